This is an optimization exercise on Yosys and OpenROAD, whose aim is small area, a short achievable clock period and few clock cycles, not a production implementation. At most, simulation tests tie the RTL to the original design; equivalence was not proved. The runs stand in the order in which they began. Some may have run side by side, so a run need not build on the results above it, and the first need not be the original design. Not every run is shown, and edits may drop behaviour that the tests do not exercise. No functional check of the RTL was part of runs 1 to 3, 7, 20 and 21. Power is estimated from default activity; no workload was simulated.

[config.mk]
export PLATFORM = sky130hd
export DESIGN_NAME = aluTop
export DESIGN_NICKNAME = aluTop
export VERILOG_FILES = /design/flow/design.v
export SDC_FILE = /design/flow/constraint.sdc
export NUM_CORES = 4
export LEC_CHECK = 0
export CAP_MARGIN = 20
export CORE_MARGIN = 2
export CORE_UTILIZATION = 60
export CTS_BUF_LIST = sky130_fd_sc_hd__clkbuf_2 sky130_fd_sc_hd__clkbuf_4 sky130_fd_sc_hd__clkbuf_8
export PLACE_DENSITY = 0.8
export SETUP_SLACK_MARGIN = 5
export SLEW_MARGIN = 20
[constraint.sdc]
create_clock -name core_clock -period 8.5 [get_ports {clk}]
set_input_delay 1.7000 -clock core_clock [delete_from_list [all_inputs] [get_ports {clk}]]
set_output_delay 1.7000 -clock core_clock [all_outputs]
set_load 0.01 [all_outputs]
[design.v]
`default_nettype none
package aluPkg;
    localparam int DataWidth = 32;
    localparam int OpWidth   = 5;
    typedef union packed {
        struct packed {
            logic [5:0] opcode;
            logic [4:0] rs;
            logic [4:0] rt;
            logic [4:0] rd;
            logic [4:0] shamt;
            logic [5:0] func;
        } rType;
        struct packed {
            logic [5:0]  opcode;
            logic [4:0]  rs;
            logic [4:0]  rt;
            logic [15:0] imm;
        } iType;
    } instrWord;
    localparam logic [5:0] OpcRType = 6'b000000;
    localparam logic [5:0] OpcAddi  = 6'b001000;
    localparam logic [5:0] OpcAddiu = 6'b001001;
    localparam logic [5:0] OpcSlti  = 6'b001010;
    localparam logic [5:0] OpcSltiu = 6'b001011;
    localparam logic [5:0] OpcOri   = 6'b001101;
    localparam logic [5:0] OpcXori  = 6'b001110;
    localparam logic [5:0] OpcBeq   = 6'b000100;
    localparam logic [5:0] OpcBne   = 6'b000101;
    localparam logic [5:0] FnSll  = 6'b000000;
    localparam logic [5:0] FnSrl  = 6'b000010;
    localparam logic [5:0] FnSra  = 6'b000011;
    localparam logic [5:0] FnSllv = 6'b000100;
    localparam logic [5:0] FnSrlv = 6'b000110;
    localparam logic [5:0] FnSrav = 6'b000111;
    localparam logic [5:0] FnAdd  = 6'b100000;
    localparam logic [5:0] FnAddu = 6'b100001;
    localparam logic [5:0] FnSub  = 6'b100010;
    localparam logic [5:0] FnSubu = 6'b100011;
    localparam logic [5:0] FnAnd  = 6'b100100;
    localparam logic [5:0] FnOr   = 6'b100101;
    localparam logic [5:0] FnXor  = 6'b100110;
    localparam logic [5:0] FnNor  = 6'b100111;
    localparam logic [5:0] FnSlt  = 6'b101010;
    localparam logic [5:0] FnSltu = 6'b101011;
    localparam logic [OpWidth-1:0] AluAdd    = 5'd0;
    localparam logic [OpWidth-1:0] AluAddOvf = 5'd1;
    localparam logic [OpWidth-1:0] AluSub    = 5'd2;
    localparam logic [OpWidth-1:0] AluSubOvf = 5'd3;
    localparam logic [OpWidth-1:0] AluAnd    = 5'd4;
    localparam logic [OpWidth-1:0] AluOr     = 5'd5;
    localparam logic [OpWidth-1:0] AluXor    = 5'd6;
    localparam logic [OpWidth-1:0] AluNor    = 5'd7;
    localparam logic [OpWidth-1:0] AluSlt    = 5'd8;
    localparam logic [OpWidth-1:0] AluSltu   = 5'd9;
    localparam logic [OpWidth-1:0] AluSll    = 5'd10;
    localparam logic [OpWidth-1:0] AluSrl    = 5'd11;
    localparam logic [OpWidth-1:0] AluSra    = 5'd12;
    localparam logic [OpWidth-1:0] AluBeq    = 5'd13;
    localparam logic [OpWidth-1:0] AluBne    = 5'd14;
    localparam logic [OpWidth-1:0] AluNop    = 5'd15;
    localparam int FlagZero = 2;
    localparam int FlagNeg  = 1;
    localparam int FlagOvf  = 0;
endpackage
`default_nettype wire
`timescale 1ns/1ps
`default_nettype none
module cmdFifo #(
    parameter int Width = 36,
    parameter int Depth = 3
) (
    input  wire logic             clk,
    input  wire logic             rstN,
    input  wire logic             newValid,
    input  wire logic [Width-1:0] newData,
    input  wire logic             credAvail,
    output logic                  present,
    output logic                  outValid,
    output logic      [Width-1:0] head
);
    localparam int CntW = $clog2(Depth + 1);
    logic [Width-1:0] mem [Depth];
    logic [Depth-1:0] wrSel;             
    logic [Depth-1:0] rdSel;
    logic [CntW-1:0]  count;
    logic             headFull;          
    logic             bufNE;
    logic             pending;
    logic             takeBuf;
    logic             push;
    logic [Width-1:0] bufHead;
    assign bufNE   = (count != '0);
    assign pending = headFull || bufNE || newValid;
    assign present = pending && credAvail;
    assign takeBuf = !headFull && bufNE;
    assign push    = newValid && (headFull || bufNE);
    always_comb begin
        bufHead = '0;
        for (int i = 0; i < Depth; i++) begin
            bufHead = bufHead | (rdSel[i] ? mem[i] : '0);
        end
    end
    always_ff @(posedge clk or negedge rstN) begin
        if (!rstN) begin
            outValid <= 1'b0;
            headFull <= 1'b0;
            count    <= '0;
            wrSel    <= Depth'(1);
            rdSel    <= Depth'(1);
        end else begin
            outValid <= present;
            headFull <= pending && !present;
            if (push && !takeBuf) begin
                count <= count + 1'b1;
            end else if (takeBuf && !push) begin
                count <= count - 1'b1;
            end
            if (push) begin
                wrSel <= {wrSel[Depth-2:0], wrSel[Depth-1]};
            end
            if (takeBuf) begin
                rdSel <= {rdSel[Depth-2:0], rdSel[Depth-1]};
            end
        end
    end
    always_ff @(posedge clk) begin
        if (!headFull) begin
            head <= bufNE ? bufHead : newData;
        end
        for (int i = 0; i < Depth; i++) begin
            if (push && wrSel[i]) begin
                mem[i] <= newData;
            end
        end
    end
endmodule
`default_nettype wire
`timescale 1ns/1ps
`default_nettype none
module creditIssue #(
    parameter int OutCredits = 2
) (
    input  wire logic clk,
    input  wire logic rstN,
    input  wire logic present,
    input  wire logic outCredit,
    output logic      credAvail
);
    localparam int CntW = $clog2(OutCredits + 1);
    logic [CntW-1:0] count;
    assign credAvail = (count != '0) || outCredit;
    always_ff @(posedge clk or negedge rstN) begin
        if (!rstN) begin
            count <= CntW'(OutCredits);
        end else begin
            case ({present, outCredit})
                2'b10:   count <= count - 1'b1;
                2'b01:   count <= count + 1'b1;
                default: count <= count;
            endcase
        end
    end
endmodule
`default_nettype wire
`timescale 1ns/1ps
`default_nettype none
import aluPkg::*;
module aluDecode (
    input  wire logic [31:0] instrBits,
    output logic             selSum,    
    output logic             sub,       
    output logic             useImm,    
    output logic             zeroExt,   
    output logic      [3:0]  logicTT,   
    output logic             isBr,      
    output logic             isBne,
    output logic             selShift,
    output logic             shLeft,
    output logic             shArith,
    output logic             shVar,     
    output logic             ovfEn,
    output logic             sltEn,
    output logic             sltuEn,
    output logic             illegal
);
    aluPkg::instrWord instr;
    logic             isR;
    logic [4:0]       rsField;
    logic [4:0]       rtField;
    logic             usesRt;
    logic             badReg;
    logic             badCode;
    localparam logic [3:0] TtAnd = 4'b1000;
    localparam logic [3:0] TtOr  = 4'b1110;
    localparam logic [3:0] TtXor = 4'b0110;
    localparam logic [3:0] TtNor = 4'b0001;
    assign instr   = instrBits;
    assign isR     = (instr.rType.opcode == OpcRType);
    assign rsField = instr.rType.rs;
    assign rtField = instr.rType.rt;
    assign usesRt  = isR || (instr.iType.opcode == OpcBeq) || (instr.iType.opcode == OpcBne);
    assign badReg  = (rsField > 5'd1) || (usesRt && (rtField > 5'd1));
    logic       sumC, subC, immC, zextC, brC, shC, leftC, arithC, varC, ovfC, sltC, sltuC;
    logic [3:0] ttC;
    always_comb begin
        badCode = 1'b0;
        sumC    = 1'b0;
        subC    = 1'b0;
        immC    = 1'b0;
        zextC   = 1'b0;
        brC     = 1'b0;
        shC     = 1'b0;
        leftC   = 1'b0;
        arithC  = 1'b0;
        varC    = 1'b0;
        ovfC    = 1'b0;
        sltC    = 1'b0;
        sltuC   = 1'b0;
        ttC     = 4'b0000;
        if (isR) begin
            case (instr.rType.func)
                FnAdd:  begin sumC = 1'b1; ovfC = 1'b1; end
                FnAddu: begin sumC = 1'b1; end
                FnSub:  begin sumC = 1'b1; subC = 1'b1; ovfC = 1'b1; end
                FnSubu: begin sumC = 1'b1; subC = 1'b1; end
                FnAnd:  ttC = TtAnd;
                FnOr:   ttC = TtOr;
                FnXor:  ttC = TtXor;
                FnNor:  ttC = TtNor;
                FnSlt:  begin sumC = 1'b1; subC = 1'b1; sltC = 1'b1; end
                FnSltu: begin sumC = 1'b1; subC = 1'b1; sltuC = 1'b1; end
                FnSll:  begin shC = 1'b1; leftC = 1'b1; end
                FnSrl:  begin shC = 1'b1; end
                FnSra:  begin shC = 1'b1; arithC = 1'b1; end
                FnSllv: begin shC = 1'b1; varC = 1'b1; leftC = 1'b1; end
                FnSrlv: begin shC = 1'b1; varC = 1'b1; end
                FnSrav: begin shC = 1'b1; varC = 1'b1; arithC = 1'b1; end
                default: badCode = 1'b1;
            endcase
        end else begin
            immC = 1'b1;
            case (instr.iType.opcode)
                OpcAddi:  begin sumC = 1'b1; ovfC = 1'b1; end
                OpcAddiu: begin sumC = 1'b1; end
                OpcSlti:  begin sumC = 1'b1; subC = 1'b1; sltC = 1'b1; end
                OpcSltiu: begin sumC = 1'b1; subC = 1'b1; sltuC = 1'b1; end
                OpcOri:   begin ttC = TtOr;  zextC = 1'b1; end
                OpcXori:  begin ttC = TtXor; zextC = 1'b1; end
                OpcBeq, OpcBne: begin brC = 1'b1; immC = 1'b0; end
                default: badCode = 1'b1;
            endcase
        end
    end
    assign illegal  = badReg || badCode;
    assign selSum   = sumC;
    assign sub      = subC;
    assign useImm   = immC;
    assign zeroExt  = zextC;
    assign logicTT  = ttC;
    assign isBr     = brC;
    assign isBne    = instr.iType.opcode[0];
    assign selShift = shC;
    assign shLeft   = leftC;
    assign shArith  = arithC;
    assign shVar    = varC;
    assign ovfEn    = ovfC;
    assign sltEn    = sltC;
    assign sltuEn   = sltuC;
endmodule
`default_nettype wire
`timescale 1ns/1ps
`default_nettype none
import aluPkg::*;
module aluExecute (
    input  wire logic [DataWidth-1:0] x,
    input  wire logic [DataWidth-1:0] b,        
    input  wire logic [15:0]          imm,
    input  wire logic                 selSum,
    input  wire logic                 sub,
    input  wire logic [3:0]           logicTT,
    input  wire logic                 isBr,
    input  wire logic                 isBne,
    input  wire logic                 selShift,
    input  wire logic                 shLeft,
    input  wire logic                 shArith,
    input  wire logic                 shVar,
    output logic      [15:0]          lo,       
    output logic      [15:0]          xHi,      
    output logic      [15:0]          bHi,      
    output logic                      carry,    
    output logic                      zero      
);
    logic [DataWidth-1:0] opB;
    logic [16:0]          sumLo;
    logic [DataWidth-1:0] bitw;
    logic [DataWidth-1:0] src;
    logic [4:0]           shAmt;
    logic [DataWidth-1:0] shr;
    logic                 same;
    logic [DataWidth-1:0] brRes;
    logic [DataWidth-1:0] other;
    assign opB    = b ^ {DataWidth{sub}};
    assign sumLo  = {1'b0, x[15:0]} + {1'b0, opB[15:0]} + {16'b0, sub};
    always_comb begin
        for (int i = 0; i < DataWidth; i++) begin
            bitw[i] = logicTT[{x[i], b[i]}];
        end
    end
    always_comb begin
        for (int i = 0; i < DataWidth; i++) begin
            src[i] = shLeft ? b[DataWidth-1-i] : b[i];
        end
    end
    assign shAmt = shVar ? x[4:0] : imm[10:6];
    assign shr   = DataWidth'($signed({shArith & b[DataWidth-1], src}) >>> shAmt);
    assign same  = (x == b);
    assign brRes = (same ^ isBne) ? {{(DataWidth-18){imm[15]}}, imm, 2'b00} : DataWidth'(4);
    assign other = (selShift ? shr : '0) | bitw | (isBr ? brRes : '0);
    assign lo    = selSum ? sumLo[15:0] : other[15:0];
    assign xHi   = selSum ? x[31:16] : other[31:16];
    assign bHi   = opB[31:16];
    assign carry = sumLo[16];
    assign zero  = isBr && same;
endmodule
module aluFinish (
    input  wire logic        selSum,
    input  wire logic        revOut,
    input  wire logic        ovfEn,
    input  wire logic        sltEn,
    input  wire logic        sltuEn,
    input  wire logic        zeroFlag,
    input  wire logic        illegal,
    input  wire logic [15:0] lo,
    input  wire logic [15:0] xHi,
    input  wire logic [15:0] bHi,
    input  wire logic        carry,
    output logic      [35:0] res
);
    logic [16:0] sumHi;
    logic        ovf;
    logic [31:0] word;
    logic [31:0] wordRev;
    logic [31:0] resNext;
    logic [2:0]  flagsNext;
    assign sumHi = {1'b0, xHi} + {1'b0, bHi} + {16'b0, carry};
    assign ovf   = (xHi[15] == bHi[15]) && (sumHi[15] != xHi[15]);
    assign word = {xHi, lo};
    always_comb begin
        for (int i = 0; i < 32; i++) begin
            wordRev[i] = word[31-i];
        end
    end
    assign resNext = selSum ? {sumHi[15:0], lo} : (revOut ? wordRev : word);
    assign flagsNext[FlagZero] = zeroFlag;
    assign flagsNext[FlagNeg]  = (sltEn && (sumHi[15] ^ ovf)) || (sltuEn && !sumHi[16]);
    assign flagsNext[FlagOvf]  = ovfEn && ovf;
    assign res = {illegal, illegal ? 35'b0 : {flagsNext, resNext}};
endmodule
`default_nettype wire
`timescale 1ns/1ps
`default_nettype none
import aluPkg::*;
module aluTop #(
    parameter int OutCredits = 2
) (
    input  wire logic                 clk,
    input  wire logic                 rstN,
    input  wire logic                 inValid,
    input  wire logic [31:0]          instr,
    input  wire logic [DataWidth-1:0] regA,
    input  wire logic [DataWidth-1:0] regB,
    output logic                      inCredit,
    output logic                      outValid,
    output logic      [DataWidth-1:0] result,
    output logic      [2:0]           flags,
    output logic                      illegal,
    input  wire logic                 outCredit
);
    logic dSelSum, dSub, dUseImm, dZeroExt, dIsBr, dIsBne, dSelShift;
    logic dShLeft, dShArith, dShVar, dOvfEn, dSltEn, dSltuEn, dIll;
    logic [3:0] dTT;
    logic                 v1;
    logic [DataWidth-1:0] x1, b1;
    logic [DataWidth-1:0] rtVal;
    logic [DataWidth-1:0] immExt;
    logic [15:0]          imm1;
    logic s1SelSum, s1Sub, s1IsBr, s1IsBne, s1SelShift;
    logic s1ShLeft, s1ShArith, s1ShVar, s1OvfEn, s1SltEn, s1SltuEn, s1Ill;
    logic [3:0] s1TT;
    logic [15:0] eLo, eXHi, eBHi;
    logic        eCarry, eZero;
    logic        v2;
    logic [15:0] lo2, xHi2, bHi2;
    logic        carry2, zero2, selSum2, revOut2, ovfEn2, sltEn2, sltuEn2, ill2;
    logic [35:0] exRes;
    logic [35:0] head;
    logic        present;
    logic        credAvail;
    aluDecode uDecode (
        .instrBits(instr),
        .selSum(dSelSum), .sub(dSub), .useImm(dUseImm), .zeroExt(dZeroExt),
        .logicTT(dTT), .isBr(dIsBr), .isBne(dIsBne), .selShift(dSelShift),
        .shLeft(dShLeft), .shArith(dShArith), .shVar(dShVar), .ovfEn(dOvfEn),
        .sltEn(dSltEn), .sltuEn(dSltuEn), .illegal(dIll)
    );
    always_ff @(posedge clk or negedge rstN) begin
        if (!rstN) begin
            v1 <= 1'b0;
            v2 <= 1'b0;
        end else begin
            v1 <= inValid;
            v2 <= v1;
        end
    end
    assign rtVal  = instr[16] ? regB : regA;
    assign immExt = {{(DataWidth-16){instr[15] & !dZeroExt}}, instr[15:0]};
    always_ff @(posedge clk) begin
        x1         <= instr[21] ? regB : regA;
        b1         <= dUseImm ? immExt : rtVal;
        imm1       <= instr[15:0];
        s1SelSum   <= dSelSum;
        s1Sub      <= dSub;
        s1TT       <= dTT;
        s1IsBr     <= dIsBr;
        s1IsBne    <= dIsBne;
        s1SelShift <= dSelShift;
        s1ShLeft   <= dShLeft;
        s1ShArith  <= dShArith;
        s1ShVar    <= dShVar;
        s1OvfEn    <= dOvfEn;
        s1SltEn    <= dSltEn;
        s1SltuEn   <= dSltuEn;
        s1Ill      <= dIll;
    end
    aluExecute uExecute (
        .x(x1), .b(b1), .imm(imm1),
        .selSum(s1SelSum), .sub(s1Sub),
        .logicTT(s1TT), .isBr(s1IsBr), .isBne(s1IsBne), .selShift(s1SelShift),
        .shLeft(s1ShLeft), .shArith(s1ShArith), .shVar(s1ShVar),
        .lo(eLo), .xHi(eXHi), .bHi(eBHi), .carry(eCarry), .zero(eZero)
    );
    always_ff @(posedge clk) begin
        lo2     <= eLo;
        xHi2    <= eXHi;
        bHi2    <= eBHi;
        carry2  <= eCarry;
        zero2   <= eZero;
        selSum2 <= s1SelSum;
        revOut2 <= s1SelShift && s1ShLeft;
        ovfEn2  <= s1OvfEn;
        sltEn2  <= s1SltEn;
        sltuEn2 <= s1SltuEn;
        ill2    <= s1Ill;
    end
    aluFinish uFinish (
        .selSum(selSum2), .revOut(revOut2), .ovfEn(ovfEn2), .sltEn(sltEn2),
        .sltuEn(sltuEn2), .zeroFlag(zero2), .illegal(ill2),
        .lo(lo2), .xHi(xHi2), .bHi(bHi2), .carry(carry2), .res(exRes)
    );
    cmdFifo #(.Width(36), .Depth(3)) uQueue (
        .clk, .rstN,
        .newValid(v2), .newData(exRes), .credAvail,
        .present, .outValid, .head
    );
    creditIssue #(.OutCredits(OutCredits)) uCredit (
        .clk, .rstN, .present, .outCredit, .credAvail
    );
    assign inCredit = outValid;      
    assign {illegal, flags, result} = head;
endmodule
`default_nettype wire
[run.sh]
#!/bin/bash
# synth_recipe.tcl (not shown) runs the flow's synth.tcl, then flattens the netlist and writes it again
# the make line also repeats each setting of config.mk as NAME=value (left out here)
make -C /OpenROAD-flow-scripts/flow DESIGN_CONFIG=/design/flow/config.mk WORK_HOME=/design/flow/orfs CLKGATE_MAP_FILE= SYNTH_SCRIPT=/design/flow/synth_recipe.tcl finish
==> results of run 1 <==
[cells in the mapped netlist (4+ instances only)]
master    number
dfxtp_1      151
edfxtp_1     144
a21oi_1      119
nand2_1      118
clkbuf_1     112
nor2_1       110
mux2i_1       94
o21ai_0       71
xor2_1        70
a211oi_1      59
mux2_2        55
nor2b_1       41
ha_1          39
a222oi_1      36
mux4_2        32
o22ai_1       27
inv_1         23
nor3_1        19
a32oi_1       17
buf_1         17
xnor2_1       17
a21o_1        16
and2_1        15
nor4_1        14
o21ai_1       13
a31oi_1       12
nand3_1       12
dfrtp_1       11
nand2b_1       9
nand4_1        8
o21a_1         7
o221ai_1       7
o21bai_1       5
or3_1          5
a211o_1        4
a221oi_1       4
nor3b_1        4
o211ai_1       4
o32ai_1        4
[stage by stage]
stage / total power (uW) / hold slack, ns / instances / setup WS [ns]
floorplan: 2385 / 0.3096 / 1587 / 5.261
global placement: 2733 / 0.3138 / 1985 / 4.482
detailed placement: 2752 / 0.3121 / 1985 / 4.410
CTS: 4092 / 0.3352 / 2077 / 5.049
global route: 4268 / 0.3454 / 2077 / 5.034
finish: 4089 / 0.3485 / 2077 / 5.134
[power by group through the flow]
stage	sequential (uW)	clock (uW)	combinational, uW
after floorplan	1840	0	547
after global placement	1850	0	881
after detailed placement	1860	0	893
after CTS	1830	1370	898
after global routing	1840	1430	996
final	1830	1350	909
[critical path, delay by kind of cell, from the launching register on]
family / cells / cell delay, ns
AOI/OAI and AO/OA: 2 / 0.41
buffers and inverters: 1 / 0.40
DFF: 1 / 0.52
muxes: 4 / 1.83
[worst paths after layout]
| check | end | cells past startpoint | from | slack (ns) |
|---|---|---|---|---|
| worst max register to register | lo2[0] | 7 | s1ShVar | 5.13 |
| max in group asynchronous | uQueue.rdSel[2] | 1 | rstN | 6.61 |
| worst max-delay path | lo2[0] | 7 | s1ShVar | 5.13 |
| worst min register to register | v2 | 0 | v1 | 0.35 |
| worst min-delay path | v2 | 0 | v1 | 0.35 |
| min in group asynchronous | uQueue.wrSel[1] | 1 | rstN | 1.50 |
[metal layers]
metal / track usage / vias to the layer above
met1: 0.4481 / 6415
met2: 0.5253 / 720
met3: 0.05860 / 136
li1: - / 6142
met4: 0.1509 / 0
met5: 0 / -
[flip-flops by register name, indices dropped and copies added, names as in the netlist, 2 cells and up]
name,cells
b1,32
uQueue.head,36
uQueue.mem,108
x1,32
uQueue.wrSel,3
lo2,16
xHi2,16
imm1,16
uCredit.count,2
uQueue.count,2
s1TT,3
uQueue.rdSel,3
bHi2,16
[what timing repair did]
item	4_1_cts	5_1_grt
hold buffers	0	0
gates resized for setup	5	6
setup endpoints to repair	11	33
pin swaps	0	0
setup buffers	0	0
cloned	0	0
[kinds of logic (layout without fill, tap and decap cells)]
kind of cell | count (synthesis) | count (layout) | synth area share
AND/OR/NAND/NOR | 365 | 365 | 0.1018
buffers and inverters | 160 | 278 | 0.03796
AO/OA/AOI/OAI | 441 | 441 | 0.1776
XOR/XNOR | 87 | 87 | 0.04587
adder cells (fa/ha/maj) | 42 | 42 | 0.03299
flip-flops | 309 | 309 | 0.4636
multiplexers | 183 | 183 | 0.1402
[area by class of cell]
cell class                 instances  area [um2]  area share
clock inverter                    25       216.5     0.01126
inverter                          23       86.33    0.004491
clock buffer                      67       840.8     0.04374
sequential                       309        7702      0.4007
tap                              372       465.4     0.02421
multi-input combinational       1118        8342      0.4340
timing repair buffer             163        1569     0.08162
==> flow_metrics.tcl, run 1 <==
set metrics [dict create \
    clkPwrFrac 0.330 \
    wl_met3_mm 4.329 \
    max_stage_delay_ns 0.69 \
    io_pins 138 \
    p_comb_frac 0.222 \
    min_path_type "reg -> reg" \
    fin_crit_sh 0.3960 \
    grt_pass1_wl_mm 73.96 \
    fin_util 0.7093 \
    synth_area_leaders "edfxtp_1, dfxtp_1, mux2i_1, mux4_2, mux2_2" \
    ant_nets 0 \
    initial_core_util 0.6130 \
    clockBufferDepth 3 \
    slew_viol_final 0 \
    die_y_um 170.4 \
    wl_met2_mm 21.93 \
    postRouteWirelength_mm 48.08 \
    p_sw_frac 0.2962 \
    syn_area_um2 16610 \
    dieArea_um2 29030 \
    final.fill_count 1973 \
    netlist_instances 1587 \
    grt_overflow 0 \
    grt_pass1_vias 12997 \
    powerDensity_nw_per_um2 212.7 \
    end_kind "flip-flop" \
    cts_tree "built" \
    cp_slowest_cell "mux4_2" \
    diodes 0 \
    crit_top_cell "mux4_2" \
    antenna_found_initial 0 \
    seq_power_share 0.448 \
    drc_errors 0 \
    layout_commonest_cell "dfxtp_1" \
    cts.sinks 309 \
    status "no timing/DRC/antenna violations" \
    path_class "reg -> reg" \
    ys_warn_count 7 \
    ys_seq_area_frac 0.4636 \
    vdd_drop_max_mv 0.1412 \
    ys.flop_type "dfxtp_1" \
    cp.required_ns 8.93 \
    synth_largest_area_cell "edfxtp_1" \
    worst_slew_pin_slew_ns 0.9305 \
    rows 60 \
    placed_area_um2 18120 \
    finalSetupTns_ns 0 \
    htreeDepth 2 \
    p_int_uw 2878 \
    maxCapViolCount 0 \
    slew_headroom 0.3796 \
    cts_buffers 50 \
    ys_ff_latch 309 \
    p_leak_uw 0.007518 \
    worstPathMaxFanout 36 \
    final_cell_mix "dfxtp_1, edfxtp_1, clkdlybuf4s50_1" \
    crit_arrival_ns 3.80 \
    wire_per_inst_um 23.15 \
    finClkSkew_ns 0.03653 \
    startpoint_type "flip-flop" \
    gp_congestion 1.001 \
    final_nets 1807 \
    grt_usage 0.3320 \
    syn-num-nets 1729 \
    clkLatencyLatePin_ns 0.61 \
    die_w_um 170.4 \
    vias_per_cell 6.458 \
    yosys.cell_types.count 73 \
    routed-via-count 13413 \
    design_area_um2 19220 \
    period_minus_slack_ns 3.366 \
    grt_start_max_net_pins 59 \
    core_um2 27100 \
    syn_to_final_growth_pct 15.71 \
    setup_violations 0 \
    wl_met1_mm 19.64 \
    p_sw_uw 1211 \
    syn_area_per_cell_um2 10.47 \
    final_layout_size_suffix_gt1_frac 0.1284 \
    drtIter0Drc 1445 \
    cp_cell_sequence "mux2i_4 -> buf_6 -> mux4_2 -> mux4_2 -> mux2_2 -> a32oi_1 -> o221ai_1" \
    fmax_mhz 297.1 \
    cts_root_buf "clkbuf_8" \
    finalHoldViolCount 0 \
    highest_layer "met4" \
    rsz0062_at_grt "no" \
    async_flop_share 0.04531 \
    synth_edf_count 144 \
    io_buffers 137 \
    dpl.hpwl_mm 34.24 \
    clk_pin_slew_ns 0.06 \
    drt_pass1_iterations 7 \
    yosysTopAreaCellShare 0.2603 \
]
==> run 2: changes to the inputs <==
--- a/design.v
+++ b/design.v
@@ -185,88 +185,66 @@
     output logic             illegal
 );
     aluPkg::instrWord instr;
+    logic [5:0]       opc;
+    logic [5:0]       fn;
     logic             isR;
     logic [4:0]       rsField;
     logic [4:0]       rtField;
     logic             usesRt;
     logic             badReg;
     logic             badCode;
-    localparam logic [3:0] TtAnd = 4'b1000;
-    localparam logic [3:0] TtOr  = 4'b1110;
-    localparam logic [3:0] TtXor = 4'b0110;
-    localparam logic [3:0] TtNor = 4'b0001;
+    logic             isLogic;
+    logic [1:0]       logicOp;
     assign instr   = instrBits;
-    assign isR     = (instr.rType.opcode == OpcRType);
+    assign opc     = instr.rType.opcode;
+    assign fn      = instr.rType.func;
     assign rsField = instr.rType.rs;
     assign rtField = instr.rType.rt;
-    assign usesRt  = isR || (instr.iType.opcode == OpcBeq) || (instr.iType.opcode == OpcBne);
-    assign badReg  = (rsField > 5'd1) || (usesRt && (rtField > 5'd1));
-    logic       sumC, subC, immC, zextC, brC, shC, leftC, arithC, varC, ovfC, sltC, sltuC;
-    logic [3:0] ttC;
     always_comb begin
-        badCode = 1'b0;
-        sumC    = 1'b0;
-        subC    = 1'b0;
-        immC    = 1'b0;
-        zextC   = 1'b0;
-        brC     = 1'b0;
-        shC     = 1'b0;
-        leftC   = 1'b0;
-        arithC  = 1'b0;
-        varC    = 1'b0;
-        ovfC    = 1'b0;
-        sltC    = 1'b0;
-        sltuC   = 1'b0;
-        ttC     = 4'b0000;
-        if (isR) begin
-            case (instr.rType.func)
-                FnAdd:  begin sumC = 1'b1; ovfC = 1'b1; end
-                FnAddu: begin sumC = 1'b1; end
-                FnSub:  begin sumC = 1'b1; subC = 1'b1; ovfC = 1'b1; end
-                FnSubu: begin sumC = 1'b1; subC = 1'b1; end
-                FnAnd:  ttC = TtAnd;
-                FnOr:   ttC = TtOr;
-                FnXor:  ttC = TtXor;
-                FnNor:  ttC = TtNor;
-                FnSlt:  begin sumC = 1'b1; subC = 1'b1; sltC = 1'b1; end
-                FnSltu: begin sumC = 1'b1; subC = 1'b1; sltuC = 1'b1; end
-                FnSll:  begin shC = 1'b1; leftC = 1'b1; end
-                FnSrl:  begin shC = 1'b1; end
-                FnSra:  begin shC = 1'b1; arithC = 1'b1; end
-                FnSllv: begin shC = 1'b1; varC = 1'b1; leftC = 1'b1; end
-                FnSrlv: begin shC = 1'b1; varC = 1'b1; end
-                FnSrav: begin shC = 1'b1; varC = 1'b1; arithC = 1'b1; end
+        if (opc == OpcRType) begin
+            case (fn)
+                FnAdd, FnAddu, FnSub, FnSubu, FnAnd, FnOr, FnXor, FnNor, FnSlt, FnSltu,
+                FnSll, FnSrl, FnSra, FnSllv, FnSrlv, FnSrav: badCode = 1'b0;
                 default: badCode = 1'b1;
             endcase
         end else begin
-            immC = 1'b1;
-            case (instr.iType.opcode)
-                OpcAddi:  begin sumC = 1'b1; ovfC = 1'b1; end
-                OpcAddiu: begin sumC = 1'b1; end
-                OpcSlti:  begin sumC = 1'b1; subC = 1'b1; sltC = 1'b1; end
-                OpcSltiu: begin sumC = 1'b1; subC = 1'b1; sltuC = 1'b1; end
-                OpcOri:   begin ttC = TtOr;  zextC = 1'b1; end
-                OpcXori:  begin ttC = TtXor; zextC = 1'b1; end
-                OpcBeq, OpcBne: begin brC = 1'b1; immC = 1'b0; end
+            case (opc)
+                OpcAddi, OpcAddiu, OpcSlti, OpcSltiu, OpcOri, OpcXori, OpcBeq, OpcBne:
+                    badCode = 1'b0;
                 default: badCode = 1'b1;
             endcase
         end
     end
-    assign illegal  = badReg || badCode;
-    assign selSum   = sumC;
-    assign sub      = subC;
-    assign useImm   = immC;
-    assign zeroExt  = zextC;
-    assign logicTT  = ttC;
-    assign isBr     = brC;
-    assign isBne    = instr.iType.opcode[0];
-    assign selShift = shC;
-    assign shLeft   = leftC;
-    assign shArith  = arithC;
-    assign shVar    = varC;
-    assign ovfEn    = ovfC;
-    assign sltEn    = sltC;
-    assign sltuEn   = sltuC;
+    assign usesRt  = (opc == OpcRType) || (opc == OpcBeq) || (opc == OpcBne);
+    assign badReg  = (rsField > 5'd1) || (usesRt && (rtField > 5'd1));
+    assign illegal = badReg || badCode;
+    assign isR      = !opc[3] && !opc[2];
+    assign useImm   = opc[3];
+    assign zeroExt  = opc[2];
+    assign selSum   = isR ? (fn[5] && !fn[2]) : (opc[3] && !opc[2]);
+    assign sub      = isR ? (fn[5] && !fn[2] && fn[1]) : (opc[3] && !opc[2] && opc[1]);
+    assign isLogic  = isR ? (fn[5] && fn[2]) : (opc[3] && opc[2]);
+    assign logicOp  = isR ? fn[1:0] : opc[1:0];            
+    always_comb begin
+        logicTT = 4'b0000;
+        if (isLogic) begin
+            case (logicOp)
+                2'b00: logicTT = 4'b1000;
+                2'b01: logicTT = 4'b1110;
+                2'b10: logicTT = 4'b0110;
+                2'b11: logicTT = 4'b0001;
+            endcase
+        end
+    end
+    assign isBr     = !opc[3] && opc[2];
+    assign isBne    = opc[0];
+    assign selShift = isR && !fn[5];
+    assign shLeft   = !fn[1];
+    assign shArith  = fn[0];
+    assign shVar    = fn[2];
+    assign ovfEn    = isR ? (fn[5] && !fn[3] && !fn[2] && !fn[0]) : (opc[3] && !opc[2] && !opc[1] && !opc[0]);
+    assign sltEn    = isR ? (fn[5] && fn[3] && !fn[0]) : (opc[3] && !opc[2] && opc[1] && !opc[0]);
+    assign sltuEn   = isR ? (fn[5] && fn[3] && fn[0]) : (opc[3] && !opc[2] && opc[1] && opc[0]);
 endmodule
 `default_nettype wire
 `timescale 1ns/1ps
==> flow/run.sh (new file) <==
#!/bin/bash
set -euo pipefail
bash standard.sh BUFFER_PORTS_ARGS="-buffer_cell sky130_fd_sc_hd__buf_2" finish > flow_make.log 2>&1
==> standard.sh (new file) <==
#!/bin/bash
# synth_recipe.tcl (not shown) runs the flow's synth.tcl, then flattens the netlist and writes it again
# the make line also repeats each setting of config.mk as NAME=value (left out here)
make -C /OpenROAD-flow-scripts/flow DESIGN_CONFIG=/design/flow/config.mk WORK_HOME=/design/flow/orfs CLKGATE_MAP_FILE= SYNTH_SCRIPT=/design/flow/synth_recipe.tcl "${@:-finish}"
removed: run.sh
==> flow_metrics.tcl, run 2 <==
set metrics [dict create \
    status "no timing/DRC/antenna violations" \
    reg_top3 "uQueue.mem (108), uQueue.head (36)" \
    rsz0062_at_grt "no" \
    finalHoldViolCount 0 \
    final_cell_mix "dfxtp_1, edfxtp_1, buf_2" \
    regMostFlops "uQueue.mem" \
    layout_commonest_cell "dfxtp_1" \
    ys_ff_latch 307 \
    vdd_drop_max_mv 0.1456 \
    fmax_mhz 298.5 \
    cts_hold_buf 0 \
    syn_area_per_cell_um2 10.43 \
    slew_headroom 0.2357 \
    reg2reg_to "uQueue.head[26]" \
    routed-via-count 13391 \
    period_minus_slack_ns 3.350 \
    design_area_um2 18330 \
    die_y_um 170.1 \
    crit_end "uQueue.head[26]" \
    finClkSkew_ns 0.03676 \
    grt_pass1_vias 12888 \
    io_pins 138 \
    syn_to_final_growth_pct 10.70 \
    synth_largest_area_cell "edfxtp_1" \
    regToRegSetupSlack_ns 5.15 \
    rows 60 \
    synth.top_cells.by_count "dfxtp_1, edfxtp_1, a21oi_1, nand2_1, nor2_1" \
    yosysTopAreaCellShare 0.2612 \
    grt_pass1_wl_mm 74.64 \
    die_w_um 170.1 \
    ys.flop_type "dfxtp_1" \
    grt_busiest_layer "met2" \
    register_area_um2 7665 \
    use_met2 0.5437 \
    reg2reg_depth 10 \
    clkLatencyLatePin_ns 0.61 \
    setup_violations 0 \
    min_path_cells 0 \
    cts_buffers 47 \
    finalSetupTns_ns 0 \
    grt_start_max_net_pins 66 \
    synth_edf_count 144 \
    slew_viol_final 0 \
    htreeDepth 2 \
    multi_input_area_um2 8272 \
    critical_path.startpoint "bHi2[0]" \
    fin_crit_sh 0.3942 \
    cts.sinks 307 \
    end_kind "flip-flop" \
    final.fill_count 2116 \
    startpoint_type "flip-flop" \
    p_leak_uw 0.007524 \
    post_cts.repair.setup_buffers 0 \
    placed_area_um2 17320 \
    largest_register_ffs 108 \
    cts_root_buf "clkbuf_8" \
    hold_start "s1OvfEn" \
    final_cells 2042 \
    met1_usage 0.4366 \
    ant_nets 0 \
    async_flop_share 0.04560 \
    powerDensity_nw_per_um2 235.6 \
    final_layout_size_suffix_gt1_frac 0.2018 \
    path_class "reg -> reg" \
    syn_area_um2 16550 \
    drtIter0Drc 1456 \
    ys_seq_area_frac 0.4628 \
    grt.met3_usage 0.06116 \
    final_nets 1798 \
    worstPathMaxFanout 3 \
    finalPower_uw 4319 \
    place_inst 1954 \
    antenna_found_initial 0 \
    drt_pass1_iterations 6 \
    maxCapViolCount 0 \
    min_path_type "reg -> reg" \
    grt_overflow 0 \
    postRouteWirelength_mm 49.49 \
    wire_per_inst_um 24.24 \
    clockBufferDepth 3 \
    netlist_instances 1587 \
    yosys.cell_types.count 79 \
    dieArea_um2 28940 \
    worst_slew_pin_slew_ns 1.142 \
    gp_congestion 1.059 \
    post-synth-top-count-cell "dfxtp_1" \
    grt_usage 0.3419 \
    dp_slack_ns 4.985 \
    cts_tree "built" \
    core_um2 27030 \
    syn-num-nets 1723 \
    dpl.hpwl_mm 36.25 \
    vias_per_cell 6.558 \
    synth_area_leaders "edfxtp_1, dfxtp_1, mux2i_1, xor2_1, a21oi_1" \
    initial_core_util 0.6125 \
    drc_errors 0 \
    io_buffers 137 \
    cp.required_ns 8.80 \
    cts_resized 1 \
    clk_pin_slew_ns 0.07 \
    crit_arrival_ns 3.65 \
    r2r-start "bHi2[0]" \
    worst_slack_ns 5.150 \
    ys_warn_count 7 \
]
## run 2: cell type report
| cell class | instances | area share |
|---|---|---|
| clock inverter | 18 | 0.006554 |
| inverter | 26 | 0.005325 |
| multi-input combinational | 1118 | 0.4514 |
| tap | 341 | 0.02328 |
| timing repair buffer | 162 | 0.04806 |
| sequential | 307 | 0.4182 |
| antenna | 1 | 0.0001365 |
| clock buffer | 69 | 0.04704 |
## run 2: where the power goes
part / leakage (uW) / internal [uW] / total, uW / switching [uW]
Combinational: 0.00394 / 462 / 1170 / 711
Clock: 0.000523 / 664 / 1240 / 579
Sequential: 0.00306 / 1750 / 1900 / 155
Total: 0.00752 / 2870 / 4320 / 1450
## run 2: logic make-up after synthesis
logic type               share of synthesized area
AO/OA/AOI/OAI                               0.1756
XOR/XNOR                                   0.04648
adder cells (fa/ha/maj)                    0.02857
buffers and inverters                      0.03945
flip-flops                                  0.4628
multiplexers                                0.1411
AND/OR/NAND/NOR                             0.1060
## run 2: worst min path at each step
stage	end	slack (ns)
6_report	ovfEn2	0.32
2_1_floorplan	ill2	0.31
3_3_place_gp	ill2	0.31
5_1_grt	sltEn2	0.34
3_5_place_dp	ovfEn2	0.31
4_1_cts	ovfEn2	0.33
## run 2: stage by stage
step / hold WS (ns) / utilization
after floorplan: 0.3096 / -
after global placement: 0.3107 / 0.6408
after detailed placement: 0.3143 / 0.6409
after CTS: 0.3278 / 0.6774
after global routing: 0.3403 / 0.6780
final: 0.3234 / 0.6781
## run 2: routing by layer
layer	vias up	wire (um)	part of all wire
met4	0	3297	0.067
met5	-	0	0
met2	778	22470	0.45
li1	6107	-	-
met1	6325	19420	0.39
met3	181	4301	0.087
## run 2: critical path, stage by stage (launching register included)
cell and delay [ns]:
dfxtp_1 0.32, fa_1 0.50, fa_1 0.44, a21o_1 0.20, a21oi_1 0.26, o21ai_0 0.18
a31oi_1 0.27, o21ai_0 0.15, xor2_1 0.16, a21oi_1 0.44, o22ai_1 0.16
==> run 3: changes to the inputs <==
==> run.sh (new file) <==
#!/bin/bash
# synth_recipe.tcl (not shown) runs the flow's synth.tcl, then flattens the netlist and writes it again
# the make line also repeats each setting of config.mk as NAME=value (left out here)
make -C /OpenROAD-flow-scripts/flow DESIGN_CONFIG=/design/flow/config.mk WORK_HOME=/design/flow/orfs CLKGATE_MAP_FILE= SYNTH_SCRIPT=/design/flow/synth_recipe.tcl finish
removed: flow/run.sh
removed: standard.sh
==> flow_metrics.tcl, run 3 <==
set metrics [dict create \
    dpl.hpwl_mm 36.41 \
    final.fill_count 1971 \
    initial_core_util 0.6125 \
    finClkSkew_ns 0.04745 \
    grt_pass1_vias 12853 \
    dieArea_um2 28940 \
    syn_area_per_cell_um2 10.43 \
    yosysTopAreaCellShare 0.2612 \
    largest_register_ffs 108 \
    path_class "reg -> reg" \
    synth.top_cells.by_count "dfxtp_1, edfxtp_1, a21oi_1, nand2_1, nor2_1" \
    grt_pass1_wl_mm 75.91 \
    drc_errors 0 \
    final_cell_mix "dfxtp_1, edfxtp_1, clkdlybuf4s50_1" \
    ys_warn_count 7 \
    syn_to_final_growth_pct 15.31 \
    wire_per_inst_um 24.87 \
    crit_arrival_ns 3.88 \
    vias_per_cell 6.573 \
    async_flop_share 0.04560 \
    cts_hold_buf 0 \
    drt_pass1_iterations 9 \
    htreeDepth 2 \
    routed-via-count 13415 \
    powerDensity_nw_per_um2 237.8 \
    cts_root_buf "clkbuf_8" \
    syn_area_um2 16550 \
    drtIter0Drc 1431 \
    worstPathMaxFanout 17 \
    min_path_cells 0 \
    post_cts.repair.setup_buffers 0 \
    layout_commonest_cell "dfxtp_1" \
    ys_seq_area_frac 0.4628 \
    multi_input_area_um2 8285 \
    slew_headroom 0.3167 \
    grt_usage 0.3486 \
    ys.flop_type "dfxtp_1" \
    final_nets 1798 \
    slew_viol_final 0 \
    die_w_um 170.1 \
    finalPower_uw 4540 \
    rows 60 \
    holdWs_ns 0.3327 \
    syn-num-nets 1723 \
    startpoint_type "flip-flop" \
    end_kind "flip-flop" \
    post-synth-top-count-cell "dfxtp_1" \
    core_um2 27030 \
    io_buffers 137 \
    p_leak_uw 0.007525 \
    worst_slew_pin_slew_ns 1.021 \
    grt_start_max_net_pins 64 \
    grt_overflow 0 \
    cts.sinks 307 \
    min_path_type "reg -> reg" \
    diodes 0 \
    rsz0062_at_grt "no" \
    reg_top3 "uQueue.mem (108), uQueue.head (36)" \
    cts_tree "built" \
    ant_nets 0 \
    fmax_mhz 289.3 \
    status "no timing/DRC/antenna violations" \
    io_pins 138 \
    design_area_um2 19090 \
    clockBufferDepth 3 \
    synth_largest_area_cell "edfxtp_1" \
    yosys.cell_types.count 79 \
    fin_crit_sh 0.4067 \
    clk_pin_slew_ns 0.06 \
    cp.required_ns 8.93 \
    gp_congestion 1.038 \
    placed_area_um2 17990 \
    reg2reg_depth 9 \
    final_layout_size_suffix_gt1_frac 0.1218 \
    regMostFlops "uQueue.mem" \
    synth_area_leaders "edfxtp_1, dfxtp_1, mux2i_1, xor2_1, a21oi_1" \
    antenna_found_initial 1 \
    postRouteWirelength_mm 50.75 \
    register_area_um2 7669 \
    clkLatencyLatePin_ns 0.61 \
    finalHoldViolCount 0 \
    maxCapViolCount 0 \
    finalSetupTns_ns 0 \
    cts_buffers 48 \
    vdd_drop_max_mv 0.1374 \
    ys_ff_latch 307 \
    setup_violations 0 \
    synth_edf_count 144 \
    period_minus_slack_ns 3.457 \
    netlist_instances 1587 \
    die_y_um 170.1 \
]
run 3: cell counts after synthesis:
No cell type changed its count.
run 3: power by group:
| part | internal [uW] | leakage (uW) | switching, uW |
|---|---|---|---|
| clock network | 757 | 0.000556 | 599 |
| logic | 558 | 0.00391 | 710 |
| registers | 1750 | 0.00306 | 169 |
| total | 3060 | 0.00752 | 1480 |
run 3: path summary, 6_finish.rpt:
path                                         to  slack (ns)      from
worst max-delay path                   xHi2[10]        5.04     b1[5]
worst min-delay path                    sltuEn2        0.33  s1SltuEn
worst max register to register         xHi2[10]        5.04     b1[5]
worst min register to register          sltuEn2        0.33  s1SltuEn
max in group asynchronous       uQueue.rdSel[1]        6.62      rstN
min in group asynchronous       uQueue.count[1]        1.50      rstN
run 3: final cells by class:
type / count / share of cell area
multi-input combinational: 1118 / 0.4340
sequential: 307 / 0.4017
timing repair buffer: 161 / 0.08121
clock buffer: 72 / 0.04568
tap: 341 / 0.02235
clock inverter: 16 / 0.009897
inverter: 26 / 0.005112
run 3: metal layers:
layer / vias to the layer above / share of wire / wire [um] / global-route usage
li1: 6105 / - / - / -
met1: 6411 / 0.39 / 19810 / 0.4445
met2: 735 / 0.46 / 23550 / 0.5645
met3: 164 / 0.089 / 4509 / 0.06814
met4: 0 / 0.057 / 2888 / 0.1843
met5: - / 0 / 0 / 0
run 3: through the flow:
step / utilization / setup WS, ns / cells
2_1_floorplan: - / 5.498 / 1587
3_3_place_gp: 0.6654 / 4.862 / 1953
3_5_place_dp: 0.6656 / 4.942 / 1953
4_1_cts: 0.7053 / 5.114 / 2041
5_1_grt: 0.7063 / 5.039 / 2041
6_report: 0.7063 / 5.043 / 2041
run 3: critical path, cell delays in order (launching register included):
cell      delay [ns]
dfxtp_1         0.69
xor2_1          0.24
nor4_1          0.34
nand4_1         0.22
nor2_1          0.38
mux2i_1         0.13
buf_4           0.23
a211oi_4        0.47
o21ai_1         0.27
o22a_1          0.29
run 3: logic make-up after synthesis:
family                   count (synthesis)  synth area share
AO/OA/AOI/OAI                          429            0.1756
AND/OR/NAND/NOR                        381            0.1060
flip-flops                             307            0.4628
multiplexers                           185            0.1411
buffers and inverters                  162           0.03945
XOR/XNOR                                87           0.04648
adder cells (fa/ha/maj)                 36           0.02857
run 3: what timing repair did:
item                                    4_1_cts  5_1_grt
resized for setup                             2        6
endpoints found under the setup margin        2       10
endpoints found under the hold margin         0        0
cloned                                        0        0
==> run 4: changes to the inputs <==
--- a/design.v
+++ b/design.v
@@ -178,7 +178,7 @@
     output logic             selShift,
     output logic             shLeft,
     output logic             shArith,
-    output logic             shVar,     
+    output logic             shConst,   
     output logic             ovfEn,
     output logic             sltEn,
     output logic             sltuEn,
@@ -219,8 +219,8 @@
     assign badReg  = (rsField > 5'd1) || (usesRt && (rtField > 5'd1));
     assign illegal = badReg || badCode;
     assign isR      = !opc[3] && !opc[2];
-    assign useImm   = opc[3];
-    assign zeroExt  = opc[2];
+    assign useImm   = !isR;                                
+    assign zeroExt  = opc[3] && opc[2];
     assign selSum   = isR ? (fn[5] && !fn[2]) : (opc[3] && !opc[2]);
     assign sub      = isR ? (fn[5] && !fn[2] && fn[1]) : (opc[3] && !opc[2] && opc[1]);
     assign isLogic  = isR ? (fn[5] && fn[2]) : (opc[3] && opc[2]);
@@ -241,7 +241,7 @@
     assign selShift = isR && !fn[5];
     assign shLeft   = !fn[1];
     assign shArith  = fn[0];
-    assign shVar    = fn[2];
+    assign shConst  = isR && !fn[5] && !fn[2];
     assign ovfEn    = isR ? (fn[5] && !fn[3] && !fn[2] && !fn[0]) : (opc[3] && !opc[2] && !opc[1] && !opc[0]);
     assign sltEn    = isR ? (fn[5] && fn[3] && !fn[0]) : (opc[3] && !opc[2] && opc[1] && !opc[0]);
     assign sltuEn   = isR ? (fn[5] && fn[3] && fn[0]) : (opc[3] && !opc[2] && opc[1] && opc[0]);
@@ -253,7 +253,7 @@
 module aluExecute (
     input  wire logic [DataWidth-1:0] x,
     input  wire logic [DataWidth-1:0] b,        
-    input  wire logic [15:0]          imm,
+    input  wire logic                 same,     
     input  wire logic                 selSum,
     input  wire logic                 sub,
     input  wire logic [3:0]           logicTT,
@@ -262,7 +262,6 @@
     input  wire logic                 selShift,
     input  wire logic                 shLeft,
     input  wire logic                 shArith,
-    input  wire logic                 shVar,
     output logic      [15:0]          lo,       
     output logic      [15:0]          xHi,      
     output logic      [15:0]          bHi,      
@@ -273,9 +272,7 @@
     logic [16:0]          sumLo;
     logic [DataWidth-1:0] bitw;
     logic [DataWidth-1:0] src;
-    logic [4:0]           shAmt;
     logic [DataWidth-1:0] shr;
-    logic                 same;
     logic [DataWidth-1:0] brRes;
     logic [DataWidth-1:0] other;
     assign opB    = b ^ {DataWidth{sub}};
@@ -290,10 +287,8 @@
             src[i] = shLeft ? b[DataWidth-1-i] : b[i];
         end
     end
-    assign shAmt = shVar ? x[4:0] : imm[10:6];
-    assign shr   = DataWidth'($signed({shArith & b[DataWidth-1], src}) >>> shAmt);
-    assign same  = (x == b);
-    assign brRes = (same ^ isBne) ? {{(DataWidth-18){imm[15]}}, imm, 2'b00} : DataWidth'(4);
+    assign shr   = DataWidth'($signed({shArith & b[DataWidth-1], src}) >>> x[4:0]);
+    assign brRes = (same ^ isBne) ? {b[DataWidth-3:0], 2'b00} : DataWidth'(4);
     assign other = (selShift ? shr : '0) | bitw | (isBr ? brRes : '0);
     assign lo    = selSum ? sumLo[15:0] : other[15:0];
     assign xHi   = selSum ? x[31:16] : other[31:16];
@@ -356,15 +351,16 @@
     input  wire logic                 outCredit
 );
     logic dSelSum, dSub, dUseImm, dZeroExt, dIsBr, dIsBne, dSelShift;
-    logic dShLeft, dShArith, dShVar, dOvfEn, dSltEn, dSltuEn, dIll;
+    logic dShLeft, dShArith, dShConst, dOvfEn, dSltEn, dSltuEn, dIll;
     logic [3:0] dTT;
     logic                 v1;
     logic [DataWidth-1:0] x1, b1;
     logic [DataWidth-1:0] rtVal;
     logic [DataWidth-1:0] immExt;
-    logic [15:0]          imm1;
+    logic                 same1;
+    logic [DataWidth-1:0] rsVal;
     logic s1SelSum, s1Sub, s1IsBr, s1IsBne, s1SelShift;
-    logic s1ShLeft, s1ShArith, s1ShVar, s1OvfEn, s1SltEn, s1SltuEn, s1Ill;
+    logic s1ShLeft, s1ShArith, s1OvfEn, s1SltEn, s1SltuEn, s1Ill;
     logic [3:0] s1TT;
     logic [15:0] eLo, eXHi, eBHi;
     logic        eCarry, eZero;
@@ -379,7 +375,7 @@
         .instrBits(instr),
         .selSum(dSelSum), .sub(dSub), .useImm(dUseImm), .zeroExt(dZeroExt),
         .logicTT(dTT), .isBr(dIsBr), .isBne(dIsBne), .selShift(dSelShift),
-        .shLeft(dShLeft), .shArith(dShArith), .shVar(dShVar), .ovfEn(dOvfEn),
+        .shLeft(dShLeft), .shArith(dShArith), .shConst(dShConst), .ovfEn(dOvfEn),
         .sltEn(dSltEn), .sltuEn(dSltuEn), .illegal(dIll)
     );
     always_ff @(posedge clk or negedge rstN) begin
@@ -391,12 +387,13 @@
             v2 <= v1;
         end
     end
+    assign rsVal  = instr[21] ? regB : regA;
     assign rtVal  = instr[16] ? regB : regA;
     assign immExt = {{(DataWidth-16){instr[15] & !dZeroExt}}, instr[15:0]};
     always_ff @(posedge clk) begin
-        x1         <= instr[21] ? regB : regA;
+        x1         <= {rsVal[DataWidth-1:5], dShConst ? instr[10:6] : rsVal[4:0]};
+        same1      <= (instr[21] == instr[16]) || (regA == regB);
         b1         <= dUseImm ? immExt : rtVal;
-        imm1       <= instr[15:0];
         s1SelSum   <= dSelSum;
         s1Sub      <= dSub;
         s1TT       <= dTT;
@@ -405,17 +402,16 @@
         s1SelShift <= dSelShift;
         s1ShLeft   <= dShLeft;
         s1ShArith  <= dShArith;
-        s1ShVar    <= dShVar;
         s1OvfEn    <= dOvfEn;
         s1SltEn    <= dSltEn;
         s1SltuEn   <= dSltuEn;
         s1Ill      <= dIll;
     end
     aluExecute uExecute (
-        .x(x1), .b(b1), .imm(imm1),
+        .x(x1), .b(b1), .same(same1),
         .selSum(s1SelSum), .sub(s1Sub),
         .logicTT(s1TT), .isBr(s1IsBr), .isBne(s1IsBne), .selShift(s1SelShift),
-        .shLeft(s1ShLeft), .shArith(s1ShArith), .shVar(s1ShVar),
+        .shLeft(s1ShLeft), .shArith(s1ShArith),
         .lo(eLo), .xHi(eXHi), .bHi(eBHi), .carry(eCarry), .zero(eZero)
     );
     always_ff @(posedge clk) begin
==> flow/run.sh (new file) <==
#!/bin/bash
set -euo pipefail
bash standard.sh BUFFER_PORTS_ARGS="-buffer_cell sky130_fd_sc_hd__buf_2" finish > flow_make.log 2>&1
==> standard.sh (new file) <==
#!/bin/bash
# synth_recipe.tcl (not shown) runs the flow's synth.tcl, then flattens the netlist and writes it again
# the make line also repeats each setting of config.mk as NAME=value (left out here)
make -C /OpenROAD-flow-scripts/flow DESIGN_CONFIG=/design/flow/config.mk WORK_HOME=/design/flow/orfs CLKGATE_MAP_FILE= SYNTH_SCRIPT=/design/flow/synth_recipe.tcl "${@:-finish}"
removed: run.sh
==> flow_metrics.tcl, run 4 <==
set metrics [dict create \
    cts_root_buf "clkbuf_8" \
    final.fill_count 2296 \
    synth.top_cells.by_count "edfxtp_1, nand2_1, dfxtp_1" \
    grt_pass1_vias 13599 \
    min_path_type "reg -> reg" \
    post_cts.repair.setup_buffers 0 \
    cts_buffers 46 \
    period_minus_slack_ns 3.170 \
    max_stage_delay_ns 0.65 \
    drc_errors 0 \
    initial_core_util 0.6054 \
    vdd_drop_max_mv 0.1230 \
    syn-num-nets 1802 \
    worstPathMaxFanout 4 \
    htreeDepth 2 \
    ys.flop_type "edfxtp_1" \
    syn_to_final_growth_pct 9.832 \
    muxShareOfSynthArea 0.1770 \
    synthAdderAreaFrac 0.02737 \
    syn_area_per_cell_um2 10.37 \
    clk_pin_slew_ns 0.06 \
    synth_compound_area_frac 0.1770 \
    ant_nets 0 \
    rsz0062_at_grt "no" \
    end_kind "flip-flop" \
    synth_comb_area_leader "multiplexers" \
    fmax_mhz 315.5 \
    io_pins 138 \
    ys_warn_count 7 \
    cts_tree "built" \
    routed-via-count 14426 \
    fin_crit_sh 0.3729 \
    core_um2 28550 \
    drtIter0Drc 1782 \
    antenna_found_initial 2 \
    cp_cell_sequence "fa_1 -> fa_1 -> a211oi_1 -> o21a_1 -> o31ai_1 -> mux2i_1 -> a2111oi_1 -> o21a_1" \
    cp.required_ns 8.93 \
    startpoint_type "flip-flop" \
    ys_seq_area_frac 0.4271 \
    wire_per_inst_um 23.84 \
    path_class "reg -> reg" \
    finClkSkew_ns 0.03768 \
    final_nets 1864 \
    final_layout_size_suffix_gt1_frac 0.2102 \
    worst_slew_pin_slew_ns 0.9965 \
    syn_area_um2 17280 \
    whs_endpoint "sltuEn2" \
    drt_pass1_iterations 7 \
    ys_ff_latch 293 \
    dpl.hpwl_mm 36.58 \
    synth_largest_area_cell "edfxtp_1" \
    dieArea_um2 30180 \
    synth_area_leaders "edfxtp_1, dfxtp_1, mux2i_1, mux4_2, mux2_2" \
    hold_start "s1SltuEn" \
    grt_usage 0.3377 \
    largest_register_ffs 108 \
    vias_per_cell 6.710 \
    reg2reg_depth 8 \
    maxCapViolCount 0 \
    finalSetupTns_ns 0 \
    yosysTopAreaCellShare 0.2502 \
    clkLatencyLatePin_ns 0.57 \
    finalHoldViolCount 0 \
    setup_violations 0 \
    rows 62 \
    synth_xor_area_frac 0.04308 \
    clockBufferDepth 3 \
    status "no timing/DRC/antenna violations" \
    grt_start_max_net_pins 64 \
    die_w_um 173.7 \
    io_buffers 137 \
    yosys.cell_types.count 77 \
    grt_overflow 0 \
    cts_hold_buf 0 \
    slew_viol_final 0 \
    regToRegSetupSlack_ns 5.33 \
    powerDensity_nw_per_um2 222.9 \
    reg2reg_to "uQueue.head[28]" \
    crit_arrival_ns 3.60 \
    post_synth_and_or_nand_nor_area_fraction 0.1079 \
    finalPower_uw 4231 \
    fin_util 0.6649 \
    gp_congestion 1.057 \
    min_path_cells 0 \
    async_flop_share 0.04778 \
    cts.sinks 293 \
    p_leak_uw 0.007790 \
    postRouteWirelength_mm 51.26 \
    grt_pass1_wl_mm 80.00 \
    synth_edf_count 144 \
    cp_slowest_cell "a2111oi_1" \
    die_y_um 173.7 \
    slew_headroom 0.3357 \
    post-synth-top-count-cell "edfxtp_1" \
    netlist_instances 1666 \
    reg_top3 "uQueue.mem (108), uQueue.head (36)" \
    r2r-start "bHi2[0]" \
    regMostFlops "uQueue.mem" \
    layout_commonest_cell "edfxtp_1" \
    final_cell_mix "edfxtp_1, nand2_1, buf_2" \
]
-- run 4: changes by cell type after synthesis, moves of 8 or more --
cell	delta
mux4_2	+21
o21ai_0	+20
mux2i_1	+19
a21oi_1	-18
dfxtp_1	-14
mux2_2	+14
nand2_1	+14
a221oi_1	+11
inv_1	-10
buf_2	+9
nor2b_1	-9
a21o_1	+8
-- run 4: logic make-up (layout without fill, tap and decap cells) --
family / count (synthesis) / after routing
compound gates: 445 / 445
simple gates: 404 / 404
flops: 293 / 293
mux: 235 / 235
buf+inv: 168 / 267
xor+xnor: 85 / 85
fa+ha+maj: 36 / 36
other cells: 0 / 1
-- run 4: area by class of cell --
class / instances / area [um2] / share of cell area
multi-input cells: 1205 / 9208 / 0.4851
flip-flops and latches: 293 / 7390 / 0.3893
repair buffers: 163 / 880.8 / 0.04640
clock buffers: 68 / 835.8 / 0.04403
well taps: 384 / 480.5 / 0.02531
clock inverters: 17 / 113.9 / 0.005998
inverters: 19 / 71.32 / 0.003757
diodes: 1 / 2.502 / 0.0001318
-- run 4: metrics by stage --
stage / cell area [um2] / hold slack (ns) / cells / setup WS (ns)
global placement: 18020 / 0.3140 / 2064 / 5.045
CTS: 18980 / 0.3317 / 2149 / 5.236
floorplan: 17280 / 0.3096 / 1666 / 5.583
detailed placement: 18030 / 0.3172 / 2064 / 5.000
global route: 18980 / 0.3307 / 2149 / 5.100
finish: 18980 / 0.3303 / 2150 / 5.330
-- run 4: worst max path at each step --
stage / from / end / slack (ns) / cells past startpoint
6_report: bHi2[0] / uQueue.head[28] / 5.33 / 8
5_1_grt: bHi2[0] / uQueue.head[28] / 5.10 / 8
4_1_cts: bHi2[0] / uQueue.head[28] / 5.24 / 8
3_5_place_dp: instr[29] / x1[3] / 5.00 / 4
3_3_place_gp: instr[29] / x1[0] / 5.05 / 4
2_1_floorplan: instr[29] / x1[0] / 5.58 / 4
-- run 4: metal layers --
layer	global-route usage	vias up	part of all wire
li1	-	6474	-
met1	0.4629	6850	0.41
met2	0.5176	926	0.44
met3	0.06535	172	0.094
met4	0.1635	4	0.054
met5	0	-	0.0014
-- run 4: power by group --
group | internal (uW) | switching (uW)
clock network | 665 | 548
logic | 486 | 738
registers | 1660 | 136
-- run 4: repair_timing --
action	in CTS	in global routing
gates resized for setup	0	1
setup endpoints to repair	0	4
hold endpoints to repair	0	0
-- run 4: worst max-delay path, delay by kind of cell, from the launching register on --
kind / cells / cell delay [ns]
mux: 1 / 0.14
compound gates: 5 / 1.68
flops: 1 / 0.31
fa+ha+maj: 2 / 0.91
Testbench counts for the RTL of run 4, summed over its fixed seeds: cycles 4,024.
==> run 5: changes to the inputs <==
--- a/config.mk
+++ b/config.mk
@@ -5,6 +5,7 @@
 export SDC_FILE = /design/flow/constraint.sdc
 export NUM_CORES = 4
 export LEC_CHECK = 0
+export ABC_AREA = 1
 export CAP_MARGIN = 20
 export CORE_MARGIN = 2
 export CORE_UTILIZATION = 60
==> flow_metrics.tcl, run 5 <==
set metrics [dict create \
    syn_to_final_growth_pct 9.265 \
    cts.sinks 293 \
    routed-via-count 15793 \
    syn_area_per_cell_um2 7.764 \
    ys.flop_type "edfxtp_1" \
    die_y_um 171.1 \
    final_cell_mix "nand2_1, nand3_1, o21ai_0" \
    vias_per_cell 6.012 \
    powerDensity_nw_per_um2 230.1 \
    drt_pass1_iterations 6 \
    place_inst 2543 \
    startpoint_type "input pin" \
    reg_top3 "uQueue.mem (108), uQueue.head (36)" \
    clockBufferDepth 3 \
    async_flop_share 0.04778 \
    final.fill_count 2373 \
    setup_violations 0 \
    clk_pin_slew_ns 0.06 \
    core_um2 27630 \
    layout_commonest_cell "nand2_1" \
    finalSetupTns_ns 0 \
    crit_arrival_ns 3.47 \
    die_w_um 171.1 \
    finClkSkew_ns 0.04282 \
    grt_overflow 0 \
    path_class "in -> reg" \
    cp.required_ns 9.00 \
    yosysTopAreaCellShare 0.2582 \
    largest_register_ffs 108 \
    rows 61 \
    yosys.cell_types.count 57 \
    reg2reg_to "lo2[13]" \
    min_path_cells 0 \
    period_minus_slack_ns 2.965 \
    synth_edf_count 144 \
    design_area_um2 18300 \
    syn_area_um2 16750 \
    cts_buffers 45 \
    cts_resized 0 \
    syn-num-nets 2293 \
    grt_pass1_wl_mm 77.36 \
    post-synth-top-count-cell "nand2_1" \
    final_nets 2350 \
    fin_crit_sh 0.3488 \
    cts_tree "built" \
    drtIter0Drc 1618 \
    vdd_drop_max_mv 0.1254 \
    rsz0062_at_grt "no" \
    hold_start "s1Ill" \
    io_pins 138 \
    netlist_instances 2157 \
    ys_seq_area_frac 0.4408 \
    grt_usage 0.3416 \
    p_leak_uw 0.008296 \
    dpl.hpwl_mm 36.11 \
    ys_ff_latch 293 \
    initial_core_util 0.6061 \
    min_path_type "reg -> reg" \
    max_stage_delay_ns 0.55 \
    regMostFlops "uQueue.mem" \
    whs_endpoint "ill2" \
    final_layout_size_suffix_gt1_frac 0.1273 \
    grt_pass1_vias 14550 \
    worst_slew_pin_slew_ns 1.063 \
    cp_slowest_cell "nand3_1" \
    slew_headroom 0.2903 \
    io_buffers 137 \
    clkLatencyLatePin_ns 0.60 \
    synth_largest_area_cell "edfxtp_1" \
    ys_warn_count 7 \
    regToRegSetupSlack_ns 5.70 \
    wire_per_inst_um 19.14 \
    fmax_mhz 337.3 \
    cts_hold_buf 0 \
    finalHoldViolCount 0 \
    antenna_found_initial 2 \
    synth_area_leaders "edfxtp_1, dfxtp_1, nand2_1, nand3_1, o21ai_0" \
    final_cells 2627 \
    worstPathMaxFanout 35 \
    r2r-start "x1[4]" \
    htreeDepth 2 \
    drc_errors 0 \
    gp_congestion 1.118 \
    status "no timing/DRC/antenna violations" \
    placed_area_um2 17380 \
    reg2reg_depth 6 \
    maxCapViolCount 0 \
    cp_cell_sequence "buf_2 -> nor2_1 -> buf_4 -> inv_1 -> nand3_1 -> o21ai_0" \
    cts_root_buf "clkbuf_8" \
    postRouteWirelength_mm 50.27 \
    dieArea_um2 29260 \
    synth.top_cells.by_count "nand2_1, nand3_1, o21ai_0" \
    slew_viol_final 0 \
    ant_nets 0 \
    finalPower_uw 4211 \
    grt_start_max_net_pins 48 \
    end_kind "flip-flop" \
    post_cts.repair.setup_buffers 0 \
]
-- run 5: cell count changes after synthesis, sizes merged, moves of 32 or more --
cell,before,now
nand3,19,322
inv,17,128
mux2,60,19
a21oi,105,167
clkbuf,113,81
nand2,137,528
a211oi,47,5
mux4,49,0
o21ai,92,167
mux2i,126,0
a222oi,35,0
-- run 5: through the flow --
stage / util / setup slack [ns] / hold slack, ns
floorplan: - / 5.315 / 0.3096
global placement: 0.6284 / 5.009 / 0.3163
detailed placement: 0.6291 / 4.965 / 0.3334
CTS: 0.6606 / 5.539 / 0.3427
global route: 0.6621 / 5.312 / 0.3374
finish: 0.6623 / 5.535 / 0.3464
-- run 5: worst max path at each step --
stage	start	to	depth (start not counted)
2_1_floorplan	uQueue.headFull	uQueue.mem[0][0]	4
3_3_place_gp	instr[28]	b1[29]	6
5_1_grt	instr[28]	b1[23]	6
4_1_cts	instr[28]	b1[22]	6
3_5_place_dp	instr[28]	b1[20]	6
6_report	instr[28]	b1[22]	6
-- run 5: cells by family after synthesis --
logic type                 after synthesis  synth area share
AOI/OAI and AO/OA                      430            0.1459
and+or+nand+nor                       1027            0.2625
DFF                                    293            0.4408
xor gates and xnor gates                72           0.03766
adders and majority gates               36           0.02824
muxes                                   19           0.01278
buffers and inverters                  280           0.07218
-- run 5: area by class of cell --
cell class	count	area, um2	share of cell area
Antenna cell	2	5.005	0.0002735
Clock buffer	66	783.3	0.04281
Clock inverter	14	87.58	0.004787
Inverter	132	505.5	0.02763
Multi-Input combinational cell	1584	8182	0.4471
Sequential cell	293	7381	0.4034
Tap cell	378	473.0	0.02585
Timing Repair Buffer	158	880.8	0.04814
-- run 5: report_power, final --
| group | switching [uW] | internal [uW] | leakage (uW) |
|---|---|---|---|
| Sequential | 177 | 1670 | 0.00294 |
| Clock | 540 | 597 | 0.000474 |
| Combinational | 817 | 412 | 0.00488 |
| Total | 1530 | 2680 | 0.00830 |
-- run 5: critical path, delay by kind of cell --
family	cells	cell delay [ns]
simple gates	2	0.60
compound gates	1	0.24
buf+inv	3	0.92
-- run 5: per-layer routing --
| layer | share of wire | vias up | track usage |
|---|---|---|---|
| li1 | - | 7493 | - |
| met1 | 0.39 | 7210 | 0.4310 |
| met2 | 0.45 | 908 | 0.5477 |
| met3 | 0.10 | 182 | 0.06546 |
| met4 | 0.063 | 0 | 0.2001 |
| met5 | 0 | - | 0 |
==> run 6: changes to the inputs <==
--- a/config.mk
+++ b/config.mk
@@ -5,7 +5,6 @@
 export SDC_FILE = /design/flow/constraint.sdc
 export NUM_CORES = 4
 export LEC_CHECK = 0
-export ABC_AREA = 1
 export CAP_MARGIN = 20
 export CORE_MARGIN = 2
 export CORE_UTILIZATION = 60
@@ -13,3 +12,4 @@
 export PLACE_DENSITY = 0.8
 export SETUP_SLACK_MARGIN = 5
 export SLEW_MARGIN = 20
+export SYNTH_HIERARCHICAL = 1
==> flow_metrics.tcl, run 6 <==
set metrics [dict create \
    final_layout_size_suffix_gt1_frac 0.2600 \
    grt_start_max_net_pins 52 \
    dpl.hpwl_mm 31.12 \
    largest_register_ffs 108 \
    path_class "reg -> reg" \
    crit_arrival_ns 3.71 \
    finalSetupTns_ns 0 \
    maxCapViolCount 0 \
    dieArea_um2 28640 \
    io_pins 138 \
    design_area_um2 18000 \
    grt_pass1_vias 12360 \
    reg_top3 "uQueue.mem (108), uQueue.head (36)" \
    worst_slew_pin_slew_ns 1.011 \
    ys_seq_area_frac 0.4518 \
    final.fill_count 2055 \
    core_um2 26880 \
    post-synth-top-count-cell "edfxtp_1" \
    io_buffers 137 \
    final_nets 1669 \
    ys.flop_type "edfxtp_1" \
    syn_area_um2 16380 \
    vdd_drop_max_mv 0.09621 \
    register_area_um2 7407 \
    routed-via-count 12612 \
    htreeDepth 2 \
    crit_buf_inv 0 \
    grt_usage 0.3071 \
    finClkSkew_ns 0.02903 \
    clkLatencyLatePin_ns 0.58 \
    cp_top_family "simple AND/OR/NAND/NOR gates" \
    initial_core_util 0.6095 \
    placed_area_um2 17040 \
    gp_congestion 1.038 \
    rsz0062_at_grt "no" \
    dp_slack_ns 4.998 \
    ant_nets 0 \
    layout_commonest_cell "edfxtp_1" \
    holdWs_ns 0.3252 \
    yosys.cell_types.count 87 \
    fmax_mhz 302.9 \
    min_path_type "reg -> reg" \
    yosysTopAreaCellShare 0.2640 \
    cts_root_buf "clkbuf_8" \
    wire_per_inst_um 23.21 \
    clk_pin_slew_ns 0.06 \
    regMostFlops "uQueue.mem" \
    cts_buffers 45 \
    synth_edf_count 144 \
    ys_warn_count 13 \
    fin_crit_sh 0.3885 \
    post_cts.repair.setup_buffers 0 \
    rows 60 \
    slew_viol_final 0 \
    cp_slowest_cell "nor4_1" \
    final_cell_mix "edfxtp_1, buf_2, dfxtp_1" \
    finalHoldViolCount 0 \
    clockBufferDepth 3 \
    syn-num-nets 1585 \
    min_path_cells 0 \
    cts.sinks 294 \
    cp.required_ns 8.91 \
    ys_ff_latch 294 \
    async_flop_share 0.04762 \
    diodes 0 \
    slew_headroom 0.3261 \
    drtIter0Drc 1464 \
    worst_slack_ns 5.198 \
    grt_overflow 0 \
    setup_violations 0 \
    netlist_instances 1448 \
    synth.top_cells.by_count "edfxtp_1, dfxtp_1, a21oi_1" \
    drc_errors 0 \
    drt_pass1_iterations 6 \
    syn_area_per_cell_um2 11.31 \
    die_y_um 169.2 \
    reg2reg_depth 10 \
    startpoint_type "flip-flop" \
    powerDensity_nw_per_um2 228.0 \
    antenna_found_initial 0 \
    grt_pass1_wl_mm 68.41 \
    cts_tree "built" \
    syn_to_final_growth_pct 9.877 \
    synth_area_leaders "edfxtp_1, dfxtp_1, mux4_2, mux2_2, mux2i_1" \
    status "no timing/DRC/antenna violations" \
    cp_num_cells 10 \
    period_minus_slack_ns 3.302 \
    postRouteWirelength_mm 44.33 \
    multi_input_area_um2 8237 \
    cp_cell_sequence "fa_1 -> fa_1 -> a21oi_1 -> o211ai_1 -> nand3_1 -> nand2_1 -> mux2i_1 -> nor4_1 -> nor3_1 -> a21oi_1" \
    p_leak_uw 0.007305 \
    die_w_um 169.2 \
    end_kind "flip-flop" \
    max_stage_delay_ns 0.69 \
    worstPathMaxFanout 4 \
    vias_per_cell 6.603 \
    synth_largest_area_cell "edfxtp_1" \
]
## run 6: worst paths after layout
| path | from | to | slack [ns] |
|---|---|---|---|
| setup / recovery | xHi2[0] | uQueue.head[28] | 5.20 |
| setup reg to reg | xHi2[0] | uQueue.head[28] | 5.20 |
| min in group asynchronous | rstN | uQueue.outValid | 1.02 |
| hold reg to reg | s1SltuEn | sltuEn2 | 0.33 |
| hold / removal | s1SltuEn | sltuEn2 | 0.33 |
| max in group asynchronous | rstN | uQueue.rdSel[0] | 7.19 |
## run 6: layout make-up
type                            instances  area share
Multi-Input combinational cell       1001      0.4577
Clock buffer                           68     0.04609
Sequential cell                       294      0.4116
Clock inverter                         16    0.006813
Tap cell                              341     0.02371
Inverter                               29    0.006048
Timing Repair Buffer                  161     0.04811
## run 6: per-stage QoR
stage,util,total power [uW],cells
after global routing,0.6696,4289,1910
after global placement,0.6340,2876,1826
after floorplan,-,2579,1448
after CTS,0.6695,4104,1910
after detailed placement,0.6340,2901,1826
final,0.6696,4104,1910
## run 6: power by group
part	internal, uW	switching, uW	total (uW)
sequential	1660	138	1800
clock	662	546	1210
combinational	469	624	1090
total	2790	1310	4100
## run 6: cells by family (layout without fill, tap and decap cells)
family | after synthesis | count (layout) | share of synthesized area
AO/OA/AOI/OAI | 375 | 375 | 0.1511
XOR/XNOR | 93 | 93 | 0.04973
adder cells (fa/ha/maj) | 37 | 37 | 0.02964
buffers and inverters | 153 | 274 | 0.04545
flip-flops | 294 | 294 | 0.4518
multiplexers | 209 | 209 | 0.1847
AND/OR/NAND/NOR | 287 | 287 | 0.08754
## run 6: timing repair
action                                  CTS  global route
endpoints found under the setup margin    0             3
resized for setup                         0             1
hold buffers                              0             0
## run 6: routing by layer
metal  GRT usage  part of all wire
met5           0                 0
met4      0.1394             0.048
met3     0.06297             0.098
met2      0.5029              0.47
met1      0.3959              0.38
## run 6: per-module statistics from Yosys, one instance, submodules excluded, a selection
module / flip-flops and latches / cells
aluDecode: 0 / 50
aluFinish: 0 / 227
aluExecute: 0 / 524
aluTop: 138 / 322
==> run 7: changes to the inputs <==
--- a/design.v
+++ b/design.v
@@ -218,12 +218,14 @@
     assign usesRt  = (opc == OpcRType) || (opc == OpcBeq) || (opc == OpcBne);
     assign badReg  = (rsField > 5'd1) || (usesRt && (rtField > 5'd1));
     assign illegal = badReg || badCode;
+    logic legal;
+    assign legal    = !illegal;
     assign isR      = !opc[3] && !opc[2];
     assign useImm   = !isR;                                
     assign zeroExt  = opc[3] && opc[2];
-    assign selSum   = isR ? (fn[5] && !fn[2]) : (opc[3] && !opc[2]);
+    assign selSum   = legal && (isR ? (fn[5] && !fn[2]) : (opc[3] && !opc[2]));
     assign sub      = isR ? (fn[5] && !fn[2] && fn[1]) : (opc[3] && !opc[2] && opc[1]);
-    assign isLogic  = isR ? (fn[5] && fn[2]) : (opc[3] && opc[2]);
+    assign isLogic  = legal && (isR ? (fn[5] && fn[2]) : (opc[3] && opc[2]));
     assign logicOp  = isR ? fn[1:0] : opc[1:0];            
     always_comb begin
         logicTT = 4'b0000;
@@ -236,15 +238,15 @@
             endcase
         end
     end
-    assign isBr     = !opc[3] && opc[2];
+    assign isBr     = legal && !opc[3] && opc[2];
     assign isBne    = opc[0];
-    assign selShift = isR && !fn[5];
-    assign shLeft   = !fn[1];
+    assign selShift = legal && isR && !fn[5];
+    assign shLeft   = isR && !fn[5] && !fn[1];              
     assign shArith  = fn[0];
     assign shConst  = isR && !fn[5] && !fn[2];
-    assign ovfEn    = isR ? (fn[5] && !fn[3] && !fn[2] && !fn[0]) : (opc[3] && !opc[2] && !opc[1] && !opc[0]);
-    assign sltEn    = isR ? (fn[5] && fn[3] && !fn[0]) : (opc[3] && !opc[2] && opc[1] && !opc[0]);
-    assign sltuEn   = isR ? (fn[5] && fn[3] && fn[0]) : (opc[3] && !opc[2] && opc[1] && opc[0]);
+    assign ovfEn    = legal && (isR ? (fn[5] && !fn[3] && !fn[2] && !fn[0]) : (opc[3] && !opc[2] && !opc[1] && !opc[0]));
+    assign sltEn    = legal && (isR ? (fn[5] && fn[3] && !fn[0]) : (opc[3] && !opc[2] && opc[1] && !opc[0]));
+    assign sltuEn   = legal && (isR ? (fn[5] && fn[3] && fn[0]) : (opc[3] && !opc[2] && opc[1] && opc[0]));
 endmodule
 `default_nettype wire
 `timescale 1ns/1ps
@@ -282,11 +284,7 @@
             bitw[i] = logicTT[{x[i], b[i]}];
         end
     end
-    always_comb begin
-        for (int i = 0; i < DataWidth; i++) begin
-            src[i] = shLeft ? b[DataWidth-1-i] : b[i];
-        end
-    end
+    assign src   = b;
     assign shr   = DataWidth'($signed({shArith & b[DataWidth-1], src}) >>> x[4:0]);
     assign brRes = (same ^ isBne) ? {b[DataWidth-3:0], 2'b00} : DataWidth'(4);
     assign other = (selShift ? shr : '0) | bitw | (isBr ? brRes : '0);
@@ -328,7 +326,7 @@
     assign flagsNext[FlagZero] = zeroFlag;
     assign flagsNext[FlagNeg]  = (sltEn && (sumHi[15] ^ ovf)) || (sltuEn && !sumHi[16]);
     assign flagsNext[FlagOvf]  = ovfEn && ovf;
-    assign res = {illegal, illegal ? 35'b0 : {flagsNext, resNext}};
+    assign res = {illegal, flagsNext, resNext};
 endmodule
 `default_nettype wire
 `timescale 1ns/1ps
@@ -357,6 +355,7 @@
     logic [DataWidth-1:0] x1, b1;
     logic [DataWidth-1:0] rtVal;
     logic [DataWidth-1:0] immExt;
+    logic [DataWidth-1:0] rtRev;
     logic                 same1;
     logic [DataWidth-1:0] rsVal;
     logic s1SelSum, s1Sub, s1IsBr, s1IsBne, s1SelShift;
@@ -390,10 +389,15 @@
     assign rsVal  = instr[21] ? regB : regA;
     assign rtVal  = instr[16] ? regB : regA;
     assign immExt = {{(DataWidth-16){instr[15] & !dZeroExt}}, instr[15:0]};
+    always_comb begin
+        for (int i = 0; i < DataWidth; i++) begin
+            rtRev[i] = rtVal[DataWidth-1-i];
+        end
+    end
     always_ff @(posedge clk) begin
         x1         <= {rsVal[DataWidth-1:5], dShConst ? instr[10:6] : rsVal[4:0]};
         same1      <= (instr[21] == instr[16]) || (regA == regB);
-        b1         <= dUseImm ? immExt : rtVal;
+        b1         <= dUseImm ? immExt : (dShLeft ? rtRev : rtVal);
         s1SelSum   <= dSelSum;
         s1Sub      <= dSub;
         s1TT       <= dTT;
==> config.mk (replaced) <==
export PLATFORM = sky130hd
export DESIGN_NAME = aluTop
export DESIGN_NICKNAME = aluTop
export VERILOG_FILES = /design/flow/design.v
export SDC_FILE = /design/flow/constraint.sdc
export NUM_CORES = 4
export LEC_CHECK = 0
export ABC_AREA = 1
export CAP_MARGIN = 20
export CORE_MARGIN = 2
export CORE_UTILIZATION = 60
export CTS_BUF_LIST = sky130_fd_sc_hd__clkbuf_4 sky130_fd_sc_hd__clkbuf_8
export CTS_CLUSTER_DIAMETER = 60
export CTS_CLUSTER_SIZE = 14
export PLACE_DENSITY = 0.8
export SETUP_SLACK_MARGIN = 5
export SLEW_MARGIN = 20
==> flow_metrics.tcl, run 7 <==
set metrics [dict create \
    syn_area_um2 16570 \
    antenna_found_initial 0 \
    period_minus_slack_ns 3.263 \
    dpl.hpwl_mm 36.42 \
    wire_per_inst_um 19.32 \
    worstPathMaxFanout 27 \
    ys_ff_latch 293 \
    gp_congestion 1.025 \
    grt_pass1_vias 14167 \
    cp.required_ns 9.03 \
    crit_arrival_ns 3.79 \
    fin_util 0.6599 \
    yosys.cell_types.count 53 \
    fmax_mhz 306.5 \
    finalHoldViolCount 0 \
    worst_slew_pin_slew_ns 1.064 \
    core_um2 27030 \
    postRouteWirelength_mm 49.69 \
    critical_path.startpoint "instr[29]" \
    cts_buffers 26 \
    die_y_um 170.2 \
    p_leak_uw 0.008081 \
    clkLatencyLatePin_ns 0.60 \
    end_kind "flip-flop" \
    yosysTopAreaCellShare 0.2610 \
    slew_viol_final 0 \
    setup_violations 0 \
    met1_usage 0.4240 \
    die_w_um 170.2 \
    io_buffers 137 \
    rsz0062_at_grt "no" \
    largest_register_ffs 108 \
    post_cts.repair.setup_buffers 0 \
    slew_headroom 0.2860 \
    synth_edf_count 144 \
    htreeDepth 1 \
    placed_area_um2 17300 \
    status "no timing/DRC/antenna violations" \
    grt_overflow 0 \
    fin_crit_sh 0.3839 \
    final.fill_count 2328 \
    min_path_type "reg -> reg" \
    grt.met3_usage 0.04744 \
    diodes 0 \
    vdd_drop_max_mv 0.2424 \
    dieArea_um2 28960 \
    powerDensity_nw_per_um2 217.4 \
    finalSetupTns_ns 0 \
    initial_core_util 0.6131 \
    async_flop_share 0.04778 \
    regToRegSetupSlack_ns 5.49 \
    syn-num-nets 2301 \
    hold_start "s1SltuEn" \
    ys_seq_area_frac 0.4455 \
    finClkSkew_ns 0.02896 \
    synth.top_cells.by_count "nand2_1, nand3_1, inv_1" \
    syn_area_per_cell_um2 7.653 \
    path_class "in -> reg" \
    design_area_um2 17830 \
    regMostFlops "uQueue.mem" \
    layout_commonest_cell "nand2_1" \
    cts_resized 0 \
    routed-via-count 15662 \
    maxCapViolCount 0 \
    clockBufferDepth 3 \
    grt_pass1_wl_mm 75.64 \
    cts_root_buf "clkbuf_8" \
    register_area_um2 7381 \
    post-synth-top-count-cell "nand2_1" \
    grt_usage 0.3345 \
    drc_errors 0 \
    final_cell_mix "nand2_1, nand3_1, inv_1" \
    drtIter0Drc 1812 \
    ant_nets 0 \
    multi_input_area_um2 7859 \
    synth_largest_area_cell "edfxtp_1" \
    cts_hold_buf 0 \
    r2r-start "x1[2]" \
    vias_per_cell 6.089 \
    grt_start_max_net_pins 66 \
    io_pins 138 \
    startpoint_type "input pin" \
    reg_top3 "uQueue.mem (108), uQueue.head (36)" \
    cts.sinks 293 \
    grt_busiest_layer "met2" \
    final_layout_size_suffix_gt1_frac 0.1035 \
    syn_to_final_growth_pct 7.642 \
    final_nets 2350 \
    netlist_instances 2165 \
    cts_tree "built" \
    clk_pin_slew_ns 0.09 \
    drt_pass1_iterations 8 \
    ys.flop_type "edfxtp_1" \
    synth_area_leaders "edfxtp_1, dfxtp_1, nand2_1, nand3_1, o21ai_0" \
    ys_warn_count 7 \
    rows 60 \
    use_met2 0.5675 \
]
run 7: metal layers:
| metal | up-vias | part of all wire |
|---|---|---|
| li1 | 7410 | - |
| met1 | 7198 | 0.39 |
| met5 | - | 0 |
| met3 | 178 | 0.091 |
| met2 | 876 | 0.47 |
| met4 | 0 | 0.055 |
run 7: cells by family (layout without fill, tap and decap cells):
| group | count (synthesis) | in the layout | share of synthesized area |
|---|---|---|---|
| buf+inv | 344 | 410 | 0.08171 |
| fa+ha+maj | 36 | 36 | 0.02855 |
| xor+xnor | 68 | 68 | 0.03595 |
| mux | 6 | 6 | 0.004002 |
| simple gates | 956 | 956 | 0.2420 |
| flops | 293 | 293 | 0.4455 |
| compound gates | 462 | 462 | 0.1624 |
run 7: layout make-up:
cell class | instances | share of cell area
clock buffers | 40 | 0.02631
multi-input cells | 1528 | 0.4406
clock inverters | 5 | 0.002315
well taps | 341 | 0.02392
inverters | 207 | 0.04357
repair buffers | 158 | 0.04939
flip-flops and latches | 293 | 0.4138
run 7: stage by stage:
stage | hold WS, ns | instances | setup WS (ns) | total power, uW
2_1_floorplan | 0.3096 | 2165 | 5.315 | 2653
3_3_place_gp | 0.3133 | 2524 | 4.755 | 3032
3_5_place_dp | 0.3172 | 2526 | 4.695 | 3063
4_1_cts | 0.3118 | 2571 | 5.289 | 3858
5_1_grt | 0.3094 | 2572 | 5.064 | 4076
6_report | 0.3301 | 2572 | 5.237 | 3877
run 7: power by group:
group	internal, uW	switching [uW]
Combinational	410	798
Sequential	1700	150
Clock	357	466
Total	2460	1410
run 7: worst max-delay path, stage by stage:
cell and delay (ns):
buf_2 0.15, nor2_4 0.43, inv_2 0.26, nor2_4 0.15
inv_2 0.06, nor2_4 0.30, inv_2 0.28, o21ai_0 0.23
a21oi_1 0.07, a21oi_1 0.15
run 7: final timing paths:
path	end	depth (start not counted)
worst max-delay path	b1[8]	10
worst min-delay path	sltuEn2	0
worst max register to register	lo2[1]	8
worst min register to register	sltuEn2	0
max in group asynchronous	uQueue.rdSel[0]	1
min in group asynchronous	uQueue.count[0]	1
==> run 8: changes to the inputs <==
==> design.v: back to that of run 4 <==
==> flow/run.sh (replaced) <==
#!/bin/bash
set -euo pipefail
bash standard.sh BUFFER_PORTS_ARGS="-buffer_cell sky130_fd_sc_hd__buf_2" SETUP_SLACK_MARGIN=5.65 finish > flow_make.log 2>&1
--- a/config.mk
+++ b/config.mk
@@ -9,9 +9,6 @@
 export CAP_MARGIN = 20
 export CORE_MARGIN = 2
 export CORE_UTILIZATION = 60
-export CTS_BUF_LIST = sky130_fd_sc_hd__clkbuf_4 sky130_fd_sc_hd__clkbuf_8
-export CTS_CLUSTER_DIAMETER = 60
-export CTS_CLUSTER_SIZE = 14
+export CTS_BUF_LIST = sky130_fd_sc_hd__clkbuf_2 sky130_fd_sc_hd__clkbuf_4 sky130_fd_sc_hd__clkbuf_8
 export PLACE_DENSITY = 0.8
-export SETUP_SLACK_MARGIN = 5
 export SLEW_MARGIN = 20
==> flow_metrics.tcl, run 8 <==
set metrics [dict create \
    status "no timing/DRC/antenna violations" \
    crit_buf_inv 1 \
    maxCapViolCount 0 \
    synth_area_leaders "edfxtp_1, dfxtp_1, nand2_1, nand3_1, o21ai_0" \
    io_buffers 137 \
    final_nets 2355 \
    grt_start_max_net_pins 48 \
    cts_buffers 45 \
    crit_arrival_ns 1.11 \
    max_stage_delay_ns 0.39 \
    regToRegSetupSlack_ns 5.76 \
    whs_endpoint "ill2" \
    ant_nets 0 \
    slew_headroom 0.2770 \
    clkPwrFrac 0.282 \
    clockBufferDepth 3 \
    p_comb_frac 0.289 \
    vias_per_cell 5.984 \
    syn_area_per_cell_um2 7.764 \
    fmax_mhz 355.7 \
    wire_per_inst_um 19.70 \
    die_w_um 171.1 \
    async_flop_share 0.04778 \
    placed_area_um2 17400 \
    ys.flop_type "edfxtp_1" \
    p_leak_uw 0.008338 \
    cp.required_ns 6.80 \
    drtIter0Drc 1896 \
    path_class "reg -> out" \
    layout_commonest_cell "nand2_1" \
    min_path_cells 0 \
    htreeDepth 2 \
    dpl.hpwl_mm 36.82 \
    largest_register_ffs 108 \
    cp_cell_sequence "buf_2" \
    final_cell_mix "nand2_1, nand3_1, o21ai_0" \
    reg2reg_depth 13 \
    rsz0062_at_grt "no" \
    worst_slew_pin_slew_ns 1.083 \
    synth_edf_count 144 \
    cts_hold_buf 0 \
    syn-num-nets 2293 \
    finClkSkew_ns 0.01646 \
    cts_tree "built" \
    fin_crit_sh 0.3307 \
    p_int_uw 2751 \
    die_y_um 171.1 \
    finalHoldViolCount 0 \
    yosysTopAreaCellShare 0.2582 \
    postRouteWirelength_mm 51.88 \
    antenna_found_initial 1 \
    reg_top3 "uQueue.mem (108), uQueue.head (36)" \
    startpoint_type "flip-flop" \
    ys_seq_area_frac 0.4408 \
    hold_start "s1Ill" \
    reg2reg_to "lo2[14]" \
    setup_violations 0 \
    gp_congestion 1.063 \
    post-synth-top-count-cell "nand2_1" \
    cts.sinks 293 \
    netlist_instances 2157 \
    finalSetupTns_ns 0 \
    initial_core_util 0.6061 \
    r2r-start "x1[0]" \
    drc_errors 0 \
    yosys.cell_types.count 57 \
    syn_area_um2 16750 \
    end_kind "output pin" \
    slew_viol_final 0 \
    p_sw_frac 0.3585 \
    grt_usage 0.3530 \
    cts_root_buf "clkbuf_8" \
    syn_to_final_growth_pct 9.855 \
    rows 61 \
    core_um2 27630 \
    cp_top_family "flip-flops" \
    cp_slowest_cell "edfxtp_1" \
    worstPathMaxFanout 1 \
    dieArea_um2 29260 \
    grt_overflow 0 \
    grt_pass1_wl_mm 79.36 \
    io_pins 138 \
    ys_ff_latch 293 \
    design_area_um2 18400 \
    powerDensity_nw_per_um2 233.1 \
    seq_power_share 0.429 \
    clk_pin_slew_ns 0.06 \
    ys_warn_count 7 \
    regMostFlops "uQueue.mem" \
    routed-via-count 15757 \
    final_layout_size_suffix_gt1_frac 0.1323 \
    cp_num_cells 1 \
    synth.top_cells.by_count "nand2_1, nand3_1, o21ai_0" \
    min_path_type "reg -> reg" \
    vdd_drop_max_mv 0.1473 \
    p_sw_uw 1537 \
    clkLatencyLatePin_ns 0.58 \
    period_minus_slack_ns 2.811 \
    synth_largest_area_cell "edfxtp_1" \
    drt_pass1_iterations 6 \
    grt_pass1_vias 14528 \
]
-- run 8: stage by stage --
| stage | power (uW) | utilization | instances | worst slack, ns | hold slack [ns] |
|---|---|---|---|---|---|
| 2_1_floorplan | 2667 | - | 2157 | 5.315 | 0.3096 |
| 3_3_place_gp | 3058 | 0.6298 | 2546 | 4.794 | 0.3208 |
| 3_5_place_dp | 3073 | 0.6298 | 2546 | 4.700 | 0.3221 |
| 4_1_cts | 4279 | 0.6654 | 2631 | 5.664 | 0.3355 |
| 5_1_grt | 4510 | 0.6657 | 2631 | 5.652 | 0.3545 |
| 6_report | 4288 | 0.6658 | 2633 | 5.689 | 0.3345 |
-- run 8: per-layer routing --
layer  vias to the layer above  wire length (um)  track usage
li1                       7495                 -            -
met1                      7198             20550       0.4528
met2                       874             23860       0.5740
met3                       190              4403      0.05043
met4                         0              3065       0.1997
met5                         -                 0            0
-- run 8: kinds of logic (layout without fill, tap and decap cells) --
family                   count (synthesis)  after routing  share of synthesized area
AO/OA/AOI/OAI                          430            430                     0.1459
XOR/XNOR                                72             72                    0.03766
adder cells (fa/ha/maj)                 36             36                    0.02824
buffers and inverters                  280            375                    0.07218
flip-flops                             293            293                     0.4408
multiplexers                            19             19                    0.01278
other                                    0              2                          0
AND/OR/NAND/NOR                       1027           1028                     0.2625
-- run 8: worst max-delay path by stage --
| stage | from | to | slack, ns |
|---|---|---|---|
| floorplan | uQueue.headFull | uQueue.mem[0][0] | 5.31 |
| global placement | instr[29] | s1TT[2] | 4.79 |
| detailed placement | instr[29] | b1[17] | 4.70 |
| CTS | uQueue.head[5] | result[5] | 5.66 |
| global route | uQueue.head[5] | result[5] | 5.65 |
| finish | uQueue.head[5] | result[5] | 5.69 |
-- run 8: power groups by stage --
| stage | sequential [uW] | combinational, uW | clock [uW] |
|---|---|---|---|
| 3_3_place_gp | 1860 | 1200 | 0 |
| 6_report | 1840 | 1240 | 1210 |
| 5_1_grt | 1860 | 1380 | 1280 |
| 4_1_cts | 1830 | 1220 | 1220 |
| 2_1_floorplan | 1790 | 875 | 0 |
| 3_5_place_dp | 1860 | 1210 | 0 |
-- run 8: cell type report --
cell class | count | area (um2)
fillers | 2422 | 9233
diodes | 2 | 5.005
clock buffers | 69 | 843.3
repair buffers | 161 | 869.6
inverters | 132 | 509.2
well taps | 378 | 473.0
clock inverters | 12 | 106.4
flip-flops and latches | 293 | 7385
multi-input cells | 1585 | 8200
repair inverters | 1 | 5.005
-- run 8: worst reg2reg max path: stages (launching register included) --
cell,delay (ns)
dfxtp_1,0.31
buf_4,0.27
nor2_2,0.26
nor2_4,0.07
fa_1,0.43
nand2_1,0.09
nand2_1,0.06
o21ai_0,0.16
o21ai_0,0.20
nand2_1,0.16
nand2_1,0.08
nand2_1,0.07
a21oi_1,0.06
a21oi_1,0.38
-- run 8: timing repair --
item,CTS,global route
pin swaps,1,0
resized for setup,2,3
setup buffers,2,0
setup endpoints to repair,26,2
cloned,2,0
Testbench counts for the RTL of run 8, summed over its fixed seeds: cycles 4,024.
==> run 9: changes to the inputs <==
--- a/design.v
+++ b/design.v
@@ -218,12 +218,14 @@
     assign usesRt  = (opc == OpcRType) || (opc == OpcBeq) || (opc == OpcBne);
     assign badReg  = (rsField > 5'd1) || (usesRt && (rtField > 5'd1));
     assign illegal = badReg || badCode;
+    logic legal;
+    assign legal    = !illegal;
     assign isR      = !opc[3] && !opc[2];
     assign useImm   = !isR;                                
     assign zeroExt  = opc[3] && opc[2];
-    assign selSum   = isR ? (fn[5] && !fn[2]) : (opc[3] && !opc[2]);
+    assign selSum   = legal && (isR ? (fn[5] && !fn[2]) : (opc[3] && !opc[2]));
     assign sub      = isR ? (fn[5] && !fn[2] && fn[1]) : (opc[3] && !opc[2] && opc[1]);
-    assign isLogic  = isR ? (fn[5] && fn[2]) : (opc[3] && opc[2]);
+    assign isLogic  = legal && (isR ? (fn[5] && fn[2]) : (opc[3] && opc[2]));
     assign logicOp  = isR ? fn[1:0] : opc[1:0];            
     always_comb begin
         logicTT = 4'b0000;
@@ -236,15 +238,15 @@
             endcase
         end
     end
-    assign isBr     = !opc[3] && opc[2];
+    assign isBr     = legal && !opc[3] && opc[2];
     assign isBne    = opc[0];
-    assign selShift = isR && !fn[5];
-    assign shLeft   = !fn[1];
+    assign selShift = legal && isR && !fn[5];
+    assign shLeft   = isR && !fn[5] && !fn[1];              
     assign shArith  = fn[0];
     assign shConst  = isR && !fn[5] && !fn[2];
-    assign ovfEn    = isR ? (fn[5] && !fn[3] && !fn[2] && !fn[0]) : (opc[3] && !opc[2] && !opc[1] && !opc[0]);
-    assign sltEn    = isR ? (fn[5] && fn[3] && !fn[0]) : (opc[3] && !opc[2] && opc[1] && !opc[0]);
-    assign sltuEn   = isR ? (fn[5] && fn[3] && fn[0]) : (opc[3] && !opc[2] && opc[1] && opc[0]);
+    assign ovfEn    = legal && (isR ? (fn[5] && !fn[3] && !fn[2] && !fn[0]) : (opc[3] && !opc[2] && !opc[1] && !opc[0]));
+    assign sltEn    = legal && (isR ? (fn[5] && fn[3] && !fn[0]) : (opc[3] && !opc[2] && opc[1] && !opc[0]));
+    assign sltuEn   = legal && (isR ? (fn[5] && fn[3] && fn[0]) : (opc[3] && !opc[2] && opc[1] && opc[0]));
 endmodule
 `default_nettype wire
 `timescale 1ns/1ps
@@ -282,16 +284,12 @@
             bitw[i] = logicTT[{x[i], b[i]}];
         end
     end
-    always_comb begin
-        for (int i = 0; i < DataWidth; i++) begin
-            src[i] = shLeft ? b[DataWidth-1-i] : b[i];
-        end
-    end
+    assign src   = b;
     assign shr   = DataWidth'($signed({shArith & b[DataWidth-1], src}) >>> x[4:0]);
     assign brRes = (same ^ isBne) ? {b[DataWidth-3:0], 2'b00} : DataWidth'(4);
     assign other = (selShift ? shr : '0) | bitw | (isBr ? brRes : '0);
-    assign lo    = selSum ? sumLo[15:0] : other[15:0];
-    assign xHi   = selSum ? x[31:16] : other[31:16];
+    assign lo    = (selSum ? sumLo[15:0] : 16'b0) | other[15:0];
+    assign xHi   = (selSum ? x[31:16] : 16'b0) | other[31:16];
     assign bHi   = opB[31:16];
     assign carry = sumLo[16];
     assign zero  = isBr && same;
@@ -324,11 +322,11 @@
             wordRev[i] = word[31-i];
         end
     end
-    assign resNext = selSum ? {sumHi[15:0], lo} : (revOut ? wordRev : word);
+    assign resNext = revOut ? wordRev : {(selSum ? sumHi[15:0] : xHi), lo};
     assign flagsNext[FlagZero] = zeroFlag;
     assign flagsNext[FlagNeg]  = (sltEn && (sumHi[15] ^ ovf)) || (sltuEn && !sumHi[16]);
     assign flagsNext[FlagOvf]  = ovfEn && ovf;
-    assign res = {illegal, illegal ? 35'b0 : {flagsNext, resNext}};
+    assign res = {illegal, flagsNext, resNext};
 endmodule
 `default_nettype wire
 `timescale 1ns/1ps
@@ -357,6 +355,7 @@
     logic [DataWidth-1:0] x1, b1;
     logic [DataWidth-1:0] rtVal;
     logic [DataWidth-1:0] immExt;
+    logic [DataWidth-1:0] rtRev;
     logic                 same1;
     logic [DataWidth-1:0] rsVal;
     logic s1SelSum, s1Sub, s1IsBr, s1IsBne, s1SelShift;
@@ -390,10 +389,15 @@
     assign rsVal  = instr[21] ? regB : regA;
     assign rtVal  = instr[16] ? regB : regA;
     assign immExt = {{(DataWidth-16){instr[15] & !dZeroExt}}, instr[15:0]};
+    always_comb begin
+        for (int i = 0; i < DataWidth; i++) begin
+            rtRev[i] = rtVal[DataWidth-1-i];
+        end
+    end
     always_ff @(posedge clk) begin
         x1         <= {rsVal[DataWidth-1:5], dShConst ? instr[10:6] : rsVal[4:0]};
         same1      <= (instr[21] == instr[16]) || (regA == regB);
-        b1         <= dUseImm ? immExt : rtVal;
+        b1         <= dUseImm ? immExt : (dShLeft ? rtRev : rtVal);
         s1SelSum   <= dSelSum;
         s1Sub      <= dSub;
         s1TT       <= dTT;
--- a/config.mk
+++ b/config.mk
@@ -9,6 +9,8 @@
 export CAP_MARGIN = 20
 export CORE_MARGIN = 2
 export CORE_UTILIZATION = 60
-export CTS_BUF_LIST = sky130_fd_sc_hd__clkbuf_2 sky130_fd_sc_hd__clkbuf_4 sky130_fd_sc_hd__clkbuf_8
+export CTS_BUF_LIST = sky130_fd_sc_hd__clkbuf_4 sky130_fd_sc_hd__clkbuf_8
+export CTS_CLUSTER_DIAMETER = 60
+export CTS_CLUSTER_SIZE = 14
 export PLACE_DENSITY = 0.8
 export SLEW_MARGIN = 20
==> flow_metrics.tcl, run 9 <==
set metrics [dict create \
    status "no timing/DRC/antenna violations" \
    core_um2 26880 \
    maxCapViolCount 0 \
    drtIter0Drc 1439 \
    yosys.cell_types.count 60 \
    ys_ff_latch 293 \
    min_path_cells 0 \
    rows 60 \
    rsz0062_at_grt "yes" \
    min_path_type "reg -> reg" \
    dieArea_um2 28620 \
    worstPathMaxFanout 1 \
    die_y_um 169.2 \
    crit_buf_inv 1 \
    reg2reg_to "lo2[8]" \
    fmax_mhz 349.8 \
    clkLatencyLatePin_ns 0.60 \
    final_cell_mix "nand2_1, nand3_1, o21ai_0" \
    r2r-start "x1[1]" \
    startpoint_type "flip-flop" \
    grt_pass1_vias 13964 \
    max_stage_delay_ns 0.41 \
    grt_pass1_wl_mm 75.55 \
    cp_cell_sequence "buf_2" \
    fin_crit_sh 0.3364 \
    wire_per_inst_um 18.85 \
    grt_start_max_net_pins 66 \
    io_buffers 137 \
    synth_area_leaders "edfxtp_1, dfxtp_1, nand2_1, nand3_1, o21ai_0" \
    cp.required_ns 6.80 \
    synth_edf_count 144 \
    ys_seq_area_frac 0.4510 \
    ys.flop_type "edfxtp_1" \
    end_kind "output pin" \
    hold_start "s1Ill" \
    grt_overflow 0 \
    crit_arrival_ns 1.16 \
    clockBufferDepth 3 \
    diodes 0 \
    gp_congestion 1.022 \
    setup_violations 0 \
    routed-via-count 15050 \
    cts_buffers 27 \
    p_leak_uw 0.008040 \
    worst_slew_pin_slew_ns 1.019 \
    finalSetupTns_ns 0 \
    slew_viol_final 0 \
    layout_commonest_cell "nand2_1" \
    holdWs_ns 0.3324 \
    reg2reg_depth 10 \
    cts_root_buf "clkbuf_8" \
    ant_nets 0 \
    initial_core_util 0.6090 \
    place_inst 2509 \
    postRouteWirelength_mm 48.28 \
    whs_endpoint "ill2" \
    dpl.hpwl_mm 36.38 \
    yosysTopAreaCellShare 0.2642 \
    reg_top3 "uQueue.mem (108), uQueue.head (36)" \
    final_cells 2562 \
    syn_area_um2 16370 \
    async_flop_share 0.04778 \
    netlist_instances 2128 \
    die_w_um 169.2 \
    syn-num-nets 2264 \
    syn_to_final_growth_pct 8.662 \
    synth_largest_area_cell "edfxtp_1" \
    powerDensity_nw_per_um2 220.1 \
    final_nets 2338 \
    vdd_drop_max_mv 0.1593 \
    regMostFlops "uQueue.mem" \
    worst_slack_ns 5.641 \
    cts_hold_buf 0 \
    period_minus_slack_ns 2.859 \
    grt_usage 0.3366 \
    drc_errors 0 \
    finalHoldViolCount 0 \
    clk_pin_slew_ns 0.09 \
    finClkSkew_ns 0.02979 \
    drt_pass1_iterations 6 \
    final_layout_size_suffix_gt1_frac 0.1117 \
    syn_area_per_cell_um2 7.691 \
    regToRegSetupSlack_ns 5.77 \
    cp_top_family "flip-flops" \
    largest_register_ffs 108 \
    ys_warn_count 7 \
    cp_slowest_cell "edfxtp_1" \
    cts.sinks 293 \
    slew_headroom 0.3200 \
    htreeDepth 1 \
    synth.top_cells.by_count "nand2_1, nand3_1, o21ai_0" \
    cts_tree "built" \
    path_class "reg -> out" \
    antenna_found_initial 0 \
    dp_slack_ns 4.874 \
    io_pins 138 \
    vias_per_cell 5.874 \
    post-synth-top-count-cell "nand2_1" \
]
[run 9: kinds of logic after synthesis]
logic type,after synthesis,share of synthesized area
xor gates and xnor gates,69,0.03692
DFF,293,0.4510
AOI/OAI and AO/OA,483,0.1644
buffers and inverters,319,0.07927
and+or+nand+nor,925,0.2376
adders and majority gates,36,0.02890
muxes,3,0.001911
[run 9: power breakdown]
group          total, uW  switching [uW]  internal [uW]  leakage, uW
clock                919             477            442     0.000321
sequential          1830             141           1690      0.00284
combinational       1160             775            387      0.00488
total               3910            1390           2520      0.00804
[run 9: repair_timing]
action	in CTS	in global routing
endpoints found under the setup margin	50	53
pin swaps	1	1
gates cloned	2	0
gates resized for setup	1	5
hold endpoints to repair	0	0
setup buffers	0	3
[run 9: worst max path at each step]
stage / start / endpoint / slack [ns] / cells after the start
floorplan: uQueue.headFull / uQueue.mem[0][0] / 5.31 / 4
global placement: instr[29] / b1[2] / 4.92 / 8
detailed placement: instr[29] / b1[2] / 4.87 / 8
CTS: x1[1] / lo2[8] / 5.52 / 10
global route: uQueue.head[6] / result[6] / 5.60 / 1
finish: uQueue.head[6] / result[6] / 5.64 / 1
[run 9: metal layers]
layer / track usage / vias up / share of wire
met3: 0.04198 / 158 / 0.074
met2: 0.5418 / 770 / 0.45
li1: - / 7292 / -
met4: 0.2100 / 0 / 0.069
met5: 0 / - / 0
met1: 0.4342 / 6830 / 0.40
[run 9: stage by stage]
stage,area [um2],util,power [uW]
after global placement,17120,0.6372,2977
after CTS,17750,0.6604,3915
after global routing,17780,0.6617,4141
final,17780,0.6617,3915
after floorplan,16370,-,2606
after detailed placement,17120,0.6372,3006
[run 9: area by class of cell]
cell class | count | area, um2
fill | 2338 | 9091
multi-input combinational | 1517 | 7725
tap | 341 | 426.7
clock inverter | 6 | 112.6
sequential | 293 | 7382
inverter | 202 | 764.5
clock buffer | 42 | 496.7
timing repair buffer | 160 | 872.1
timing repair inverter | 1 | 5.005
Testbench counts for the RTL of run 9, summed over its fixed seeds: cycles 4,024.
==> run 10: changes to the inputs <==
--- a/config.mk
+++ b/config.mk
@@ -8,9 +8,9 @@
 export ABC_AREA = 1
 export CAP_MARGIN = 20
 export CORE_MARGIN = 2
-export CORE_UTILIZATION = 60
+export CORE_UTILIZATION = 70
 export CTS_BUF_LIST = sky130_fd_sc_hd__clkbuf_4 sky130_fd_sc_hd__clkbuf_8
 export CTS_CLUSTER_DIAMETER = 60
 export CTS_CLUSTER_SIZE = 14
-export PLACE_DENSITY = 0.8
+export PLACE_DENSITY = 0.85
 export SLEW_MARGIN = 20
==> flow_metrics.tcl, run 10 <==
set metrics [dict create \
    cts_hold_buf 0 \
    crit_buf_inv 1 \
    ys_warn_count 7 \
    io_buffers 137 \
    slew_viol_final 0 \
    fmax_mhz 353.3 \
    synth_edf_count 144 \
    htreeDepth 1 \
    io_pins 138 \
    syn-num-nets 2264 \
    min_path_cells 0 \
    dp_slack_ns 4.835 \
    ys_ff_latch 293 \
    grt_pass1_wl_mm 75.09 \
    syn_area_per_cell_um2 7.691 \
    synth.top_cells.by_count "nand2_1, nand3_1, o21ai_0" \
    design_area_um2 17700 \
    min_path_type "reg -> reg" \
    regMostFlops "uQueue.mem" \
    finalHoldViolCount 0 \
    p_int_uw 2437 \
    die_y_um 156.9 \
    crit_arrival_ns 1.13 \
    worst_slew_pin_slew_ns 1.044 \
    p_leak_uw 0.008010 \
    maxCapViolCount 0 \
    reg2reg_depth 11 \
    p_sw_uw 1401 \
    end_kind "output pin" \
    cts_root_buf "clkbuf_8" \
    final_nets 2337 \
    ys_seq_area_frac 0.4510 \
    die_w_um 156.9 \
    largest_register_ffs 108 \
    grt_usage 0.3930 \
    finalPower_uw 3838 \
    dpl.hpwl_mm 35.81 \
    p_comb_frac 0.303 \
    core_um2 22780 \
    powerDensity_nw_per_um2 216.9 \
    startpoint_type "flip-flop" \
    dieArea_um2 24620 \
    reg_top3 "uQueue.mem (108), uQueue.head (36)" \
    final.fill_count 1682 \
    p_sw_frac 0.3651 \
    finClkSkew_ns 0.03318 \
    synth_largest_area_cell "edfxtp_1" \
    ant_nets 0 \
    cp_cell_sequence "buf_2" \
    path_class "reg -> out" \
    cts_buffers 26 \
    gp_congestion 1.101 \
    clk_pin_slew_ns 0.09 \
    vdd_drop_max_mv 0.2483 \
    placed_area_um2 17080 \
    final_cell_mix "nand2_1, nand3_1, o21ai_0" \
    max_stage_delay_ns 0.39 \
    routed-via-count 15759 \
    finalSetupTns_ns 0 \
    syn_to_final_growth_pct 8.126 \
    yosys.cell_types.count 60 \
    rsz0062_at_grt "yes" \
    clockBufferDepth 3 \
    diodes 0 \
    setup_violations 0 \
    grt_pass1_vias 14253 \
    clkPwrFrac 0.214 \
    fin_crit_sh 0.3330 \
    cts_tree "built" \
    wire_per_inst_um 19.52 \
    cp_slowest_cell "edfxtp_1" \
    seq_power_share 0.483 \
    yosysTopAreaCellShare 0.2642 \
    status "no timing/DRC/antenna violations" \
    grt_start_max_net_pins 66 \
    fin_util 0.7769 \
    syn_area_um2 16370 \
    ys.flop_type "edfxtp_1" \
    period_minus_slack_ns 2.831 \
    layout_commonest_cell "nand2_1" \
    antenna_found_initial 0 \
    worst_slack_ns 5.669 \
    drt_pass1_iterations 8 \
    worstPathMaxFanout 1 \
    slew_headroom 0.3033 \
    initial_core_util 0.7185 \
    async_flop_share 0.04778 \
    clkLatencyLatePin_ns 0.59 \
    synth_area_leaders "edfxtp_1, dfxtp_1, nand2_1, nand3_1, o21ai_0" \
    final_layout_size_suffix_gt1_frac 0.1114 \
    cp_top_family "flip-flops" \
    vias_per_cell 6.229 \
    drc_errors 0 \
    drtIter0Drc 2100 \
    postRouteWirelength_mm 49.39 \
    cp.required_ns 6.80 \
    cts.sinks 293 \
    rows 55 \
    post-synth-top-count-cell "nand2_1" \
    cp_num_cells 1 \
    netlist_instances 2128 \
    grt_overflow 0 \
]
## run 10: cell counts after synthesis
Identical to the previous run, type by type.
## run 10: repair_timing
item,4_1_cts,5_1_grt
gates resized for setup,3,9
cloned,2,0
endpoints found under the setup margin,46,25
setup buffers,1,5
pin swaps,1,1
## run 10: worst register-to-register path, delay by kind of cell, from the launching register on
kind,cells,cell delay [ns]
XOR/XNOR,1,0.16
AND/OR/NAND/NOR,7,0.76
flip-flops,1,0.32
AO/OA/AOI/OAI,1,0.21
adder cells (fa/ha/maj),2,0.97
## run 10: cells by family (layout without fill, tap and decap cells)
family / Yosys count / in the layout / synth area share
adders and majority gates: 36 / 36 / 0.02890
xor gates and xnor gates: 69 / 69 / 0.03692
AOI/OAI and AO/OA: 483 / 483 / 0.1644
DFF: 293 / 293 / 0.4510
muxes: 3 / 3 / 0.001911
and+or+nand+nor: 925 / 926 / 0.2376
buffers and inverters: 319 / 407 / 0.07927
## run 10: worst paths after layout
kind                                     start              end  slack (ns)
worst max-delay path            uQueue.head[1]        result[1]        5.67
worst min-delay path                  s1SltuEn          sltuEn2        0.34
worst max register to register         bHi2[0]  uQueue.head[24]        5.86
worst min register to register        s1SltuEn          sltuEn2        0.34
max in group asynchronous                 rstN  uQueue.rdSel[0]        7.22
min in group asynchronous                 rstN  uQueue.wrSel[1]        1.00
## run 10: metrics by stage
step | hold WS [ns] | cells
final | 0.3384 | 2530
after detailed placement | 0.3121 | 2478
after floorplan | 0.3096 | 2128
after global placement | 0.3115 | 2477
after global routing | 0.3439 | 2530
after CTS | 0.3385 | 2525
## run 10: layout make-up
cell class / count / area (um2) / area share
timing repair inverter: 1 / 5.005 / 0.0002828
sequential: 293 / 7385 / 0.4173
multi-input combinational: 1517 / 7734 / 0.4370
clock buffer: 40 / 469.2 / 0.02651
inverter: 202 / 769.5 / 0.04348
timing repair buffer: 160 / 903.4 / 0.05105
clock inverter: 4 / 40.04 / 0.002262
tap: 313 / 391.6 / 0.02213
## run 10: metal layers
metal	vias to the layer above	share of wire	wire length, um	track usage
met5	-	0	0	0
met3	208	0.099	4911	0.05314
met2	1008	0.46	22960	0.6472
li1	7300	-	-	-
met4	0	0.064	3176	0.2075
met1	7243	0.37	18340	0.5078
## run 10: power groups by stage
stage	clock network, uW	logic (uW)	registers [uW]
2_1_floorplan	0	771	1840
3_3_place_gp	0	1080	1870
3_5_place_dp	0	1130	1880
4_1_cts	820	1140	1850
5_1_grt	864	1290	1870
6_report	822	1160	1850
==> run 11: changes to the inputs <==
==> flow/run.sh (replaced) <==
#!/bin/bash
set -euo pipefail
bash standard.sh BUFFER_PORTS_ARGS="-buffer_cell sky130_fd_sc_hd__buf_1" SETUP_SLACK_MARGIN=5.65 finish > flow_make.log 2>&1
--- a/config.mk
+++ b/config.mk
@@ -8,9 +8,9 @@
 export ABC_AREA = 1
 export CAP_MARGIN = 20
 export CORE_MARGIN = 2
-export CORE_UTILIZATION = 70
+export CORE_UTILIZATION = 60
 export CTS_BUF_LIST = sky130_fd_sc_hd__clkbuf_4 sky130_fd_sc_hd__clkbuf_8
 export CTS_CLUSTER_DIAMETER = 60
 export CTS_CLUSTER_SIZE = 14
-export PLACE_DENSITY = 0.85
+export PLACE_DENSITY = 0.8
 export SLEW_MARGIN = 20
==> flow_metrics.tcl, run 11 <==
set metrics [dict create \
    status "no timing/DRC/antenna violations" \
    drt_pass1_iterations 6 \
    worstPathMaxFanout 1 \
    cp_top_family "flip-flops" \
    multi_input_area_um2 7735 \
    rows 60 \
    vdd_drop_max_mv 0.1890 \
    drtIter0Drc 1517 \
    cts_buffers 26 \
    p_comb_frac 0.298 \
    grt_overflow 0 \
    diodes 0 \
    powerDensity_nw_per_um2 216.9 \
    rsz0062_at_grt "yes" \
    die_y_um 169.2 \
    final_layout_size_suffix_gt1_frac 0.05315 \
    synth_edf_count 144 \
    ys.flop_type "edfxtp_1" \
    grt_pass1_wl_mm 75.47 \
    design_area_um2 17620 \
    crit_buf_inv 1 \
    worst_slew_pin_slew_ns 1.066 \
    clkPwrFrac 0.221 \
    dieArea_um2 28620 \
    clkLatencyLatePin_ns 0.59 \
    cts_tree "built" \
    postRouteWirelength_mm 49.28 \
    synth_largest_area_cell "edfxtp_1" \
    antenna_found_initial 1 \
    wire_per_inst_um 19.24 \
    grt_pass1_vias 13657 \
    crit_arrival_ns 1.13 \
    finalHoldViolCount 0 \
    io_buffers 137 \
    p_int_uw 2436 \
    p_leak_uw 0.007672 \
    final_cell_mix "nand2_1, nand3_1, o21ai_0" \
    cts_root_buf "clkbuf_8" \
    final.fill_count 2376 \
    post-synth-top-count-cell "nand2_1" \
    cts.sinks 293 \
    ant_nets 0 \
    finalSetupTns_ns 0 \
    p_sw_uw 1385 \
    register_area_um2 7385 \
    clk_pin_slew_ns 0.08 \
    startpoint_type "flip-flop" \
    slew_headroom 0.2883 \
    gp_congestion 0.9938 \
    dpl.hpwl_mm 37.12 \
    vias_per_cell 5.879 \
    fin_crit_sh 0.3335 \
    placed_area_um2 16990 \
    drc_errors 0 \
    syn-num-nets 2264 \
    maxCapViolCount 0 \
    cp_slowest_cell "edfxtp_1" \
    synth.top_cells.by_count "nand2_1, nand3_1, o21ai_0" \
    ys_ff_latch 293 \
    seq_power_share 0.481 \
    netlist_instances 2128 \
    largest_register_ffs 108 \
    p_sw_frac 0.3624 \
    finClkSkew_ns 0.04660 \
    core_um2 26880 \
    yosysTopAreaCellShare 0.2642 \
    final_nets 2338 \
    die_w_um 169.2 \
    reg_top3 "uQueue.mem (108), uQueue.head (36)" \
    max_stage_delay_ns 0.41 \
    clockBufferDepth 3 \
    ys_warn_count 7 \
    async_flop_share 0.04778 \
    cts_hold_buf 0 \
    setup_violations 0 \
    end_kind "output pin" \
    syn_area_um2 16370 \
    routed-via-count 15056 \
    yosys.cell_types.count 60 \
    grt_usage 0.3385 \
    initial_core_util 0.6090 \
    holdWs_ns 0.3319 \
    ys_seq_area_frac 0.4510 \
    finalPower_uw 3821 \
    syn_area_per_cell_um2 7.691 \
    path_class "reg -> out" \
    synth_area_leaders "edfxtp_1, dfxtp_1, nand2_1, nand3_1, o21ai_0" \
    cp_cell_sequence "clkbuf_2" \
    regMostFlops "uQueue.mem" \
    layout_commonest_cell "nand2_1" \
    grt_start_max_net_pins 66 \
    slew_viol_final 0 \
    min_path_type "reg -> reg" \
    fmax_mhz 352.8 \
    period_minus_slack_ns 2.835 \
    io_pins 138 \
    cp.required_ns 6.80 \
    syn_to_final_growth_pct 7.629 \
    htreeDepth 1 \
]
## run 11: cell count changes in the layout (fill, tap and decap cells not counted), sizes merged
cell	previous run	this run
clkbuf	42	48
buf	158	154
inv	201	199
clkinvlp	2	0
clkinv	4	8
bufinv	0	1
## run 11: area by class of cell
type / count / share of cell area
multi-input cells: 1517 / 0.4391
flip-flops and latches: 293 / 0.4192
repair buffers: 162 / 0.04375
inverters: 202 / 0.04333
clock buffers: 40 / 0.02628
well taps: 341 / 0.02422
clock inverters: 6 / 0.004120
## run 11: per-layer routing
metal,wire length (um),vias up,global-route usage
li1,-,7308,-
met1,20270,6862,0.4467
met2,22710,756,0.5556
met3,3361,128,0.03545
met4,2917,2,0.1747
met5,13,-,0
## run 11: final timing paths
kind	startpoint	endpoint	slack [ns]	depth (start not counted)
max	uQueue.head[1]	result[1]	5.67	1
min	s1Ill	ill2	0.33	0
max reg2reg	x1[3]	lo2[9]	5.86	6
min reg2reg	s1Ill	ill2	0.33	0
max in group asynchronous	rstN	uQueue.wrSel[1]	6.87	1
min in group asynchronous	rstN	uQueue.rdSel[1]	1.16	1
## run 11: cells by family after synthesis
family | share of synthesized area
and+or+nand+nor | 0.2376
AOI/OAI and AO/OA | 0.1644
buffers and inverters | 0.07927
DFF | 0.4510
xor gates and xnor gates | 0.03692
adders and majority gates | 0.02890
muxes | 0.001911
## run 11: what timing repair did
action / 4_1_cts / 5_1_grt
cloned: 1 / 0
endpoints found under the setup margin: 25 / 31
gates resized for setup: 2 / 13
pin swaps: 1 / 1
setup buffers: 0 / 5
endpoints found under the hold margin: 0 / 0
## run 11: per-stage QoR
stage               worst slack, ns    util  std cells
floorplan                     5.314       -       2128
global placement              4.842  0.6302       2507
detailed placement            4.797  0.6320       2509
CTS                           5.612  0.6524       2556
global route                  5.610  0.6554       2561
finish                        5.665  0.6554       2561
## run 11: power by group through the flow
stage | logic [uW] | clock network, uW | registers (uW)
after floorplan | 771 | 0 | 1840
after global placement | 1090 | 0 | 1870
after detailed placement | 1110 | 0 | 1870
after CTS | 1120 | 854 | 1840
after global routing | 1270 | 910 | 1860
final | 1140 | 844 | 1840
## run 11: worst reg2reg max path, stage by stage (launching register included)
cell and delay (ns):
dfxtp_1 0.33, buf_4 0.32, clkinv_1 0.89, nand2_1 0.48
nand3_1 0.13, nand3_1 0.14, nand3_1 0.19
==> run 12: changes to the inputs <==
==> flow/run.sh (replaced) <==
#!/bin/bash
set -euo pipefail
bash standard.sh BUFFER_PORTS_ARGS="-buffer_cell sky130_fd_sc_hd__buf_1" SETUP_SLACK_MARGIN=5.8 finish > flow_make.log 2>&1
==> flow_metrics.tcl, run 12 <==
set metrics [dict create \
    initial_core_util 0.6090 \
    layout_commonest_cell "nand2_1" \
    cts.sinks 293 \
    rows 60 \
    final.fill_count 2296 \
    cts_tree "built" \
    antenna_found_initial 0 \
    syn_area_per_cell_um2 7.691 \
    min_path_cells 0 \
    dieArea_um2 28620 \
    holdWs_ns 0.3348 \
    final_nets 2336 \
    async_flop_share 0.04778 \
    syn_area_um2 16370 \
    final_cell_mix "nand2_1, nand3_1, o21ai_0" \
    min_path_type "reg -> reg" \
    path_class "reg -> out" \
    post-synth-top-count-cell "nand2_1" \
    maxCapViolCount 0 \
    clk_pin_slew_ns 0.08 \
    final_layout_size_suffix_gt1_frac 0.06625 \
    rsz0062_at_grt "yes" \
    synth_largest_area_cell "edfxtp_1" \
    cp_num_cells 1 \
    grt_pass1_vias 13787 \
    netlist_instances 2128 \
    drt_pass1_iterations 6 \
    die_w_um 169.2 \
    slew_viol_final 0 \
    reg_top3 "uQueue.mem (108), uQueue.head (36)" \
    crit_buf_inv 1 \
    finalPower_uw 3825 \
    regMostFlops "uQueue.mem" \
    drtIter0Drc 1619 \
    synth_area_leaders "edfxtp_1, dfxtp_1, nand2_1, nand3_1, o21ai_0" \
    finalHoldViolCount 0 \
    syn_to_final_growth_pct 7.782 \
    cts_root_buf "clkbuf_8" \
    multi_input_area_um2 7750 \
    yosys.cell_types.count 60 \
    startpoint_type "flip-flop" \
    dpl.hpwl_mm 34.97 \
    max_stage_delay_ns 0.39 \
    grt_pass1_wl_mm 72.39 \
    syn-num-nets 2264 \
    end_kind "output pin" \
    ys.flop_type "edfxtp_1" \
    vias_per_cell 5.939 \
    dp_slack_ns 4.835 \
    crit_arrival_ns 1.09 \
    synth_edf_count 144 \
    cts_buffers 27 \
    status "no timing/DRC/antenna violations" \
    vdd_drop_max_mv 0.1664 \
    wire_per_inst_um 18.26 \
    ant_nets 0 \
    routed-via-count 15203 \
    cp.required_ns 6.80 \
    finalSetupTns_ns 0 \
    ys_warn_count 7 \
    fmax_mhz 357.8 \
    worst_slack_ns 5.705 \
    largest_register_ffs 108 \
    regToRegSetupSlack_ns 5.96 \
    yosysTopAreaCellShare 0.2642 \
    finClkSkew_ns 0.02733 \
    cp_cell_sequence "buf_6" \
    p_leak_uw 0.007734 \
    core_um2 26880 \
    fin_util 0.6564 \
    register_area_um2 7382 \
    cp_top_family "flip-flops" \
    fin_crit_sh 0.3288 \
    diodes 0 \
    cts_hold_buf 0 \
    worst_slew_pin_slew_ns 1.053 \
    worstPathMaxFanout 1 \
    setup_violations 0 \
    ys_seq_area_frac 0.4510 \
    postRouteWirelength_mm 46.76 \
    grt_start_max_net_pins 66 \
    drc_errors 0 \
    clkLatencyLatePin_ns 0.58 \
    grt_overflow 0 \
    gp_congestion 1.017 \
    die_y_um 169.2 \
    io_buffers 137 \
    reg2reg_depth 6 \
    ys_ff_latch 293 \
    slew_headroom 0.2980 \
    period_minus_slack_ns 2.795 \
    io_pins 138 \
    cp_slowest_cell "edfxtp_1" \
    htreeDepth 1 \
    grt_usage 0.3183 \
    clockBufferDepth 3 \
    powerDensity_nw_per_um2 216.8 \
    synth.top_cells.by_count "nand2_1, nand3_1, o21ai_0" \
]
==> run 12: cell type report <==
type | count | area share
Clock buffer | 41 | 0.02702
Clock inverter | 7 | 0.003830
Inverter | 202 | 0.04341
Multi-Input combinational cell | 1517 | 0.4393
Sequential cell | 293 | 0.4185
Tap cell | 341 | 0.02419
Timing Repair Buffer | 159 | 0.04376
==> run 12: routing by layer <==
metal,GRT usage,part of all wire,vias to the layer above
met1,0.4095,0.40,6938
met2,0.5311,0.46,810
met4,0.1579,0.052,0
met3,0.04244,0.079,153
met5,0,0,-
li1,-,-,7302
==> run 12: per-stage QoR <==
stage | cell area (um2) | std cells
after global routing | 17640 | 2560
final | 17640 | 2560
after global placement | 16950 | 2507
after floorplan | 16390 | 2128
after detailed placement | 16950 | 2507
after CTS | 17530 | 2558
==> run 12: what timing repair did <==
action / CTS / global route
gates resized for setup: 3 / 46
gates cloned: 1 / 0
pin swaps: 1 / 0
setup endpoints to repair: 59 / 56
setup buffers: 2 / 0
==> run 12: final timing paths <==
path	start	to
hold reg to reg	s1SltuEn	sltuEn2
setup / recovery	uQueue.head[1]	result[1]
max in group asynchronous	rstN	uQueue.rdSel[2]
hold / removal	s1SltuEn	sltuEn2
min in group asynchronous	rstN	uQueue.outValid
setup reg to reg	x1[3]	lo2[12]
==> run 12: where the power goes <==
| part | total, uW | switching [uW] | leakage [uW] | internal, uW |
|---|---|---|---|---|
| Clock | 834 | 465 | 0.000286 | 369 |
| Sequential | 1840 | 147 | 0.00284 | 1690 |
| Combinational | 1150 | 775 | 0.00460 | 377 |
==> run 12: cell families (layout without fill, tap and decap cells) <==
group / after synthesis / in the layout / share of synthesized area
compound gates: 483 / 483 / 0.1644
xor+xnor: 69 / 69 / 0.03692
fa+ha+maj: 36 / 36 / 0.02890
buf+inv: 319 / 409 / 0.07927
flops: 293 / 293 / 0.4510
mux: 3 / 3 / 0.001911
simple gates: 925 / 926 / 0.2376
==> run 13: changes to the inputs <==
==> flow/run.sh (replaced) <==
#!/bin/bash
set -euo pipefail
bash standard.sh BUFFER_PORTS_ARGS="-buffer_cell sky130_fd_sc_hd__buf_1" SETUP_SLACK_MARGIN=5.65 finish > flow_make.log 2>&1
--- a/config.mk
+++ b/config.mk
@@ -8,9 +8,9 @@
 export ABC_AREA = 1
 export CAP_MARGIN = 20
 export CORE_MARGIN = 2
-export CORE_UTILIZATION = 60
+export CORE_UTILIZATION = 70
 export CTS_BUF_LIST = sky130_fd_sc_hd__clkbuf_4 sky130_fd_sc_hd__clkbuf_8
 export CTS_CLUSTER_DIAMETER = 60
 export CTS_CLUSTER_SIZE = 14
-export PLACE_DENSITY = 0.8
+export PLACE_DENSITY = 0.85
 export SLEW_MARGIN = 20
==> flow_metrics.tcl, run 13 <==
set metrics [dict create \
    rows 55 \
    vias_per_cell 6.260 \
    drt_pass1_iterations 9 \
    grt_busiest_layer "met2" \
    p_leak_uw 0.007649 \
    wire_per_inst_um 21.28 \
    synth.top_cells.by_count "nand2_1, nand3_1, o21ai_0" \
    die_w_um 156.9 \
    clk_pin_slew_ns 0.10 \
    worstPathMaxFanout 1 \
    cts_tree "built" \
    netlist_instances 2128 \
    cp_cell_sequence "buf_6" \
    use_met2 0.6936 \
    place_inst 2478 \
    slew_headroom 0.3124 \
    finClkSkew_ns 0.03399 \
    synth_edf_count 144 \
    cp.required_ns 6.80 \
    cp_top_family "flip-flops" \
    period_minus_slack_ns 3.050 \
    ys_seq_area_frac 0.4510 \
    cts_buffers 26 \
    yosysTopAreaCellShare 0.2642 \
    ant_nets 0 \
    synth_largest_area_cell "edfxtp_1" \
    final_layout_size_suffix_gt1_frac 0.05232 \
    gp_congestion 1.119 \
    postRouteWirelength_mm 53.86 \
    final.fill_count 1605 \
    powerDensity_nw_per_um2 223.7 \
    grt.met3_usage 0.08177 \
    grt_usage 0.4273 \
    dpl.hpwl_mm 38.03 \
    layout_commonest_cell "nand2_1" \
    cts_hold_buf 0 \
    regMostFlops "uQueue.mem" \
    max_stage_delay_ns 0.55 \
    synth_area_leaders "edfxtp_1, dfxtp_1, nand2_1, nand3_1, o21ai_0" \
    syn_to_final_growth_pct 7.270 \
    post-synth-top-count-cell "nand2_1" \
    grt_overflow 0 \
    ys_ff_latch 293 \
    antenna_found_initial 2 \
    clkLatencyLatePin_ns 0.59 \
    worst_slew_pin_slew_ns 1.031 \
    startpoint_type "flip-flop" \
    syn_area_um2 16370 \
    core_um2 22780 \
    fin_crit_sh 0.3588 \
    async_flop_share 0.04778 \
    cp_slowest_cell "edfxtp_1" \
    grt_start_max_net_pins 66 \
    final_nets 2335 \
    ys.flop_type "edfxtp_1" \
    cts_root_buf "clkbuf_8" \
    reg_top3 "uQueue.mem (108), uQueue.head (36)" \
    finalPower_uw 3928 \
    path_class "reg -> out" \
    drtIter0Drc 2309 \
    min_path_type "reg -> reg" \
    routed-via-count 15845 \
    rsz0062_at_grt "yes" \
    yosys.cell_types.count 60 \
    status "no timing/DRC/antenna violations" \
    grt_pass1_vias 14656 \
    slew_viol_final 0 \
    end_kind "output pin" \
    setup_violations 0 \
    finalSetupTns_ns 0 \
    clockBufferDepth 3 \
    initial_core_util 0.7185 \
    dieArea_um2 24620 \
    largest_register_ffs 108 \
    maxCapViolCount 0 \
    cts.sinks 293 \
    multi_input_area_um2 7734 \
    syn_area_per_cell_um2 7.691 \
    final_cell_mix "nand2_1, nand3_1, o21ai_0" \
    htreeDepth 1 \
    crit_buf_inv 1 \
    met1_usage 0.5192 \
    finalHoldViolCount 0 \
    ys_warn_count 7 \
    io_pins 138 \
    fmax_mhz 327.9 \
    io_buffers 137 \
    drc_errors 0 \
    register_area_um2 7385 \
    final_cells 2531 \
    syn-num-nets 2264 \
    vdd_drop_max_mv 0.2762 \
    crit_arrival_ns 1.35 \
    grt_pass1_wl_mm 80.41 \
    die_y_um 156.9 \
]
run 13: cell count changes in the layout (fill, tap and decap cells not counted), moves of 2 or more:
| cell | change |
|---|---|
| buf_1 | +28 |
| buf_4 | +2 |
| clkbuf_2 | -30 |
| clkbuf_8 | -2 |
| clkinvlp_4 | -2 |
| inv_6 | +2 |
| inv_8 | -2 |
run 13: final timing paths:
| check | startpoint | end | slack, ns | cells past startpoint |
|---|---|---|---|---|
| worst max register to register | bHi2[0] | uQueue.head[24] | 5.77 | 11 |
| worst min-delay path | s1SltuEn | sltuEn2 | 0.34 | 0 |
| worst min register to register | s1SltuEn | sltuEn2 | 0.34 | 0 |
| max in group asynchronous | rstN | uQueue.count[1] | 6.91 | 1 |
| worst max-delay path | uQueue.head[0] | result[0] | 5.45 | 1 |
| min in group asynchronous | rstN | uQueue.rdSel[2] | 1.14 | 1 |
run 13: metrics by stage:
stage | setup WS (ns) | cell area (um2) | util | hold slack [ns]
finish | 5.450 | 17560 | 0.7708 | 0.3362
global route | 5.444 | 17550 | 0.7707 | 0.3557
CTS | 5.618 | 17470 | 0.7670 | 0.3399
detailed placement | 4.778 | 16900 | 0.7418 | 0.3135
global placement | 4.823 | 16900 | 0.7418 | 0.3132
floorplan | 5.314 | 16370 | - | 0.3096
run 13: cell families after synthesis:
logic type / count (synthesis) / share of synthesized area
mux: 3 / 0.001911
simple gates: 925 / 0.2376
compound gates: 483 / 0.1644
flops: 293 / 0.4510
buf+inv: 319 / 0.07927
fa+ha+maj: 36 / 0.02890
xor+xnor: 69 / 0.03692
run 13: area by class of cell:
class	count	area share
clock inverters	5	0.003920
inverters	202	0.04347
multi-input cells	1517	0.4405
diodes	1	0.0001425
flip-flops and latches	293	0.4206
clock buffers	41	0.02680
repair buffers	159	0.04226
well taps	313	0.02231
run 13: report_power, final:
group / leakage (uW) / internal [uW] / switching [uW]
sequential: 0.00284 / 1690 / 168
clock: 0.000290 / 388 / 475
combinational: 0.00452 / 364 / 841
run 13: metal layers:
metal / vias to the layer above / routed length (um) / share of wire
li1: 7314 / - / -
met1: 7099 / 18730 / 0.35
met2: 1177 / 24820 / 0.46
met3: 255 / 6158 / 0.11
met4: 0 / 4155 / 0.077
met5: - / 0 / 0
run 13: timing repair:
action                     4_1_cts  5_1_grt
setup buffers                    2        0
resized for setup                4       14
setup endpoints to repair       21       67
pin swaps                        1        0
cloned                           1        0
==> run 14: changes to the inputs <==
==> flow/run.sh (replaced) <==
#!/bin/bash
set -euo pipefail
bash standard.sh BUFFER_PORTS_ARGS="-buffer_cell sky130_fd_sc_hd__buf_1" SETUP_SLACK_MARGIN=5.8 finish > flow_make.log 2>&1
==> config.mk (replaced) <==
export PLATFORM = sky130hd
export DESIGN_NAME = aluTop
export DESIGN_NICKNAME = aluTop
export VERILOG_FILES = /design/flow/design.v
export SDC_FILE = /design/flow/constraint.sdc
export NUM_CORES = 4
export LEC_CHECK = 0
export ABC_AREA = 1
export CAP_MARGIN = 20
export CORE_MARGIN = 2
export CORE_UTILIZATION = 60
export CTS_BUF_LIST = sky130_fd_sc_hd__clkbuf_8 sky130_fd_sc_hd__clkbuf_16
export CTS_CLUSTER_DIAMETER = 80
export CTS_CLUSTER_SIZE = 24
export PLACE_DENSITY = 0.8
export SLEW_MARGIN = 20
==> flow_metrics.tcl, run 14 <==
set metrics [dict create \
    postRouteWirelength_mm 46.72 \
    period_minus_slack_ns 2.724 \
    ys_seq_area_frac 0.4510 \
    antenna_found_initial 0 \
    cp_slowest_cell "edfxtp_1" \
    reg_top3 "uQueue.mem (108), uQueue.head (36)" \
    grt_start_max_net_pins 66 \
    max_stage_delay_ns 0.39 \
    p_comb_frac 0.304 \
    cts_tree "built" \
    powerDensity_nw_per_um2 216.3 \
    p_int_uw 2438 \
    dpl.hpwl_mm 34.97 \
    ant_nets 0 \
    grt_overflow 0 \
    finalHoldViolCount 0 \
    yosys.cell_types.count 60 \
    netlist_instances 2128 \
    cp_cell_sequence "buf_6" \
    crit_arrival_ns 1.02 \
    synth_area_leaders "edfxtp_1, dfxtp_1, nand2_1, nand3_1, o21ai_0" \
    reg2reg_depth 12 \
    design_area_um2 17570 \
    grt_usage 0.3174 \
    drt_pass1_iterations 6 \
    final_nets 2325 \
    drc_errors 0 \
    io_pins 138 \
    holdWs_ns 0.3335 \
    slew_headroom 0.2980 \
    final_layout_size_suffix_gt1_frac 0.05416 \
    slew_viol_final 0 \
    final_cell_mix "nand2_1, inv_1, nand3_1" \
    p_sw_frac 0.3585 \
    post-synth-top-count-cell "nand2_1" \
    synth.top_cells.by_count "nand2_1, nand3_1, o21ai_0" \
    worstPathMaxFanout 1 \
    syn-num-nets 2264 \
    fin_util 0.6538 \
    layout_commonest_cell "nand2_1" \
    syn_to_final_growth_pct 7.362 \
    vdd_drop_max_mv 0.1677 \
    clkLatencyLatePin_ns 0.50 \
    routed-via-count 15170 \
    wire_per_inst_um 18.41 \
    htreeDepth 1 \
    place_inst 2507 \
    grt_pass1_vias 13682 \
    min_path_type "reg -> reg" \
    ys_warn_count 7 \
    startpoint_type "flip-flop" \
    ys.flop_type "edfxtp_1" \
    dieArea_um2 28620 \
    p_sw_uw 1363 \
    cp_num_cells 1 \
    synth_edf_count 144 \
    clk_pin_slew_ns 0.09 \
    initial_core_util 0.6090 \
    diodes 0 \
    fin_crit_sh 0.3205 \
    seq_power_share 0.484 \
    setup_violations 0 \
    fmax_mhz 367.1 \
    vias_per_cell 5.977 \
    largest_register_ffs 108 \
    placed_area_um2 16950 \
    crit_buf_inv 1 \
    gp_congestion 1.017 \
    cp_top_family "flip-flops" \
    p_leak_uw 0.007708 \
    clkPwrFrac 0.212 \
    end_kind "output pin" \
    io_buffers 137 \
    finalSetupTns_ns 0 \
    synth_largest_area_cell "edfxtp_1" \
    syn_area_um2 16370 \
    async_flop_share 0.04778 \
    yosysTopAreaCellShare 0.2642 \
    cts_buffers 16 \
    maxCapViolCount 0 \
    ys_ff_latch 293 \
    rows 60 \
    final_cells 2538 \
    syn_area_per_cell_um2 7.691 \
    worst_slew_pin_slew_ns 1.052 \
    rsz0062_at_grt "yes" \
    cts_root_buf "clkbuf_16" \
    clockBufferDepth 3 \
    die_w_um 169.2 \
    drtIter0Drc 1673 \
    regMostFlops "uQueue.mem" \
    grt_pass1_wl_mm 72.25 \
    cts.sinks 293 \
    path_class "reg -> out" \
    min_path_cells 0 \
    status "no timing/DRC/antenna violations" \
    cp.required_ns 6.80 \
    core_um2 26880 \
    die_y_um 169.2 \
    finClkSkew_ns 0.01856 \
]
## run 14: kinds of logic after synthesis
group	after synthesis	share of synthesized area
simple gates	925	0.2376
buf+inv	319	0.07927
mux	3	0.001911
xor+xnor	69	0.03692
flops	293	0.4510
compound gates	483	0.1644
fa+ha+maj	36	0.02890
## run 14: final cells by class
type | count | area, um2
Sequential cell | 293 | 7382
Inverter | 202 | 763.2
Fill cell | 2299 | 9304
Multi-Input combinational cell | 1517 | 7754
Tap cell | 341 | 426.7
Clock inverter | 9 | 50.05
Clock buffer | 17 | 425.4
Timing Repair Buffer | 159 | 770.7
## run 14: per-stage QoR
| stage | total power (uW) | setup slack (ns) |
|---|---|---|
| after floorplan | 2607 | 5.314 |
| after global placement | 2940 | 4.905 |
| after detailed placement | 2977 | 4.835 |
| after CTS | 3769 | 5.765 |
| after global routing | 4003 | 5.732 |
| final | 3801 | 5.776 |
## run 14: final timing paths
path	startpoint	to	slack, ns
worst min-delay path	s1SltEn	sltEn2	0.33
worst max-delay path	uQueue.head[1]	result[1]	5.78
worst min register to register	s1SltEn	sltEn2	0.33
max in group asynchronous	rstN	uQueue.wrSel[2]	6.82
min in group asynchronous	rstN	uCredit.count[0]	1.23
worst max register to register	x1[1]	lo2[12]	5.92
## run 14: what timing repair did
action	CTS	global route
pin swaps	1	0
resized for setup	7	40
setup endpoints to repair	58	50
hold buffers	0	0
setup buffers	2	0
gates cloned	1	0
## run 14: per-layer routing
metal / wire length [um] / track usage / up-vias
met3: 3326 / 0.03871 / 136
li1: - / - / 7278
met2: 21830 / 0.5311 / 743
met5: 0 / 0 / -
met4: 2440 / 0.1527 / 0
met1: 19120 / 0.4113 / 7013
## run 14: power by group through the flow
stage	logic, uW	clock network (uW)	registers (uW)
floorplan	772	0	1840
global placement	1080	0	1860
global route	1280	865	1860
finish	1160	804	1840
CTS	1120	816	1830
detailed placement	1110	0	1870
==> run 15: changes to the inputs <==
==> flow/run.sh (replaced) <==
#!/bin/bash
set -euo pipefail
cp -r "$FLOW_HOME/scripts" myscripts
chmod -R u+w myscripts
cp flow/abc_area.script myscripts/abc_area.script
KNOBS=(BUFFER_PORTS_ARGS="-buffer_cell sky130_fd_sc_hd__buf_1" SETUP_SLACK_MARGIN=5.8)
bash standard.sh SCRIPTS_DIR="$PWD/myscripts" "${KNOBS[@]}" synth > flow_synth.log 2>&1
bash standard.sh "${KNOBS[@]}" finish > flow_make.log 2>&1
==> flow/abc_area.script (new file) <==
&get -n
&st
&syn2
&dch
&nf -R 1000
&st
&syn2
&dch
&nf -R 1000
&put
topo
stime -c
buffer -c
upsize -c
dnsize -c
==> flow_metrics.tcl, run 15 <==
set metrics [dict create \
    die_y_um 162.5 \
    dp_slack_ns 4.759 \
    worst_slew_pin_slew_ns 1.038 \
    post-synth-top-count-cell "edfxtp_1" \
    drt_pass1_iterations 8 \
    io_buffers 137 \
    holdWs_ns 0.3322 \
    slew_headroom 0.3056 \
    final.fill_count 1836 \
    p_leak_uw 0.006976 \
    final_cell_mix "edfxtp_1, nand2_1, dfxtp_1" \
    max_stage_delay_ns 0.42 \
    synth_area_leaders "edfxtp_1, dfxtp_1, mux2i_1, xor2_1, mux2_2" \
    die_w_um 162.5 \
    layout_commonest_cell "edfxtp_1" \
    synth.top_cells.by_count "edfxtp_1, nand2_1, dfxtp_1" \
    slew_viol_final 0 \
    core_um2 24890 \
    powerDensity_nw_per_um2 211.6 \
    routed-via-count 12419 \
    cp.required_ns 8.86 \
    period_minus_slack_ns 3.150 \
    end_kind "flip-flop" \
    cts_buffers 16 \
    clkLatencyLatePin_ns 0.50 \
    worst_slack_ns 5.350 \
    postRouteWirelength_mm 42.38 \
    ant_nets 0 \
    maxCapViolCount 0 \
    ys_seq_area_frac 0.4895 \
    final_layout_size_suffix_gt1_frac 0.1708 \
    cts_root_buf "clkbuf_16" \
    synth_edf_count 144 \
    htreeDepth 1 \
    dieArea_um2 26410 \
    syn_to_final_growth_pct 14.36 \
    ys_warn_count 7 \
    finClkSkew_ns 0.01706 \
    reg_top3 "uQueue.mem (108), uQueue.head (36)" \
    min_path_type "reg -> reg" \
    cp_slowest_cell "fa_2" \
    drc_errors 0 \
    ys.flop_type "edfxtp_1" \
    cts.sinks 293 \
    antenna_found_initial 0 \
    status "no timing/DRC/antenna violations" \
    clockBufferDepth 3 \
    netlist_instances 1485 \
    regMostFlops "uQueue.mem" \
    wire_per_inst_um 21.78 \
    rsz0062_at_grt "yes" \
    syn_area_per_cell_um2 10.15 \
    grt_overflow 0 \
    path_class "reg -> reg" \
    gp_congestion 1.015 \
    final_nets 1742 \
    crit_arrival_ns 3.51 \
    syn-num-nets 1621 \
    grt_pass1_vias 11685 \
    setup_violations 0 \
    finalHoldViolCount 0 \
    worstPathMaxFanout 2 \
    finalSetupTns_ns 0 \
    grt_start_max_net_pins 75 \
    fin_crit_sh 0.3706 \
    cts_tree "built" \
    drtIter0Drc 1358 \
    multi_input_area_um2 7477 \
    yosysTopAreaCellShare 0.2868 \
    register_area_um2 7407 \
    ys_ff_latch 293 \
    dpl.hpwl_mm 28.84 \
    syn_area_um2 15080 \
    async_flop_share 0.04778 \
    diodes 0 \
    largest_register_ffs 108 \
    rows 58 \
    io_pins 138 \
    fin_util 0.6928 \
    synth_largest_area_cell "edfxtp_1" \
    startpoint_type "flip-flop" \
    initial_core_util 0.6058 \
    vdd_drop_max_mv 0.3048 \
    grt_usage 0.3099 \
    clk_pin_slew_ns 0.09 \
    grt_pass1_wl_mm 64.39 \
    cp_cell_sequence "fa_2 -> fa_2 -> a21o_1 -> a21oi_2 -> o21bai_1 -> a21oi_2 -> o21ai_2 -> nand3_2 -> nand2_2 -> nand3_2 -> nand2_2 -> nand3_2 -> nand2_2 -> and2_4 -> o31a_1 -> a21oi_2 -> nor2_1 -> a21oi_1" \
    yosys.cell_types.count 63 \
    vias_per_cell 6.382 \
    fmax_mhz 317.4 \
]
-- run 15: cell count changes in the layout (fill, tap and decap cells not counted), sizes merged, moves of 22 or more --
cell and change:
a21oi -24, a222oi +39, buf +47, inv -167, mux2 +56, mux2i +82
nand2 -469, nand3 -183, nor2 +34, nor2b +22, o21ai -115, o221ai +24
xor2 +43
-- run 15: cells by family after synthesis --
group	Yosys count	synth area share
AND/OR/NAND/NOR	326	0.09344
adder cells (fa/ha/maj)	36	0.03137
flip-flops	293	0.4895
buffers and inverters	143	0.03618
multiplexers	141	0.09858
XOR/XNOR	92	0.05344
AO/OA/AOI/OAI	454	0.1975
-- run 15: what timing repair did --
action,CTS,global route
hold buffers,0,0
cloned,2,1
pin swaps,22,37
gates resized for setup,43,86
setup buffers,26,29
setup endpoints to repair,243,175
-- run 15: path summary, 6_finish.rpt --
check | start | end | slack, ns | cells after the start
min in group asynchronous | rstN | uQueue.count[0] | 1.23 | 1
max in group asynchronous | rstN | uQueue.wrSel[1] | 6.81 | 1
worst min-delay path | s1SltuEn | sltuEn2 | 0.33 | 0
worst max register to register | carry2 | uQueue.head[30] | 5.35 | 18
worst min register to register | s1SltuEn | sltuEn2 | 0.33 | 0
worst max-delay path | carry2 | uQueue.head[30] | 5.35 | 18
-- run 15: per-layer routing --
metal | vias up | wire length, um | GRT usage
met5 | - | 0 | 0
met4 | 0 | 1698 | 0.1082
met3 | 126 | 3422 | 0.03565
met2 | 640 | 19850 | 0.5203
met1 | 5912 | 17410 | 0.4194
li1 | 5741 | - | -
-- run 15: critical path: cells and delay by family (launching register included) --
family / cells / cell delay, ns
and+or+nand+nor: 8 / 0.64
AOI/OAI and AO/OA: 8 / 1.22
adders and majority gates: 2 / 0.83
DFF: 1 / 0.33
-- run 15: area by class of cell --
cell class              count  share of cell area
clock inverters            11            0.003338
inverters                  33            0.008127
flip-flops and latches    293              0.4295
clock buffers              17             0.02467
multi-input cells        1049              0.4336
repair buffers            213             0.07677
well taps                 330             0.02394
-- run 15: per-stage QoR --
stage	cells	total power, uW	area, um2
after global routing	1946	3821	17240
after floorplan	1485	2438	15260
after detailed placement	1860	2723	15830
final	1946	3649	17240
after global placement	1860	2692	15830
after CTS	1916	3558	16720
-- run 15: where the power goes --
part	switching (uW)	total [uW]	internal, uW
Clock	436	805	369
Combinational	629	1050	421
Sequential	108	1790	1690
==> run 16: changes to the inputs <==
==> flow/abc_area.script (replaced) <==
strash
dch
map -a -B 0.9
strash
dch
map -a -B 0.9
topo
stime -c
buffer -c
upsize -c
dnsize -c
==> flow_metrics.tcl, run 16 <==
set metrics [dict create \
    postRouteWirelength_mm 51.03 \
    initial_core_util 0.6128 \
    drt_pass1_iterations 8 \
    drtIter0Drc 1931 \
    slew_headroom 0.2720 \
    final_cell_mix "nand2_1, o21ai_0, a21oi_1" \
    clkPwrFrac 0.211 \
    syn-num-nets 2003 \
    reg_top3 "uQueue.mem (108), uQueue.head (36)" \
    netlist_instances 1867 \
    htreeDepth 1 \
    dpl.hpwl_mm 36.92 \
    cts_root_buf "clkbuf_16" \
    async_flop_share 0.04778 \
    grt_overflow 0 \
    grt_pass1_vias 13139 \
    min_path_cells 0 \
    cts_hold_buf 0 \
    setup_violations 0 \
    reg2reg_depth 20 \
    ys.flop_type "edfxtp_1" \
    syn_to_final_growth_pct 14.04 \
    grt_start_max_net_pins 66 \
    clockBufferDepth 3 \
    hold_start "s1SltEn" \
    wire_per_inst_um 21.97 \
    ys_seq_area_frac 0.4783 \
    synth_largest_area_cell "edfxtp_1" \
    r2r-start "b1[0]" \
    finalHoldViolCount 0 \
    p_comb_frac 0.323 \
    register_area_um2 7407 \
    place_inst 2243 \
    p_leak_uw 0.007258 \
    die_w_um 164.4 \
    ys_warn_count 7 \
    crit_arrival_ns 3.30 \
    worstPathMaxFanout 3 \
    maxCapViolCount 0 \
    ys_ff_latch 293 \
    multi_input_area_um2 7317 \
    p_int_uw 2531 \
    period_minus_slack_ns 2.925 \
    p_sw_uw 1448 \
    reg2reg_to "lo2[14]" \
    finalSetupTns_ns 0 \
    rsz0062_at_grt "yes" \
    layout_commonest_cell "nand2_1" \
    final_nets 2119 \
    synth.top_cells.by_count "nand2_1, o21ai_0, a21oi_1" \
    io_pins 138 \
    end_kind "flip-flop" \
    grt_pass1_wl_mm 75.59 \
    antenna_found_initial 1 \
    final_cells 2323 \
    fmax_mhz 341.9 \
    syn_area_per_cell_um2 8.265 \
    startpoint_type "flip-flop" \
    whs_endpoint "sltEn2" \
    finClkSkew_ns 0.01981 \
    min_path_type "reg -> reg" \
    largest_register_ffs 108 \
    worst_slew_pin_slew_ns 1.090 \
    regToRegSetupSlack_ns 5.57 \
    synth_edf_count 144 \
    slew_viol_final 0 \
    path_class "reg -> reg" \
    cts_tree "built" \
    cts.sinks 293 \
    wl_met3_mm 4.633 \
    rows 58 \
    highest_layer "met4" \
    dieArea_um2 27020 \
    final_layout_size_suffix_gt1_frac 0.1214 \
    seq_power_share 0.465 \
    vdd_drop_max_mv 0.4943 \
    finalPower_uw 3979 \
    core_um2 25180 \
    diodes 0 \
    grt_usage 0.3693 \
    clk_pin_slew_ns 0.09 \
    post-synth-top-count-cell "nand2_1" \
    drc_errors 0 \
    holdWs_ns 0.3300 \
    final.fill_count 2057 \
    synth_area_leaders "edfxtp_1, dfxtp_1, nand2_1, o21ai_0, a21oi_1" \
    regMostFlops "uQueue.mem" \
    vias_per_cell 6.148 \
    clkLatencyLatePin_ns 0.51 \
    cts_buffers 17 \
    p_sw_frac 0.3640 \
    syn_area_um2 15430 \
    wl_met2_mm 23.74 \
    powerDensity_nw_per_um2 226.1 \
    wl_met1_mm 19.39 \
    yosys.cell_types.count 59 \
    die_y_um 164.4 \
    io_buffers 137 \
    yosysTopAreaCellShare 0.2802 \
    cp.required_ns 8.87 \
    gp_congestion 1.007 \
    ant_nets 0 \
    fin_crit_sh 0.3441 \
    status "no timing/DRC/antenna violations" \
    routed-via-count 14282 \
]
-- run 16: cell count changes in the layout (fill, tap and decap cells not counted), moves of 38 or more --
| cell | change |
|---|---|
| nand3_1 | +38 |
| a21oi_1 | +70 |
| a222oi_1 | -39 |
| o21ai_0 | +112 |
| mux2_2 | -56 |
| mux2i_1 | -74 |
| a22oi_1 | +49 |
| inv_1 | +116 |
| nand2_1 | +203 |
| o21ai_1 | +50 |
-- run 16: cell families (layout without fill, tap and decap cells) --
| logic type | count (synthesis) | after routing | share of synthesized area |
|---|---|---|---|
| xor gates and xnor gates | 66 | 66 | 0.03746 |
| buffers and inverters | 279 | 405 | 0.06876 |
| DFF | 293 | 293 | 0.4783 |
| and+or+nand+nor | 553 | 553 | 0.1466 |
| AOI/OAI and AO/OA | 630 | 630 | 0.2317 |
| adders and majority gates | 36 | 36 | 0.03065 |
| muxes | 10 | 10 | 0.006568 |
-- run 16: metal layers --
metal / GRT usage / vias to the layer above
met5: 0 / -
met4: 0.1897 / 0
met3: 0.05148 / 151
met2: 0.6111 / 851
met1: 0.4748 / 6581
li1: - / 6699
-- run 16: worst max path at each step --
stage                     startpoint       end
after global routing           b1[0]   lo2[14]
after CTS                      x1[0]   lo2[14]
after global placement     instr[29]    b1[30]
after floorplan            instr[20]  s1SelSum
after detailed placement   instr[29]    b1[29]
final                          b1[0]   lo2[14]
-- run 16: area by class of cell --
cell class / instances / area share
Multi-Input combinational cell: 1295 / 0.4158
Inverter: 169 / 0.03648
Clock buffer: 17 / 0.02418
Timing Repair inverter: 1 / 0.0002844
Sequential cell: 293 / 0.4209
Clock inverter: 12 / 0.004835
Tap cell: 330 / 0.02346
Timing Repair Buffer: 206 / 0.07402
-- run 16: per-stage QoR --
step                      worst slack [ns]  utilization  cell area (um2)
after CTS                            5.591       0.6789            17100
after floorplan                      5.697            -            15470
after detailed placement             5.017       0.6410            16140
final                                5.575       0.6988            17600
after global routing                 5.412       0.6988            17600
after global placement               5.083       0.6402            16120
-- run 16: what timing repair did --
action / 4_1_cts / 5_1_grt
endpoints found under the hold margin: 0 / 0
gates resized for setup: 55 / 86
pin swaps: 10 / 27
setup endpoints to repair: 95 / 73
setup buffers: 14 / 29
cloned: 5 / 1
-- run 16: power by group through the flow --
stage                     Clock, uW  Combinational [uW]  Sequential [uW]
after global routing            901                1410             1860
after floorplan                   0                 767             1850
after CTS                       845                1190             1840
after global placement            0                1110             1860
final                           841                1290             1850
after detailed placement          0                1140             1870
-- run 16: worst max-delay path: stages, from the launching register on --
cell	delay, ns
dfxtp_4	0.39
inv_4	0.07
nor2_4	0.04
o21bai_4	0.17
fa_2	0.39
or2_4	0.26
nand2_2	0.06
a21oi_2	0.05
or2_1	0.22
nand2_1	0.09
o21ai_2	0.08
nor3_4	0.14
nand3_2	0.12
o211ai_4	0.10
nand3_2	0.09
nand2_2	0.08
nand2_2	0.06
nand3_2	0.06
o21ai_2	0.06
nor2_2	0.13
o221ai_2	0.11
==> run 17: changes to the inputs <==
==> flow/abc_area.script (replaced) <==
&get -n
&st
&dch
&nf -R 1000
&put
topo
stime -c
buffer -c
upsize -c
dnsize -c
==> flow_metrics.tcl, run 17 <==
set metrics [dict create \
    status "no timing/DRC/antenna violations" \
    cp_cell_sequence "clkbuf_2" \
    cp_top_family "flip-flops" \
    synth.top_cells.by_count "nand2_1, o21ai_0, edfxtp_1" \
    io_buffers 137 \
    layout_commonest_cell "nand2_1" \
    dpl.hpwl_mm 30.50 \
    syn_area_um2 15440 \
    synth_largest_area_cell "edfxtp_1" \
    cts_tree "built" \
    drt_pass1_iterations 8 \
    dieArea_um2 27030 \
    cts.sinks 293 \
    syn_to_final_growth_pct 11.05 \
    cp.required_ns 6.80 \
    ys_seq_area_frac 0.4781 \
    largest_register_ffs 108 \
    syn-num-nets 1718 \
    p_comb_frac 0.278 \
    cts_hold_buf 0 \
    core_um2 25250 \
    yosys.cell_types.count 65 \
    end_kind "output pin" \
    grt_pass1_wl_mm 66.81 \
    ys_ff_latch 293 \
    p_sw_frac 0.3297 \
    netlist_instances 1582 \
    cp_num_cells 1 \
    clk_pin_slew_ns 0.09 \
    gp_congestion 0.9739 \
    dp_slack_ns 4.884 \
    io_pins 138 \
    diodes 0 \
    path_class "reg -> out" \
    final_layout_size_suffix_gt1_frac 0.1593 \
    final_nets 1777 \
    cts_root_buf "clkbuf_16" \
    yosysTopAreaCellShare 0.2801 \
    syn_area_per_cell_um2 9.758 \
    ys.flop_type "edfxtp_1" \
    min_path_cells 0 \
    cts_buffers 16 \
    ys_warn_count 7 \
    grt_usage 0.3173 \
    seq_power_share 0.496 \
    grt_pass1_vias 12026 \
    htreeDepth 1 \
    ant_nets 0 \
    p_sw_uw 1193 \
    routed-via-count 12826 \
    fmax_mhz 351.1 \
    fin_crit_sh 0.3351 \
    async_flop_share 0.04778 \
    setup_violations 0 \
    worst_slack_ns 5.651 \
    reg_top3 "uQueue.mem (108), uQueue.head (36)" \
    grt_start_max_net_pins 64 \
    antenna_found_initial 0 \
    p_int_uw 2425 \
    clkPwrFrac 0.226 \
    finClkSkew_ns 0.01830 \
    regMostFlops "uQueue.mem" \
    vdd_drop_max_mv 0.3352 \
    synth_edf_count 144 \
    wire_per_inst_um 22.15 \
    initial_core_util 0.6113 \
    worst_slew_pin_slew_ns 1.081 \
    startpoint_type "flip-flop" \
    synth_area_leaders "edfxtp_1, dfxtp_1, o21ai_0, nand2_1, xor2_1" \
    vias_per_cell 6.475 \
    maxCapViolCount 0 \
    drc_errors 0 \
    crit_buf_inv 1 \
    rsz0062_at_grt "yes" \
    p_leak_uw 0.006634 \
    reg2reg_depth 14 \
    final_cell_mix "nand2_1, o21ai_0, edfxtp_1" \
    drtIter0Drc 1627 \
    post-synth-top-count-cell "nand2_1" \
    powerDensity_nw_per_um2 211.0 \
    holdWs_ns 0.3369 \
    slew_headroom 0.2786 \
    die_w_um 164.4 \
    postRouteWirelength_mm 43.87 \
    rows 58 \
    grt_overflow 0 \
    clockBufferDepth 3 \
    crit_arrival_ns 1.15 \
    period_minus_slack_ns 2.849 \
    clkLatencyLatePin_ns 0.52 \
    slew_viol_final 0 \
    worstPathMaxFanout 1 \
    finalSetupTns_ns 0 \
    finalHoldViolCount 0 \
    regToRegSetupSlack_ns 5.85 \
    max_stage_delay_ns 0.47 \
    min_path_type "reg -> reg" \
    cp_slowest_cell "edfxtp_1" \
    die_y_um 164.4 \
]
==> run 17: cell types whose count changed in the layout (fill, tap and decap cells not counted), moves of 20 or more <==
cell	previous run	this run
o21ai_0	215	144
nand3_1	47	22
a222oi_1	0	36
nand2_1	338	181
mux2_2	1	51
buf_4	57	26
o21ai_1	64	43
mux2i_1	9	61
xor2_1	55	75
a22oi_1	52	0
a211oi_1	1	23
a21oi_1	185	119
inv_1	155	24
==> run 17: metrics by stage <==
step	utilization	total power [uW]	area, um2	instances
floorplan	-	2432	15710	1582
global placement	0.6372	2684	16090	1933
detailed placement	0.6372	2722	16090	1933
CTS	0.6645	3544	16780	1972
global route	0.6788	3789	17140	1981
finish	0.6788	3617	17140	1981
==> run 17: worst register-to-register path, stage by stage (launching register included) <==
cell and delay (ns):
dfxtp_2 0.33, fa_2 0.41, fa_2 0.38, nand3_2 0.11
nand2_4 0.08, a21oi_4 0.18, o31ai_2 0.10, nand3_1 0.10
nand2_2 0.07, xnor2_1 0.14, nand2_1 0.08, o21ai_2 0.12
o21ai_2 0.10, nor2_2 0.12, a21oi_2 0.04
==> run 17: worst paths after layout <==
path                                 start              end
min                               s1SltuEn          sltuEn2
max in group asynchronous             rstN  uQueue.wrSel[2]
max reg2reg                        bHi2[0]  uQueue.head[30]
max                        uQueue.head[17]       result[17]
min reg2reg                       s1SltuEn          sltuEn2
min in group asynchronous             rstN  uQueue.rdSel[1]
==> run 17: area by class of cell <==
cell class	count	area, um2
clock buffer	17	425.4
clock inverter	11	52.55
fill	1944	8112
inverter	20	91.34
multi-input combinational	1135	7749
sequential	293	7405
tap	330	412.9
timing repair buffer	174	1002
timing repair inverter	1	5.005
==> run 17: cells by family (layout without fill, tap and decap cells) <==
family,Yosys count,after routing,share of synthesized area
AOI/OAI and AO/OA,505,505,0.2054
buffers and inverters,155,223,0.04133
adders and majority gates,36,36,0.03064
xor gates and xnor gates,98,98,0.05560
DFF,293,293,0.4781
and+or+nand+nor,372,373,0.1029
muxes,123,123,0.08607
==> run 17: routing by layer <==
metal  up-vias  GRT usage  part of all wire  wire [um]
li1       5912          -                 -          -
met1      6141     0.4102              0.40      17370
met2       669     0.5485              0.49      21630
met3       104    0.04696             0.077       3382
met4         0     0.1047             0.034       1485
met5         -          0                 0          0
==> run 17: timing repair <==
| action | in CTS | in global routing |
|---|---|---|
| pin swaps | 8 | 15 |
| setup buffers | 9 | 7 |
| endpoints found under the setup margin | 145 | 126 |
| hold endpoints to repair | 0 | 0 |
| gates cloned | 2 | 2 |
| resized for setup | 39 | 105 |
==> run 17: power by group through the flow <==
stage	sequential [uW]	clock, uW	combinational [uW]
after floorplan	1790	0	640
after global placement	1810	0	871
after detailed placement	1820	0	899
after CTS	1790	825	932
after global routing	1810	875	1100
final	1790	818	1000
==> run 18: changes to the inputs <==
==> flow/run.sh (replaced) <==
#!/bin/bash
set -euo pipefail
bash standard.sh BUFFER_PORTS_ARGS="-buffer_cell sky130_fd_sc_hd__buf_1" SETUP_SLACK_MARGIN=5.9 finish > flow_make.log 2>&1
--- a/config.mk
+++ b/config.mk
@@ -9,8 +9,8 @@
 export CAP_MARGIN = 20
 export CORE_MARGIN = 2
 export CORE_UTILIZATION = 60
-export CTS_BUF_LIST = sky130_fd_sc_hd__clkbuf_8 sky130_fd_sc_hd__clkbuf_16
-export CTS_CLUSTER_DIAMETER = 80
-export CTS_CLUSTER_SIZE = 24
+export CTS_BUF_LIST = sky130_fd_sc_hd__clkbuf_16
+export CTS_CLUSTER_DIAMETER = 100
+export CTS_CLUSTER_SIZE = 30
 export PLACE_DENSITY = 0.8
 export SLEW_MARGIN = 20
removed: flow/abc_area.script
==> flow_metrics.tcl, run 18 <==
set metrics [dict create \
    status "no timing/DRC/antenna violations" \
    syn_area_per_cell_um2 7.691 \
    postRouteWirelength_mm 48.26 \
    rsz0062_at_grt "yes" \
    yosys.cell_types.count 60 \
    max_stage_delay_ns 0.45 \
    cts.sinks 293 \
    synth.top_cells.by_count "nand2_1, nand3_1, o21ai_0" \
    rows 60 \
    vdd_drop_max_mv 0.2130 \
    min_path_type "reg -> reg" \
    largest_register_ffs 108 \
    whs_endpoint "sltuEn2" \
    setup_violations 0 \
    layout_commonest_cell "nand2_1" \
    final_cells 2539 \
    design_area_um2 17590 \
    synth_area_leaders "edfxtp_1, dfxtp_1, nand2_1, nand3_1, o21ai_0" \
    slew_viol_final 0 \
    post-synth-top-count-cell "nand2_1" \
    initial_core_util 0.6090 \
    final_nets 2328 \
    cp_top_family "flip-flops" \
    fin_util 0.6545 \
    cp_slowest_cell "edfxtp_1" \
    grt_pass1_vias 14051 \
    finClkSkew_ns 0.02177 \
    antenna_found_initial 1 \
    cts_buffers 13 \
    end_kind "output pin" \
    p_leak_uw 0.007695 \
    grt_pass1_wl_mm 74.91 \
    syn-num-nets 2264 \
    r2r-start "s1Sub" \
    core_um2 26880 \
    vias_per_cell 5.963 \
    clk_pin_slew_ns 0.11 \
    drtIter0Drc 1640 \
    synth_compound_area_frac 0.1644 \
    post_synth_and_or_nand_nor_area_fraction 0.2376 \
    synth_comb_area_leader "simple AND/OR/NAND/NOR gates" \
    routed-via-count 15141 \
    io_buffers 137 \
    holdWs_ns 0.3466 \
    clockBufferDepth 3 \
    cts_root_buf "clkbuf_16" \
    reg_top3 "uQueue.mem (108), uQueue.head (36)" \
    grt_overflow 0 \
    drc_errors 0 \
    ys.flop_type "edfxtp_1" \
    place_inst 2511 \
    dpl.hpwl_mm 35.37 \
    netlist_instances 2128 \
    syn_to_final_growth_pct 7.476 \
    regMostFlops "uQueue.mem" \
    yosysTopAreaCellShare 0.2642 \
    slew_headroom 0.3397 \
    muxShareOfSynthArea 0.001911 \
    grt_usage 0.3325 \
    diodes 0 \
    worstPathMaxFanout 1 \
    cts_tree "built" \
    gp_congestion 0.9796 \
    ant_nets 0 \
    cp_cell_sequence "buf_6" \
    register_area_um2 7386 \
    io_pins 138 \
    synth_edf_count 144 \
    final_layout_size_suffix_gt1_frac 0.06460 \
    wire_per_inst_um 19.01 \
    multi_input_area_um2 7815 \
    async_flop_share 0.04778 \
    synth_xor_area_frac 0.03692 \
    worst_slew_pin_slew_ns 0.9892 \
    fmax_mhz 359.0 \
    regToRegSetupSlack_ns 6.07 \
    reg2reg_depth 10 \
    placed_area_um2 17020 \
    synth_largest_area_cell "edfxtp_1" \
    crit_buf_inv 1 \
    die_y_um 169.2 \
    fin_crit_sh 0.3277 \
    die_w_um 169.2 \
    clkLatencyLatePin_ns 0.50 \
    synthAdderAreaFrac 0.02890 \
    finalSetupTns_ns 0 \
    htreeDepth 1 \
    reg2reg_to "lo2[5]" \
    final_cell_mix "nand2_1, inv_1, nand3_1" \
    finalHoldViolCount 0 \
    ys_ff_latch 293 \
    powerDensity_nw_per_um2 211.3 \
    startpoint_type "flip-flop" \
    cp.required_ns 6.80 \
    maxCapViolCount 0 \
    cts_hold_buf 0 \
    ys_seq_area_frac 0.4510 \
    ys_warn_count 7 \
    drt_pass1_iterations 7 \
    hold_start "s1SltuEn" \
    syn_area_um2 16370 \
    grt_start_max_net_pins 66 \
    min_path_cells 0 \
    path_class "reg -> out" \
    dieArea_um2 28620 \
    period_minus_slack_ns 2.786 \
    final.fill_count 2323 \
    crit_arrival_ns 1.09 \
]
[run 18: cell types whose count changed in the layout (fill, tap and decap cells not counted), moves of 48 or more]
cell	delta
o21ai_0	+48
nand3_1	+172
mux2i_1	-59
inv_1	+172
nand2_1	+423
mux2_2	-50
[run 18: cell families (layout without fill, tap and decap cells)]
logic type / Yosys count / count (layout)
XOR/XNOR: 69 / 69
AO/OA/AOI/OAI: 483 / 483
AND/OR/NAND/NOR: 925 / 926
adder cells (fa/ha/maj): 36 / 36
flip-flops: 293 / 293
buffers and inverters: 319 / 388
multiplexers: 3 / 3
[run 18: repair_timing]
action	4_1_cts	5_1_grt
gates cloned	1	1
pin swaps	2	2
resized for setup	17	53
setup endpoints to repair	89	170
setup buffers	4	1
[run 18: power breakdown]
part	total (uW)	switching, uW	internal (uW)
Sequential	1840	152	1690
Clock	702	418	284
Combinational	1170	785	387
Total	3720	1350	2360
[run 18: worst max-delay path by stage]
stage                     slack (ns)  cells after the start               end            start
after floorplan                 5.31                      4  uQueue.mem[0][0]  uQueue.headFull
after CTS                       5.70                      1        result[12]  uQueue.head[12]
final                           5.71                      1        result[12]  uQueue.head[12]
after global placement          4.82                      5            b1[30]        instr[28]
after detailed placement        4.75                      5            b1[20]        instr[29]
after global routing            5.68                      1        result[12]  uQueue.head[12]
[run 18: final cells by class]
type	instances	share of cell area
clock inverters	8	0.001920
clock buffers	13	0.01849
multi-input cells	1517	0.4443
inverters	202	0.04389
repair buffers	165	0.04730
flip-flops and latches	293	0.4199
well taps	341	0.02425
[run 18: per-stage QoR]
stage	setup slack, ns	power, uW
after global placement	4.818	2957
after floorplan	5.314	2609
final	5.714	3718
after global routing	5.675	3923
after detailed placement	4.749	2982
after CTS	5.697	3674
[run 18: worst register-to-register path, stage by stage (launching register included)]
cell and delay, ns:
dfxtp_2 0.35, buf_8 0.28, xor2_1 0.26, ha_1 0.31, a21oi_1 0.21, nor2_1 0.06, nor2_1 0.12, o21ai_2 0.10
or2_2 0.28, nand3_1 0.10, nand3_1 0.19
[run 18: layer usage]
layer / up-vias / routed length [um] / track usage
li1: 7291 / - / -
met1: 6925 / 19710 / 0.4446
met2: 793 / 22330 / 0.5484
met3: 132 / 4068 / 0.04268
met4: 0 / 2149 / 0.1405
met5: - / 0 / 0
==> run 19: changes to the inputs <==
==> flow/run.sh (replaced) <==
#!/bin/bash
set -euo pipefail
cp -r "$FLOW_HOME/scripts" myscripts
chmod -R u+w myscripts
cp flow/abc_area.script myscripts/abc_area.script
KNOBS=(BUFFER_PORTS_ARGS="-buffer_cell sky130_fd_sc_hd__buf_1" SETUP_SLACK_MARGIN=6.0)
bash standard.sh SCRIPTS_DIR="$PWD/myscripts" "${KNOBS[@]}" synth > flow_synth.log 2>&1
bash standard.sh "${KNOBS[@]}" finish > flow_make.log 2>&1
==> flow/abc_area.script (new file) <==
&get -n
&st
&dch
&nf -R 1000
&put
topo
stime -c
buffer -c
upsize -c
dnsize -c
--- a/config.mk
+++ b/config.mk
@@ -9,8 +9,8 @@
 export CAP_MARGIN = 20
 export CORE_MARGIN = 2
 export CORE_UTILIZATION = 60
-export CTS_BUF_LIST = sky130_fd_sc_hd__clkbuf_16
-export CTS_CLUSTER_DIAMETER = 100
-export CTS_CLUSTER_SIZE = 30
+export CTS_BUF_LIST = sky130_fd_sc_hd__clkbuf_8 sky130_fd_sc_hd__clkbuf_16
+export CTS_CLUSTER_DIAMETER = 80
+export CTS_CLUSTER_SIZE = 24
 export PLACE_DENSITY = 0.8
 export SLEW_MARGIN = 20
==> flow_metrics.tcl, run 19 <==
set metrics [dict create \
    die_w_um 164.4 \
    min_path_cells 0 \
    antenna_found_initial 0 \
    final_nets 1842 \
    hold_start "s1SltuEn" \
    synth.top_cells.by_count "nand2_1, o21ai_0, edfxtp_1" \
    status "no timing/DRC/antenna violations" \
    r2r-start "bHi2[0]" \
    reg2reg_to "uQueue.head[30]" \
    ant_nets 0 \
    regToRegSetupSlack_ns 5.64 \
    final_cells 2045 \
    finalSetupTns_ns 0 \
    yosys.cell_types.count 65 \
    syn_area_um2 15440 \
    vias_per_cell 6.621 \
    reg_top3 "uQueue.mem (108), uQueue.head (36)" \
    synth_area_leaders "edfxtp_1, dfxtp_1, o21ai_0, nand2_1, xor2_1" \
    worstPathMaxFanout 1 \
    grt_pass1_vias 12321 \
    whs_endpoint "sltuEn2" \
    dieArea_um2 27030 \
    core_um2 25250 \
    min_path_type "reg -> reg" \
    finalHoldViolCount 0 \
    drt_pass1_iterations 8 \
    multi_input_area_um2 8310 \
    path_class "reg -> out" \
    largest_register_ffs 108 \
    ys_seq_area_frac 0.4781 \
    cts_buffers 16 \
    ys_warn_count 7 \
    netlist_instances 1582 \
    place_inst 1931 \
    syn-num-nets 1718 \
    powerDensity_nw_per_um2 204.6 \
    vdd_drop_max_mv 0.3288 \
    diodes 0 \
    dpl.hpwl_mm 30.34 \
    end_kind "output pin" \
    p_leak_uw 0.007180 \
    rsz0062_at_grt "yes" \
    fin_crit_sh 0.3378 \
    drtIter0Drc 1872 \
    grt_pass1_wl_mm 69.44 \
    clkLatencyLatePin_ns 0.53 \
    regMostFlops "uQueue.mem" \
    setup_violations 0 \
    wire_per_inst_um 23.76 \
    io_pins 138 \
    synth_largest_area_cell "edfxtp_1" \
    fin_util 0.7298 \
    max_stage_delay_ns 0.49 \
    reg2reg_depth 14 \
    cts_hold_buf 0 \
    finClkSkew_ns 0.02301 \
    crit_arrival_ns 1.17 \
    gp_congestion 0.9428 \
    die_y_um 164.4 \
    register_area_um2 7416 \
    final.fill_count 1719 \
    synth_edf_count 144 \
    grt_usage 0.3339 \
    yosysTopAreaCellShare 0.2801 \
    drc_errors 0 \
    syn_area_per_cell_um2 9.758 \
    cp_slowest_cell "edfxtp_1" \
    clockBufferDepth 3 \
    rows 58 \
    cts_root_buf "clkbuf_16" \
    fmax_mhz 348.2 \
    htreeDepth 1 \
    initial_core_util 0.6113 \
    ys.flop_type "edfxtp_1" \
    slew_headroom 0.1400 \
    cp_top_family "flip-flops" \
    syn_to_final_growth_pct 19.40 \
    cts_tree "built" \
    postRouteWirelength_mm 48.60 \
    startpoint_type "flip-flop" \
    routed-via-count 13539 \
    io_buffers 137 \
    async_flop_share 0.04778 \
    period_minus_slack_ns 2.872 \
    layout_commonest_cell "nand2_1" \
    ys_ff_latch 293 \
    crit_buf_inv 1 \
    final_layout_size_suffix_gt1_frac 0.2379 \
    clk_pin_slew_ns 0.09 \
    post-synth-top-count-cell "nand2_1" \
    grt_start_max_net_pins 64 \
    cp_cell_sequence "clkbuf_2" \
    worst_slew_pin_slew_ns 1.288 \
    cts.sinks 293 \
    maxCapViolCount 0 \
    slew_viol_final 0 \
    grt_overflow 0 \
    cp.required_ns 6.80 \
    final_cell_mix "nand2_1, edfxtp_1, o21ai_0" \
]
## run 19: layer usage
layer,GRT usage,share of wire,up-vias
li1,-,-,6039
met3,0.04571,0.090,193
met1,0.4367,0.38,6403
met5,0,0,-
met2,0.5630,0.48,904
met4,0.1340,0.054,0
## run 19: worst register-to-register path: stages (launching register included)
cell     delay (ns)
dfxtp_2        0.34
fa_2           0.41
fa_2           0.38
nand3_2        0.11
nand2_4        0.08
a21oi_4        0.26
o31ai_4        0.09
nand3_2        0.11
nand2_2        0.10
xnor2_2        0.16
nand2_1        0.09
o21ai_2        0.09
o21ai_2        0.24
nor2_1         0.06
a21oi_1        0.18
## run 19: through the flow
stage	total power (uW)	setup slack, ns	cell area [um2]	hold slack, ns
after floorplan	2437	5.555	15760	0.3096
after global placement	2688	4.941	16100	0.3177
after detailed placement	2725	4.883	16100	0.3121
after CTS	3605	5.679	17510	0.3393
after global routing	3920	5.523	18430	0.3492
final	3770	5.628	18430	0.3487
## run 19: report_power, final
group	leakage (uW)	switching (uW)	internal, uW
combinational	0.00405	680	459
clock	0.000264	462	370
sequential	0.00286	132	1670
## run 19: worst max-delay path by stage
| stage | start | to | slack (ns) | cells past startpoint |
|---|---|---|---|---|
| after floorplan | instr[29] | s1TT[2] | 5.55 | 7 |
| after global placement | instr[28] | b1[19] | 4.94 | 7 |
| after detailed placement | instr[28] | b1[18] | 4.88 | 7 |
| after CTS | uQueue.head[2] | result[2] | 5.68 | 1 |
| after global routing | xHi2[11] | uQueue.head[30] | 5.52 | 13 |
| final | uQueue.head[0] | result[0] | 5.63 | 1 |
## run 19: repair_timing
action / CTS / global route
resized for setup: 139 / 170
endpoints found under the setup margin: 263 / 251
setup buffers: 38 / 38
pin swaps: 38 / 67
cloned: 9 / 2
## run 19: cell type report
| type | count | area share |
|---|---|---|
| Inverter | 20 | 0.004956 |
| Tap cell | 330 | 0.02240 |
| Clock buffer | 17 | 0.02308 |
| Clock inverter | 10 | 0.002851 |
| Timing Repair inverter | 4 | 0.003055 |
| Sequential cell | 293 | 0.4023 |
| Timing Repair Buffer | 236 | 0.09042 |
| Multi-Input combinational cell | 1135 | 0.4509 |
## run 19: cell families after synthesis
group / after synthesis / share of synthesized area
AO/OA/AOI/OAI: 505 / 0.2054
AND/OR/NAND/NOR: 372 / 0.1029
flip-flops: 293 / 0.4781
buffers and inverters: 155 / 0.04133
multiplexers: 123 / 0.08607
XOR/XNOR: 98 / 0.05560
adder cells (fa/ha/maj): 36 / 0.03064
==> run 20: changes to the inputs <==
--- a/design.v
+++ b/design.v
@@ -363,7 +363,6 @@
     logic [3:0] s1TT;
     logic [15:0] eLo, eXHi, eBHi;
     logic        eCarry, eZero;
-    logic        v2;
     logic [15:0] lo2, xHi2, bHi2;
     logic        carry2, zero2, selSum2, revOut2, ovfEn2, sltEn2, sltuEn2, ill2;
     logic [35:0] exRes;
@@ -380,10 +379,8 @@
     always_ff @(posedge clk or negedge rstN) begin
         if (!rstN) begin
             v1 <= 1'b0;
-            v2 <= 1'b0;
         end else begin
             v1 <= inValid;
-            v2 <= v1;
         end
     end
     assign rsVal  = instr[21] ? regB : regA;
@@ -418,19 +415,17 @@
         .shLeft(s1ShLeft), .shArith(s1ShArith),
         .lo(eLo), .xHi(eXHi), .bHi(eBHi), .carry(eCarry), .zero(eZero)
     );
-    always_ff @(posedge clk) begin
-        lo2     <= eLo;
-        xHi2    <= eXHi;
-        bHi2    <= eBHi;
-        carry2  <= eCarry;
-        zero2   <= eZero;
-        selSum2 <= s1SelSum;
-        revOut2 <= s1SelShift && s1ShLeft;
-        ovfEn2  <= s1OvfEn;
-        sltEn2  <= s1SltEn;
-        sltuEn2 <= s1SltuEn;
-        ill2    <= s1Ill;
-    end
+    assign lo2     = eLo;
+    assign xHi2    = eXHi;
+    assign bHi2    = eBHi;
+    assign carry2  = eCarry;
+    assign zero2   = eZero;
+    assign selSum2 = s1SelSum;
+    assign revOut2 = s1SelShift && s1ShLeft;
+    assign ovfEn2  = s1OvfEn;
+    assign sltEn2  = s1SltEn;
+    assign sltuEn2 = s1SltuEn;
+    assign ill2    = s1Ill;
     aluFinish uFinish (
         .selSum(selSum2), .revOut(revOut2), .ovfEn(ovfEn2), .sltEn(sltEn2),
         .sltuEn(sltuEn2), .zeroFlag(zero2), .illegal(ill2),
@@ -438,7 +433,7 @@
     );
     cmdFifo #(.Width(36), .Depth(3)) uQueue (
         .clk, .rstN,
-        .newValid(v2), .newData(exRes), .credAvail,
+        .newValid(v1), .newData(exRes), .credAvail,
         .present, .outValid, .head
     );
     creditIssue #(.OutCredits(OutCredits)) uCredit (
==> flow/run.sh (replaced) <==
#!/bin/bash
set -euo pipefail
bash standard.sh BUFFER_PORTS_ARGS="-buffer_cell sky130_fd_sc_hd__buf_1" SETUP_SLACK_MARGIN=5.6 finish > flow_make.log 2>&1
removed: flow/abc_area.script
==> flow_metrics.tcl, run 20 <==
set metrics [dict create \
    grt_overflow 0 \
    highest_layer "met4" \
    crit_arrival_ns 4.06 \
    finClkSkew_ns 0.02711 \
    vias_per_cell 6.106 \
    syn_to_final_growth_pct 11.30 \
    rows 59 \
    async_flop_share 0.05508 \
    netlist_instances 2188 \
    gp_congestion 1.022 \
    final_cells 2612 \
    core_um2 25980 \
    min_path_type "reg -> reg" \
    cp.required_ns 8.77 \
    worstPathMaxFanout 8 \
    worst_slew_pin_slew_ns 1.096 \
    path_class "reg -> reg" \
    fin_util 0.6791 \
    io_pins 138 \
    period_minus_slack_ns 3.793 \
    reg_top3 "uQueue.mem (108), uQueue.head (36)" \
    synth_area_leaders "edfxtp_1, nand2_1, nand3_1, dfxtp_1, o21ai_0" \
    dieArea_um2 27740 \
    final_cell_mix "nand2_1, nand3_1, inv_1" \
    final_layout_size_suffix_gt1_frac 0.1159 \
    cts_hold_buf 0 \
    clockBufferDepth 3 \
    wire_per_inst_um 19.65 \
    clkLatencyLatePin_ns 0.51 \
    routed-via-count 15948 \
    maxCapViolCount 0 \
    slew_headroom 0.2688 \
    drt_pass1_iterations 6 \
    cts_root_buf "clkbuf_16" \
    grt_pass1_wl_mm 78.71 \
    status "no timing/DRC/antenna violations" \
    syn-num-nets 2324 \
    io_buffers 137 \
    place_inst 2542 \
    fin_crit_sh 0.4462 \
    wl_met1_mm 20.08 \
    rsz0062_at_grt "yes" \
    cts.sinks 236 \
    synth_largest_area_cell "edfxtp_1" \
    post-synth-top-count-cell "nand2_1" \
    powerDensity_nw_per_um2 204.3 \
    fmax_mhz 263.7 \
    yosysTopAreaCellShare 0.2727 \
    ant_nets 0 \
    drtIter0Drc 2150 \
    initial_core_util 0.6102 \
    grt_usage 0.3562 \
    syn_area_um2 15860 \
    die_w_um 166.6 \
    synth.top_cells.by_count "nand2_1, nand3_1, inv_1" \
    yosys.cell_types.count 55 \
    drc_errors 0 \
    largest_register_ffs 108 \
    syn_area_per_cell_um2 7.246 \
    finalPower_uw 3605 \
    layout_commonest_cell "nand2_1" \
    ys_seq_area_frac 0.3932 \
    end_kind "flip-flop" \
    postRouteWirelength_mm 51.31 \
    synth_edf_count 144 \
    final_nets 2407 \
    clk_pin_slew_ns 0.09 \
    startpoint_type "flip-flop" \
    ys_ff_latch 236 \
    finalSetupTns_ns 0 \
    grt_pass1_vias 14817 \
    die_y_um 166.6 \
    wl_met2_mm 23.83 \
    grt_start_max_net_pins 66 \
    wl_met3_mm 4.722 \
    regMostFlops "uQueue.mem" \
    finalHoldViolCount 0 \
    antenna_found_initial 0 \
    p_leak_uw 0.007708 \
    dpl.hpwl_mm 36.32 \
    slew_viol_final 0 \
    ys_warn_count 7 \
    setup_violations 0 \
    vdd_drop_max_mv 0.2058 \
    cts_tree "built" \
    diodes 0 \
    cts_buffers 13 \
    ys.flop_type "edfxtp_1" \
    htreeDepth 1 \
]
[run 20: power breakdown]
part           switching, uW  internal [uW]
clock network            361            301
logic                    861            472
registers                195           1410
[run 20: path summary, 6_finish.rpt]
path	start	to	slack [ns]	cells past startpoint
max	s1Sub	uQueue.head[30]	4.71	26
min	uQueue.wrSel[1]	uQueue.wrSel[1]	0.50	2
max reg2reg	s1Sub	uQueue.head[30]	4.71	26
min reg2reg	uQueue.wrSel[1]	uQueue.wrSel[1]	0.50	2
max in group asynchronous	rstN	uQueue.rdSel[2]	6.81	1
min in group asynchronous	rstN	uQueue.rdSel[1]	1.20	1
[run 20: logic make-up (layout without fill, tap and decap cells)]
group | count (synthesis) | count (layout) | synth area share
buffers and inverters | 333 | 421 | 0.09122
and+or+nand+nor | 1161 | 1162 | 0.3185
adders and majority gates | 36 | 36 | 0.02983
DFF | 236 | 236 | 0.3932
muxes | 1 | 1 | 0.0007102
xor gates and xnor gates | 62 | 62 | 0.03425
AOI/OAI and AO/OA | 359 | 359 | 0.1323
[run 20: layout make-up]
type / count / area, um2
Clock buffer: 14 / 350.3
Timing Repair Buffer: 206 / 1176
Multi-Input combinational cell: 1620 / 8647
Clock inverter: 7 / 31.28
Fill cell: 2224 / 8338
Inverter: 194 / 764.5
Tap cell: 335 / 419.2
Sequential cell: 236 / 6259
[run 20: critical path, stage by stage (launching register included)]
cell and delay (ns):
dfxtp_4 0.39, buf_12 0.16, xor2_1 0.17, ha_1 0.35, nand2_1 0.14, nor2_4 0.05
buf_4 0.13, a21oi_2 0.17, nand2_2 0.09, a21oi_2 0.17, o21bai_2 0.08, fa_2 0.41
inv_2 0.08, fa_2 0.21, inv_2 0.06, nand3_4 0.07, nand2_4 0.07, nand2_2 0.10
nand2_4 0.07, nand3_2 0.09, nand2_1 0.06, nand2_1 0.08, nand3_2 0.07, nand3_2 0.10
nand2_2 0.08, nand2_1 0.06, nand2_1 0.05
[run 20: metal layers]
metal / GRT usage / vias up
met5: 0 / -
met2: 0.5834 / 956
li1: - / 7516
met3: 0.04230 / 188
met4: 0.1660 / 0
met1: 0.4751 / 7288
[run 20: metrics by stage]
step	hold slack (ns)	setup slack [ns]	area (um2)
floorplan	0.4436	5.002	15940
global placement	0.4718	4.490	16310
detailed placement	0.4892	4.414	16310
CTS	0.5090	4.759	17250
global route	0.5388	4.542	17650
finish	0.5023	4.707	17650
[run 20: repair_timing]
action	CTS	global route
setup endpoints to repair	134	99
pin swaps	30	36
gates resized for setup	71	76
gates cloned	3	1
setup buffers	34	11
endpoints found under the hold margin	0	0
==> run 21: changes to the inputs <==
==> flow/run.sh (replaced) <==
#!/bin/bash
set -euo pipefail
bash standard.sh BUFFER_PORTS_ARGS="-buffer_cell sky130_fd_sc_hd__buf_1" SETUP_SLACK_MARGIN=5.8 finish > flow_make.log 2>&1
==> flow_metrics.tcl, run 21 <==
set metrics [dict create \
    ys_seq_area_frac 0.3932 \
    placed_area_um2 16350 \
    startpoint_type "flip-flop" \
    io_pins 138 \
    die_w_um 166.6 \
    clockBufferDepth 3 \
    ys_warn_count 7 \
    drt_pass1_iterations 8 \
    ant_nets 0 \
    antenna_found_initial 0 \
    hold_start "uQueue.wrSel[2]" \
    grt_usage 0.3539 \
    regToRegSetupSlack_ns 4.62 \
    htreeDepth 1 \
    netlist_instances 2188 \
    design_area_um2 17940 \
    grt_pass1_vias 14415 \
    place_inst 2544 \
    slew_headroom 0.3912 \
    synth_xor_area_frac 0.03425 \
    synth_area_leaders "edfxtp_1, nand2_1, nand3_1, dfxtp_1, o21ai_0" \
    final.fill_count 2227 \
    fin_util 0.6904 \
    synth_compound_area_frac 0.1323 \
    p_leak_uw 0.007926 \
    drtIter0Drc 2158 \
    postRouteWirelength_mm 51.41 \
    syn-num-nets 2324 \
    cts_hold_buf 0 \
    synth_comb_area_leader "simple AND/OR/NAND/NOR gates" \
    fin_crit_sh 0.4562 \
    clk_pin_slew_ns 0.09 \
    path_class "reg -> reg" \
    cts.sinks 236 \
    synth.top_cells.by_count "nand2_1, nand3_1, inv_1" \
    initial_core_util 0.6102 \
    synth_largest_area_cell "edfxtp_1" \
    gp_congestion 1.012 \
    worst_slew_pin_slew_ns 0.9132 \
    core_um2 25980 \
    rsz0062_at_grt "yes" \
    final_nets 2425 \
    die_y_um 166.6 \
    slew_viol_final 0 \
    synth_edf_count 144 \
    period_minus_slack_ns 3.878 \
    seq_power_share 0.427 \
    regMostFlops "uQueue.mem" \
    cp.required_ns 8.76 \
    vias_per_cell 6.062 \
    clkLatencyLatePin_ns 0.49 \
    muxShareOfSynthArea 0.0007102 \
    end_kind "flip-flop" \
    holdWs_ns 0.5137 \
    p_sw_frac 0.3899 \
    final_cell_mix "nand2_1, nand3_1, inv_1" \
    syn_to_final_growth_pct 13.15 \
    cts_tree "built" \
    wire_per_inst_um 19.54 \
    rows 59 \
    powerDensity_nw_per_um2 202.5 \
    setup_violations 0 \
    p_int_uw 2216 \
    routed-via-count 15950 \
    drc_errors 0 \
    diodes 0 \
    final_layout_size_suffix_gt1_frac 0.1459 \
    yosys.cell_types.count 55 \
    clkPwrFrac 0.180 \
    dpl.hpwl_mm 36.34 \
    worstPathMaxFanout 8 \
    finalHoldViolCount 0 \
    layout_commonest_cell "nand2_1" \
    finalSetupTns_ns 0 \
    r2r-start "s1Sub" \
    dieArea_um2 27740 \
    fmax_mhz 257.9 \
    grt_pass1_wl_mm 78.40 \
    vdd_drop_max_mv 0.2250 \
    status "no timing/DRC/antenna violations" \
    syn_area_um2 15860 \
    p_comb_frac 0.393 \
    p_sw_uw 1416 \
    cts_root_buf "clkbuf_16" \
    crit_arrival_ns 4.14 \
    syn_area_per_cell_um2 7.246 \
    critical_path.startpoint "s1Sub" \
    grt_overflow 0 \
    post_synth_and_or_nand_nor_area_fraction 0.3185 \
    yosysTopAreaCellShare 0.2727 \
    largest_register_ffs 108 \
    cts_buffers 13 \
    ys.flop_type "edfxtp_1" \
    async_flop_share 0.05508 \
    post-synth-top-count-cell "nand2_1" \
    min_path_type "reg -> reg" \
    synthAdderAreaFrac 0.02983 \
    finClkSkew_ns 0.01174 \
    io_buffers 137 \
    final_cells 2631 \
    reg_top3 "uQueue.mem (108), uQueue.head (36)" \
    grt_start_max_net_pins 66 \
    ys_ff_latch 236 \
    maxCapViolCount 0 \
]
[run 21: cell counts after synthesis]
Identical to the previous run, type by type.
[run 21: layer usage]
| layer | GRT usage | share of wire | wire (um) |
|---|---|---|---|
| met1 | 0.4878 | 0.40 | 20480 |
| met2 | 0.5753 | 0.46 | 23810 |
| met3 | 0.04325 | 0.097 | 4973 |
| met4 | 0.1338 | 0.042 | 2155 |
| met5 | 0 | 0 | 0 |
[run 21: power by group through the flow]
stage	registers, uW	clock network (uW)	logic, uW
floorplan	1530	0	910
global placement	1570	0	1230
detailed placement	1570	0	1260
CTS	1540	663	1340
global route	1560	706	1570
finish	1550	655	1430
[run 21: per-stage QoR]
stage               power, uW  worst slack (ns)
floorplan                2445             5.002
global placement         2800             4.423
detailed placement       2831             4.334
CTS                      3546             4.734
global route             3843             4.523
finish                   3633             4.622
[run 21: cell families (layout without fill, tap and decap cells)]
| family | Yosys count | after routing |
|---|---|---|
| AOI/OAI and AO/OA | 359 | 359 |
| xor gates and xnor gates | 62 | 62 |
| and+or+nand+nor | 1161 | 1162 |
| buffers and inverters | 333 | 440 |
| DFF | 236 | 236 |
| muxes | 1 | 1 |
| adders and majority gates | 36 | 36 |
[run 21: worst paths after layout]
path	end	cells past startpoint
setup / recovery	uQueue.mem[2][26]	25
hold / removal	uQueue.wrSel[2]	2
setup reg to reg	uQueue.mem[2][26]	25
hold reg to reg	uQueue.wrSel[2]	2
max in group asynchronous	uQueue.wrSel[2]	1
min in group asynchronous	uQueue.rdSel[1]	1
[run 21: timing repair]
item	CTS	global route
pin swaps	53	34
resized for setup	95	122
gates cloned	4	0
endpoints found under the setup margin	213	187
setup buffers	47	14
endpoints found under the hold margin	0	0
[run 21: layout make-up]
| class | instances | area (um2) | share of cell area |
|---|---|---|---|
| clock inverter | 8 | 35.03 | 0.001953 |
| timing repair buffer | 224 | 1388 | 0.07735 |
| inverter | 194 | 784.5 | 0.04373 |
| clock buffer | 14 | 350.3 | 0.01953 |
| tap | 335 | 419.2 | 0.02336 |
| multi-input combinational | 1620 | 8707 | 0.4854 |
| sequential | 236 | 6256 | 0.3487 |
[run 21: critical path, stage by stage, from the launching register on]
cell and delay (ns):
dfxtp_4 0.40, buf_12 0.16, xor2_1 0.16, ha_1 0.37, nand2_2 0.10, inv_1 0.06
nand2_1 0.09, nand2_2 0.08, a21oi_4 0.20, nand2_4 0.08, a21oi_2 0.13, o21bai_2 0.10
fa_2 0.39, inv_2 0.07, fa_2 0.22, inv_2 0.05, buf_4 0.13, buf_6 0.10
buf_6 0.11, nand3_4 0.08, nand3_2 0.07, nand2_2 0.08, nand3_2 0.08, nand2_2 0.11
o21ai_4 0.08, buf_4 0.13

port drivers added, routing unchanged:
In the flow no input, the clock included, has a driving cell. The finished layouts below were timed again as built, in two steps. Step 1, drivers: a clkbuf_16 drives clk and a buf_2 each remaining input, both assumed. Step 2 also shifts input and output timing later by t, the mid clock arrival at the registers, as if the neighbouring blocks saw the same clock. a / b / c = no drivers / after step 1 / after step 2; a / b = the first two.
| run | shift t [ns] | setup slack, ns | worst hold slack (ns) | worst setup path after step 2 | worst register clock-pin slew, ns |
|---|---|---|---|---|---|
| run 1 | 0.639 | 5.134 / 5.134 / 4.604 | 0.348 / 0.348 / 0.348 | input to register | 0.07 / 0.07 |
| run 2 | 0.635 | 5.150 / 5.150 / 5.115 | 0.323 / 0.323 / 0.323 | input to register | 0.07 / 0.07 |
| run 3 | 0.636 | 5.043 / 5.043 / 4.954 | 0.333 / 0.333 / 0.333 | input to register | 0.08 / 0.08 |
| run 4 | 0.603 | 5.330 / 5.330 / 4.923 | 0.330 / 0.330 / 0.330 | input to register | 0.07 / 0.07 |
| run 5 | 0.633 | 5.535 / 5.567 / 4.933 | 0.346 / 0.346 / 0.346 | input to register | 0.08 / 0.08 |
| run 6 | 0.613 | 5.198 / 5.198 / 4.956 | 0.325 / 0.325 / 0.325 | input to register | 0.07 / 0.07 |
| run 7 | 0.623 | 5.237 / 5.254 / 4.631 | 0.330 / 0.330 / 0.330 | input to register | 0.10 / 0.10 |
| run 8 | 0.622 | 5.689 / 5.637 / 5.277 | 0.334 / 0.334 / 0.334 | input to register | 0.07 / 0.07 |
| run 9 | 0.634 | 5.641 / 5.593 / 5.243 | 0.332 / 0.332 / 0.332 | input to register | 0.10 / 0.10 |
| run 10 | 0.626 | 5.669 / 5.617 / 5.196 | 0.338 / 0.338 / 0.338 | input to register | 0.10 / 0.10 |
| run 11 | 0.619 | 5.665 / 5.615 / 5.097 | 0.332 / 0.332 / 0.332 | input to register | 0.09 / 0.09 |
| run 12 | 0.612 | 5.705 / 5.656 / 5.336 | 0.335 / 0.335 / 0.335 | input to register | 0.09 / 0.09 |
| run 13 | 0.621 | 5.450 / 5.402 / 5.210 | 0.336 / 0.336 / 0.336 | input to register | 0.10 / 0.10 |
| run 14 | 0.546 | 5.776 / 5.721 / 5.390 | 0.333 / 0.333 / 0.333 | input to register | 0.09 / 0.09 |
| run 15 | 0.544 | 5.350 / 5.350 / 5.270 | 0.332 / 0.332 / 0.332 | input to register | 0.10 / 0.10 |
| run 16 | 0.550 | 5.575 / 5.575 / 5.393 | 0.330 / 0.330 / 0.330 | input to register | 0.10 / 0.10 |
| run 17 | 0.557 | 5.651 / 5.604 / 5.318 | 0.337 / 0.337 / 0.337 | input to register | 0.09 / 0.09 |
| run 18 | 0.535 | 5.714 / 5.665 / 5.466 | 0.347 / 0.347 / 0.347 | input to register | 0.12 / 0.12 |
| run 19 | 0.564 | 5.628 / 5.580 / 5.294 | 0.349 / 0.349 / 0.349 | input to register | 0.10 / 0.10 |
| run 20 | 0.544 | 4.707 / 4.707 / 4.707 | 0.502 / 0.502 / 0.502 | register to register | 0.10 / 0.10 |
| run 21 | 0.538 | 4.622 / 4.622 / 4.622 | 0.514 / 0.514 / 0.514 | register to register | 0.09 / 0.09 |
After both steps every run listed still meets setup and hold. For run 7, which loses most, drivers alone change the setup slack by +0.017 ns; drivers and shift together by -0.606 ns.
